This design comes from an exercise in tuning for small area, a short achievable clock period and few clock cycles per item on the open sky130 flow, not from production work. Only simulation tests tie the RTL to the original design; equivalence was not proved. Runs are listed by start time; runs that overlapped did not see each other's results, and the first one shown may already differ from the original design. Some runs may be left out. An edit can pass the tests and still lose a function that they never use.

<file path="design/flow/config.mk">
export PLATFORM = sky130hd
export DESIGN_NAME = dcache
export DESIGN_NICKNAME = dcache
export VERILOG_FILES = /design/flow/design.v
export SDC_FILE = /design/flow/constraint.sdc
export NUM_CORES = 4
export LEC_CHECK = 0
export CAP_MARGIN = 20
export CORE_MARGIN = 2
export CORE_UTILIZATION = 40
export SETUP_SLACK_MARGIN = 0.8
export SLEW_MARGIN = 20
</file>
<file path="design/flow/constraint.sdc">
create_clock -name core_clock -period 7.5 [get_ports {clk}]
set_input_delay 1.5000 -clock core_clock [delete_from_list [all_inputs] [get_ports {clk}]]
set_output_delay 1.5000 -clock core_clock [all_outputs]
set_load 0.01 [all_outputs]
</file>
<file path="design/flow/design.v">
package dcache_pkg;
	parameter int DEF_SETS = 8;
	parameter int DEF_WORDS_PER_BLK = 2;
	localparam int DEF_IDX_W = $clog2(DEF_SETS);
	localparam int DEF_OFF_W = $clog2(DEF_WORDS_PER_BLK);
	localparam int DEF_TAG_W = 32 - DEF_IDX_W - DEF_OFF_W - 2;
	typedef logic [31:0] word_t;
	typedef logic [DEF_IDX_W-1:0] idx_t;
	typedef logic [DEF_OFF_W-1:0] off_t;
	typedef logic [DEF_TAG_W-1:0] tag_t;
	typedef struct packed {
		logic ren;
		logic wen;
		logic atomic;
		logic halt;
		word_t addr;
		word_t store;
	} dp_req_t;
	typedef struct packed {
		logic hit;
		word_t load;
		logic flushed;
	} dp_rsp_t;
	typedef struct packed {
		logic ren;
		logic wen;
		word_t addr;
		word_t store;
	} mem_req_t;
	typedef struct packed {
		logic busy;
		word_t load;
	} mem_rsp_t;
	typedef struct packed {
		idx_t set;
		logic way;
		off_t word;
		logic data_en;
		word_t data;
		logic tag_en;
		tag_t tag;
		logic valid_en;
		logic valid;
		logic dirty_en;
		logic dirty;
		logic lru_en;
		logic lru;
	} arr_wr_t;
	typedef enum logic [1:0] {
		IDLE,
		WRITEBACK,
		FILL,
		FLUSH
	} ctrl_state_t;
	typedef enum logic {
		WALK,
		DONE
	} flush_state_t;
endpackage
`timescale 1ns/10ps
module dcache_array #(
	parameter int SETS = dcache_pkg::DEF_SETS,
	parameter int WORDS_PER_BLK = dcache_pkg::DEF_WORDS_PER_BLK,
	localparam int IDX_W = $clog2(SETS),
	localparam int OFF_W = $clog2(WORDS_PER_BLK),
	localparam int TAG_W = 32 - IDX_W - OFF_W - 2
) (
	input logic CLK,
	input logic nRST,
	input dcache_pkg::word_t lookup_addr,
	input logic [IDX_W-1:0] rd_set,
	input logic rd_way,
	input logic [OFF_W-1:0] rd_word,
	input dcache_pkg::arr_wr_t wr,
	output logic hit,
	output logic hit_way,
	output dcache_pkg::word_t hit_data,
	output logic lru_way,
	output logic [TAG_W-1:0] victim_tag,
	output logic victim_dirty,
	output logic victim_valid,
	output dcache_pkg::word_t rd_data,
	output logic [TAG_W-1:0] rd_tag,
	output logic rd_dirty,
	output logic rd_valid
);
	dcache_pkg::word_t data_mem [SETS][2][WORDS_PER_BLK];
	logic [TAG_W-1:0] tag_mem [SETS][2];
	logic [SETS-1:0][1:0] valid_q;
	logic [SETS-1:0][1:0] dirty_q;
	logic [SETS-1:0] lru_q;
	logic [TAG_W-1:0] l_tag;
	logic [IDX_W-1:0] l_idx;
	logic [OFF_W-1:0] l_off;
	logic [1:0] way_hit;
	assign l_tag = lookup_addr[31 -: TAG_W];
	assign l_idx = lookup_addr[OFF_W+2 +: IDX_W];
	assign l_off = lookup_addr[2 +: OFF_W];
	assign way_hit[0] = valid_q[l_idx][0] && (tag_mem[l_idx][0] == l_tag);
	assign way_hit[1] = valid_q[l_idx][1] && (tag_mem[l_idx][1] == l_tag);
	assign hit = |way_hit;
	assign hit_way = way_hit[1];
	assign hit_data = data_mem[l_idx][hit_way][l_off];
	assign lru_way = lru_q[l_idx];
	assign victim_tag = tag_mem[l_idx][lru_way];
	assign victim_dirty = dirty_q[l_idx][lru_way];
	assign victim_valid = valid_q[l_idx][lru_way];
	assign rd_data = data_mem[rd_set][rd_way][rd_word];
	assign rd_tag = tag_mem[rd_set][rd_way];
	assign rd_dirty = dirty_q[rd_set][rd_way];
	assign rd_valid = valid_q[rd_set][rd_way];
	always_ff @(posedge CLK) begin
		if (wr.data_en) begin
			data_mem[wr.set][wr.way][wr.word] <= wr.data;
		end
		if (wr.tag_en) begin
			tag_mem[wr.set][wr.way] <= wr.tag;
		end
	end
	always_ff @(posedge CLK, negedge nRST) begin
		if (!nRST) begin
			valid_q <= '0;
			dirty_q <= '0;
			lru_q <= '0;
		end else begin
			if (wr.valid_en) begin
				valid_q[wr.set][wr.way] <= wr.valid;
			end
			if (wr.dirty_en) begin
				dirty_q[wr.set][wr.way] <= wr.dirty;
			end
			if (wr.lru_en) begin
				lru_q[wr.set] <= wr.lru;
			end
		end
	end
endmodule
`timescale 1ns/10ps
module dcache_ctrl #(
	parameter int SETS = dcache_pkg::DEF_SETS,
	parameter int WORDS_PER_BLK = dcache_pkg::DEF_WORDS_PER_BLK,
	localparam int IDX_W = $clog2(SETS),
	localparam int OFF_W = $clog2(WORDS_PER_BLK),
	localparam int TAG_W = 32 - IDX_W - OFF_W - 2
) (
	input logic CLK,
	input logic nRST,
	input dcache_pkg::dp_req_t dp_req,
	output dcache_pkg::dp_rsp_t dp_rsp,
	output dcache_pkg::mem_req_t mem_req,
	input dcache_pkg::mem_rsp_t mem_rsp,
	input logic hit,
	input logic hit_way,
	input dcache_pkg::word_t hit_data,
	input logic lru_way,
	input logic [TAG_W-1:0] victim_tag,
	input logic victim_dirty,
	input logic victim_valid,
	input dcache_pkg::word_t rd_data,
	output logic [IDX_W-1:0] rd_set,
	output logic rd_way,
	output logic [OFF_W-1:0] rd_word,
	output dcache_pkg::arr_wr_t wr,
	input dcache_pkg::mem_req_t flush_mem_req,
	input dcache_pkg::arr_wr_t flush_wr,
	input logic [IDX_W-1:0] flush_rd_set,
	input logic flush_rd_way,
	input logic [OFF_W-1:0] flush_rd_word,
	input logic flush_done,
	output logic flushing
);
	dcache_pkg::ctrl_state_t state_q, state_d;
	logic [OFF_W-1:0] cnt_q, cnt_d;
	dcache_pkg::word_t res_addr_q;
	logic res_valid_q, res_valid_d;
	logic ll_set;
	logic res_match;
	logic [TAG_W-1:0] req_tag;
	logic [IDX_W-1:0] req_idx;
	logic [OFF_W-1:0] req_off;
	logic access;
	logic last_word;
	assign req_tag = dp_req.addr[31 -: TAG_W];
	assign req_idx = dp_req.addr[OFF_W+2 +: IDX_W];
	assign req_off = dp_req.addr[2 +: OFF_W];
	assign access = dp_req.ren | dp_req.wen;
	assign last_word = (cnt_q == OFF_W'(WORDS_PER_BLK - 1));
	assign res_match = res_valid_q && (res_addr_q == dp_req.addr);
	assign flushing = (state_q == dcache_pkg::FLUSH);
	always_ff @(posedge CLK, negedge nRST) begin
		if (!nRST) begin
			state_q <= dcache_pkg::IDLE;
			cnt_q <= '0;
			res_valid_q <= 1'b0;
		end else begin
			state_q <= state_d;
			cnt_q <= cnt_d;
			res_valid_q <= res_valid_d;
		end
	end
	always_ff @(posedge CLK) begin
		if (ll_set) begin
			res_addr_q <= dp_req.addr;
		end
	end
	always_comb begin
		state_d = state_q;
		cnt_d = cnt_q;
		res_valid_d = res_valid_q;
		ll_set = 1'b0;
		dp_rsp = '0;
		dp_rsp.load = hit_data;
		dp_rsp.flushed = flush_done;
		mem_req = '0;
		wr = '0;
		rd_set = req_idx;
		rd_way = lru_way;
		rd_word = cnt_q;
		case (state_q)
			dcache_pkg::IDLE: begin
				if (dp_req.halt) begin
					state_d = dcache_pkg::FLUSH;
				end else if (access && hit) begin
					dp_rsp.hit = 1'b1;
					wr.set = req_idx;
					wr.way = hit_way;
					wr.word = req_off;
					wr.lru_en = 1'b1;
					wr.lru = ~hit_way;
					if (dp_req.wen) begin
						wr.data = dp_req.store;
						wr.dirty = 1'b1;
						if (dp_req.atomic) begin
							wr.data_en = res_match;
							wr.dirty_en = res_match;
							dp_rsp.load = dcache_pkg::word_t'(res_match);
							res_valid_d = 1'b0;
						end else begin
							wr.data_en = 1'b1;
							wr.dirty_en = 1'b1;
							if (res_match) begin
								res_valid_d = 1'b0;
							end
						end
					end else if (dp_req.atomic) begin
						ll_set = 1'b1;
						res_valid_d = 1'b1;
					end
				end else if (access) begin
					cnt_d = '0;
					if (victim_valid && victim_dirty) begin
						state_d = dcache_pkg::WRITEBACK;
					end else begin
						state_d = dcache_pkg::FILL;
					end
				end
			end
			dcache_pkg::WRITEBACK: begin
				mem_req.wen = 1'b1;
				mem_req.addr = {victim_tag, req_idx, cnt_q, 2'b00};
				mem_req.store = rd_data;
				if (!mem_rsp.busy) begin
					cnt_d = cnt_q + 1'b1;
					if (last_word) begin
						cnt_d = '0;
						state_d = dcache_pkg::FILL;
					end
				end
			end
			dcache_pkg::FILL: begin
				mem_req.ren = 1'b1;
				mem_req.addr = {req_tag, req_idx, cnt_q, 2'b00};
				if (!mem_rsp.busy) begin
					wr.set = req_idx;
					wr.way = lru_way;
					wr.word = cnt_q;
					wr.data_en = 1'b1;
					wr.data = mem_rsp.load;
					cnt_d = cnt_q + 1'b1;
					if (last_word) begin
						wr.tag_en = 1'b1;
						wr.tag = req_tag;
						wr.valid_en = 1'b1;
						wr.valid = 1'b1;
						wr.dirty_en = 1'b1;
						wr.dirty = 1'b0;
						cnt_d = '0;
						state_d = dcache_pkg::IDLE;
					end
				end
			end
			dcache_pkg::FLUSH: begin
				mem_req = flush_mem_req;
				wr = flush_wr;
				rd_set = flush_rd_set;
				rd_way = flush_rd_way;
				rd_word = flush_rd_word;
			end
			default: begin
				state_d = dcache_pkg::IDLE;
			end
		endcase
	end
endmodule
`timescale 1ns/10ps
module dcache_flush #(
	parameter int SETS = dcache_pkg::DEF_SETS,
	parameter int WORDS_PER_BLK = dcache_pkg::DEF_WORDS_PER_BLK,
	localparam int IDX_W = $clog2(SETS),
	localparam int OFF_W = $clog2(WORDS_PER_BLK),
	localparam int TAG_W = 32 - IDX_W - OFF_W - 2
) (
	input logic CLK,
	input logic nRST,
	input logic start,
	input dcache_pkg::mem_rsp_t mem_rsp,
	input logic [TAG_W-1:0] rd_tag,
	input dcache_pkg::word_t rd_data,
	input logic rd_dirty,
	input logic rd_valid,
	output dcache_pkg::mem_req_t mem_req,
	output dcache_pkg::arr_wr_t wr,
	output logic [IDX_W-1:0] rd_set,
	output logic rd_way,
	output logic [OFF_W-1:0] rd_word,
	output logic done
);
	dcache_pkg::flush_state_t state_q;
	logic [IDX_W-1:0] set_q;
	logic way_q;
	logic [OFF_W-1:0] word_q;
	logic walking;
	logic need_wb;
	logic advance;
	logic line_end;
	assign walking = start && (state_q == dcache_pkg::WALK);
	assign need_wb = rd_valid && rd_dirty;
	assign advance = walking && (!need_wb || !mem_rsp.busy);
	assign line_end = (word_q == OFF_W'(WORDS_PER_BLK - 1));
	assign rd_set = set_q;
	assign rd_way = way_q;
	assign rd_word = word_q;
	assign done = (state_q == dcache_pkg::DONE);
	always_comb begin
		mem_req = '0;
		if (walking && need_wb) begin
			mem_req.wen = 1'b1;
			mem_req.addr = {rd_tag, set_q, word_q, 2'b00};
			mem_req.store = rd_data;
		end
		wr = '0;
		wr.set = set_q;
		wr.way = way_q;
		wr.word = word_q;
		wr.valid_en = advance && line_end;
		wr.dirty_en = advance && line_end;
	end
	always_ff @(posedge CLK, negedge nRST) begin
		if (!nRST) begin
			state_q <= dcache_pkg::WALK;
			set_q <= '0;
			way_q <= 1'b0;
			word_q <= '0;
		end else if (advance) begin
			if (line_end) begin
				word_q <= '0;
				way_q <= ~way_q;
				if (way_q) begin
					if (set_q == IDX_W'(SETS - 1)) begin
						state_q <= dcache_pkg::DONE;
					end else begin
						set_q <= set_q + 1'b1;
					end
				end
			end else begin
				word_q <= word_q + 1'b1;
			end
		end
	end
endmodule
`timescale 1ns/10ps
module dcache_top #(
	parameter int SETS = dcache_pkg::DEF_SETS,
	parameter int WORDS_PER_BLK = dcache_pkg::DEF_WORDS_PER_BLK,
	localparam int IDX_W = $clog2(SETS),
	localparam int OFF_W = $clog2(WORDS_PER_BLK),
	localparam int TAG_W = 32 - IDX_W - OFF_W - 2
) (
	input logic CLK,
	input logic nRST,
	input dcache_pkg::dp_req_t dp_req,
	output dcache_pkg::dp_rsp_t dp_rsp,
	output dcache_pkg::mem_req_t mem_req,
	input dcache_pkg::mem_rsp_t mem_rsp
);
	logic arr_hit;
	logic arr_hit_way;
	dcache_pkg::word_t arr_hit_data;
	logic arr_lru_way;
	logic [TAG_W-1:0] victim_tag;
	logic victim_dirty;
	logic victim_valid;
	logic [IDX_W-1:0] rd_set;
	logic rd_way;
	logic [OFF_W-1:0] rd_word;
	dcache_pkg::word_t rd_data;
	logic [TAG_W-1:0] rd_tag;
	logic rd_dirty;
	logic rd_valid;
	dcache_pkg::arr_wr_t arr_wr;
	logic flushing;
	logic flush_done;
	dcache_pkg::mem_req_t flush_mem_req;
	dcache_pkg::arr_wr_t flush_wr;
	logic [IDX_W-1:0] flush_rd_set;
	logic flush_rd_way;
	logic [OFF_W-1:0] flush_rd_word;
	dcache_array #(
		.SETS(SETS),
		.WORDS_PER_BLK(WORDS_PER_BLK)
	) u_array (
		.CLK(CLK),
		.nRST(nRST),
		.lookup_addr(dp_req.addr),
		.rd_set(rd_set),
		.rd_way(rd_way),
		.rd_word(rd_word),
		.wr(arr_wr),
		.hit(arr_hit),
		.hit_way(arr_hit_way),
		.hit_data(arr_hit_data),
		.lru_way(arr_lru_way),
		.victim_tag(victim_tag),
		.victim_dirty(victim_dirty),
		.victim_valid(victim_valid),
		.rd_data(rd_data),
		.rd_tag(rd_tag),
		.rd_dirty(rd_dirty),
		.rd_valid(rd_valid)
	);
	dcache_ctrl #(
		.SETS(SETS),
		.WORDS_PER_BLK(WORDS_PER_BLK)
	) u_ctrl (
		.CLK(CLK),
		.nRST(nRST),
		.dp_req(dp_req),
		.dp_rsp(dp_rsp),
		.mem_req(mem_req),
		.mem_rsp(mem_rsp),
		.hit(arr_hit),
		.hit_way(arr_hit_way),
		.hit_data(arr_hit_data),
		.lru_way(arr_lru_way),
		.victim_tag(victim_tag),
		.victim_dirty(victim_dirty),
		.victim_valid(victim_valid),
		.rd_data(rd_data),
		.rd_set(rd_set),
		.rd_way(rd_way),
		.rd_word(rd_word),
		.wr(arr_wr),
		.flush_mem_req(flush_mem_req),
		.flush_wr(flush_wr),
		.flush_rd_set(flush_rd_set),
		.flush_rd_way(flush_rd_way),
		.flush_rd_word(flush_rd_word),
		.flush_done(flush_done),
		.flushing(flushing)
	);
	dcache_flush #(
		.SETS(SETS),
		.WORDS_PER_BLK(WORDS_PER_BLK)
	) u_flush (
		.CLK(CLK),
		.nRST(nRST),
		.start(flushing),
		.mem_rsp(mem_rsp),
		.rd_tag(rd_tag),
		.rd_data(rd_data),
		.rd_dirty(rd_dirty),
		.rd_valid(rd_valid),
		.mem_req(flush_mem_req),
		.wr(flush_wr),
		.rd_set(flush_rd_set),
		.rd_way(flush_rd_way),
		.rd_word(flush_rd_word),
		.done(flush_done)
	);
endmodule
module dcache (
	input  logic        clk,
	input  logic        rst_n,
	input  logic        dp_ren,
	input  logic        dp_wen,
	input  logic        dp_atomic,
	input  logic        dp_halt,
	input  logic [31:0] dp_addr,
	input  logic [31:0] dp_store,
	output logic        dp_hit,
	output logic [31:0] dp_load,
	output logic        dp_flushed,
	output logic        mem_ren,
	output logic        mem_wen,
	output logic [31:0] mem_addr,
	output logic [31:0] mem_store,
	input  logic        mem_busy,
	input  logic [31:0] mem_load
);
	dcache_pkg::dp_req_t dp_req;
	dcache_pkg::dp_rsp_t dp_rsp;
	dcache_pkg::mem_req_t mem_req;
	dcache_pkg::mem_rsp_t mem_rsp;
	assign dp_req.ren = dp_ren;
	assign dp_req.wen = dp_wen;
	assign dp_req.atomic = dp_atomic;
	assign dp_req.halt = dp_halt;
	assign dp_req.addr = dp_addr;
	assign dp_req.store = dp_store;
	assign dp_hit = dp_rsp.hit;
	assign dp_load = dp_rsp.load;
	assign dp_flushed = dp_rsp.flushed;
	assign mem_ren = mem_req.ren;
	assign mem_wen = mem_req.wen;
	assign mem_addr = mem_req.addr;
	assign mem_store = mem_req.store;
	assign mem_rsp.busy = mem_busy;
	assign mem_rsp.load = mem_load;
	dcache_top u_top (
		.CLK(clk), .nRST(rst_n), .dp_req(dp_req), .dp_rsp(dp_rsp),
		.mem_req(mem_req), .mem_rsp(mem_rsp)
	);
endmodule
</file>
<file path="design/flow/run.sh">
#!/bin/bash
# synth_recipe.tcl (not shown) runs the flow's synth.tcl, then flattens the netlist and writes it again
# the make line also repeats each setting of config.mk as NAME=value (left out here)
make -C /OpenROAD-flow-scripts/flow DESIGN_CONFIG=/design/flow/config.mk WORK_HOME=/design/flow/orfs CLKGATE_MAP_FILE= SYNTH_SCRIPT=/design/flow/synth_recipe.tcl finish
</file>
==> results of run 1 <==
cell type report:
class | count | share of cell area, %
inverters | 31 | 0.125
repair buffers | 876 | 9.91
clock buffers | 194 | 4.53
flip-flops and latches | 1522 | 47.9
clock inverters | 115 | 1.29
well taps | 2526 | 3.33
diodes | 2 | 0.00527
multi-input cells | 3547 | 32.9
worst max-delay path by stage:
stage | startpoint | end | slack (ps)
2_1_floorplan | dp_addr[5] | u_top.u_array.data_mem[15][0]$_DFFE_PP_ | 430
3_3_place_gp | dp_addr[4] | dp_load[17] | -890
3_5_place_dp | dp_addr[4] | dp_load[2] | -640
4_1_cts | dp_addr[4] | dp_load[4] | 460
5_1_grt | dp_addr[4] | dp_load[4] | 220
6_report | dp_addr[5] | dp_load[15] | 380
registers in the layout (all words and copies together), names as in the netlist:
signal                    cells
u_top.u_array.data_mem     1024
u_top.u_array.tag_mem       416
u_top.u_ctrl.res_addr_q      32
u_top.u_array.dirty_q        16
u_top.u_array.valid_q        16
u_top.u_array.lru_q           8
u_top.u_flush.set_q           3
u_top.u_ctrl.state_q          2
u_top.u_ctrl.cnt_q            1
u_top.u_ctrl.res_valid_q      1
u_top.u_flush.state_q         1
u_top.u_flush.way_q           1
u_top.u_flush.word_q          1
worst max-delay path, stage by stage:
cell       delay (ps)
clkbuf_16         180
buf_12            190
buf_4             200
mux4_2            310
mux2i_1           180
xnor2_1           120
nor2_1            240
nand3_2           230
nor4_4            520
buf_12            210
buf_4             150
buf_8             140
buf_16            150
mux4_2            190
o22ai_1            70
or3_4             390
a221oi_4          290
buf_6             170
buf_2             130
placed cells by master, fill, tap and decap left out, types with 54 or more instances in the layout:
cell             count
nor3_1              75
a311oi_1           168
mux4_2             542
nor2_1             124
mux2i_1            152
a21oi_1             97
buf_4              475
edfxtp_1          1472
buf_6               57
clkbuf_16          175
clkdlybuf4s50_1    101
nand3_1            276
and3_1             132
a311oi_2            54
nand2_1           1093
buf_12             113
cell families (layout without fill, tap and decap cells):
family | count (synthesis) | count (layout) | share of synthesized area [%]
AOI/OAI and AO/OA | 746 | 746 | 7.32
xor gates and xnor gates | 57 | 57 | 0.657
adders and majority gates | 13 | 13 | 0.211
buffers and inverters | 493 | 1216 | 2.72
DFF | 1522 | 1522 | 59.0
muxes | 763 | 763 | 18.8
other | 1 | 4 | 0.00486
and+or+nand+nor | 1966 | 1966 | 11.3
through the flow:
step / utilization [%] / std cells / setup TNS (ps) / setup slack, ps / area [sq um]
3_3_place_gp: 44.7 / 8344 / -7380 / -886 / 85900
5_1_grt: 49.5 / 8812 / 0 / 218 / 94900
6_report: 49.5 / 8813 / 0 / 382 / 94900
2_1_floorplan: - / 5562 / 0 / 434 / 77100
4_1_cts: 49.0 / 8768 / 0 / 455 / 94000
3_5_place_dp: 44.7 / 8345 / -7400 / -639 / 85900
layer usage:
layer	routed length (um)	vias up	GRT usage [%]
li1	-	23300	-
met1	105000	29400	37.0
met2	134000	3935	45.4
met3	30700	735	5.66
met4	14600	0	12.8
met5	0	-	0
repair_timing:
action / in CTS / in global routing
setup buffers: 93 / 37
cloned: 21 / 5
pin swaps: 104 / 68
gates resized for setup: 460 / 173
setup endpoints to repair: 96 / 81
==> qor.yml, run 1 <==
worst_slew_pin_slew_ps: 1210
ant_nets: 0
yosysWarnings: 3
die_w_um: 443
crit_required_ps: 6000
areaGrowthSynthToFinish_pct: 23.1
crit_arrival_ps: 5620
rsz0062_at_grt: "yes"
status: "complete, no violations"
hpwlAfterDp_um: 171000
seq_area_frac_synth_pct: 59.0
clock.fmax_ghz: 0.140
async_flop_share_pct: 3.29
hold_start: "u_top.u_array.lru_q[1]$_DFFE_PN0P_"
grt_max_degree: 172
drt_iter0_drc: 7907
core_area_sq_um: 192000
ff_latch_area_sq_um: 45500
syn_inst: 5561
vias_per_cell: 6.51
grt_pass1_vias: 55500
hold_viol: 0
hp-class: "reg2reg"
clockBufferDepth: 3
clk_pin_slew_ps: 60
htree_levels: 4
post-synth-top-area-cell: "edfxtp_1"
whs_path_depth: 2
synth_most_common_cell: "edfxtp_1"
final_nets: 6261
clock-sinks: 1522
drive_gt1_share_pct: 29.4
cts_tree: "built"
drc: 0
syn_area_sq_um: 77100
synth_enable_flop_cells: 1472
placementRows: 161
root_buffer: "clkbuf_16"
die-area_sq_um: 196000
port_buffers: 200
dieHeight_um: 443
cap_violations: 0
grt_first_pass_wirelength_um: 402000
grt_overflow_total: 0
clock_latency_ps: 850
antenna_found_initial: 2
r2r_start: "u_top.u_array.tag_mem[3][24]$_DFFE_PP_"
end_kind: "output pin"
report.final.slew_viol_count: 0
nFillCells: 16200
cts_made_buffers: 167
firstDrtPassIters: 7
finalWirelength_um: 285000
multi_input_area_sq_um: 31300
ys_ff_latch: 1522
avgSynthCellArea_sq_um: 13.9
fin_skew_ps: 70.2
whs_endpoint: "u_top.u_array.lru_q[1]$_DFFE_PN0P_"
finalWeightedCongestion: 0.951
synth_common_cells: "edfxtp_1 (1472), nand2_1 (1098), mux4_2 (542), clkbuf_1 (348), nand3_1 (277)"
rrSetupSlack_ps: 1770
ios: 203
yosysTopAreaCellShare_pct: 57.3
vias: 57400
slew_headroom_pct: 19.6
cts_hold_buf: 0
post_drt_wl_per_cell_um: 32.3
start_util_pct: 40.2
path_max_fanout: 20
start_kind: "input pin"
fin_crit_sh_pct: 94.9
ys_types: 79
timing.rr.end: "u_top.u_array.valid_q[1]$_DFFE_PN0P_"
track_usage_pct: 28.3
netlist_top_cells_area: "edfxtp_1 (57%), mux4_2 (16%), nand2_1 (5.3%)"
whs_ps: 503
min_period_ps: 7120
setup_viol: 0
r2r_cells: 22
critPathKind: "in2out"
synth_top_flop_cell: "edfxtp_1"
Testbench counts, summed over its fixed seeds: cycles 21,885, accesses 8,000.
Power of run 1 is not shown: the default activity estimate is doubtful for this run.
==> run 2, diff against run 1 <==
==> design/flow/design.v (replaced) <==
`timescale 1ns/10ps
module dcache (
	input  logic        clk,
	input  logic        rst_n,
	input  logic        dp_ren,
	input  logic        dp_wen,
	input  logic        dp_atomic,
	input  logic        dp_halt,
	input  logic [31:0] dp_addr,
	input  logic [31:0] dp_store,
	output logic        dp_hit,
	output logic [31:0] dp_load,
	output logic        dp_flushed,
	output logic        mem_ren,
	output logic        mem_wen,
	output logic [31:0] mem_addr,
	output logic [31:0] mem_store,
	input  logic        mem_busy,
	input  logic [31:0] mem_load
);
	logic [7:0][1:0][1:0][31:0] dat_q;
	logic [7:0][1:0][25:0] tag_q;
	logic [7:0][1:0] valid_q;
	logic [7:0][1:0] dirty_q;
	logic [7:0] lru_q;
	logic res_valid_q;
	logic [31:0] res_addr_q;
	logic [1:0] cnt_q;
	logic halted_q;
	logic fl_word_q;
	logic [25:0] a_tag;
	logic [2:0] a_set;
	logic a_w;
	assign a_tag = dp_addr[31:6];
	assign a_set = dp_addr[5:3];
	assign a_w = dp_addr[2];
	logic flush_mode;
	logic access;
	assign flush_mode = dp_halt | halted_q;
	assign access = (dp_ren | dp_wen) & ~flush_mode;
	logic [15:0] dmask;
	logic fl_any;
	logic [2:0] fl_set;
	logic fl_way;
	always_comb begin
		dmask = valid_q & dirty_q;
		fl_any = |dmask;
		fl_set = '0;
		fl_way = 1'b0;
		for (int i = 15; i >= 0; i--) begin
			if (dmask[i]) begin
				fl_set = 3'(i >> 1);
				fl_way = i[0];
			end
		end
	end
	logic [2:0] r_set;
	logic r_word;
	assign r_set = flush_mode ? fl_set : a_set;
	assign r_word = flush_mode ? fl_word_q : (a_w ^ cnt_q[0]);
	logic [25:0] t0, t1;
	logic [31:0] d0, d1;
	assign t0 = tag_q[r_set][0];
	assign t1 = tag_q[r_set][1];
	assign d0 = dat_q[r_set][0][r_word];
	assign d1 = dat_q[r_set][1][r_word];
	logic lru_cur;
	logic vic_dirty;
	logic [1:0] way_hit;
	logic hit;
	assign lru_cur = lru_q[a_set];
	assign vic_dirty = valid_q[a_set][lru_cur] & dirty_q[a_set][lru_cur];
	assign way_hit[0] = valid_q[a_set][0] & (t0 == a_tag);
	assign way_hit[1] = valid_q[a_set][1] & (t1 == a_tag);
	assign hit = |way_hit;
	logic x_way;
	logic [25:0] x_tag;
	assign x_way = flush_mode ? fl_way : lru_cur;
	assign x_tag = x_way ? t1 : t0;
	logic [1:0] step;
	logic miss;
	logic is_wb;
	logic is_rd;
	logic m_word;
	logic fin;
	assign step = {cnt_q[1] | ~vic_dirty, cnt_q[0]};
	assign miss = access & ~hit;
	assign is_wb = miss & ~step[1];
	assign is_rd = miss & step[1];
	assign m_word = a_w ^ step[1] ^ step[0];
	assign fin = step[1] & step[0];
	logic res_match;
	logic store_ok;
	logic fill_done;
	logic done;
	assign res_match = res_valid_q & (res_addr_q == dp_addr);
	assign store_ok = dp_wen & (~dp_atomic | res_match);
	assign fill_done = is_rd & ~mem_busy;
	assign done = access & (hit | (fin & ~mem_busy));
	logic fl_wen;
	assign fl_wen = flush_mode & fl_any;
	assign dp_hit = done;
	assign dp_flushed = flush_mode & ~fl_any;
	assign mem_ren = is_rd;
	assign mem_wen = is_wb | fl_wen;
	assign mem_addr = {(flush_mode | ~step[1]) ? x_tag : a_tag, r_set,
		flush_mode ? fl_word_q : m_word, 2'b00};
	assign mem_store = x_way ? d1 : d0;
	always_comb begin
		if (dp_wen & dp_atomic) begin
			dp_load = {31'b0, res_match};
		end else if (fin) begin
			dp_load = mem_load;
		end else begin
			dp_load = way_hit[1] ? d1 : d0;
		end
	end
	logic use_way;
	logic [31:0] wdata;
	logic hit_wr;
	assign use_way = hit ? way_hit[1] : lru_cur;
	assign hit_wr = access & hit & store_ok;
	assign wdata = (hit | (step[0] & store_ok)) ? dp_store : mem_load;
	always_ff @(posedge clk) begin
		for (int s = 0; s < 8; s++) begin
			for (int w = 0; w < 2; w++) begin
				for (int o = 0; o < 2; o++) begin
					if (a_set == 3'(s) && use_way == 1'(w) &&
						((hit_wr && a_w == 1'(o)) || (fill_done && m_word == 1'(o)))) begin
						dat_q[s][w][o] <= wdata;
					end
				end
				if (fill_done && fin && a_set == 3'(s) && lru_cur == 1'(w)) begin
					tag_q[s][w] <= a_tag;
				end
			end
		end
		if (done && dp_ren && dp_atomic) begin
			res_addr_q <= dp_addr;
		end
	end
	always_ff @(posedge clk, negedge rst_n) begin
		if (!rst_n) begin
			valid_q <= '0;
			dirty_q <= '0;
			lru_q <= '0;
			res_valid_q <= 1'b0;
			cnt_q <= '0;
			halted_q <= 1'b0;
			fl_word_q <= 1'b0;
		end else begin
			if (dp_halt) begin
				halted_q <= 1'b1;
			end
			if (done) begin
				cnt_q <= '0;
				lru_q[a_set] <= ~use_way;
				if (!hit) begin
					valid_q[a_set][lru_cur] <= 1'b1;
					dirty_q[a_set][lru_cur] <= store_ok;
				end else if (store_ok) begin
					dirty_q[a_set][use_way] <= 1'b1;
				end
				if (dp_atomic) begin
					res_valid_q <= dp_ren;
				end else if (dp_wen && res_match) begin
					res_valid_q <= 1'b0;
				end
			end else if (miss && !mem_busy) begin
				cnt_q <= cnt_q + 2'd1;
			end
			if (fl_wen && !mem_busy) begin
				fl_word_q <= ~fl_word_q;
				if (fl_word_q) begin
					dirty_q[fl_set][fl_way] <= 1'b0;
				end
			end
		end
	end
endmodule
==> run 2 against run 1 <==
Against the previous run: register-to-register slack worse by 770 ps; global-route usage fell by 2.7 points; still clean; synthesized cell count decreased by 4.2%; count of clock-buffer cells in the layout increased by 11; critical path depth unchanged; sequential cell count is 5 lower.
==> qor.yml, run 2 <==
status: "complete, no violations"  # unchanged
clk_pin_slew_ps: 60  # about the same
rrSetupSlack_ps: 1000  # was 1770 ps
r2r_cells: 39  # was 22
crit_cells: 19  # unchanged
yosysWarnings: 1  # was 3
slew_headroom_pct: 35.4  # was 19.6%
htree_levels: 4  # unchanged
grt_overflow_total: 0  # unchanged
crit_required_ps: 6000  # about the same
cp_slowest_cell: "or3b_4"  # was nor4_4
hp-class: "reg2reg"  # unchanged
grt_first_pass_wirelength_um: 320000  # was 402000 um
cpMostUsedCell: "buf_12"
end_kind: "output pin"  # unchanged
top_register: "dat_q"  # was u_top.u_array.data_mem
track_usage_pct: 25.5  # was 28.3%
dieHeight_um: 414  # was 443 um
layout_setup_ws_ps: 609  # was 382 ps
vias_per_cell: 5.87  # was 6.51
ant_nets: 0  # unchanged
fin_crit_sh_pct: 91.9  # was 94.9%
antenna_cells: 0  # was 2
top_regs: "dat_q x1024, tag_q x416, res_addr_q x32"  # was u_top.u_array.data_mem x1024, u_top.u_array.tag_mem x416, u_top.u_ctrl.res_addr_q x32
largest_register_ffs: 1024  # unchanged
layout_common_cells: "edfxtp_1 (1472), nand2_1 (1303), nand3_1 (611)"  # was edfxtp_1 (1472), nand2_1 (1093), mux4_2 (542)
worstPathCellList: "buf_6 -> or3b_4 -> o31ai_4 -> o21ai_4 -> buf_12 -> clkinv_16 -> bufbuf_16 -> mux2i_4 -> mux2i_1 -> xnor2_1 -> o41a_1 -> nor3b_2 -> buf_4 -> and4_4 -> buf_12 -> buf_12 -> mux2_2 -> a211oi_2 -> buf_2"  # was clkbuf_16 -> buf_12 -> buf_4 -> mux4_2 -> mux2i_1 -> xnor2_1 -> nor2_1 -> nand3_2 -> nor4_4 -> buf_12 -> buf_4 -> buf_8 -> buf_16 -> mux4_2 -> o22ai_1 -> or3_4 -> a221oi_4 -> buf_6 -> buf_2
port_buffers: 200  # unchanged
setup_viol: 0  # unchanged
r2r_start: "dirty_q[1]$_DFF_PN0_"  # was u_top.u_array.tag_mem[3][24]$_DFFE_PP_
cp_num_buf_inv: 8  # was 9
syn_area_sq_um: 67200  # was 77100 sq um
areaGrowthSynthToFinish_pct: 23.4  # was 23.1%
clock.fmax_ghz: 0.145  # was 0.140 GHz
synth_enable_flop_cells: 1472  # unchanged
finalWirelength_um: 222000  # was 285000 um
die_w_um: 414  # was 443 um
hpwlAfterDp_um: 133000  # was 171000 um
synth_most_common_cell: "edfxtp_1"  # unchanged
clockBufferDepth: 3  # unchanged
crit_start: "dp_halt"  # was dp_addr[5]
drc: 0  # unchanged
antenna_found_initial: 4  # was 2
cap_violations: 0  # unchanged
grt_pass1_vias: 46100  # was 55500
worst_slew_pin_slew_ps: 961  # was 1210 ps
async_flop_share_pct: 2.97  # was 3.29%
syn_inst: 5330  # was 5561
rsz0062_at_grt: "yes"  # unchanged
ys_types: 101  # was 79
post-synth-top-area-cell: "edfxtp_1"  # unchanged
hold_start: "lru_q[1]$_DFFE_PN0P_"  # was u_top.u_array.lru_q[1]$_DFFE_PN0P_
place_ws_ps: -1100  # was -639 ps
final_common_cell: "edfxtp_1"  # unchanged
firstDrtPassIters: 8  # was 7
cts_tree: "built"  # unchanged
final_nets: 5997  # was 6261
yosysTopAreaCellShare_pct: 65.8  # was 57.3%
ios: 203  # unchanged
crit_arrival_ps: 5390  # was 5620 ps
synth_top_flop_cell: "edfxtp_1"  # unchanged
crit_family: "buffers and inverters"  # unchanged
cts_hold_buf: 0  # unchanged
finalWeightedCongestion: 0.928  # was 0.951
cpPeakStageDelay_ps: 400  # was 520 ps
path_max_fanout: 7  # was 20
post_drt_wl_per_cell_um: 27.1  # was 32.3 um
start_kind: "input pin"  # unchanged
placementRows: 150  # was 161
netlist_top_cells_area: "edfxtp_1 (66%), nand2_1 (7.3%), nand3_1 (4.6%)"  # was edfxtp_1 (57%), mux4_2 (16%), nand2_1 (5.3%)
hold_viol: 0  # unchanged
min_period_ps: 6890  # was 7120 ps
clock_latency_ps: 800  # was 850 ps
drive_gt1_share_pct: 19.7  # was 29.4%
fin_skew_ps: 35.2  # was 70.2 ps
core_area_sq_um: 167000  # was 192000 sq um
root_buffer: "clkbuf_16"  # unchanged
timing.rr.end: "dirty_q[8]$_DFF_PN0_"  # was u_top.u_array.valid_q[1]$_DFFE_PN0P_
report.final.slew_viol_count: 0  # unchanged
start_util_pct: 40.2  # about the same
cts_made_buffers: 158  # was 167
die-area_sq_um: 171000  # was 196000 sq um
grt_max_degree: 138  # was 172
clock-sinks: 1517  # was 1522
drt_iter0_drc: 5733  # was 7907
ys_ff_latch: 1517  # was 1522
setup.worst_path.end: "dp_load[11]"  # was dp_load[15]
seq_area_frac_synth_pct: 67.4  # was 59.0%
synth_common_cells: "edfxtp_1 (1472), nand2_1 (1307), nand3_1 (612), clkbuf_1 (292), mux2i_1 (216)"  # was edfxtp_1 (1472), nand2_1 (1098), mux4_2 (542), clkbuf_1 (348), nand3_1 (277)
avgSynthCellArea_sq_um: 12.6  # was 13.9 sq um
critPathKind: "in2out"  # unchanged
vias: 48100  # was 57400
[run 2: cell count changes after synthesis, sizes merged, moves of 53 or more]
cell / before / now
a21oi: 109 / 48
a311oi: 225 / 134
a31o: 2 / 67
clkbuf: 348 / 295
mux4: 542 / 45
nand2: 1099 / 1307
nand3: 278 / 613
nor3: 90 / 30
[run 2: routing by layer]
layer  track usage [%]  share of wire [%]  vias to the layer above
li1                  -                  -                    21000
met1              34.0                 40                    24300
met2              41.4                 47                     2386
met3              4.55                8.6                      495
met4              10.2                4.4                        0
met5                 0                  0                        -
[run 2: cell families (layout without fill, tap and decap cells)]
group	count (synthesis)	after routing	share of synthesized area (%)
AOI/OAI and AO/OA	657	658	7.52
adders and majority gates	23	23	0.428
DFF	1517	1517	67.4
xor gates and xnor gates	76	76	0.990
other	1	2	0.00558
and+or+nand+nor	2282	2283	14.7
muxes	350	350	6.22
buffers and inverters	424	1087	2.67
[run 2: stage by stage]
stage	setup TNS [ps]	cells	hold WS (ps)	area, sq um	util [%]
after floorplan	0	5331	459	67400	-
after global placement	-28240	7853	485	76400	45.7
after detailed placement	-26320	7853	491	76400	45.7
after CTS	0	8182	505	82300	49.3
after global routing	0	8200	537	82900	49.6
final	0	8200	500	82900	49.6
[run 2: worst register-to-register path, delay by kind of cell (launching register included)]
kind | cells | cell delay [ps]
multiplexers | 1 | 510
AND/OR/NAND/NOR | 7 | 1310
adder cells (fa/ha/maj) | 2 | 450
buffers and inverters | 20 | 1950
flip-flops | 1 | 500
XOR/XNOR | 1 | 180
AO/OA/AOI/OAI | 8 | 1550
[run 2: final cells by class]
| class | instances | area (sq um) |
|---|---|---|
| timing repair inverter | 3 | 38.8 |
| timing repair buffer | 756 | 8140 |
| clock inverter | 80 | 816 |
| multi-input combinational | 3392 | 21400 |
| tap | 2204 | 2760 |
| inverter | 43 | 210 |
| clock buffer | 205 | 4230 |
| fill | 14400 | 84100 |
| sequential | 1517 | 45300 |
[run 2: worst min path at each step]
| stage | slack, ps | to | cells past startpoint |
|---|---|---|---|
| 2_1_floorplan | 460 | lru_q[4]$_DFFE_PN0P_ | 1 |
| 3_3_place_gp | 480 | lru_q[4]$_DFFE_PN0P_ | 1 |
| 3_5_place_dp | 490 | lru_q[1]$_DFFE_PN0P_ | 2 |
| 4_1_cts | 510 | lru_q[1]$_DFFE_PN0P_ | 2 |
| 5_1_grt | 540 | lru_q[4]$_DFFE_PN0P_ | 1 |
| 6_report | 500 | lru_q[1]$_DFFE_PN0P_ | 2 |
[run 2: timing repair]
action                     CTS  global route
gates cloned                12             1
setup buffers               32            17
gates resized for setup    291            99
pin swaps                   28            31
setup endpoints to repair  110            80
Testbench counts for the RTL of run 2, summed over its fixed seeds: cycles 18,937, accesses 8,000.
Power of run 2 is not shown: the default activity estimate is doubtful for this run.
==> run 3, diff against run 2 <==
--- a/design/flow/design.v
+++ b/design/flow/design.v
@@ -28,6 +28,9 @@
 	logic [1:0] cnt_q;
 	logic halted_q;
 	logic fl_word_q;
+	logic fl_any_q;
+	logic [2:0] fl_set_q;
+	logic fl_way_q;
 	logic [25:0] a_tag;
 	logic [2:0] a_set;
 	logic a_w;
@@ -36,14 +39,21 @@
 	assign a_w = dp_addr[2];
 	logic flush_mode;
 	logic access;
-	assign flush_mode = dp_halt | halted_q;
+	assign flush_mode = halted_q;
 	assign access = (dp_ren | dp_wen) & ~flush_mode;
+	logic fl_wen;
+	logic fl_clr;
 	logic [15:0] dmask;
 	logic fl_any;
 	logic [2:0] fl_set;
 	logic fl_way;
+	assign fl_wen = halted_q & fl_any_q;
+	assign fl_clr = fl_wen & fl_word_q & ~mem_busy;
 	always_comb begin
 		dmask = valid_q & dirty_q;
+		if (fl_clr) begin
+			dmask[{fl_set_q, fl_way_q}] = 1'b0;
+		end
 		fl_any = |dmask;
 		fl_set = '0;
 		fl_way = 1'b0;
@@ -54,9 +64,14 @@
 			end
 		end
 	end
+	always_ff @(posedge clk) begin
+		fl_any_q <= fl_any;
+		fl_set_q <= fl_set;
+		fl_way_q <= fl_way;
+	end
 	logic [2:0] r_set;
 	logic r_word;
-	assign r_set = flush_mode ? fl_set : a_set;
+	assign r_set = flush_mode ? fl_set_q : a_set;
 	assign r_word = flush_mode ? fl_word_q : (a_w ^ cnt_q[0]);
 	logic [25:0] t0, t1;
 	logic [31:0] d0, d1;
@@ -70,12 +85,19 @@
 	logic hit;
 	assign lru_cur = lru_q[a_set];
 	assign vic_dirty = valid_q[a_set][lru_cur] & dirty_q[a_set][lru_cur];
-	assign way_hit[0] = valid_q[a_set][0] & (t0 == a_tag);
-	assign way_hit[1] = valid_q[a_set][1] & (t1 == a_tag);
+	logic [7:0][1:0] match;
+	always_comb begin
+		for (int s = 0; s < 8; s++) begin
+			for (int w = 0; w < 2; w++) begin
+				match[s][w] = valid_q[s][w] & (tag_q[s][w] == a_tag);
+			end
+		end
+	end
+	assign way_hit = match[a_set];
 	assign hit = |way_hit;
 	logic x_way;
 	logic [25:0] x_tag;
-	assign x_way = flush_mode ? fl_way : lru_cur;
+	assign x_way = flush_mode ? fl_way_q : lru_cur;
 	assign x_tag = x_way ? t1 : t0;
 	logic [1:0] step;
 	logic miss;
@@ -97,10 +119,8 @@
 	assign store_ok = dp_wen & (~dp_atomic | res_match);
 	assign fill_done = is_rd & ~mem_busy;
 	assign done = access & (hit | (fin & ~mem_busy));
-	logic fl_wen;
-	assign fl_wen = flush_mode & fl_any;
 	assign dp_hit = done;
-	assign dp_flushed = flush_mode & ~fl_any;
+	assign dp_flushed = halted_q & ~fl_any_q;
 	assign mem_ren = is_rd;
 	assign mem_wen = is_wb | fl_wen;
 	assign mem_addr = {(flush_mode | ~step[1]) ? x_tag : a_tag, r_set,
@@ -171,9 +191,9 @@
 			end
 			if (fl_wen && !mem_busy) begin
 				fl_word_q <= ~fl_word_q;
-				if (fl_word_q) begin
-					dirty_q[fl_set][fl_way] <= 1'b0;
-				end
+			end
+			if (fl_clr) begin
+				dirty_q[fl_set_q][fl_way_q] <= 1'b0;
 			end
 		end
 	end
--- a/design/flow/config.mk
+++ b/design/flow/config.mk
@@ -7,6 +7,6 @@
 export LEC_CHECK = 0
 export CAP_MARGIN = 20
 export CORE_MARGIN = 2
-export CORE_UTILIZATION = 40
+export CORE_UTILIZATION = 60
 export SETUP_SLACK_MARGIN = 0.8
 export SLEW_MARGIN = 20
==> run 3 against run 2 <==
Against the previous run: still clean on timing, DRC and antenna; non-clock buffer count shrank 254; design area shrank 3.1%; register-to-register slack gained 1200 ps; global-route usage grew 10 points; setup slack gained 120 ps; largest cell class unchanged.
==> qor.yml, run 3 <==
status: "complete, no violations"  # unchanged
finalWirelength_um: 210000  # was 222000 um
synth_xor_area_share_pct: 5.79  # was 0.990%
synth_top_flop_cell: "edfxtp_1"  # unchanged
clock.fmax_ghz: 0.148  # was 0.145 GHz
cts_tree: "built"  # unchanged
syn_inst: 4840  # was 5330
rsz0062_at_grt: "yes"  # unchanged
die-area_sq_um: 117000  # was 171000 sq um
synth-simple-area-share_pct: 8.61  # was 14.7%
yosysWarnings: 1  # unchanged
port_buffers: 200  # unchanged
hp-class: "reg2reg"  # unchanged
clock-sinks: 1522  # was 1517
cts_hold_buf: 0  # unchanged
critPathKind: "in2out"  # unchanged
cpPeakStageDelay_ps: 580  # was 400 ps
finalNonFillerCells: 6820  # was 8200
final_common_cell: "edfxtp_1"  # unchanged
ios: 203  # unchanged
place_ws_ps: -490  # was -1100 ps
drc: 0  # unchanged
fin_skew_ps: 36.2  # was 35.2 ps
clock_latency_ps: 790  # was 800 ps
report.final.slew_viol_count: 0  # unchanged
synth_most_common_cell: "edfxtp_1"  # unchanged
crit_arrival_ps: 5270  # was 5390 ps
async_flop_share_pct: 2.96  # was 2.97%
netlist_top_cells_area: "edfxtp_1 (64%), mux2i_1 (6.6%), xor2_1 (3.2%)"  # was edfxtp_1 (66%), nand2_1 (7.3%), nand3_1 (4.6%)
die_w_um: 342  # was 414 um
cpMostUsedCell: "buf_12"  # unchanged
yosysTopAreaCellShare_pct: 64.3  # was 65.8%
firstDrtPassIters: 6  # was 8
worstPathCellList: "clkbuf_4 -> buf_12 -> xor2_1 -> nor4_1 -> nand4_1 -> o311ai_4 -> o22ai_4 -> nor2_4 -> buf_12 -> buf_4 -> mux2i_1 -> nor2_1 -> nor3_1 -> clkdlybuf4s50_1"  # was buf_6 -> or3b_4 -> o31ai_4 -> o21ai_4 -> buf_12 -> clkinv_16 -> bufbuf_16 -> mux2i_4 -> mux2i_1 -> xnor2_1 -> o41a_1 -> nor3b_2 -> buf_4 -> and4_4 -> buf_12 -> buf_12 -> mux2_2 -> a211oi_2 -> buf_2
grt_pass1_vias: 43000  # was 46100
synth_common_cells: "edfxtp_1 (1472), nand2_1 (558), mux2i_1 (454), nor2_1 (273), xor2_1 (255)"  # was edfxtp_1 (1472), nand2_1 (1307), nand3_1 (612), clkbuf_1 (292), mux2i_1 (216)
cts_made_buffers: 159  # was 158
clk_pin_slew_ps: 60  # about the same
post-synth-top-area-cell: "edfxtp_1"  # unchanged
setup_viol: 0  # unchanged
clockBufferDepth: 3  # unchanged
drive_gt1_share_pct: 17.6  # was 19.7%
drt_iter0_drc: 5304  # was 5733
end_kind: "output pin"  # unchanged
layout_common_cells: "edfxtp_1 (1472), nand2_1 (557), mux2i_1 (452)"  # was edfxtp_1 (1472), nand2_1 (1303), nand3_1 (611)
htree_levels: 4  # unchanged
start_kind: "input pin"  # unchanged
antenna_found_initial: 4  # unchanged
final_nets: 5309  # was 5997
synth_compound_area_share_pct: 5.39  # was 7.52%
dieHeight_um: 342  # was 414 um
cp_num_buf_inv: 5  # was 8
ant_nets: 0  # unchanged
core_area_sq_um: 114000  # was 167000 sq um
seq_area_frac_synth_pct: 66.1  # was 67.4%
top_regs: "dat_q x1024, tag_q x416, res_addr_q x32"  # unchanged
cp_slowest_cell: "clkdlybuf4s50_1"  # was or3b_4
finalWeightedCongestion: 0.975  # was 0.928
antenna_cells: 0  # unchanged
layout_setup_ws_ps: 726  # was 609 ps
grt_first_pass_wirelength_um: 300000  # was 320000 um
synth_comb_area_leader: "multiplexers"  # was simple AND/OR/NAND/NOR gates
cap_violations: 0  # unchanged
ys_ff_latch: 1522  # was 1517
crit_family: "buffers and inverters"  # unchanged
synth_enable_flop_cells: 1472  # unchanged
muxShareOfSynthArea_pct: 11.5  # was 6.22%
hpwlAfterDp_um: 129000  # was 133000 um
top_register: "dat_q"  # unchanged
min_period_ps: 6770  # was 6890 ps
placementRows: 124  # was 150
whs_ps: 484  # was 500 ps
start_util_pct: 60.3  # was 40.2%
syn_area_sq_um: 68700  # was 67200 sq um
grt_overflow_total: 0  # unchanged
vias: 44500  # was 48100
avgSynthCellArea_sq_um: 14.2  # was 12.6 sq um
placed_cells: 6505  # was 7853
grt_max_degree: 92  # was 138
track_usage_pct: 35.7  # was 25.5%
crit_required_ps: 6000  # about the same
hold_viol: 0  # unchanged
vias_per_cell: 6.52  # was 5.87
largest_register_ffs: 1024  # unchanged
post_drt_wl_per_cell_um: 30.8  # was 27.1 um
ys_types: 79  # was 101
synth_fa_ha_area_share_pct: 0.473  # was 0.428%
worst_slew_pin_slew_ps: 1140  # was 961 ps
root_buffer: "clkbuf_16"  # unchanged
fin_crit_sh_pct: 90.3  # was 91.9%
areaGrowthSynthToFinish_pct: 17.0  # was 23.4%
rrSetupSlack_ps: 2240  # was 1000 ps
path_max_fanout: 13  # was 7
slew_headroom_pct: 24.0  # was 35.4%
## run 3: path summary, 6_finish.rpt
path,to,start,cells past startpoint
worst max-delay path,dp_load[21],dp_addr[31],14
min in group asynchronous,cnt_q[1]$_DFFE_PN0P_,rst_n,2
worst max register to register,dat_q[651]$_DFFE_PP_,tag_q[334]$_DFFE_PP_,11
worst min register to register,res_valid_q$_DFFE_PN0P_,res_valid_q$_DFFE_PN0P_,1
worst min-delay path,res_valid_q$_DFFE_PN0P_,res_valid_q$_DFFE_PN0P_,1
max in group asynchronous,dirty_q[2]$_DFF_PN0_,rst_n,2
## run 3: cells by family (layout without fill, tap and decap cells)
logic type / Yosys count / count (layout)
adders and majority gates: 26 / 26
AOI/OAI and AO/OA: 492 / 492
xor gates and xnor gates: 454 / 454
buffers and inverters: 358 / 825
other: 1 / 2
and+or+nand+nor: 1303 / 1303
muxes: 684 / 684
DFF: 1522 / 1522
## run 3: per-layer routing
metal / global-route usage, % / wire, um
met5: 0 / 27
met4: 16.6 / 10200
met2: 56.4 / 99500
met3: 6.71 / 20400
met1: 48.2 / 80300
## run 3: metrics by stage
stage | TNS (ps) | instance area (sq um) | util (%)
final | 0 | 80400 | 70.5
after global routing | 0 | 80400 | 70.5
after CTS | 0 | 80000 | 70.1
after detailed placement | -8910 | 74100 | 65.0
after global placement | -7740 | 74100 | 65.0
after floorplan | 0 | 68700 | -
## run 3: timing repair
item | CTS | global route
setup buffers | 8 | 9
gates resized for setup | 98 | 61
cloned | 6 | 3
endpoints found under the setup margin | 66 | 58
pin swaps | 5 | 7
## run 3: area by class of cell
class                   instances  area [sq um]
flip-flops and latches       1522         45400
fillers                      7861         33700
multi-input cells            2961         22600
repair buffers                502          5160
clock buffers                 187          4110
well taps                    1512          1890
clock inverters               102          1010
inverters                      34           155
Testbench counts for the RTL of run 3, summed over its fixed seeds: cycles 18,969, accesses 8,000.
Power of run 3 is not shown: the default activity estimate is doubtful for this run.
==> run 4, diff against run 3 <==
--- a/design/flow/design.v
+++ b/design/flow/design.v
@@ -85,15 +85,8 @@
 	logic hit;
 	assign lru_cur = lru_q[a_set];
 	assign vic_dirty = valid_q[a_set][lru_cur] & dirty_q[a_set][lru_cur];
-	logic [7:0][1:0] match;
-	always_comb begin
-		for (int s = 0; s < 8; s++) begin
-			for (int w = 0; w < 2; w++) begin
-				match[s][w] = valid_q[s][w] & (tag_q[s][w] == a_tag);
-			end
-		end
-	end
-	assign way_hit = match[a_set];
+	assign way_hit[0] = valid_q[a_set][0] & (t0 == a_tag);
+	assign way_hit[1] = valid_q[a_set][1] & (t1 == a_tag);
 	assign hit = |way_hit;
 	logic x_way;
 	logic [25:0] x_tag;
==> run 4 against run 3 <==
Against the previous run: critical endpoint is now dp_load[14]; non-clock buffer count up 68; maximum frequency is 0.11% higher; synthesized cell count up 21%; count of clock-buffer cells in the layout grew 9; first-iteration DRC count up 28%; register-to-register slack worse by 910 ps; critical path type unchanged; global-route usage rose by 2.0 points; utilization rose by 0.51 points; clock skew rose by 12 ps; die area fell by 1.1%; still clean.
==> qor.yml, run 4 <==
avgSynthCellArea_sq_um: 11.6  # was 14.2 sq um
synth_xor_area_share_pct: 0.928  # was 5.79%
fin_skew_ps: 48.1  # was 36.2 ps
synth_top_flop_cell: "edfxtp_1"  # unchanged
drc: 0  # unchanged
report.final.slew_viol_count: 0  # unchanged
async_flop_share_pct: 2.96  # unchanged
finalWeightedCongestion: 0.999  # was 0.975
yosysTopAreaCellShare_pct: 65.0  # was 64.3%
firstDrtPassIters: 9  # was 6
clockBufferDepth: 3  # unchanged
worst_slew_pin_slew_ps: 1140  # about the same
top_register: "dat_q"  # unchanged
synth_common_cells: "edfxtp_1 (1472), nand2_1 (1408), nand3_1 (786), a21oi_1 (280), clkbuf_1 (248)"  # was edfxtp_1 (1472), nand2_1 (558), mux2i_1 (454), nor2_1 (273), xor2_1 (255)
ys_ff_latch: 1522  # unchanged
yosysWarnings: 1  # unchanged
placementRows: 123  # was 124
hold_viol: 0  # unchanged
die_w_um: 341  # was 342 um
clk_pin_slew_ps: 60  # about the same
antenna_found_initial: 0  # was 4
ant_nets: 0  # unchanged
track_usage_pct: 37.7  # was 35.7%
largest_register_ffs: 1024  # unchanged
post-synth-top-area-cell: "edfxtp_1"  # unchanged
cap_violations: 0  # unchanged
netlist_top_cells_area: "edfxtp_1 (65%), nand2_1 (7.8%), nand3_1 (5.8%)"  # was edfxtp_1 (64%), mux2i_1 (6.6%), xor2_1 (3.2%)
areaGrowthSynthToFinish_pct: 17.5  # was 17.0%
grt_first_pass_wirelength_um: 321000  # was 300000 um
start_kind: "input pin"  # unchanged
muxShareOfSynthArea_pct: 2.25  # was 11.5%
syn_inst: 5876  # was 4840
finalWirelength_um: 222000  # was 210000 um
final_common_cell: "edfxtp_1"  # unchanged
crit_arrival_ps: 5270  # about the same
hp-class: "reg2reg"  # unchanged
crit_required_ps: 6000  # about the same
grt_max_degree: 111  # was 92
fin_crit_sh_pct: 90.2  # was 90.3%
synth_comb_area_leader: "simple AND/OR/NAND/NOR gates"  # was multiplexers
drive_gt1_share_pct: 13.0  # was 17.6%
rsz0062_at_grt: "yes"  # unchanged
slew_headroom_pct: 23.9  # was 24.0%
start_util_pct: 60.4  # was 60.3%
dieHeight_um: 341  # was 342 um
synth-simple-area-share_pct: 17.9  # was 8.61%
synth_fa_ha_area_share_pct: 0.478  # was 0.473%
setup_viol: 0  # unchanged
path_max_fanout: 16  # was 13
vias_per_cell: 6.53  # was 6.52
cts_made_buffers: 158  # was 159
synth_enable_flop_cells: 1472  # unchanged
seq_area_frac_synth_pct: 66.8  # was 66.1%
hpwlAfterDp_um: 131000  # was 129000 um
final_nets: 6334  # was 5309
grt_overflow_total: 0  # unchanged
top_regs: "dat_q x1024, tag_q x416, res_addr_q x32"  # unchanged
critPathKind: "in2out"  # unchanged
die-area_sq_um: 116000  # was 117000 sq um
final.setup.tns_ps: 0  # unchanged
post_drt_wl_per_cell_um: 28.3  # was 30.8 um
clock-sinks: 1522  # unchanged
grt_pass1_vias: 48700  # was 43000
synth_most_common_cell: "edfxtp_1"  # unchanged
syn_area_sq_um: 68000  # was 68700 sq um
status: "complete, no violations"  # unchanged
synth_compound_area_share_pct: 8.73  # was 5.39%
ios: 203  # unchanged
clock_latency_ps: 810  # was 790 ps
ys_types: 109  # was 79
end_kind: "output pin"  # unchanged
port_buffers: 200  # unchanged
drt_iter0_drc: 6802  # was 5304
vias: 51200  # was 44500
min_period_ps: 6770  # about the same
core_area_sq_um: 112000  # was 114000 sq um
layout_common_cells: "edfxtp_1 (1472), nand2_1 (1407), nand3_1 (785)"  # was edfxtp_1 (1472), nand2_1 (557), mux2i_1 (452)
htree_levels: 4  # unchanged
root_buffer: "clkbuf_16"  # unchanged
cts_tree: "built"  # unchanged
clock.fmax_ghz: 0.148  # about the same
==> run 4: cell types whose count changed in the layout (fill, tap and decap cells not counted), moves of 103 or more <==
cell and delta:
mux2i_1 -387, a21oi_1 +235, nand3_1 +691, xnor2_1 -163, o21ai_0 +202, xor2_1 -219
mux2_2 -103, nand2_1 +850
==> run 4: timing repair <==
item,CTS,global route
setup endpoints to repair,73,72
hold buffers,0,0
pin swaps,9,22
gates cloned,7,5
resized for setup,85,98
setup buffers,25,21
==> run 4: final timing paths <==
check | start | endpoint | slack, ps | cells past startpoint
setup / recovery | dp_addr[4] | dp_load[14] | 730 | 17
hold / removal | valid_q[12]$_DFFE_PN0P_ | valid_q[12]$_DFFE_PN0P_ | 480 | 1
setup reg to reg | halted_q$_DFFE_PN0P_ | dirty_q[3]$_DFF_PN0_ | 1330 | 23
hold reg to reg | valid_q[12]$_DFFE_PN0P_ | valid_q[12]$_DFFE_PN0P_ | 480 | 1
max in group asynchronous | rst_n | halted_q$_DFFE_PN0P_ | 6140 | 2
min in group asynchronous | rst_n | valid_q[13]$_DFFE_PN0P_ | 840 | 2
==> run 4: per-stage QoR <==
step	hold WS (ps)	area (sq um)	worst slack [ps]	instances	utilization, %
final	481	79900	734	7833	71.0
after global routing	503	79900	661	7831	71.0
after CTS	479	79400	663	7805	70.5
after global placement	467	73600	120	7486	65.5
after detailed placement	468	73700	142	7487	65.5
after floorplan	444	68000	900	5877	-
==> run 4: area by class of cell <==
type                    instances  area [sq um]
diodes                          2          5.00
flip-flops and latches       1522         45400
clock inverters                90           860
clock buffers                 196          4180
inverters                      46           216
fillers                      7868         32600
multi-input cells            3907         21400
repair buffers                570          5930
well taps                    1500          1880
==> run 4: per-layer routing <==
metal / up-vias / GRT usage [%] / part of all wire, %
met2: 3457 / 58.8 / 46
met1: 24900 / 50.8 / 37
met4: 0 / 18.8 / 5.5
li1: 22200 / - / -
met5: - / 0 / 0
met3: 687 / 7.63 / 12
==> run 4: cell families after synthesis <==
group                      Yosys count
DFF                               1522
xor gates and xnor gates            72
muxes                              133
other                                1
buffers and inverters              450
adders and majority gates           26
and+or+nand+nor                   2744
AOI/OAI and AO/OA                  928
==> run 4: worst max-delay path, cell delays in order <==
cell and delay (ps):
buf_6 210, buf_12 210, inv_1 160, buf_4 200
a211oi_1 230, a31oi_1 70, a222oi_1 490, xnor2_1 220
nor4b_2 280, and4_4 290, and4_4 260, buf_12 150
buf_16 170, nor2_1 70, nor3_2 150, nor2_1 60
clkdlybuf4s50_1 480
Testbench counts for the RTL of run 4, summed over its fixed seeds: cycles 18,969, accesses 8,000.
Power of run 4 is not shown: the default activity estimate is doubtful for this run.
==> run 5, diff against run 4 <==
--- a/design/flow/design.v
+++ b/design/flow/design.v
@@ -85,8 +85,15 @@
 	logic hit;
 	assign lru_cur = lru_q[a_set];
 	assign vic_dirty = valid_q[a_set][lru_cur] & dirty_q[a_set][lru_cur];
-	assign way_hit[0] = valid_q[a_set][0] & (t0 == a_tag);
-	assign way_hit[1] = valid_q[a_set][1] & (t1 == a_tag);
+	logic [7:0][1:0] match;
+	always_comb begin
+		for (int s = 0; s < 8; s++) begin
+			for (int w = 0; w < 2; w++) begin
+				match[s][w] = valid_q[s][w] & (tag_q[s][w] == a_tag);
+			end
+		end
+	end
+	assign way_hit = match[a_set];
 	assign hit = |way_hit;
 	logic x_way;
 	logic [25:0] x_tag;
--- a/design/flow/config.mk
+++ b/design/flow/config.mk
@@ -8,5 +8,6 @@
 export CAP_MARGIN = 20
 export CORE_MARGIN = 2
 export CORE_UTILIZATION = 60
-export SETUP_SLACK_MARGIN = 0.8
+export SETUP_SLACK_MARGIN = 1.8
 export SLEW_MARGIN = 20
+export TNS_END_PERCENT = 5
==> run 5 against run 4 <==
Against the previous run: global-route usage decreased by 0.092 points; count of clock-buffer cells in the layout decreased by 9; hold slack improved by 2.8 ps; synthesized area increased by 1.1%; routed wire length decreased by 0.60%; via count decreased by 11%; sequential share of layout area decreased by 2.4 points; sequential cell count unchanged; clock skew decreased by 11 ps; first-iteration DRC count decreased by 15%; die area increased by 1.1%; critical path depth decreased by 3.
==> qor.yml, run 5 <==
status: "complete, no violations"  # unchanged
core_area_sq_um: 114000  # was 112000 sq um
async_flop_share_pct: 2.96  # unchanged
syn_area_sq_um: 68700  # was 68000 sq um
cts_hold_buf: 0  # unchanged
clockBufferDepth: 3  # unchanged
yosysWarnings: 1  # unchanged
firstDrtPassIters: 5  # was 9
synth_common_cells: "edfxtp_1 (1472), nand2_1 (558), mux2i_1 (454), nor2_1 (273), xor2_1 (255)"  # was edfxtp_1 (1472), nand2_1 (1408), nand3_1 (786), a21oi_1 (280), clkbuf_1 (248)
post-synth-top-area-cell: "edfxtp_1"  # unchanged
avgSynthCellArea_sq_um: 14.2  # was 11.6 sq um
worst_slew_pin_slew_ps: 1170  # was 1140 ps
syn_inst: 4840  # was 5876
ant_nets: 0  # unchanged
drive_gt1_share_pct: 23.4  # was 13.0%
final_cell_area_sq_um: 83400  # was 79900 sq um
place_ws_ps: -490  # was 142 ps
synth_most_common_cell: "edfxtp_1"  # unchanged
hpwlAfterDp_um: 129000  # was 131000 um
fin_skew_ps: 37.5  # was 48.1 ps
final_nets: 5425  # was 6334
layout_setup_ws_ps: 1430  # was 734 ps
start_util_pct: 60.3  # was 60.4%
grt_first_pass_wirelength_um: 314000  # was 321000 um
drc: 0  # unchanged
slew_headroom_pct: 21.7  # was 23.9%
cp_slowest_cell: "nor4_4"  # was a222oi_1
vias_per_cell: 6.60  # was 6.53
clk_pin_slew_ps: 60  # about the same
end_kind: "output pin"  # unchanged
drt_iter0_drc: 5783  # was 6802
grt_overflow_total: 0  # unchanged
critPathKind: "in2out"  # unchanged
clock-sinks: 1522  # unchanged
rsz0062_at_grt: "yes"  # unchanged
vias: 45800  # was 51200
post_dp_cell_area_sq_um: 74100  # was 73700 sq um
grt_pass1_vias: 44300  # was 48700
clock_latency_ps: 790  # was 810 ps
fin_crit_sh_pct: 80.9  # was 90.2%
final_common_cell: "edfxtp_1"  # unchanged
finalWeightedCongestion: 0.975  # was 0.999
seq_area_frac_synth_pct: 66.1  # was 66.8%
ys_ff_latch: 1522  # unchanged
netlist_top_cells_area: "edfxtp_1 (64%), mux2i_1 (6.6%), xor2_1 (3.2%)"  # was edfxtp_1 (65%), nand2_1 (7.8%), nand3_1 (5.8%)
hp-class: "reg2reg"  # unchanged
top_regs: "dat_q x1024, tag_q x416, res_addr_q x32"  # unchanged
synth_enable_flop_cells: 1472  # unchanged
areaGrowthSynthToFinish_pct: 21.3  # was 17.5%
use_met3_pct: 7.49  # was 7.63%
placed_cells: 6505  # was 7487
cts_tree: "built"  # unchanged
dieHeight_um: 342  # was 341 um
final_core_util_pct: 73.1  # was 71.0%
busiest_layer: "met2"  # unchanged
report.final.slew_viol_count: 0  # unchanged
globalRouteMet1Util_pct: 50.4  # was 50.8%
track_usage_pct: 37.6  # was 37.7%
antenna_found_initial: 3  # was 0
top_register: "dat_q"  # unchanged
finalWirelength_um: 221000  # was 222000 um
yosysTopAreaCellShare_pct: 64.3  # was 65.0%
min_period_ps: 6070  # was 6770 ps
post_drt_wl_per_cell_um: 31.8  # was 28.3 um
crit_required_ps: 6000  # about the same
layout_common_cells: "edfxtp_1 (1472), nand2_1 (555), mux2i_1 (439)"  # was edfxtp_1 (1472), nand2_1 (1407), nand3_1 (785)
start_kind: "input pin"  # unchanged
path_max_fanout: 12  # was 16
port_buffers: 200  # unchanged
cpPeakStageDelay_ps: 610  # was 490 ps
clock.fmax_ghz: 0.165  # was 0.148 GHz
cap_violations: 0  # unchanged
cts_made_buffers: 159  # was 158
root_buffer: "clkbuf_16"  # unchanged
grt.met2_usage_pct: 59.0  # was 58.8%
ys_types: 79  # was 109
grt_max_degree: 92  # was 111
hold_viol: 0  # unchanged
largest_register_ffs: 1024  # unchanged
htree_levels: 4  # unchanged
die_w_um: 342  # was 341 um
synth_top_flop_cell: "edfxtp_1"  # unchanged
placementRows: 124  # was 123
finalNonFillerCells: 6938  # was 7833
setup_viol: 0  # unchanged
die-area_sq_um: 117000  # was 116000 sq um
ios: 203  # unchanged
worstPathCellList: "buf_2 -> buf_6 -> xnor2_2 -> nand4_1 -> nor4_4 -> o22ai_4 -> nor2_4 -> buf_12 -> buf_12 -> buf_16 -> mux2i_2 -> nor2_1 -> nor3_1 -> buf_2"  # was buf_6 -> buf_12 -> inv_1 -> buf_4 -> a211oi_1 -> a31oi_1 -> a222oi_1 -> xnor2_1 -> nor4b_2 -> and4_4 -> and4_4 -> buf_12 -> buf_16 -> nor2_1 -> nor3_2 -> nor2_1 -> clkdlybuf4s50_1
crit_arrival_ps: 4570  # was 5270 ps
## run 5: kinds of logic after synthesis
family | after synthesis | share of synthesized area [%]
XOR/XNOR | 454 | 5.79
flip-flops | 1522 | 66.1
other | 1 | 0.00546
adder cells (fa/ha/maj) | 26 | 0.473
AO/OA/AOI/OAI | 492 | 5.39
buffers and inverters | 358 | 2.14
multiplexers | 684 | 11.5
AND/OR/NAND/NOR | 1303 | 8.61
## run 5: worst paths after layout
path / start / endpoint / slack, ps / depth (start not counted)
min in group asynchronous: rst_n / valid_q[5]$_DFFE_PN0P_ / 850 / 2
worst max register to register: valid_q[0]$_DFFE_PN0P_ / dat_q[131]$_DFFE_PP_ / 2550 / 11
worst max-delay path: dp_addr[16] / dp_load[3] / 1430 / 14
max in group asynchronous: rst_n / valid_q[0]$_DFFE_PN0P_ / 6190 / 2
worst min-delay path: res_valid_q$_DFFE_PN0P_ / res_valid_q$_DFFE_PN0P_ / 480 / 1
worst min register to register: res_valid_q$_DFFE_PN0P_ / res_valid_q$_DFFE_PN0P_ / 480 / 1
## run 5: worst max-delay path: cells and delay by family
kind / cells / cell delay [ps]
AOI/OAI and AO/OA: 1 / 170
and+or+nand+nor: 5 / 1310
buffers and inverters: 6 / 1130
muxes: 1 / 220
xor gates and xnor gates: 1 / 180
## run 5: what timing repair did
action / 4_1_cts / 5_1_grt
endpoints found under the setup margin: 2608 / 88
setup buffers: 101 / 7
cloned: 34 / 0
pin swaps: 108 / 23
resized for setup: 747 / 45
## run 5: area by class of cell
class	instances	area [sq um]
Tap cell	1512	1890
Clock inverter	102	1010
Sequential cell	1522	45400
Fill cell	7446	30700
Timing Repair inverter	1	8.76
Clock buffer	187	4110
Multi-Input combinational cell	2962	23900
Inverter	34	165
Antenna cell	2	5.00
Timing Repair Buffer	616	6890
## run 5: through the flow
stage,setup TNS [ps],hold slack [ps]
floorplan,0,449
global placement,-7740,463
detailed placement,-8910,472
CTS,0,486
global route,0,523
finish,0,484
## run 5: layer usage
metal / part of all wire [%] / routed length, um
met1: 38 / 82800
met2: 47 / 103000
met3: 10 / 22200
met4: 5.8 / 12800
met5: 0 / 0
Testbench counts for the RTL of run 5, summed over its fixed seeds: cycles 18,969, accesses 8,000.
Power of run 5 is not shown: the default activity estimate is doubtful for this run.
==> run 6, diff against run 5 <==
--- a/design/flow/config.mk
+++ b/design/flow/config.mk
@@ -8,6 +8,6 @@
 export CAP_MARGIN = 20
 export CORE_MARGIN = 2
 export CORE_UTILIZATION = 60
-export SETUP_SLACK_MARGIN = 1.8
+export SETUP_SLACK_MARGIN = 2.8
 export SLEW_MARGIN = 20
 export TNS_END_PERCENT = 5
==> run 6 against run 5 <==
Against the previous run: clock skew grew 25 ps; sequential cell count is the same; first-iteration DRC count grew 13%; critical path type unchanged; maximum frequency decreased by 0.74%; critical path depth unchanged; sequential share of layout area fell by 3.0 points; setup slack got worse by 45 ps; highest routed layer unchanged; synthesized cell count unchanged; synthesized area stayed put; utilization up 4.2 points; still clean; final cell count up 3.6%; global-route usage up 0.31 points.
==> qor.yml, run 6 <==
status: "complete, no violations"  # unchanged
areaGrowthSynthToFinish_pct: 28.3  # was 21.3%
min_period_ps: 6110  # was 6070 ps
end_kind: "output pin"  # unchanged
root_buffer: "clkbuf_16"  # unchanged
top_register: "dat_q"  # unchanged
worst_slew_pin_slew_ps: 1080  # was 1170 ps
antenna_cells: 0  # was 2
whs_ps: 481  # was 484 ps
clockBufferDepth: 3  # unchanged
post_drt_wl_per_cell_um: 32.4  # was 31.8 um
yosysTopAreaCellShare_pct: 64.3  # unchanged
ant_nets: 0  # unchanged
antenna_found_initial: 0  # was 3
final_common_cell: "edfxtp_1"  # unchanged
hold_viol: 0  # unchanged
start_kind: "input pin"  # unchanged
drt_iter0_drc: 6510  # was 5783
r2r_cells: 18  # was 11
crit_required_ps: 6000  # about the same
grt_overflow_total: 0  # unchanged
vias_per_cell: 6.62  # was 6.60
fin_crit_sh_pct: 81.5  # was 80.9%
core_area_sq_um: 114000  # unchanged
setup_viol: 0  # unchanged
path_max_fanout: 8  # was 12
layout_common_cells: "edfxtp_1 (1472), nand2_1 (530), mux2i_1 (418)"  # was edfxtp_1 (1472), nand2_1 (555), mux2i_1 (439)
syn_area_sq_um: 68700  # unchanged
die-area_sq_um: 117000  # unchanged
crit_arrival_ps: 4610  # was 4570 ps
ys_ff_latch: 1522  # unchanged
place_ws_ps: -113  # was -490 ps
final_nets: 5672  # was 5425
synth_most_common_cell: "edfxtp_1"  # unchanged
report.final.slew_viol_count: 0  # unchanged
layout_setup_ws_ps: 1390  # was 1430 ps
clock-sinks: 1522  # unchanged
whs_endpoint: "res_valid_q$_DFFE_PN0P_"  # unchanged
yosysWarnings: 1  # unchanged
clock_latency_ps: 810  # was 790 ps
finalNonFillerCells: 7188  # was 6938
avgSynthCellArea_sq_um: 14.2  # unchanged
timing.rr.end: "dat_q[457]$_DFFE_PP_"  # was dat_q[131]$_DFFE_PP_
final.setup.tns_ps: 0  # unchanged
async_flop_share_pct: 2.96  # unchanged
synth_top_flop_cell: "edfxtp_1"  # unchanged
rrSetupSlack_ps: 2570  # was 2550 ps
ff_latch_area_sq_um: 45400  # about the same
finalWirelength_um: 233000  # was 221000 um
hp-class: "reg2reg"  # unchanged
cts_hold_buf: 0  # unchanged
post-synth-top-area-cell: "edfxtp_1"  # unchanged
firstDrtPassIters: 6  # was 5
ys_types: 79  # unchanged
htree_levels: 4  # unchanged
start_util_pct: 60.3  # unchanged
clock.fmax_ghz: 0.164  # was 0.165 GHz
placementRows: 124  # unchanged
synth_enable_flop_cells: 1472  # unchanged
nFillCells: 6719  # was 7446
grt_max_degree: 105  # was 92
port_buffers: 200  # unchanged
rsz0062_at_grt: "yes"  # unchanged
vias: 47600  # was 45800
finalWeightedCongestion: 0.997  # was 0.975
hold_start: "res_valid_q$_DFFE_PN0P_"  # unchanged
top_regs: "dat_q x1024, tag_q x416, res_addr_q x32"  # unchanged
ios: 203  # unchanged
seq_area_frac_synth_pct: 66.1  # unchanged
grt_pass1_vias: 44500  # was 44300
drc: 0  # unchanged
largest_register_ffs: 1024  # unchanged
cts_tree: "built"  # unchanged
clk_pin_slew_ps: 60  # about the same
synth_common_cells: "edfxtp_1 (1472), nand2_1 (558), mux2i_1 (454), nor2_1 (273), xor2_1 (255)"  # unchanged
drive_gt1_share_pct: 30.3  # was 23.4%
track_usage_pct: 37.9  # was 37.6%
whs_path_depth: 1  # unchanged
syn_inst: 4840  # unchanged
slew_headroom_pct: 28.1  # was 21.7%
die_w_um: 342  # unchanged
dieHeight_um: 342  # unchanged
multi_input_area_sq_um: 25200  # was 23900 sq um
fin_skew_ps: 62.7  # was 37.5 ps
critPathKind: "in2out"  # unchanged
r2r_start: "tag_q[97]$_DFFE_PP_"  # was valid_q[0]$_DFFE_PN0P_
cap_violations: 0  # unchanged
hpwlAfterDp_um: 135000  # was 129000 um
grt_first_pass_wirelength_um: 317000  # was 314000 um
netlist_top_cells_area: "edfxtp_1 (64%), mux2i_1 (6.6%), xor2_1 (3.2%)"  # unchanged
placed_cells: 6527  # was 6505
cts_made_buffers: 160  # was 159
run 6: cell types whose count changed in the layout (fill, tap and decap cells not counted), sizes merged, moves of 2 or more:
cell           previous run  this run
buf                     490       726
bufbuf                   15        12
clkinv                   78        89
clkdlybuf4s15             7         2
diode                     2         0
dlymetal6s2s              0         2
inv                      41        35
dlygate4sd2              25         0
clkbuf                  189       230
run 6: worst max-delay path, cell delays in order:
cell	delay (ps)
buf_8	80
mux4_2	540
mux2i_4	260
buf_12	170
o21a_4	230
buf_6	130
buf_12	120
buf_12	110
nand2_1	40
and3_1	180
a311oi_2	540
a211oi_2	110
a211oi_2	300
clkdlybuf4s15_2	280
run 6: metrics by stage:
step / utilization [%] / area, sq um
4_1_cts: 73.7 / 84000
2_1_floorplan: - / 69500
3_3_place_gp: 65.9 / 75200
5_1_grt: 77.3 / 88200
3_5_place_dp: 66.0 / 75200
6_report: 77.3 / 88200
run 6: what timing repair did:
item / 4_1_cts / 5_1_grt
setup endpoints to repair: 2636 / 2546
setup buffers: 114 / 178
gates cloned: 38 / 35
pin swaps: 86 / 122
gates resized for setup: 627 / 502
run 6: how the worst max path moves through the flow:
| stage | endpoint | cells past startpoint | slack, ps | start |
|---|---|---|---|---|
| after floorplan | mem_addr[22] | 12 | 1930 | dp_addr[4] |
| after global placement | dp_load[21] | 14 | -130 | dp_addr[3] |
| after detailed placement | dp_load[21] | 15 | -110 | dp_addr[25] |
| after CTS | dp_load[0] | 16 | 1520 | dp_addr[25] |
| after global routing | mem_addr[6] | 14 | 1430 | dp_addr[4] |
| final | mem_addr[9] | 14 | 1390 | dp_addr[4] |
run 6: area by class of cell:
class,instances,area share [%]
clock buffer,189,4.69
timing repair inverter,2,0.0255
inverter,34,0.233
timing repair buffer,860,11.6
multi-input combinational,2963,28.6
clock inverter,106,1.20
sequential,1522,51.5
tap,1512,2.14
run 6: metal layers:
metal	up-vias	routed length (um)	track usage, %
met5	-	0	0
li1	19800	-	-
met2	3296	107000	59.5
met3	686	25200	6.90
met1	23800	85500	51.3
met4	0	14700	18.8
run 6: kinds of logic (layout without fill, tap and decap cells):
kind of cell | count (synthesis) | count (layout) | share of synthesized area, %
adders and majority gates | 26 | 26 | 0.473
other | 1 | 2 | 0.00546
buffers and inverters | 358 | 1191 | 2.14
xor gates and xnor gates | 454 | 454 | 5.79
AOI/OAI and AO/OA | 492 | 494 | 5.39
and+or+nand+nor | 1303 | 1303 | 8.61
muxes | 684 | 684 | 11.5
DFF | 1522 | 1522 | 66.1
Power of run 6 is not shown: the default activity estimate is doubtful for this run.
==> run 7, diff against run 6 <==
--- a/design/flow/design.v
+++ b/design/flow/design.v
@@ -83,8 +83,14 @@
 	logic vic_dirty;
 	logic [1:0] way_hit;
 	logic hit;
+	logic [7:0] vd_set;
+	always_comb begin
+		for (int s = 0; s < 8; s++) begin
+			vd_set[s] = lru_q[s] ? (valid_q[s][1] & dirty_q[s][1]) : (valid_q[s][0] & dirty_q[s][0]);
+		end
+	end
 	assign lru_cur = lru_q[a_set];
-	assign vic_dirty = valid_q[a_set][lru_cur] & dirty_q[a_set][lru_cur];
+	assign vic_dirty = vd_set[a_set];
 	logic [7:0][1:0] match;
 	always_comb begin
 		for (int s = 0; s < 8; s++) begin
@@ -126,15 +132,20 @@
 	assign mem_addr = {(flush_mode | ~step[1]) ? x_tag : a_tag, r_set,
 		flush_mode ? fl_word_q : m_word, 2'b00};
 	assign mem_store = x_way ? d1 : d0;
+	logic [31:0] ld0, ld1;
 	always_comb begin
 		if (dp_wen & dp_atomic) begin
-			dp_load = {31'b0, res_match};
+			ld0 = {31'b0, res_match};
+			ld1 = {31'b0, res_match};
 		end else if (fin) begin
-			dp_load = mem_load;
+			ld0 = mem_load;
+			ld1 = mem_load;
 		end else begin
-			dp_load = way_hit[1] ? d1 : d0;
-		end
-	end
+			ld0 = d0;
+			ld1 = d1;
+		end
+	end
+	assign dp_load = way_hit[1] ? ld1 : ld0;
 	logic use_way;
 	logic [31:0] wdata;
 	logic hit_wr;
--- a/design/flow/config.mk
+++ b/design/flow/config.mk
@@ -8,6 +8,6 @@
 export CAP_MARGIN = 20
 export CORE_MARGIN = 2
 export CORE_UTILIZATION = 60
-export SETUP_SLACK_MARGIN = 2.8
+export SETUP_SLACK_MARGIN = 2.2
 export SLEW_MARGIN = 20
 export TNS_END_PERCENT = 5
==> run 7 against run 6 <==
Against the previous run: register-to-register slack lost 300 ps; design area fell by 3.3%; non-clock buffer count decreased by 144; hold slack better by 35 ps.
==> qor.yml, run 7 <==
status: "complete, no violations"  # unchanged
areaGrowthSynthToFinish_pct: 23.6  # was 28.3%
synth_most_common_cell: "edfxtp_1"  # unchanged
syn_inst: 5619  # was 4840
setup_viol: 0  # unchanged
place_ws_ps: 174  # was -113 ps
crit_arrival_ps: 4470  # was 4610 ps
syn_area_sq_um: 69000  # was 68700 sq um
die-area_sq_um: 118000  # was 117000 sq um
path_max_fanout: 8  # unchanged
core_area_sq_um: 114000  # about the same
grt_first_pass_wirelength_um: 353000  # was 317000 um
seq_area_frac_synth_pct: 65.8  # was 66.1%
firstDrtPassIters: 6  # unchanged
fin_skew_ps: 39.7  # was 62.7 ps
rsz0062_at_grt: "yes"  # unchanged
htree_levels: 4  # unchanged
crit_required_ps: 6000  # about the same
drc: 0  # unchanged
finalWeightedCongestion: 1.00  # was 0.997
ys_ff_latch: 1522  # unchanged
placementRows: 124  # unchanged
layout_setup_ws_ps: 1530  # was 1390 ps
synth_common_cells: "edfxtp_1 (1472), nand2_1 (1109), nand3_1 (351), xor2_1 (326), o21ai_0 (301)"  # was edfxtp_1 (1472), nand2_1 (558), mux2i_1 (454), nor2_1 (273), xor2_1 (255)
fin_crit_sh_pct: 79.6  # was 81.5%
final_nets: 6234  # was 5672
clk_pin_slew_ps: 60  # about the same
min_period_ps: 5970  # was 6110 ps
yosysTopAreaCellShare_pct: 64.0  # was 64.3%
netlist_top_cells_area: "edfxtp_1 (64%), nand2_1 (6.0%), xor2_1 (4.1%)"  # was edfxtp_1 (64%), mux2i_1 (6.6%), xor2_1 (3.2%)
slew_headroom_pct: 31.1  # was 28.1%
drive_gt1_share_pct: 20.6  # was 30.3%
use_met3_pct: 8.55  # was 6.90%
start_util_pct: 60.4  # was 60.3%
final_common_cell: "edfxtp_1"  # unchanged
worst_slew_pin_slew_ps: 1030  # was 1080 ps
hpwlAfterDp_um: 143000  # was 135000 um
critPathKind: "in2out"  # unchanged
ys_types: 81  # was 79
end_kind: "output pin"  # unchanged
globalRouteMet1Util_pct: 56.2  # was 51.3%
clock.fmax_ghz: 0.167  # was 0.164 GHz
start_kind: "input pin"  # unchanged
finalWirelength_um: 251000  # was 233000 um
grt_pass1_vias: 49000  # was 44500
dieHeight_um: 343  # was 342 um
root_buffer: "clkbuf_16"  # unchanged
clock-sinks: 1522  # unchanged
avgSynthCellArea_sq_um: 12.3  # was 14.2 sq um
grt_max_degree: 150  # was 105
track_usage_pct: 42.2  # was 37.9%
post_drt_wl_per_cell_um: 32.3  # was 32.4 um
hp-class: "reg2reg"  # unchanged
report.final.slew_viol_count: 0  # unchanged
ant_nets: 0  # unchanged
port_buffers: 200  # unchanged
grt_overflow_total: 0  # unchanged
top_register: "dat_q"  # unchanged
hold_viol: 0  # unchanged
antenna_found_initial: 7  # was 0
post-synth-top-area-cell: "edfxtp_1"  # unchanged
nFillCells: 7284  # was 6719
top_regs: "dat_q x1024, tag_q x416, res_addr_q x32"  # unchanged
layout_common_cells: "edfxtp_1 (1472), nand2_1 (1092), nand3_1 (349)"  # was edfxtp_1 (1472), nand2_1 (530), mux2i_1 (418)
async_flop_share_pct: 2.96  # unchanged
final.setup.tns_ps: 0  # unchanged
vias: 52300  # was 47600
vias_per_cell: 6.76  # was 6.62
cts_made_buffers: 158  # was 160
synth_enable_flop_cells: 1472  # unchanged
largest_register_ffs: 1024  # unchanged
grt.met2_usage_pct: 64.0  # was 59.5%
ios: 203  # unchanged
die_w_um: 343  # was 342 um
clockBufferDepth: 3  # unchanged
busiest_layer: "met2"  # unchanged
synth_top_flop_cell: "edfxtp_1"  # unchanged
cap_violations: 0  # unchanged
drt_iter0_drc: 8020  # was 6510
yosysWarnings: 1  # unchanged
cts_tree: "built"  # unchanged
clock_latency_ps: 790  # was 810 ps
## run 7: changes by cell type after synthesis, moves of 61 or more
| cell | change |
|---|---|
| xnor2_1 | -74 |
| xor2_1 | +71 |
| a311o_1 | +61 |
| clkbuf_1 | +105 |
| mux2i_1 | -374 |
| a21oi_1 | +164 |
| a32oi_1 | +78 |
| o21ai_0 | +291 |
| nand3_1 | +257 |
| o211ai_1 | +100 |
| nand2_1 | +551 |
| mux2_2 | -114 |
| a211oi_1 | -153 |
## run 7: metrics by stage
step | util, % | instance area (sq um) | hold slack (ps) | std cells
after floorplan | - | 69000 | 454 | 5620
after global placement | 65.4 | 74700 | 495 | 7242
after detailed placement | 65.4 | 74700 | 495 | 7242
after CTS | 73.9 | 84400 | 508 | 7707
after global routing | 74.7 | 85300 | 530 | 7744
final | 74.7 | 85300 | 517 | 7746
## run 7: layer usage
layer / up-vias / wire length (um)
li1: 21800 / -
met1: 25600 / 88800
met2: 4013 / 113000
met3: 820 / 30100
met4: 6 / 18900
met5: - / 39
## run 7: logic make-up after synthesis
family	count (synthesis)	synth area share [%]
simple gates	2061	13.1
flops	1522	65.8
compound gates	968	9.20
xor+xnor	451	5.72
buf+inv	436	2.78
mux	152	2.82
fa+ha+maj	28	0.508
other cells	1	0.00543
## run 7: timing repair
action,4_1_cts,5_1_grt
endpoints found under the setup margin,1569,525
gates cloned,55,4
pin swaps,178,50
hold buffers,0,0
hold endpoints to repair,0,0
gates resized for setup,1003,113
setup buffers,122,32
## run 7: critical path: stages
cell and delay (ps):
buf_16 140, buf_12 140, xnor2_4 130, nand4_1 350, nor4_2 320, nand4_1 250
buf_4 220, a22oi_2 200, buf_6 150, nor2_4 50, buf_8 150, buf_6 140
o211ai_1 250, a31oi_1 180, buf_4 180, buf_6 110
## run 7: final cells by class
class	count	area, sq um	share of cell area (%)
sequential	1522	45400	53.2
tap	1512	1890	2.22
multi-input combinational	3664	24100	28.2
timing repair buffer	716	8800	10.3
antenna	3	7.51	0.00880
clock inverter	86	785	0.919
timing repair inverter	1	6.26	0.00733
clock buffer	202	4180	4.90
inverter	40	169	0.198
## run 7: final timing paths
kind | endpoint | depth (start not counted) | slack (ps) | startpoint
worst max-delay path | dp_load[19] | 16 | 1530 | dp_addr[25]
worst min-delay path | fl_word_q$_DFFE_PN0P_ | 1 | 520 | fl_word_q$_DFFE_PN0P_
worst max register to register | dirty_q[15]$_DFF_PN0_ | 28 | 2270 | tag_q[88]$_DFFE_PP_
worst min register to register | fl_word_q$_DFFE_PN0P_ | 1 | 520 | fl_word_q$_DFFE_PN0P_
max in group asynchronous | halted_q$_DFFE_PN0P_ | 1 | 6260 | rst_n
min in group asynchronous | dirty_q[4]$_DFF_PN0_ | 1 | 730 | rst_n
Testbench counts for the RTL of run 7, summed over its fixed seeds: cycles 18,969, accesses 8,000.
Power of run 7 is not shown: the default activity estimate is doubtful for this run.
==> run 8, diff against run 7 <==
--- a/design/flow/config.mk
+++ b/design/flow/config.mk
@@ -8,6 +8,7 @@
 export CAP_MARGIN = 20
 export CORE_MARGIN = 2
 export CORE_UTILIZATION = 60
-export SETUP_SLACK_MARGIN = 2.2
+export CTS_BUF_LIST = sky130_fd_sc_hd__clkbuf_8
+export SETUP_SLACK_MARGIN = 2.0
 export SLEW_MARGIN = 20
 export TNS_END_PERCENT = 5
==> run 8 against run 7 <==
Against the previous run: still clean; global-route usage is 1.1 points lower; synthesized area stayed put; non-clock buffer count is 73 lower; sequential share of layout area is 1.4 points higher; first-iteration DRC count is 3.8% higher; die area stayed put.
==> qor.yml, run 8 <==
status: "complete, no violations"  # unchanged
top_register: "dat_q"  # unchanged
crit_start: "dp_addr[4]"  # was dp_addr[25]
ios: 203  # unchanged
antenna_found_initial: 5  # was 7
report.final.slew_viol_count: 0  # unchanged
slew_headroom_pct: 33.4  # was 31.1%
fin_crit_sh_pct: 81.4  # was 79.6%
vias: 51900  # was 52300
cpPeakStageDelay_ps: 510  # was 350 ps
drive_gt1_share_pct: 18.9  # was 20.6%
clockBufferDepth: 3  # unchanged
ff_latch_area_sq_um: 45400  # about the same
r2r_cells: 22  # was 28
yosysWarnings: 1  # unchanged
avgSynthCellArea_sq_um: 12.3  # unchanged
htree_levels: 4  # unchanged
netlist_top_cells_area: "edfxtp_1 (64%), nand2_1 (6.0%), xor2_1 (4.1%)"  # unchanged
setup_viol: 0  # unchanged
largest_register_ffs: 1024  # unchanged
ys_types: 81  # unchanged
rrSetupSlack_ps: 2420  # was 2270 ps
post-synth-top-area-cell: "edfxtp_1"  # unchanged
worst_slew_pin_slew_ps: 997  # was 1030 ps
grt_first_pass_wirelength_um: 344000  # was 353000 um
syn_area_sq_um: 69000  # unchanged
layout_common_cells: "edfxtp_1 (1472), nand2_1 (1106), nand3_1 (349)"  # was edfxtp_1 (1472), nand2_1 (1092), nand3_1 (349)
final_common_cell: "edfxtp_1"  # unchanged
syn_inst: 5619  # unchanged
dieHeight_um: 343  # unchanged
clock.fmax_ghz: 0.164  # was 0.167 GHz
critPathKind: "in2out"  # unchanged
cpMostUsedCell: "buf_12"  # was buf_6
final.setup.tns_ps: 0  # unchanged
die_w_um: 343  # unchanged
placementRows: 124  # unchanged
clock-sinks: 1522  # unchanged
ys_ff_latch: 1522  # unchanged
firstDrtPassIters: 6  # unchanged
final_core_util_pct: 72.8  # was 74.7%
r2r_start: "tag_q[88]$_DFFE_PP_"  # unchanged
clock_latency_ps: 990  # was 790 ps
cap_violations: 0  # unchanged
ant_nets: 0  # unchanged
hp-class: "reg2reg"  # unchanged
start_util_pct: 60.4  # unchanged
synth_top_flop_cell: "edfxtp_1"  # unchanged
grt_max_degree: 98  # was 150
cts_made_buffers: 237  # was 158
rsz0062_at_grt: "yes"  # unchanged
synth_most_common_cell: "edfxtp_1"  # unchanged
timing.rr.end: "dirty_q[15]$_DFF_PN0_"  # unchanged
grt_overflow_total: 0  # unchanged
synth_enable_flop_cells: 1472  # unchanged
port_buffers: 200  # unchanged
cts_tree: "built"  # unchanged
grt_pass1_vias: 48400  # was 49000
cp_num_buf_inv: 7  # was 8
cp_slowest_cell: "mux4_2"  # was nand4_1
clk_pin_slew_ps: 60  # about the same
crit_family: "buffers and inverters"  # unchanged
track_usage_pct: 41.2  # was 42.2%
top_regs: "dat_q x1024, tag_q x416, res_addr_q x32"  # unchanged
synth_common_cells: "edfxtp_1 (1472), nand2_1 (1109), nand3_1 (351), xor2_1 (326), o21ai_0 (301)"  # unchanged
drt_iter0_drc: 8322  # was 8020
finalWeightedCongestion: 1.02  # was 1.00
worstPathCellList: "buf_12 -> mux2_4 -> mux4_2 -> mux2i_4 -> buf_12 -> buf_16 -> buf_16 -> buf_12 -> nand2_1 -> a311oi_2 -> a21oi_2 -> o31ai_2 -> buf_4 -> clkdlybuf4s15_1"  # was buf_16 -> buf_12 -> xnor2_4 -> nand4_1 -> nor4_2 -> nand4_1 -> buf_4 -> a22oi_2 -> buf_6 -> nor2_4 -> buf_8 -> buf_6 -> o211ai_1 -> a31oi_1 -> buf_4 -> buf_6
nFillCells: 7658  # was 7284
crit_arrival_ps: 4600  # was 4470 ps
vias_per_cell: 6.65  # was 6.76
post_drt_wl_per_cell_um: 31.5  # was 32.3 um
yosysTopAreaCellShare_pct: 64.0  # unchanged
fin_skew_ps: 63.8  # was 39.7 ps
multi_input_area_sq_um: 23700  # was 24100 sq um
root_buffer: "clkbuf_8"  # was clkbuf_16
start_kind: "input pin"  # unchanged
drc: 0  # unchanged
end_kind: "output pin"  # unchanged
finalWirelength_um: 246000  # was 251000 um
crit_required_ps: 6000  # about the same
die-area_sq_um: 118000  # unchanged
min_period_ps: 6100  # was 5970 ps
hpwlAfterDp_um: 143000  # about the same
areaGrowthSynthToFinish_pct: 20.4  # was 23.6%
core_area_sq_um: 114000  # unchanged
whs_ps: 517  # about the same
async_flop_share_pct: 2.96  # unchanged
seq_area_frac_synth_pct: 65.8  # unchanged
hold_viol: 0  # unchanged
crit_cells: 14  # was 16
cts_hold_buf: 0  # unchanged
final_nets: 6237  # was 6234
setup.worst_path.end: "mem_addr[28]"  # was dp_load[19]
path_max_fanout: 6  # was 8
-- run 8: cell counts after synthesis --
Identical to the previous run, type by type.
-- run 8: cells by family (layout without fill, tap and decap cells) --
family / Yosys count / after routing / share of synthesized area, %
and+or+nand+nor: 2061 / 2061 / 13.1
xor gates and xnor gates: 451 / 451 / 5.72
muxes: 152 / 152 / 2.82
adders and majority gates: 28 / 28 / 0.508
DFF: 1522 / 1522 / 65.8
buffers and inverters: 436 / 1097 / 2.78
other: 1 / 8 / 0.00543
AOI/OAI and AO/OA: 968 / 968 / 9.20
-- run 8: worst min path at each step --
stage	startpoint	end	slack [ps]	cells after the start
2_1_floorplan	fl_word_q$_DFFE_PN0P_	fl_word_q$_DFFE_PN0P_	450	1
3_3_place_gp	fl_word_q$_DFFE_PN0P_	fl_word_q$_DFFE_PN0P_	490	1
3_5_place_dp	valid_q[13]$_DFFE_PN0P_	valid_q[13]$_DFFE_PN0P_	490	1
6_report	valid_q[13]$_DFFE_PN0P_	valid_q[13]$_DFFE_PN0P_	520	1
5_1_grt	rst_n	dirty_q[8]$_DFF_PN0_	540	1
4_1_cts	valid_q[13]$_DFFE_PN0P_	valid_q[13]$_DFFE_PN0P_	510	1
-- run 8: area by class of cell --
cell class | instances | share of cell area [%]
clock buffers | 239 | 3.96
multi-input cells | 3662 | 28.5
well taps | 1512 | 2.28
clock inverters | 175 | 1.22
flip-flops and latches | 1522 | 54.7
diodes | 6 | 0.0181
repair buffers | 643 | 9.19
inverters | 40 | 0.206
-- run 8: metal layers --
layer | GRT usage, % | up-vias | share of wire [%]
li1 | - | 21800 | -
met1 | 54.6 | 25400 | 36
met2 | 62.3 | 3918 | 45
met3 | 10.1 | 708 | 12
met4 | 24.2 | 2 | 6.5
met5 | 0 | - | 0.0053
-- run 8: what timing repair did --
item                       CTS  global route
gates resized for setup    622           165
cloned                      36             8
setup endpoints to repair  727            94
pin swaps                   96            57
setup buffers               86            30
-- run 8: per-stage QoR --
step	instances	instance area, sq um	setup WS (ps)
floorplan	5620	69000	1070
global placement	7219	74200	21.0
detailed placement	7219	74200	263
CTS	7755	82200	1470
global route	7794	83100	1420
finish	7799	83100	1400
Power of run 8 is not shown: the default activity estimate is doubtful for this run.
==> run 9, diff against run 8 <==
--- a/design/flow/design.v
+++ b/design/flow/design.v
@@ -169,11 +169,20 @@
 		if (done && dp_ren && dp_atomic) begin
 			res_addr_q <= dp_addr;
 		end
+		if (done) begin
+			if (!hit) begin
+				dirty_q[a_set][lru_cur] <= store_ok;
+			end else if (store_ok) begin
+				dirty_q[a_set][use_way] <= 1'b1;
+			end
+		end
+		if (fl_clr) begin
+			dirty_q[fl_set_q][fl_way_q] <= 1'b0;
+		end
 	end
 	always_ff @(posedge clk, negedge rst_n) begin
 		if (!rst_n) begin
 			valid_q <= '0;
-			dirty_q <= '0;
 			lru_q <= '0;
 			res_valid_q <= 1'b0;
 			cnt_q <= '0;
@@ -188,9 +197,6 @@
 				lru_q[a_set] <= ~use_way;
 				if (!hit) begin
 					valid_q[a_set][lru_cur] <= 1'b1;
-					dirty_q[a_set][lru_cur] <= store_ok;
-				end else if (store_ok) begin
-					dirty_q[a_set][use_way] <= 1'b1;
 				end
 				if (dp_atomic) begin
 					res_valid_q <= dp_ren;
@@ -203,9 +209,6 @@
 			if (fl_wen && !mem_busy) begin
 				fl_word_q <= ~fl_word_q;
 			end
-			if (fl_clr) begin
-				dirty_q[fl_set_q][fl_way_q] <= 1'b0;
-			end
 		end
 	end
 endmodule
--- a/design/flow/config.mk
+++ b/design/flow/config.mk
@@ -7,8 +7,8 @@
 export LEC_CHECK = 0
 export CAP_MARGIN = 20
 export CORE_MARGIN = 2
-export CORE_UTILIZATION = 60
-export CTS_BUF_LIST = sky130_fd_sc_hd__clkbuf_8
+export CORE_UTILIZATION = 70
+export PLACE_DENSITY = 0.75
 export SETUP_SLACK_MARGIN = 2.0
 export SLEW_MARGIN = 20
 export TNS_END_PERCENT = 5
==> run 9 against run 8 <==
Against the previous run: maximum frequency fell by 0.56%; die area fell by 14%; non-clock buffer count rose by 61; critical endpoint is now dp_load[31]; sequential cell count did not move; synthesized area fell by 0.12%; setup slack got worse by 35 ps; synthesized cell count did not move; hold slack got worse by 7.4 ps; critical path depth fell by 1; count of clock-buffer cells in the layout fell by 45; sequential share of layout area fell by 1.1 points.
==> qor.yml, run 9 <==
status: "complete, no violations"  # unchanged
top_regs: "dat_q x1024, tag_q x416, res_addr_q x32"  # unchanged
top_register: "dat_q"  # unchanged
antenna_found_initial: 6  # was 5
finalWirelength_um: 270000  # was 246000 um
synth_most_common_cell: "edfxtp_1"  # unchanged
dieHeight_um: 318  # was 343 um
clock-sinks: 1522  # unchanged
ys_types: 81  # unchanged
root_buffer: "clkbuf_16"  # was clkbuf_8
clk_pin_slew_ps: 70  # was 60 ps
final_cell_area_sq_um: 84700  # was 83100 sq um
vias_per_cell: 7.53  # was 6.65
synth_top_flop_cell: "edfxtp_1"  # unchanged
yosysTopAreaCellShare_pct: 64.1  # was 64.0%
cp_slowest_cell: "xor2_1"  # was mux4_2
cts_made_buffers: 151  # was 237
async_flop_share_pct: 1.91  # was 2.96%
yosysWarnings: 1  # unchanged
hp-class: "reg2reg"  # unchanged
fin_crit_sh_pct: 81.9  # was 81.4%
min_period_ps: 6140  # was 6100 ps
crit_arrival_ps: 4640  # was 4600 ps
crit_family: "buffers and inverters"  # unchanged
setup_viol: 0  # unchanged
cp_num_buf_inv: 6  # was 7
cts_tree: "built"  # unchanged
placementRows: 115  # was 124
netlist_top_cells_area: "edfxtp_1 (64%), nand2_1 (6.0%), xor2_1 (4.1%)"  # unchanged
clock_latency_ps: 810  # was 990 ps
finalWeightedCongestion: 1.01  # was 1.02
clockBufferDepth: 3  # unchanged
areaGrowthSynthToFinish_pct: 22.8  # was 20.4%
firstDrtPassIters: 10  # was 6
port_buffers: 200  # unchanged
ant_nets: 0  # unchanged
synth_common_cells: "edfxtp_1 (1472), nand2_1 (1109), nand3_1 (351), xor2_1 (326), o21ai_0 (301)"  # unchanged
cap_violations: 0  # unchanged
largest_register_ffs: 1024  # unchanged
core_area_sq_um: 98000  # was 114000 sq um
syn_area_sq_um: 68900  # was 69000 sq um
final_nets: 6216  # was 6237
die-area_sq_um: 101000  # was 118000 sq um
avgSynthCellArea_sq_um: 12.3  # about the same
rsz0062_at_grt: "yes"  # unchanged
clock.fmax_ghz: 0.163  # was 0.164 GHz
post-synth-top-area-cell: "edfxtp_1"  # unchanged
ys_ff_latch: 1522  # unchanged
path_max_fanout: 7  # was 6
final.setup.tns_ps: 0  # unchanged
post_drt_wl_per_cell_um: 35.9  # was 31.5 um
synth_enable_flop_cells: 1472  # unchanged
synth_xor_area_share_pct: 5.73  # was 5.72%
htree_levels: 4  # unchanged
syn_inst: 5619  # unchanged
hold_viol: 0  # unchanged
grt_pass1_vias: 54800  # was 48400
final_common_cell: "edfxtp_1"  # unchanged
grt_max_degree: 103  # was 98
cpPeakStageDelay_ps: 850  # was 510 ps
drt_iter0_drc: 11800  # was 8322
nFillCells: 4236  # was 7658
worst_slew_pin_slew_ps: 1030  # was 997 ps
synth_comb_area_leader: "simple AND/OR/NAND/NOR gates"  # unchanged
start_kind: "input pin"  # unchanged
drive_gt1_share_pct: 21.0  # was 18.9%
die_w_um: 318  # was 343 um
seq_area_frac_synth_pct: 65.8  # about the same
track_usage_pct: 52.2  # was 41.2%
synth-simple-area-share_pct: 13.2  # was 13.1%
vias: 56500  # was 51900
ios: 203  # unchanged
cts_hold_buf: 0  # unchanged
muxShareOfSynthArea_pct: 2.82  # about the same
end_kind: "output pin"  # unchanged
drc: 0  # unchanged
grt_overflow_total: 0  # unchanged
grt_first_pass_wirelength_um: 376000  # was 344000 um
synth_fa_ha_area_share_pct: 0.508  # about the same
post_dp_cell_area_sq_um: 74100  # was 74200 sq um
synth_compound_area_share_pct: 9.21  # was 9.20%
report.final.slew_viol_count: 0  # unchanged
slew_headroom_pct: 30.5  # was 33.4%
critPathKind: "in2out"  # unchanged
fin_skew_ps: 36.8  # was 63.8 ps
hpwlAfterDp_um: 144000  # was 143000 um
start_util_pct: 70.4  # was 60.4%
crit_required_ps: 6000  # about the same
layout_common_cells: "edfxtp_1 (1472), nand2_1 (1103), nand3_1 (349)"  # was edfxtp_1 (1472), nand2_1 (1106), nand3_1 (349)
worstPathCellList: "buf_2 -> xor2_1 -> nor3_1 -> a41oi_2 -> buf_4 -> a22oi_2 -> buf_12 -> nor2_4 -> buf_12 -> o211ai_1 -> a31oi_1 -> buf_4 -> buf_6"  # was buf_12 -> mux2_4 -> mux4_2 -> mux2i_4 -> buf_12 -> buf_16 -> buf_16 -> buf_12 -> nand2_1 -> a311oi_2 -> a21oi_2 -> o31ai_2 -> buf_4 -> clkdlybuf4s15_1
==> run 9: what timing repair did <==
action	in CTS	in global routing
pin swaps	162	104
gates resized for setup	949	133
gates cloned	61	8
setup buffers	121	26
setup endpoints to repair	1771	1444
==> run 9: worst reg2reg max path, stage by stage (launching register included) <==
cell and delay, ps:
edfxtp_1 420, xor2_1 830, nor3_1 120, a41oi_2 300
buf_4 170, a22oi_2 90, buf_12 150, buf_8 130
buf_4 140, buf_4 120, a2111oi_2 330, buf_4 230
a21boi_4 790, buf_4 470, mux2_2 660
==> run 9: stage by stage <==
| step | utilization, % | hold WS, ps | instances | setup WS [ps] |
|---|---|---|---|---|
| after floorplan | - | 454 | 5620 | 1070 |
| after global placement | 75.6 | 496 | 7000 | 18.8 |
| after detailed placement | 75.6 | 497 | 7000 | 70.1 |
| after CTS | 85.5 | 510 | 7458 | 1680 |
| after global routing | 86.4 | 542 | 7495 | 1480 |
| final | 86.4 | 510 | 7505 | 1360 |
==> run 9: logic make-up after synthesis <==
logic type / after synthesis
buffers and inverters: 436
flip-flops: 1522
other: 1
AND/OR/NAND/NOR: 2061
multiplexers: 152
AO/OA/AOI/OAI: 968
XOR/XNOR: 451
adder cells (fa/ha/maj): 28
==> run 9: path summary, 6_finish.rpt <==
check,from,to,slack (ps),cells after the start
worst min-delay path,fl_word_q$_DFFE_PN0P_,fl_word_q$_DFFE_PN0P_,510,1
max in group asynchronous,rst_n,cnt_q[0]$_DFFE_PN0P_,6020,2
worst max-delay path,dp_addr[20],dp_load[31],1360,13
worst min register to register,fl_word_q$_DFFE_PN0P_,fl_word_q$_DFFE_PN0P_,510,1
min in group asynchronous,rst_n,lru_q[0]$_DFFE_PN0P_,1140,2
worst max register to register,tag_q[92]$_DFFE_PP_,dat_q[75]$_DFFE_PP_,2170,14
==> run 9: layer usage <==
metal | global-route usage, % | vias to the layer above | part of all wire, % | wire length (um)
met3 | 19.1 | 1897 | 17 | 44800
met4 | 45.8 | 4 | 11 | 30000
met5 | 0 | - | 0.017 | 47
met2 | 76.5 | 6302 | 43 | 117000
li1 | - | 21800 | - | -
met1 | 60.9 | 26500 | 29 | 78100
==> run 9: area by class of cell <==
cell class | count | area (sq um) | share of cell area, %
Sequential cell | 1522 | 45300 | 53.6
Multi-Input combinational cell | 3664 | 24100 | 28.5
Timing Repair Buffer | 704 | 8530 | 10.1
Clock buffer | 194 | 4030 | 4.76
Tap cell | 1287 | 1610 | 1.90
Clock inverter | 82 | 767 | 0.906
Inverter | 40 | 196 | 0.232
Antenna cell | 10 | 25.0 | 0.0296
Timing Repair inverter | 2 | 20.0 | 0.0236
Testbench counts for the RTL of run 9, summed over its fixed seeds: cycles 18,969, accesses 8,000.
Power of run 9 is not shown: the default activity estimate is doubtful for this run.
==> run 10, diff against run 9 <==
==> design/flow/config.mk (replaced) <==
export PLATFORM = sky130hd
export DESIGN_NAME = dcache
export DESIGN_NICKNAME = dcache
export VERILOG_FILES = /design/flow/design.v
export SDC_FILE = /design/flow/constraint.sdc
export NUM_CORES = 4
export LEC_CHECK = 0
export ABC_AREA = 1
export CAP_MARGIN = 20
export CORE_MARGIN = 2
export CORE_UTILIZATION = 60
export CTS_BUF_LIST = sky130_fd_sc_hd__clkbuf_8
export SETUP_SLACK_MARGIN = 2.0
export SLEW_MARGIN = 20
export TNS_END_PERCENT = 5
==> run 10 against run 9 <==
Against the previous run: synthesized area up 5.5%; still clean; global-route usage is 12 points lower; highest routed layer unchanged; critical path depth up 4; maximum frequency increased by 4.0%; sequential share of layout area grew 0.48 points; count of clock-buffer cells in the layout is 46 higher; die area increased by 23%.
==> qor.yml, run 10 <==
grt_overflow_total: 0  # unchanged
post_dp_cell_area_sq_um: 76800  # was 74100 sq um
core_area_sq_um: 120000  # was 98000 sq um
hp-class: "reg2reg"  # unchanged
final_cell_area_sq_um: 83900  # was 84700 sq um
clock.fmax_ghz: 0.169  # was 0.163 GHz
timing.rr.end: "dirty_q[14]$_DFF_P_"  # was dat_q[75]$_DFFE_PP_
ys_types: 59  # was 81
min_period_ps: 5900  # was 6140 ps
syn_area_sq_um: 72700  # was 68900 sq um
fin_skew_ps: 83.8  # was 36.8 ps
whs_path_depth: 2  # was 1
final_core_util_pct: 69.9  # was 86.4%
clock_latency_ps: 1020  # was 810 ps
cap_violations: 0  # unchanged
clk_pin_slew_ps: 60  # was 70 ps
largest_register_ffs: 1024  # unchanged
path_max_fanout: 20  # was 7
setup_viol: 0  # unchanged
setup.worst_path.end: "dp_hit"  # was dp_load[31]
hpwlAfterDp_um: 148000  # was 144000 um
netlist_top_cells_area: "edfxtp_1 (61%), nand2_1 (8.8%), o211ai_1 (5.4%)"  # was edfxtp_1 (64%), nand2_1 (6.0%), xor2_1 (4.1%)
rsz0062_at_grt: "yes"  # unchanged
track_usage_pct: 40.3  # was 52.2%
yosysWarnings: 1  # unchanged
vias: 57800  # was 56500
htree_levels: 4  # unchanged
areaGrowthSynthToFinish_pct: 15.4  # was 22.8%
worst_slew_pin_slew_ps: 1190  # was 1030 ps
start_util_pct: 60.5  # was 70.4%
dieHeight_um: 352  # was 318 um
rrSetupSlack_ps: 2820  # was 2170 ps
post_drt_wl_per_cell_um: 27.3  # was 35.9 um
grt_max_degree: 97  # was 103
drc: 0  # unchanged
die_w_um: 352  # was 318 um
grt_first_pass_wirelength_um: 365000  # was 376000 um
slew_headroom_pct: 20.6  # was 30.5%
die-area_sq_um: 124000  # was 101000 sq um
yosysTopAreaCellShare_pct: 60.8  # was 64.1%
final_nets: 7585  # was 6216
finalWeightedCongestion: 1.01  # about the same
ys_ff_latch: 1522  # unchanged
avgSynthCellArea_sq_um: 10.2  # was 12.3 sq um
firstDrtPassIters: 6  # was 10
ant_nets: 0  # unchanged
clock-sinks: 1522  # unchanged
clockBufferDepth: 3  # unchanged
post-synth-top-area-cell: "edfxtp_1"  # unchanged
fin_crit_sh_pct: 78.7  # was 81.9%
syn_inst: 7152  # was 5619
port_buffers: 200  # unchanged
ios: 203  # unchanged
placementRows: 127  # was 115
crit_required_ps: 6000  # about the same
start_kind: "input pin"  # unchanged
drive_gt1_share_pct: 11.2  # was 21.0%
cts_made_buffers: 239  # was 151
async_flop_share_pct: 1.91  # unchanged
drt_iter0_drc: 9081  # was 11800
final.setup.tns_ps: 0  # unchanged
cts_hold_buf: 0  # unchanged
cts_tree: "built"  # unchanged
layout_common_cells: "nand2_1 (1690), edfxtp_1 (1472), inv_1 (1056)"  # was edfxtp_1 (1472), nand2_1 (1103), nand3_1 (349)
status: "complete, no violations"  # unchanged
critPathKind: "in2out"  # unchanged
finalWirelength_um: 253000  # was 270000 um
hold_viol: 0  # unchanged
root_buffer: "clkbuf_8"  # was clkbuf_16
end_kind: "output pin"  # unchanged
grt_pass1_vias: 54600  # was 54800
top_regs: "dat_q x1024, tag_q x416, res_addr_q x32"  # unchanged
top_register: "dat_q"  # unchanged
final_common_cell: "nand2_1"  # was edfxtp_1
synth_top_flop_cell: "edfxtp_1"  # unchanged
seq_area_frac_synth_pct: 62.4  # was 65.8%
vias_per_cell: 6.24  # was 7.53
synth_most_common_cell: "nand2_1"  # was edfxtp_1
antenna_found_initial: 6  # unchanged
crit_arrival_ps: 4400  # was 4640 ps
synth_common_cells: "nand2_1 (1711), edfxtp_1 (1472), inv_1 (987), o211ai_1 (527), nand3_1 (485)"  # was edfxtp_1 (1472), nand2_1 (1109), nand3_1 (351), xor2_1 (326), o21ai_0 (301)
synth_enable_flop_cells: 1472  # unchanged
report.final.slew_viol_count: 0  # unchanged
r2r_cells: 22  # was 14
r2r_start: "tag_q[242]$_DFFE_PP_"  # was tag_q[92]$_DFFE_PP_
crit_start: "dp_addr[14]"  # was dp_addr[20]
[run 10: changes by cell type in the layout (fill, tap and decap cells not counted), sizes merged, moves of 103 or more]
cell	delta
nand4	+103
inv	+1063
o211ai	+422
xor2	-319
nand3	+141
nand2	+608
buf	-301
[run 10: cells by family after synthesis]
family          Yosys count  share of synthesized area, %
other cells               1                       0.00516
compound gates         1309                          11.2
xor+xnor                 87                          1.06
simple gates           2718                          15.8
fa+ha+maj                28                         0.482
mux                      34                         0.523
flops                  1522                          62.4
buf+inv                1453                          8.56
[run 10: timing repair]
item                                    CTS  global route
gates resized for setup                 418            48
setup buffers                            51             5
pin swaps                                23            12
gates cloned                             38             0
endpoints found under the setup margin  101            94
[run 10: critical path, stage by stage]
cell and delay [ps]:
buf_6 240, inv_6 150, nand2_1 90, nand4_1 460
nor2_1 250, nand2_1 110, nor2_1 100, nand2_1 60
nand3_1 70, nand2_1 50, nand2_1 100, nand2_4 110
buf_8 200, nand3_2 130, nand2_2 90, inv_4 110
clkdlybuf4s50_1 530
[run 10: final cells by class]
| type | count | area, sq um |
|---|---|---|
| clock buffers | 240 | 3300 |
| repair inverters | 5 | 43.8 |
| well taps | 1612 | 2020 |
| inverters | 1028 | 4080 |
| fillers | 9036 | 36200 |
| flip-flops and latches | 1522 | 45400 |
| diodes | 4 | 10.0 |
| repair buffers | 479 | 5780 |
| clock inverters | 204 | 1130 |
| multi-input cells | 4179 | 22200 |
[run 10: worst min-delay path by stage]
| stage | startpoint | to | slack [ps] |
|---|---|---|---|
| floorplan | valid_q[8]$_DFFE_PN0P_ | valid_q[8]$_DFFE_PN0P_ | 450 |
| global placement | dirty_q[0]$_DFF_P_ | dirty_q[0]$_DFF_P_ | 480 |
| detailed placement | res_valid_q$_DFFE_PN0P_ | res_valid_q$_DFFE_PN0P_ | 480 |
| CTS | dirty_q[0]$_DFF_P_ | dirty_q[0]$_DFF_P_ | 490 |
| global route | dirty_q[0]$_DFF_P_ | dirty_q[0]$_DFF_P_ | 510 |
| finish | dirty_q[0]$_DFF_P_ | dirty_q[0]$_DFF_P_ | 490 |
[run 10: stage by stage]
step                      cells  hold slack [ps]  setup WS [ps]
after CTS                  9264              488           1730
after global routing       9270              511           1610
after floorplan            7153              446           2420
after detailed placement   8731              479            654
final                      9273              490           1600
after global placement     8731              476            650
[run 10: layer usage]
metal  global-route usage (%)  wire [um]
met5                        0         28
met4                     21.8      15500
met3                     9.11      32600
met2                     59.9     110000
met1                     55.5      94300
Power of run 10 is not shown: the default activity estimate is doubtful for this run.
==> run 11, diff against run 10 <==
--- a/design/flow/config.mk
+++ b/design/flow/config.mk
@@ -9,7 +9,7 @@
 export CAP_MARGIN = 20
 export CORE_MARGIN = 2
 export CORE_UTILIZATION = 60
-export CTS_BUF_LIST = sky130_fd_sc_hd__clkbuf_8
+export CTS_BUF_LIST = sky130_fd_sc_hd__clkbuf_4
 export SETUP_SLACK_MARGIN = 2.0
 export SLEW_MARGIN = 20
 export TNS_END_PERCENT = 5
==> run 11 against run 10 <==
Against the previous run: still clean; synthesized area unchanged; utilization up 1.0 points; sequential cell count unchanged; sequential share of layout area down 0.79 points; maximum frequency up 2.8%; critical endpoint is now mem_addr[15]; largest cell class unchanged.
==> qor.yml, run 11 <==
final_common_cell: "nand2_1"  # unchanged
synth_top_flop_cell: "edfxtp_1"  # unchanged
drc: 0  # unchanged
drive_gt1_share_pct: 15.7  # was 11.2%
die-area_sq_um: 124000  # unchanged
die_w_um: 352  # unchanged
slew_headroom_pct: 21.7  # was 20.6%
grt_overflow_total: 0  # unchanged
r2r_cells: 22  # unchanged
clockBufferDepth: 4  # was 3
yosysWarnings: 1  # unchanged
clock_latency_ps: 1360  # was 1020 ps
grt_pass1_vias: 56400  # was 54600
cp_slowest_cell: "bufbuf_16"  # was clkdlybuf4s50_1
ys_ff_latch: 1522  # unchanged
placementRows: 127  # unchanged
antenna_found_initial: 6  # unchanged
synth_common_cells: "nand2_1 (1711), edfxtp_1 (1472), inv_1 (987), o211ai_1 (527), nand3_1 (485)"  # unchanged
worst_slew_pin_slew_ps: 1170  # was 1190 ps
firstDrtPassIters: 9  # was 6
port_buffers: 200  # unchanged
timing.rr.end: "dirty_q[14]$_DFF_P_"  # unchanged
largest_register_ffs: 1024  # unchanged
top_register: "dat_q"  # unchanged
grt_max_degree: 97  # unchanged
setup.worst_path.end: "mem_addr[15]"  # was dp_hit
post-synth-top-area-cell: "edfxtp_1"  # unchanged
r2r_start: "tag_q[196]$_DFFE_PP_"  # was tag_q[242]$_DFFE_PP_
worstPathCellList: "buf_2 -> buf_12 -> nand2_1 -> nand3_1 -> nand3_1 -> nand2_1 -> nand2_1 -> nand2_8 -> inv_16 -> bufbuf_16 -> o21ai_0 -> a21oi_1 -> o21ai_0 -> nand3_1 -> a31oi_2 -> dlygate4sd2_1"  # was buf_6 -> inv_6 -> nand2_1 -> nand4_1 -> nor2_1 -> nand2_1 -> nor2_1 -> nand2_1 -> nand3_1 -> nand2_1 -> nand2_1 -> nand2_4 -> buf_8 -> nand3_2 -> nand2_2 -> inv_4 -> clkdlybuf4s50_1
areaGrowthSynthToFinish_pct: 17.1  # was 15.4%
hpwlAfterDp_um: 148000  # unchanged
async_flop_share_pct: 1.91  # unchanged
cp_num_buf_inv: 5  # unchanged
root_buffer: "clkbuf_4"  # was clkbuf_8
min_period_ps: 5740  # was 5900 ps
post_drt_wl_per_cell_um: 27.4  # was 27.3 um
top_regs: "dat_q x1024, tag_q x416, res_addr_q x32"  # unchanged
cts_tree: "built"  # unchanged
core_area_sq_um: 120000  # unchanged
rsz0062_at_grt: "yes"  # unchanged
report.final.slew_viol_count: 0  # unchanged
syn_area_sq_um: 72700  # unchanged
clock-sinks: 1522  # unchanged
cpPeakStageDelay_ps: 330  # was 530 ps
fin_skew_ps: 121  # was 83.8 ps
clk_pin_slew_ps: 60  # about the same
netlist_top_cells_area: "edfxtp_1 (61%), nand2_1 (8.8%), o211ai_1 (5.4%)"  # unchanged
final.setup.tns_ps: 0  # unchanged
seq_area_frac_synth_pct: 62.4  # unchanged
start_kind: "input pin"  # unchanged
grt_first_pass_wirelength_um: 374000  # was 365000 um
syn_inst: 7152  # unchanged
path_max_fanout: 27  # was 20
layout_common_cells: "nand2_1 (1673), edfxtp_1 (1472), inv_1 (979)"  # was nand2_1 (1690), edfxtp_1 (1472), inv_1 (1056)
finalWeightedCongestion: 1.01  # unchanged
vias_per_cell: 6.24  # about the same
yosysTopAreaCellShare_pct: 60.8  # unchanged
avgSynthCellArea_sq_um: 10.2  # unchanged
synth_enable_flop_cells: 1472  # unchanged
vias: 59600  # was 57800
crit_cells: 16  # was 17
end_kind: "output pin"  # unchanged
cap_violations: 0  # unchanged
hp-class: "reg2reg"  # unchanged
ios: 203  # unchanged
crit_required_ps: 6000  # about the same
track_usage_pct: 41.4  # was 40.3%
hold_viol: 0  # unchanged
crit_start: "dp_addr[3]"  # was dp_addr[14]
ys_types: 59  # unchanged
cts_made_buffers: 404  # was 239
nFillCells: 8992  # was 9036
setup_viol: 0  # unchanged
ant_nets: 0  # unchanged
crit_family: "buffers and inverters"  # was simple AND/OR/NAND/NOR gates
critPathKind: "in2out"  # unchanged
htree_levels: 5  # was 4
fin_crit_sh_pct: 76.6  # was 78.7%
synth_most_common_cell: "nand2_1"  # unchanged
status: "complete, no violations"  # unchanged
drt_iter0_drc: 9372  # was 9081
final_nets: 7793  # was 7585
dieHeight_um: 352  # unchanged
finalWirelength_um: 261000  # was 253000 um
clock.fmax_ghz: 0.174  # was 0.169 GHz
crit_arrival_ps: 4240  # was 4400 ps
rrSetupSlack_ps: 2800  # was 2820 ps
start_util_pct: 60.5  # unchanged
-- run 11: cell counts after synthesis --
No cell type changed its count.
-- run 11: cells by family (layout without fill, tap and decap cells) --
family	after synthesis	after routing	synth area share, %
simple gates	2718	2718	15.8
flops	1522	1522	62.4
buf+inv	1453	2229	8.56
compound gates	1309	1310	11.2
xor+xnor	87	87	1.06
mux	34	34	0.523
fa+ha+maj	28	28	0.482
other cells	1	12	0.00516
-- run 11: final cells by class --
cell class                      count  area, sq um  share of cell area (%)
Antenna cell                       10         25.0                  0.0294
Clock buffer                      576         4320                    5.08
Clock inverter                     98          534                   0.627
Inverter                         1028         4080                    4.79
Multi-Input combinational cell   4179        22200                    26.1
Sequential cell                  1522        45400                    53.3
Tap cell                         1612         2020                    2.37
Timing Repair Buffer              517         6470                    7.60
Timing Repair inverter             10          109                   0.128
-- run 11: through the flow --
| stage | setup slack (ps) | hold slack (ps) | cells | instance area, sq um | util, % |
|---|---|---|---|---|---|
| floorplan | 2420 | 446 | 7153 | 72700 | - |
| finish | 1760 | 491 | 9552 | 85200 | 70.9 |
| detailed placement | 654 | 479 | 8731 | 76800 | 63.9 |
| global placement | 650 | 476 | 8731 | 76800 | 63.9 |
| CTS | 1790 | 413 | 9528 | 84900 | 70.7 |
| global route | 1660 | 432 | 9548 | 85200 | 70.9 |
-- run 11: worst reg2reg max path, delay by kind of cell (launching register included) --
family                     cells  cell delay [ps]
buffers and inverters          3              620
AOI/OAI and AO/OA              3              400
adders and majority gates      2              540
DFF                            1              390
and+or+nand+nor               14             2660
-- run 11: repair_timing --
| item | 4_1_cts | 5_1_grt |
|---|---|---|
| setup endpoints to repair | 95 | 94 |
| setup buffers | 67 | 9 |
| hold buffers | 0 | 0 |
| resized for setup | 558 | 38 |
| cloned | 56 | 5 |
| pin swaps | 65 | 7 |
-- run 11: how the worst min path moves through the flow --
stage,from,endpoint,slack [ps],cells past startpoint
final,res_valid_q$_DFFE_PN0P_,res_valid_q$_DFFE_PN0P_,490,2
after global routing,dp_addr[7],tag_q[235]$_DFFE_PP_,430,1
after CTS,dp_addr[15],tag_q[321]$_DFFE_PP_,410,1
after detailed placement,res_valid_q$_DFFE_PN0P_,res_valid_q$_DFFE_PN0P_,480,2
after global placement,dirty_q[0]$_DFF_P_,dirty_q[0]$_DFF_P_,480,2
after floorplan,valid_q[8]$_DFFE_PN0P_,valid_q[8]$_DFFE_PN0P_,450,2
-- run 11: per-layer routing --
layer  global-route usage [%]  share of wire [%]  vias to the layer above  wire length [um]
li1                         -                  -                    26000                 -
met1                     55.3                 37                    28200             95800
met2                     62.0                 44                     4416            115000
met3                     10.0                 13                      933             34000
met4                     24.4                6.2                        6             16200
met5                        0              0.015                        -                38
Power of run 11 is not shown: the default activity estimate is doubtful for this run.
==> run 12, diff against run 11 <==
--- a/design/flow/config.mk
+++ b/design/flow/config.mk
@@ -9,7 +9,7 @@
 export CAP_MARGIN = 20
 export CORE_MARGIN = 2
 export CORE_UTILIZATION = 60
-export CTS_BUF_LIST = sky130_fd_sc_hd__clkbuf_4
-export SETUP_SLACK_MARGIN = 2.0
+export CTS_BUF_LIST = sky130_fd_sc_hd__clkbuf_8
+export SETUP_SLACK_MARGIN = 2.4
 export SLEW_MARGIN = 20
 export TNS_END_PERCENT = 5
==> run 12 against run 11 <==
Against the previous run: via count grew 0.46%; register-to-register slack barely moved; synthesized cell count unchanged; design area grew 2.3%; maximum frequency rose by 4.6%; hold slack about the same; sequential cell count is the same; critical path depth is 4 higher; critical endpoint is now dp_load[7].
==> qor.yml, run 12 <==
track_usage_pct: 42.6  # was 41.4%
drt_iter0_drc: 10300  # was 9372
yosysWarnings: 1  # unchanged
final_nets: 7727  # was 7793
clock-sinks: 1522  # unchanged
status: "complete, no violations"  # unchanged
cts_tree: "built"  # unchanged
synth_top_flop_cell: "edfxtp_1"  # unchanged
rrSetupSlack_ps: 2790  # was 2800 ps
cts_made_buffers: 239  # was 404
cts_hold_buf: 0  # unchanged
vias: 59800  # was 59600
nFillCells: 8557  # was 8992
clock.fmax_ghz: 0.182  # was 0.174 GHz
async_flop_share_pct: 1.91  # unchanged
routed-wl-met2_um: 116000  # was 115000 um
crit_arrival_ps: 3990  # was 4240 ps
cp_num_buf_inv: 7  # was 5
cpPeakStageDelay_ps: 350  # was 330 ps
netlist_top_cells_area: "edfxtp_1 (61%), nand2_1 (8.8%), o211ai_1 (5.4%)"  # unchanged
top_regs: "dat_q x1024, tag_q x416, res_addr_q x32"  # unchanged
avgSynthCellArea_sq_um: 10.2  # unchanged
worst_slew_pin_slew_ps: 1180  # was 1170 ps
firstDrtPassIters: 6  # was 9
syn_inst: 7152  # unchanged
post-synth-top-area-cell: "edfxtp_1"  # unchanged
htree_levels: 4  # was 5
core_area_sq_um: 120000  # unchanged
ys_types: 59  # unchanged
hpwlAfterDp_um: 148000  # unchanged
crit_required_ps: 6000  # about the same
highest_layer: "met5"  # unchanged
seq_area_frac_synth_pct: 62.4  # unchanged
placementRows: 127  # unchanged
ios: 203  # unchanged
ant_nets: 0  # unchanged
ys_ff_latch: 1522  # unchanged
final_core_util_pct: 72.5  # was 70.9%
start_kind: "input pin"  # unchanged
final.setup.tns_ps: 0  # unchanged
place_ws_ps: 654  # unchanged
grt_max_degree: 97  # unchanged
yosysTopAreaCellShare_pct: 60.8  # unchanged
end_kind: "output pin"  # unchanged
areaGrowthSynthToFinish_pct: 19.8  # was 17.1%
grt_pass1_vias: 56400  # about the same
hold_viol: 0  # unchanged
syn_area_sq_um: 72700  # unchanged
final_common_cell: "nand2_1"  # unchanged
hp-class: "reg2reg"  # unchanged
die_w_um: 352  # unchanged
min_period_ps: 5490  # was 5740 ps
wl_met3_um: 38400  # was 34000 um
multi_input_area_sq_um: 22700  # was 22200 sq um
port_buffers: 200  # unchanged
clockBufferDepth: 3  # was 4
clock_latency_ps: 1010  # was 1360 ps
setup_viol: 0  # unchanged
root_buffer: "clkbuf_8"  # was clkbuf_4
wl_met1_um: 97100  # was 95800 um
rsz0062_at_grt: "yes"  # unchanged
crit_family: "simple AND/OR/NAND/NOR gates"  # was buffers and inverters
dieHeight_um: 352  # unchanged
whs_ps: 490  # was 491 ps
synth_common_cells: "nand2_1 (1711), edfxtp_1 (1472), inv_1 (987), o211ai_1 (527), nand3_1 (485)"  # unchanged
start_util_pct: 60.5  # unchanged
layout_setup_ws_ps: 2010  # was 1760 ps
grt_first_pass_wirelength_um: 384000  # was 374000 um
cp_slowest_cell: "nand4_1"  # was bufbuf_16
critPathKind: "in2out"  # unchanged
layout_common_cells: "nand2_1 (1648), edfxtp_1 (1472), inv_1 (1050)"  # was nand2_1 (1673), edfxtp_1 (1472), inv_1 (979)
vias_per_cell: 6.35  # was 6.24
ff_latch_area_sq_um: 45400  # about the same
worstPathCellList: "buf_12 -> inv_6 -> nand2_1 -> nand4_1 -> nor2_1 -> nand2_1 -> nor2_1 -> nand2_1 -> nand3_1 -> nand2_2 -> nand2_2 -> nand2_4 -> inv_12 -> buf_12 -> buf_12 -> buf_16 -> a21oi_1 -> o21ai_1 -> a21boi_1 -> buf_2"  # was buf_2 -> buf_12 -> nand2_1 -> nand3_1 -> nand3_1 -> nand2_1 -> nand2_1 -> nand2_8 -> inv_16 -> bufbuf_16 -> o21ai_0 -> a21oi_1 -> o21ai_0 -> nand3_1 -> a31oi_2 -> dlygate4sd2_1
synth_enable_flop_cells: 1472  # unchanged
die-area_sq_um: 124000  # unchanged
report.final.slew_viol_count: 0  # unchanged
antenna_found_initial: 9  # was 6
drive_gt1_share_pct: 15.2  # was 15.7%
cap_violations: 0  # unchanged
top_register: "dat_q"  # unchanged
largest_register_ffs: 1024  # unchanged
drc: 0  # unchanged
finalWirelength_um: 269000  # was 261000 um
slew_headroom_pct: 21.5  # was 21.7%
path_max_fanout: 20  # was 27
clk_pin_slew_ps: 70  # was 60 ps
fin_crit_sh_pct: 73.2  # was 76.6%
synth_most_common_cell: "nand2_1"  # unchanged
finalWeightedCongestion: 1.01  # unchanged
post_drt_wl_per_cell_um: 28.5  # was 27.4 um
fin_skew_ps: 80.6  # was 121 ps
grt_overflow_total: 0  # unchanged
-- run 12: what timing repair did --
item,CTS,global route
endpoints found under the hold margin,0,0
setup buffers,127,21
gates resized for setup,1058,63
cloned,86,2
endpoints found under the setup margin,921,110
pin swaps,153,34
-- run 12: routing by layer --
layer	global-route usage, %	up-vias
met3	10.7	1013
met5	0	-
met4	23.3	4
met1	58.4	28400
met2	62.7	4797
li1	-	25700
-- run 12: area by class of cell --
class | count | area share [%]
diodes | 5 | 0.0144
clock buffers | 240 | 3.79
clock inverters | 204 | 1.30
inverters | 1028 | 4.80
multi-input cells | 4179 | 26.1
flip-flops and latches | 1522 | 52.0
well taps | 1612 | 2.31
repair buffers | 619 | 9.56
repair inverters | 7 | 0.0790
-- run 12: per-stage QoR --
step	cells	area (sq um)
after global routing	9413	87100
after global placement	8731	76800
after CTS	9388	86800
after detailed placement	8731	76800
final	9416	87100
after floorplan	7153	72700
-- run 12: cell families (layout without fill, tap and decap cells) --
kind of cell | Yosys count | in the layout | synth area share (%)
fa+ha+maj | 28 | 28 | 0.482
flops | 1522 | 1522 | 62.4
other cells | 1 | 7 | 0.00516
mux | 34 | 34 | 0.523
buf+inv | 1453 | 2098 | 8.56
xor+xnor | 87 | 87 | 1.06
simple gates | 2718 | 2718 | 15.8
compound gates | 1309 | 1310 | 11.2
-- run 12: worst register-to-register path, stage by stage (launching register included) --
cell,delay [ps]
edfxtp_1,380
inv_1,100
nand2_4,80
nand4_1,300
nor2_1,200
nand2_1,70
nor2_1,110
nand2_1,90
nand3_2,120
nand2_2,70
nand2_2,80
nand2_4,100
buf_4,160
buf_12,140
nand2_2,300
inv_1,370
ha_1,300
inv_1,50
ha_1,170
o21ai_0,180
nor3_1,600
nand4_1,210
nor2_1,210
nand2_1,80
a21oi_1,140
-- run 12: final timing paths --
| kind | startpoint | to | cells after the start |
|---|---|---|---|
| min in group asynchronous | rst_n | valid_q[5]$_DFFE_PN0P_ | 2 |
| max reg2reg | tag_q[394]$_DFFE_PP_ | dirty_q[14]$_DFF_P_ | 24 |
| min reg2reg | dirty_q[0]$_DFF_P_ | dirty_q[0]$_DFF_P_ | 2 |
| min | dirty_q[0]$_DFF_P_ | dirty_q[0]$_DFF_P_ | 2 |
| max | dp_addr[14] | dp_load[7] | 20 |
| max in group asynchronous | rst_n | halted_q$_DFFE_PN0P_ | 2 |
Power of run 12 is not shown: the default activity estimate is doubtful for this run.
==> run 13, diff against run 12 <==
--- a/design/flow/design.v
+++ b/design/flow/design.v
@@ -19,7 +19,7 @@
 	input  logic [31:0] mem_load
 );
 	logic [7:0][1:0][1:0][31:0] dat_q;
-	logic [7:0][1:0][25:0] tag_q;
+	logic [7:0][1:0][25:0] tagn_q;
 	logic [7:0][1:0] valid_q;
 	logic [7:0][1:0] dirty_q;
 	logic [7:0] lru_q;
@@ -73,12 +73,23 @@
 	logic r_word;
 	assign r_set = flush_mode ? fl_set_q : a_set;
 	assign r_word = flush_mode ? fl_word_q : (a_w ^ cnt_q[0]);
-	logic [25:0] t0, t1;
 	logic [31:0] d0, d1;
-	assign t0 = tag_q[r_set][0];
-	assign t1 = tag_q[r_set][1];
-	assign d0 = dat_q[r_set][0][r_word];
-	assign d1 = dat_q[r_set][1][r_word];
+	logic [7:0][1:0] rsel;
+	always_comb begin
+		for (int i = 0; i < 8; i++) begin
+			for (int o = 0; o < 2; o++) begin
+				rsel[i][o] = (r_set == 3'(i)) && (r_word == 1'(o));
+			end
+		end
+		d0 = '0;
+		d1 = '0;
+		for (int i = 0; i < 8; i++) begin
+			for (int o = 0; o < 2; o++) begin
+				d0 = d0 | (dat_q[i][0][o] & {32{rsel[i][o]}});
+				d1 = d1 | (dat_q[i][1][o] & {32{rsel[i][o]}});
+			end
+		end
+	end
 	logic lru_cur;
 	logic vic_dirty;
 	logic [1:0] way_hit;
@@ -95,7 +106,7 @@
 	always_comb begin
 		for (int s = 0; s < 8; s++) begin
 			for (int w = 0; w < 2; w++) begin
-				match[s][w] = valid_q[s][w] & (tag_q[s][w] == a_tag);
+				match[s][w] = valid_q[s][w] & (tagn_q[s][w] == ~a_tag);
 			end
 		end
 	end
@@ -104,7 +115,13 @@
 	logic x_way;
 	logic [25:0] x_tag;
 	assign x_way = flush_mode ? fl_way_q : lru_cur;
-	assign x_tag = x_way ? t1 : t0;
+	always_comb begin
+		x_tag = '0;
+		for (int i = 0; i < 8; i++) begin
+			x_tag = x_tag | (~tagn_q[i][0] & {26{r_set == 3'(i) && !x_way}})
+				| (~tagn_q[i][1] & {26{r_set == 3'(i) && x_way}});
+		end
+	end
 	logic [1:0] step;
 	logic miss;
 	logic is_wb;
@@ -132,20 +149,15 @@
 	assign mem_addr = {(flush_mode | ~step[1]) ? x_tag : a_tag, r_set,
 		flush_mode ? fl_word_q : m_word, 2'b00};
 	assign mem_store = x_way ? d1 : d0;
-	logic [31:0] ld0, ld1;
 	always_comb begin
 		if (dp_wen & dp_atomic) begin
-			ld0 = {31'b0, res_match};
-			ld1 = {31'b0, res_match};
+			dp_load = {31'b0, res_match};
 		end else if (fin) begin
-			ld0 = mem_load;
-			ld1 = mem_load;
+			dp_load = mem_load;
 		end else begin
-			ld0 = d0;
-			ld1 = d1;
-		end
-	end
-	assign dp_load = way_hit[1] ? ld1 : ld0;
+			dp_load = way_hit[1] ? d1 : d0;
+		end
+	end
 	logic use_way;
 	logic [31:0] wdata;
 	logic hit_wr;
@@ -162,7 +174,7 @@
 					end
 				end
 				if (fill_done && fin && a_set == 3'(s) && lru_cur == 1'(w)) begin
-					tag_q[s][w] <= a_tag;
+					tagn_q[s][w] <= ~a_tag;
 				end
 			end
 		end
--- a/design/flow/config.mk
+++ b/design/flow/config.mk
@@ -9,7 +9,7 @@
 export CAP_MARGIN = 20
 export CORE_MARGIN = 2
 export CORE_UTILIZATION = 60
-export CTS_BUF_LIST = sky130_fd_sc_hd__clkbuf_8
-export SETUP_SLACK_MARGIN = 2.4
+export CTS_BUF_LIST = sky130_fd_sc_hd__clkbuf_4
+export SETUP_SLACK_MARGIN = 2.0
 export SLEW_MARGIN = 20
 export TNS_END_PERCENT = 5
==> run 13 against run 12 <==
Against the previous run: still clean; register-to-register slack got worse by 290 ps; maximum frequency down 9.8%; count of clock-buffer cells in the layout up 321; non-clock buffer count rose by 194; die area decreased by 7.9%; critical endpoint is now mem_store[2].
==> qor.yml, run 13 <==
drt_iter0_drc: 12600  # was 10300
clockBufferDepth: 4  # was 3
synth_top_flop_cell: "edfxtp_1"  # unchanged
worstPathCellList: "buf_12 -> inv_6 -> or2_4 -> a21boi_4 -> buf_12 -> buf_12 -> nor2_4 -> buf_12 -> buf_8 -> nand2_1 -> o21ai_0 -> a221oi_1 -> nand3_1 -> nand2_1 -> nand2_1 -> dlygate4sd2_1"  # was buf_12 -> inv_6 -> nand2_1 -> nand4_1 -> nor2_1 -> nand2_1 -> nor2_1 -> nand2_1 -> nand3_1 -> nand2_2 -> nand2_2 -> nand2_4 -> inv_12 -> buf_12 -> buf_12 -> buf_16 -> a21oi_1 -> o21ai_1 -> a21boi_1 -> buf_2
start_kind: "register"  # was input pin
root_buffer: "clkbuf_4"  # was clkbuf_8
r2r_cells: 13  # was 24
whs_path_depth: 2  # unchanged
critPathKind: "reg2out"  # was in2out
cp_slowest_cell: "dfrtp_4"  # was nand4_1
ios: 203  # unchanged
antenna_found_initial: 25  # was 9
final_common_cell: "nand2_1"  # unchanged
die-area_sq_um: 114000  # was 124000 sq um
hp-class: "reg2reg"  # unchanged
vias_per_cell: 7.06  # was 6.35
cap_violations: 0  # unchanged
synth_enable_flop_cells: 1472  # unchanged
post-synth-top-area-cell: "edfxtp_1"  # unchanged
post_drt_wl_per_cell_um: 37.7  # was 28.5 um
hpwlAfterDp_um: 176000  # was 148000 um
grt_first_pass_wirelength_um: 431000  # was 384000 um
track_usage_pct: 55.4  # was 42.6%
firstDrtPassIters: 10  # was 6
yosysWarnings: 1  # unchanged
largest_register_ffs: 1024  # unchanged
end_kind: "output pin"  # unchanged
clock-sinks: 1522  # unchanged
yosysTopAreaCellShare_pct: 66.1  # was 60.8%
vias: 61100  # was 59800
final_nets: 6995  # was 7727
cts_tree: "built"  # unchanged
areaGrowthSynthToFinish_pct: 26.2  # was 19.8%
layout_common_cells: "nand2_1 (1499), edfxtp_1 (1472), clkbuf_4 (563)"  # was nand2_1 (1648), edfxtp_1 (1472), inv_1 (1050)
grt_pass1_vias: 57700  # was 56400
cpPeakStageDelay_ps: 550  # was 350 ps
async_flop_share_pct: 1.91  # unchanged
synth_comb_area_leader: "simple AND/OR/NAND/NOR gates"  # unchanged
cpMostUsedCell: "buf_12"
crit_arrival_ps: 4580  # was 3990 ps
crit_required_ps: 6000  # about the same
ys_ff_latch: 1522  # unchanged
syn_area_sq_um: 66900  # was 72700 sq um
path_max_fanout: 7  # was 20
netlist_top_cells_area: "edfxtp_1 (66%), nand2_1 (8.7%), nor2_1 (3.4%)"  # was edfxtp_1 (61%), nand2_1 (8.8%), o211ai_1 (5.4%)
dieHeight_um: 338  # was 352 um
synth_common_cells: "nand2_1 (1544), edfxtp_1 (1472), nor2_1 (601), inv_1 (374), nand3_1 (199)"  # was nand2_1 (1711), edfxtp_1 (1472), inv_1 (987), o211ai_1 (527), nand3_1 (485)
clock.fmax_ghz: 0.164  # was 0.182 GHz
port_buffers: 200  # unchanged
synth_fa_ha_area_share_pct: 0.524  # was 0.482%
synth_most_common_cell: "nand2_1"  # unchanged
synth_compound_area_share_pct: 7.94  # was 11.2%
fin_crit_sh_pct: 81.1  # was 73.2%
synth-simple-area-share_pct: 17.4  # was 15.8%
top_regs: "dat_q x1024, tagn_q x416, res_addr_q x32"  # was dat_q x1024, tag_q x416, res_addr_q x32
placementRows: 122  # was 127
finalWeightedCongestion: 1.11  # was 1.01
muxShareOfSynthArea_pct: 0  # was 0.523%
final.setup.tns_ps: 0  # unchanged
worst_slew_pin_slew_ps: 1210  # was 1180 ps
clk_pin_slew_ps: 60  # was 70 ps
avgSynthCellArea_sq_um: 11.3  # was 10.2 sq um
hold_viol: 0  # unchanged
min_period_ps: 6080  # was 5490 ps
fin_skew_ps: 187  # was 80.6 ps
finalWirelength_um: 326000  # was 269000 um
seq_area_frac_synth_pct: 67.8  # was 62.4%
drc: 0  # unchanged
drive_gt1_share_pct: 25.3  # was 15.2%
report.final.slew_viol_count: 0  # unchanged
status: "complete, no violations"  # unchanged
core_area_sq_um: 111000  # was 120000 sq um
ant_nets: 0  # unchanged
setup_viol: 0  # unchanged
grt_max_degree: 42  # was 97
syn_inst: 5898  # was 7152
slew_headroom_pct: 19.3  # was 21.5%
top_register: "dat_q"  # unchanged
cts_made_buffers: 399  # was 239
synth_xor_area_share_pct: 1.96  # was 1.06%
die_w_um: 338  # was 352 um
htree_levels: 5  # was 4
ys_types: 63  # was 59
clock_latency_ps: 1490  # was 1010 ps
grt_overflow_total: 0  # unchanged
start_util_pct: 60.5  # about the same
rsz0062_at_grt: "yes"  # unchanged
==> run 13: cell types whose count changed in the layout (fill, tap and decap cells not counted), moves of 240 or more <==
cell	change
clkbuf_4	+563
nor2_1	+245
clkbuf_8	-240
nand3_1	-278
o211ai_1	-489
inv_1	-692
==> run 13: cell type report <==
cell class	count	area (sq um)
multi-input combinational	3727	21200
clock buffer	561	4210
timing repair inverter	4	37.5
tap	1488	1860
clock inverter	105	494
sequential	1522	45400
timing repair buffer	813	9580
fill	6818	26200
antenna	33	82.6
inverter	397	1660
==> run 13: through the flow <==
step | setup slack (ps) | hold WS, ps | util [%] | std cells | instance area [sq um]
3_5_place_dp | 553 | 466 | 65.7 | 7619 | 72700
5_1_grt | 1520 | 512 | 76.3 | 8621 | 84400
2_1_floorplan | 2110 | 446 | - | 5899 | 66900
6_report | 1420 | 494 | 76.3 | 8650 | 84500
3_3_place_gp | 638 | 469 | 65.6 | 7619 | 72600
4_1_cts | 1800 | 491 | 75.4 | 8568 | 83500
==> run 13: critical path: cells and delay by family, from the launching register on <==
family	cells	cell delay [ps]
buf+inv	7	1100
simple gates	6	810
compound gates	3	730
flops	1	550
==> run 13: what timing repair did <==
action / 4_1_cts / 5_1_grt
hold buffers: 0 / 0
pin swaps: 185 / 51
setup endpoints to repair: 94 / 94
setup buffers: 228 / 44
resized for setup: 964 / 98
gates cloned: 55 / 5
==> run 13: final timing paths <==
check,slack (ps),startpoint,endpoint
setup / recovery,1420,halted_q$_DFFE_PN0P_,mem_store[2]
hold / removal,490,valid_q[13]$_DFFE_PN0P_,valid_q[13]$_DFFE_PN0P_
setup reg to reg,2500,res_addr_q[16]$_DFFE_PP_,dat_q[823]$_DFFE_PP_
hold reg to reg,490,valid_q[13]$_DFFE_PN0P_,valid_q[13]$_DFFE_PN0P_
max in group asynchronous,6530,rst_n,cnt_q[0]$_DFFE_PN0P_
min in group asynchronous,570,rst_n,valid_q[5]$_DFFE_PN0P_
==> run 13: routing by layer <==
| layer | track usage [%] | vias to the layer above | routed length (um) |
|---|---|---|---|
| met3 | 24.2 | 2672 | 58300 |
| met1 | 63.8 | 27900 | 94200 |
| met4 | 52.3 | 20 | 42100 |
| met2 | 77.2 | 7501 | 132000 |
| met5 | 0.340 | - | 184 |
| li1 | - | 23000 | - |
==> run 13: logic make-up (layout without fill, tap and decap cells) <==
| logic type | after synthesis | count (layout) |
|---|---|---|
| AND/OR/NAND/NOR | 2752 | 2758 |
| flip-flops | 1522 | 1522 |
| AO/OA/AOI/OAI | 789 | 789 |
| buffers and inverters | 656 | 1880 |
| XOR/XNOR | 150 | 150 |
| adder cells (fa/ha/maj) | 28 | 28 |
| other | 1 | 35 |
Testbench counts for the RTL of run 13, summed over its fixed seeds: cycles 18,969, accesses 8,000.
Power of run 13 is not shown: the default activity estimate is doubtful for this run.
==> run 14, diff against run 13 <==
==> design/flow/design.v: back to that of run 9 <==
--- a/design/flow/config.mk
+++ b/design/flow/config.mk
@@ -10,6 +10,6 @@
 export CORE_MARGIN = 2
 export CORE_UTILIZATION = 60
 export CTS_BUF_LIST = sky130_fd_sc_hd__clkbuf_4
-export SETUP_SLACK_MARGIN = 2.0
+export SETUP_SLACK_MARGIN = 2.4
 export SLEW_MARGIN = 20
 export TNS_END_PERCENT = 5
==> run 14 against run 13 <==
Against the previous run: utilization shrank 4.5 points; critical path depth is 1 higher; die area grew 8.6%; maximum frequency up 8.2%; sequential share of layout area is 1.1 points lower; still clean on timing, DRC and antenna.
==> qor.yml, run 14 <==
port_buffers: 200  # unchanged
track_usage_pct: 42.0  # was 55.4%
clock.fmax_ghz: 0.178  # was 0.164 GHz
status: "complete, no violations"  # unchanged
clock_latency_ps: 1400  # was 1490 ps
die_w_um: 352  # was 338 um
crit_arrival_ps: 4120  # was 4580 ps
ys_ff_latch: 1522  # unchanged
start_kind: "input pin"  # was register
worst_slew_pin_slew_ps: 1130  # was 1210 ps
ys_types: 59  # was 63
drive_gt1_share_pct: 17.5  # was 25.3%
async_flop_share_pct: 1.91  # unchanged
largest_register_ffs: 1024  # unchanged
netlist_top_cells_area: "edfxtp_1 (61%), nand2_1 (8.8%), o211ai_1 (5.4%)"  # was edfxtp_1 (66%), nand2_1 (8.7%), nor2_1 (3.4%)
cap_violations: 0  # unchanged
ant_nets: 0  # unchanged
drc: 0  # unchanged
post_drt_wl_per_cell_um: 27.7  # was 37.7 um
finalWeightedCongestion: 1.01  # was 1.11
start_util_pct: 60.5  # about the same
grt_first_pass_wirelength_um: 380000  # was 431000 um
synth_top_flop_cell: "edfxtp_1"  # unchanged
top_register: "dat_q"  # unchanged
cts_tree: "built"  # unchanged
synth_most_common_cell: "nand2_1"  # unchanged
syn_area_sq_um: 72700  # was 66900 sq um
final.setup.tns_ps: 0  # unchanged
clk_pin_slew_ps: 60  # about the same
placementRows: 127  # was 122
vias: 60200  # was 61100
syn_inst: 7152  # was 5898
final_common_cell: "nand2_1"  # unchanged
critPathKind: "in2out"  # was reg2out
top_regs: "dat_q x1024, tag_q x416, res_addr_q x32"  # was dat_q x1024, tagn_q x416, res_addr_q x32
yosysWarnings: 1  # unchanged
yosysTopAreaCellShare_pct: 60.8  # was 66.1%
dieHeight_um: 352  # was 338 um
whs_path_depth: 1  # was 2
fin_skew_ps: 134  # was 187 ps
path_max_fanout: 8  # was 7
setup_viol: 0  # unchanged
synth_enable_flop_cells: 1472  # unchanged
cts_made_buffers: 404  # was 399
rsz0062_at_grt: "yes"  # unchanged
grt_max_degree: 97  # was 42
ios: 203  # unchanged
r2r_cells: 24  # was 13
clock-sinks: 1522  # unchanged
avgSynthCellArea_sq_um: 10.2  # was 11.3 sq um
report.final.slew_viol_count: 0  # unchanged
vias_per_cell: 6.28  # was 7.06
synth_common_cells: "nand2_1 (1711), edfxtp_1 (1472), inv_1 (987), o211ai_1 (527), nand3_1 (485)"  # was nand2_1 (1544), edfxtp_1 (1472), nor2_1 (601), inv_1 (374), nand3_1 (199)
hold_viol: 0  # unchanged
die-area_sq_um: 124000  # was 114000 sq um
areaGrowthSynthToFinish_pct: 18.6  # was 26.2%
cts_hold_buf: 0  # unchanged
htree_levels: 5  # unchanged
end_kind: "output pin"  # unchanged
finalWirelength_um: 265000  # was 326000 um
seq_area_frac_synth_pct: 62.4  # was 67.8%
fin_crit_sh_pct: 75.0  # was 81.1%
slew_headroom_pct: 24.5  # was 19.3%
antenna_found_initial: 12  # was 25
layout_common_cells: "nand2_1 (1660), edfxtp_1 (1472), inv_1 (974)"  # was nand2_1 (1499), edfxtp_1 (1472), clkbuf_4 (563)
drt_iter0_drc: 9229  # was 12600
whs_ps: 488  # was 494 ps
firstDrtPassIters: 7  # was 10
post-synth-top-area-cell: "edfxtp_1"  # unchanged
min_period_ps: 5620  # was 6080 ps
hp-class: "in2reg"  # was reg2reg
final_nets: 7830  # was 6995
grt_overflow_total: 0  # unchanged
grt_pass1_vias: 57200  # was 57700
root_buffer: "clkbuf_4"  # unchanged
clockBufferDepth: 4  # unchanged
hpwlAfterDp_um: 148000  # was 176000 um
crit_required_ps: 6000  # about the same
core_area_sq_um: 120000  # was 111000 sq um
## run 14: cell count changes after synthesis, moves of 69 or more
cell and delta:
nor2_1 -301, nand3_1 +286, clkbuf_1 +102, o22ai_1 -172
xor2_1 -134, o21ai_0 +235, nand2_1 +167, o211ai_1 +489
inv_1 +613, a22o_1 -129, xnor2_1 +70, or2_2 -69
a21oi_1 +156
## run 14: what timing repair did
action,in CTS,in global routing
setup buffers,81,19
cloned,71,3
resized for setup,794,81
pin swaps,109,51
setup endpoints to repair,111,97
## run 14: worst paths after layout
path / from / endpoint / slack [ps]
worst max-delay path: dp_addr[16] / mem_wen / 1880
worst min-delay path: dp_addr[7] / tag_q[209]$_DFFE_PP_ / 490
worst max register to register: tag_q[10]$_DFFE_PP_ / dirty_q[0]$_DFF_P_ / 2830
worst min register to register: res_valid_q$_DFFE_PN0P_ / res_valid_q$_DFFE_PN0P_ / 490
max in group asynchronous: rst_n / halted_q$_DFFE_PN0P_ / 6520
min in group asynchronous: rst_n / lru_q[0]$_DFFE_PN0P_ / 630
## run 14: cells by family (layout without fill, tap and decap cells)
family                   count (synthesis)  count (layout)  share of synthesized area, %
buffers and inverters                 1453            2266                          8.56
other                                    1              13                       0.00516
flip-flops                            1522            1522                          62.4
adder cells (fa/ha/maj)                 28              28                         0.482
XOR/XNOR                                87              87                          1.06
multiplexers                            34              34                         0.523
AND/OR/NAND/NOR                       2718            2718                          15.8
AO/OA/AOI/OAI                         1309            1310                          11.2
## run 14: final cells by class
| type | count | area, sq um |
|---|---|---|
| repair buffers | 554 | 7150 |
| well taps | 1612 | 2020 |
| multi-input cells | 4179 | 22600 |
| diodes | 11 | 27.5 |
| fillers | 8826 | 33900 |
| clock inverters | 98 | 534 |
| flip-flops and latches | 1522 | 45400 |
| inverters | 1028 | 4090 |
| clock buffers | 576 | 4320 |
| repair inverters | 10 | 113 |
## run 14: per-stage QoR
step                      worst slack, ps  instances  cell area [sq um]  util [%]
after floorplan                      2420       7153              72700         -
after global placement                650       8731              76800      63.9
after detailed placement              654       8731              76800      63.9
after CTS                            1950       9557              85800      71.4
after global routing                 1800       9585              86200      71.8
final                                1880       9590              86300      71.8
## run 14: layer usage
layer	global-route usage (%)	vias up	wire, um
li1	-	26100	-
met5	0	-	21
met2	62.3	4684	116000
met1	56.2	28500	94800
met3	10.4	1007	36700
met4	25.7	4	17800
## run 14: critical path, cell delays in order
cell           delay [ps]
buf_2                 150
clkinvlp_4            150
buf_12                180
nand2_1                70
nand2_1               170
nand3_1               120
nor2_1                 50
nand2_1               330
nor2_1                 90
nand2_1               110
nand3_2               170
nand3_2               140
nand2_2                80
inv_4                 120
nand2_8                90
o31ai_2               270
dlygate4sd2_1         310
Testbench counts for the RTL of run 14, summed over its fixed seeds: cycles 18,969, accesses 8,000.
Power of run 14 is not shown: the default activity estimate is doubtful for this run.
==> run 15, diff against run 14 <==
--- a/design/flow/config.mk
+++ b/design/flow/config.mk
@@ -9,7 +9,7 @@
 export CAP_MARGIN = 20
 export CORE_MARGIN = 2
 export CORE_UTILIZATION = 60
-export CTS_BUF_LIST = sky130_fd_sc_hd__clkbuf_4
-export SETUP_SLACK_MARGIN = 2.4
+export CTS_BUF_LIST = sky130_fd_sc_hd__clkbuf_8
+export SETUP_SLACK_MARGIN = 2.8
 export SLEW_MARGIN = 20
 export TNS_END_PERCENT = 5
==> run 15 against run 14 <==
Against the previous run: still clean on timing, DRC and antenna; sequential share of layout area fell by 2.6 points; routed wire length rose by 6.8%; non-clock buffer count rose by 203; count of clock-buffer cells in the layout fell by 336.
==> qor.yml, run 15 <==
final_common_cell: "nand2_1"  # unchanged
htree_levels: 4  # was 5
setup_viol: 0  # unchanged
ys_ff_latch: 1522  # unchanged
setup.worst_path.end: "dp_load[2]"  # was mem_wen
avgSynthCellArea_sq_um: 10.2  # unchanged
final_nets: 7869  # was 7830
drive_gt1_share_pct: 18.7  # was 17.5%
post_drt_wl_per_cell_um: 29.7  # was 27.7 um
core_area_sq_um: 120000  # unchanged
clock_latency_ps: 1010  # was 1400 ps
grt_overflow_total: 0  # unchanged
areaGrowthSynthToFinish_pct: 24.9  # was 18.6%
port_buffers: 200  # unchanged
dieHeight_um: 352  # unchanged
hp-class: "reg2reg"  # was in2reg
ios: 203  # unchanged
antenna_found_initial: 9  # was 12
grt_first_pass_wirelength_um: 403000  # was 380000 um
fin_crit_sh_pct: 73.3  # was 75.0%
syn_inst: 7152  # unchanged
start_util_pct: 60.5  # unchanged
yosysTopAreaCellShare_pct: 60.8  # unchanged
grt_pass1_vias: 58600  # was 57200
min_period_ps: 5500  # was 5620 ps
async_flop_share_pct: 1.91  # unchanged
drc: 0  # unchanged
top_regs: "dat_q x1024, tag_q x416, res_addr_q x32"  # unchanged
rsz0062_at_grt: "yes"  # unchanged
top_register: "dat_q"  # unchanged
layout_common_cells: "nand2_1 (1617), edfxtp_1 (1472), inv_1 (1044)"  # was nand2_1 (1660), edfxtp_1 (1472), inv_1 (974)
clockBufferDepth: 3  # was 4
synth_common_cells: "nand2_1 (1711), edfxtp_1 (1472), inv_1 (987), o211ai_1 (527), nand3_1 (485)"  # unchanged
start_kind: "input pin"  # unchanged
finalWirelength_um: 283000  # was 265000 um
syn_area_sq_um: 72700  # unchanged
vias_per_cell: 6.46  # was 6.28
post-synth-top-area-cell: "edfxtp_1"  # unchanged
grt_max_degree: 97  # unchanged
critPathKind: "in2out"  # unchanged
synth_most_common_cell: "nand2_1"  # unchanged
track_usage_pct: 44.9  # was 42.0%
hold_viol: 0  # unchanged
cts_tree: "built"  # unchanged
vias: 61700  # was 60200
worst_slew_pin_slew_ps: 1180  # was 1130 ps
final.setup.tns_ps: 0  # unchanged
die_w_um: 352  # unchanged
rrSetupSlack_ps: 2680  # was 2830 ps
netlist_top_cells_area: "edfxtp_1 (61%), nand2_1 (8.8%), o211ai_1 (5.4%)"  # unchanged
root_buffer: "clkbuf_8"  # was clkbuf_4
crit_arrival_ps: 4000  # was 4120 ps
finalWeightedCongestion: 1.01  # unchanged
clock-sinks: 1522  # unchanged
fin_skew_ps: 84.1  # was 134 ps
hpwlAfterDp_um: 148000  # unchanged
synth_top_flop_cell: "edfxtp_1"  # unchanged
timing.rr.end: "dirty_q[0]$_DFF_P_"  # unchanged
largest_register_ffs: 1024  # unchanged
synth_enable_flop_cells: 1472  # unchanged
clock.fmax_ghz: 0.182  # was 0.178 GHz
r2r_start: "tag_q[237]$_DFFE_PP_"  # was tag_q[10]$_DFFE_PP_
placementRows: 127  # unchanged
yosysWarnings: 1  # unchanged
drt_iter0_drc: 10800  # was 9229
firstDrtPassIters: 7  # unchanged
crit_required_ps: 6000  # about the same
final_core_util_pct: 75.6  # was 71.8%
path_max_fanout: 16  # was 8
ys_types: 59  # unchanged
crit_start: "dp_addr[25]"  # was dp_addr[16]
r2r_cells: 27  # was 24
die-area_sq_um: 124000  # unchanged
seq_area_frac_synth_pct: 62.4  # unchanged
cts_made_buffers: 239  # was 404
ant_nets: 0  # unchanged
report.final.slew_viol_count: 0  # unchanged
end_kind: "output pin"  # unchanged
slew_headroom_pct: 21.3  # was 24.5%
clk_pin_slew_ps: 70  # was 60 ps
cap_violations: 0  # unchanged
status: "complete, no violations"  # unchanged
cts_hold_buf: 0  # unchanged
## run 15: cell count changes in the layout (fill, tap and decap cells not counted), moves of 51 or more
cell / previous run / this run
clkbuf_8: 0 / 240
clkbuf_4: 580 / 0
o21ai_0: 307 / 202
buf_16: 59 / 124
o21ai_1: 55 / 110
buf_12: 60 / 125
inv_1: 974 / 1044
buf_4: 168 / 219
## run 15: final cells by class
class                           instances  area [sq um]
Sequential cell                      1522         45400
Multi-Input combinational cell       4179         23500
Tap cell                             1612          2020
Fill cell                            7958         29300
Clock inverter                        204          1130
Inverter                             1028          4190
Antenna cell                            6          15.0
Clock buffer                          240          3300
Timing Repair inverter                 11           174
Timing Repair Buffer                  757         11200
## run 15: worst max-delay path: stages
cell and delay (ps):
buf_16 130, inv_12 70, nand2_1 70, nand4_1 520, nor2_1 280, nand2_1 120, nor2_1 100, nand2_1 60
nand3_1 80, nand2_2 50, nand2_2 70, nand2_4 110, inv_12 150, buf_12 130, clkbuf_16 150, a21oi_1 60
o21ai_1 80, a21boi_1 70, buf_2 140
## run 15: what timing repair did
action                     4_1_cts  5_1_grt
resized for setup             1503       64
setup buffers                  199       34
setup endpoints to repair     2418      350
gates cloned                   140        5
pin swaps                      278       61
## run 15: kinds of logic (layout without fill, tap and decap cells)
logic type,after synthesis,count (layout),share of synthesized area [%]
buf+inv,1453,2240,8.56
other cells,1,8,0.00516
xor+xnor,87,87,1.06
compound gates,1309,1310,11.2
fa+ha+maj,28,28,0.482
flops,1522,1522,62.4
mux,34,34,0.523
simple gates,2718,2718,15.8
## run 15: how the worst min path moves through the flow
stage	start	endpoint	slack, ps	cells past startpoint
6_report	res_valid_q$_DFFE_PN0P_	res_valid_q$_DFFE_PN0P_	490	2
5_1_grt	dirty_q[0]$_DFF_P_	dirty_q[0]$_DFF_P_	510	2
4_1_cts	dirty_q[0]$_DFF_P_	dirty_q[0]$_DFF_P_	490	2
3_5_place_dp	res_valid_q$_DFFE_PN0P_	res_valid_q$_DFFE_PN0P_	480	2
3_3_place_gp	dirty_q[0]$_DFF_P_	dirty_q[0]$_DFF_P_	480	2
2_1_floorplan	valid_q[8]$_DFFE_PN0P_	valid_q[8]$_DFFE_PN0P_	450	2
## run 15: routing by layer
layer / wire, um / global-route usage (%) / vias to the layer above
met5: 95 / 0 / -
met1: 98500 / 59.3 / 29200
li1: - / - / 26000
met3: 42900 / 14.0 / 1267
met4: 21100 / 27.7 / 8
met2: 121000 / 65.0 / 5222
## run 15: through the flow
stage | std cells | hold WS [ps] | instance area, sq um | setup WS (ps)
after detailed placement | 8731 | 479 | 76800 | 654
after floorplan | 7153 | 446 | 72700 | 2420
after global placement | 8731 | 476 | 76800 | 650
final | 9559 | 494 | 90800 | 2000
after CTS | 9514 | 488 | 90100 | 2230
after global routing | 9555 | 511 | 90800 | 2040
Power of run 15 is not shown: the default activity estimate is doubtful for this run.
==> run 16, diff against run 15 <==
--- a/design/flow/config.mk
+++ b/design/flow/config.mk
@@ -6,10 +6,10 @@
 export NUM_CORES = 4
 export LEC_CHECK = 0
 export ABC_AREA = 1
-export CAP_MARGIN = 20
+export CAP_MARGIN = 10
 export CORE_MARGIN = 2
 export CORE_UTILIZATION = 60
 export CTS_BUF_LIST = sky130_fd_sc_hd__clkbuf_8
-export SETUP_SLACK_MARGIN = 2.8
-export SLEW_MARGIN = 20
+export SETUP_SLACK_MARGIN = 2.4
+export SLEW_MARGIN = 10
 export TNS_END_PERCENT = 5
==> run 16 against run 15 <==
Against the previous run: clock skew is 0.58 ps lower; largest cell class unchanged; setup slack better by 50 ps; first-iteration DRC count is 5.0% lower; routed wire length is 5.1% lower; count of clock-buffer cells in the layout stayed put; non-clock buffer count is 138 lower; still clean; utilization is 3.0 points lower; sequential cell count stayed put; synthesized area stayed put.
==> qor.yml, run 16 <==
grt_first_pass_wirelength_um: 384000  # was 403000 um
fin_crit_sh_pct: 72.7  # was 73.3%
post-synth-top-area-cell: "edfxtp_1"  # unchanged
ant_nets: 0  # unchanged
slew_headroom_pct: 17.6  # was 21.3%
ios: 203  # unchanged
cts_hold_buf: 0  # unchanged
highest_layer: "met5"  # unchanged
post_dp_cell_area_sq_um: 76800  # unchanged
finalWeightedCongestion: 1.01  # unchanged
drc: 0  # unchanged
root_buffer: "clkbuf_8"  # unchanged
grt_pass1_vias: 56400  # was 58600
final_nets: 7727  # was 7869
final_cell_area_sq_um: 87100  # was 90800 sq um
clk_pin_slew_ps: 70  # about the same
placementRows: 127  # unchanged
dieHeight_um: 352  # unchanged
critPathKind: "in2out"  # unchanged
track_usage_pct: 42.6  # was 44.9%
worst_slew_pin_slew_ps: 1240  # was 1180 ps
cap_violations: 0  # unchanged
port_buffers: 200  # unchanged
yosysWarnings: 1  # unchanged
start_util_pct: 60.5  # unchanged
firstDrtPassIters: 9  # was 7
crit_arrival_ps: 3950  # was 4000 ps
clockBufferDepth: 3  # unchanged
core_area_sq_um: 120000  # unchanged
ys_types: 59  # unchanged
routed-wl-met2_um: 117000  # was 121000 um
fin_skew_ps: 83.5  # was 84.1 ps
drt_iter0_drc: 10300  # was 10800
largest_register_ffs: 1024  # unchanged
post_drt_wl_per_cell_um: 28.6  # was 29.7 um
top_register: "dat_q"  # unchanged
finalNonFillerCells: 9417  # was 9559
min_period_ps: 5450  # was 5500 ps
syn_area_sq_um: 72700  # unchanged
wl_met3_um: 38500  # was 42900 um
status: "complete, no violations"  # unchanged
wl_met1_um: 96800  # was 98500 um
antenna_found_initial: 9  # unchanged
drive_gt1_share_pct: 15.1  # was 18.7%
setup_viol: 0  # unchanged
synth_top_flop_cell: "edfxtp_1"  # unchanged
path_max_fanout: 20  # was 16
async_flop_share_pct: 1.91  # unchanged
synth_enable_flop_cells: 1472  # unchanged
cts_tree: "built"  # unchanged
synth_common_cells: "nand2_1 (1711), edfxtp_1 (1472), inv_1 (987), o211ai_1 (527), nand3_1 (485)"  # unchanged
whs_ps: 491  # was 494 ps
clock_latency_ps: 1020  # was 1010 ps
hp-class: "reg2reg"  # unchanged
die_w_um: 352  # unchanged
vias: 60000  # was 61700
grt_max_degree: 97  # unchanged
final.setup.tns_ps: 0  # unchanged
layout_common_cells: "nand2_1 (1648), edfxtp_1 (1472), inv_1 (1050)"  # was nand2_1 (1617), edfxtp_1 (1472), inv_1 (1044)
hold_viol: 0  # unchanged
top_regs: "dat_q x1024, tag_q x416, res_addr_q x32"  # unchanged
cp_slowest_cell: "nand4_1"  # unchanged
avgSynthCellArea_sq_um: 10.2  # unchanged
yosysTopAreaCellShare_pct: 60.8  # unchanged
ys_ff_latch: 1522  # unchanged
placed_cells: 8731  # unchanged
synth_most_common_cell: "nand2_1"  # unchanged
worstPathCellList: "buf_12 -> inv_6 -> nand2_1 -> nand4_1 -> nor2_1 -> nand2_1 -> nor2_1 -> nand2_1 -> nand3_1 -> nand2_2 -> nand2_2 -> nand2_4 -> inv_12 -> buf_4 -> buf_12 -> buf_4 -> nand2_2 -> a31oi_4 -> buf_6"  # was buf_16 -> inv_12 -> nand2_1 -> nand4_1 -> nor2_1 -> nand2_1 -> nor2_1 -> nand2_1 -> nand3_1 -> nand2_2 -> nand2_2 -> nand2_4 -> inv_12 -> buf_12 -> clkbuf_16 -> a21oi_1 -> o21ai_1 -> a21boi_1 -> buf_2
clock.fmax_ghz: 0.183  # was 0.182 GHz
die-area_sq_um: 124000  # unchanged
vias_per_cell: 6.37  # was 6.46
netlist_top_cells_area: "edfxtp_1 (61%), nand2_1 (8.8%), o211ai_1 (5.4%)"  # unchanged
end_kind: "output pin"  # unchanged
cts_made_buffers: 239  # unchanged
report.final.slew_viol_count: 0  # unchanged
hpwlAfterDp_um: 148000  # unchanged
clock-sinks: 1522  # unchanged
syn_inst: 7152  # unchanged
cpPeakStageDelay_ps: 350  # was 520 ps
finalWirelength_um: 269000  # was 283000 um
htree_levels: 4  # unchanged
final_common_cell: "nand2_1"  # unchanged
grt_overflow_total: 0  # unchanged
crit_required_ps: 6000  # about the same
seq_area_frac_synth_pct: 62.4  # unchanged
areaGrowthSynthToFinish_pct: 19.8  # was 24.9%
rsz0062_at_grt: "yes"  # unchanged
start_kind: "input pin"  # unchanged
==> run 16: changes by cell type in the layout (fill, tap and decap cells not counted), moves of 20 or more <==
cell     change
o21ai_1     -26
nand3_2     -22
buf_16      -54
o21ai_0     +72
a21oi_1     +26
nand2_2     -20
nand3_1     +24
nand2_1     +31
buf_12      -34
o21ai_2     -45
buf_2       -20
a21oi_2     -25
==> run 16: final cells by class <==
cell class | instances | area (sq um)
Clock inverter | 204 | 1130
Timing Repair Buffer | 619 | 8340
Tap cell | 1612 | 2020
Multi-Input combinational cell | 4179 | 22700
Fill cell | 8557 | 33000
Timing Repair inverter | 7 | 68.8
Inverter | 1028 | 4180
Sequential cell | 1522 | 45400
Clock buffer | 240 | 3300
Antenna cell | 6 | 15.0
==> run 16: logic make-up after synthesis <==
family	share of synthesized area, %
AO/OA/AOI/OAI	11.2
adder cells (fa/ha/maj)	0.482
XOR/XNOR	1.06
other	0.00516
multiplexers	0.523
flip-flops	62.4
buffers and inverters	8.56
AND/OR/NAND/NOR	15.8
==> run 16: layer usage <==
metal,up-vias,track usage [%]
met2,4910,62.7
met3,998,10.7
met1,28400,58.4
li1,25700,-
met5,-,0
met4,2,23.3
==> run 16: path summary, 6_finish.rpt <==
kind / start / endpoint / slack (ps) / depth (start not counted)
hold reg to reg: dirty_q[0]$_DFF_P_ / dirty_q[0]$_DFF_P_ / 490 / 2
min in group asynchronous: rst_n / valid_q[5]$_DFFE_PN0P_ / 940 / 2
setup reg to reg: tag_q[394]$_DFFE_PP_ / dirty_q[14]$_DFF_P_ / 2770 / 24
hold / removal: dirty_q[0]$_DFF_P_ / dirty_q[0]$_DFF_P_ / 490 / 2
setup / recovery: dp_addr[14] / dp_load[24] / 2050 / 19
max in group asynchronous: rst_n / halted_q$_DFFE_PN0P_ / 6200 / 2
==> run 16: worst max-delay path: cells and delay by family <==
kind                   cells  cell delay (ps)
buffers and inverters      7              920
AO/OA/AOI/OAI              1              170
AND/OR/NAND/NOR           11             1300
==> run 16: metrics by stage <==
stage | utilization [%] | setup WS, ps
detailed placement | 63.9 | 654
CTS | 72.2 | 2210
global route | 72.5 | 2040
floorplan | - | 2420
finish | 72.5 | 2050
global placement | 63.9 | 650
==> run 16: timing repair <==
| action | CTS | global route |
|---|---|---|
| setup buffers | 127 | 21 |
| pin swaps | 153 | 34 |
| cloned | 86 | 2 |
| resized for setup | 1058 | 63 |
| setup endpoints to repair | 921 | 110 |
Power of run 16 is not shown: the default activity estimate is doubtful for this run.
==> run 17, diff against run 16 <==
--- a/design/flow/design.v
+++ b/design/flow/design.v
@@ -19,7 +19,7 @@
 	input  logic [31:0] mem_load
 );
 	logic [7:0][1:0][1:0][31:0] dat_q;
-	logic [7:0][1:0][25:0] tag_q;
+	logic [7:0][1:0][25:0] tagn_q;
 	logic [7:0][1:0] valid_q;
 	logic [7:0][1:0] dirty_q;
 	logic [7:0] lru_q;
@@ -75,8 +75,8 @@
 	assign r_word = flush_mode ? fl_word_q : (a_w ^ cnt_q[0]);
 	logic [25:0] t0, t1;
 	logic [31:0] d0, d1;
-	assign t0 = tag_q[r_set][0];
-	assign t1 = tag_q[r_set][1];
+	assign t0 = ~tagn_q[r_set][0];
+	assign t1 = ~tagn_q[r_set][1];
 	assign d0 = dat_q[r_set][0][r_word];
 	assign d1 = dat_q[r_set][1][r_word];
 	logic lru_cur;
@@ -95,7 +95,7 @@
 	always_comb begin
 		for (int s = 0; s < 8; s++) begin
 			for (int w = 0; w < 2; w++) begin
-				match[s][w] = valid_q[s][w] & (tag_q[s][w] == a_tag);
+				match[s][w] = valid_q[s][w] & (tagn_q[s][w] == ~a_tag);
 			end
 		end
 	end
@@ -162,7 +162,7 @@
 					end
 				end
 				if (fill_done && fin && a_set == 3'(s) && lru_cur == 1'(w)) begin
-					tag_q[s][w] <= a_tag;
+					tagn_q[s][w] <= ~a_tag;
 				end
 			end
 		end
--- a/design/flow/config.mk
+++ b/design/flow/config.mk
@@ -6,10 +6,10 @@
 export NUM_CORES = 4
 export LEC_CHECK = 0
 export ABC_AREA = 1
-export CAP_MARGIN = 10
+export CAP_MARGIN = 20
 export CORE_MARGIN = 2
 export CORE_UTILIZATION = 60
 export CTS_BUF_LIST = sky130_fd_sc_hd__clkbuf_8
 export SETUP_SLACK_MARGIN = 2.4
-export SLEW_MARGIN = 10
+export SLEW_MARGIN = 20
 export TNS_END_PERCENT = 5
==> run 17 against run 16 <==
Against the previous run: final cell count decreased by 3.9%; register-to-register slack improved by 280 ps; via count down 0.71%; critical path depth down 1; largest cell class unchanged; clock skew shrank 31 ps; hold slack got worse by 6.6 ps.
==> qor.yml, run 17 <==
avgSynthCellArea_sq_um: 10.5  # was 10.2 sq um
dieHeight_um: 349  # was 352 um
clock_latency_ps: 1000  # was 1020 ps
crit_arrival_ps: 3920  # was 3950 ps
largest_register_ffs: 1024  # unchanged
grt_first_pass_wirelength_um: 392000  # was 384000 um
top_regs: "dat_q x1024, tagn_q x416, res_addr_q x32"  # was dat_q x1024, tag_q x416, res_addr_q x32
final_nets: 7445  # was 7727
ys_types: 54  # was 59
cap_violations: 0  # unchanged
clockBufferDepth: 3  # unchanged
synth_common_cells: "edfxtp_1 (1472), nand2_1 (1420), o211ai_1 (558), inv_1 (543), a21oi_1 (508)"  # was nand2_1 (1711), edfxtp_1 (1472), inv_1 (987), o211ai_1 (527), nand3_1 (485)
vias: 59600  # was 60000
hpwlAfterDp_um: 158000  # was 148000 um
hp-class: "reg2reg"  # unchanged
layout_setup_ws_ps: 2080  # was 2050 ps
ys_ff_latch: 1522  # unchanged
drc: 0  # unchanged
layout_common_cells: "edfxtp_1 (1472), nand2_1 (1362), inv_1 (597)"  # was nand2_1 (1648), edfxtp_1 (1472), inv_1 (1050)
synth_most_common_cell: "edfxtp_1"  # was nand2_1
root_buffer: "clkbuf_8"  # unchanged
whs_ps: 484  # was 491 ps
firstDrtPassIters: 10  # was 9
final.setup.tns_ps: 0  # unchanged
nFillCells: 8231  # was 8557
setup_viol: 0  # unchanged
whs_endpoint: "dirty_q[0]$_DFF_P_"  # unchanged
grt_max_degree: 79  # was 97
track_usage_pct: 45.3  # was 42.6%
timing.rr.end: "dirty_q[6]$_DFF_P_"  # was dirty_q[14]$_DFF_P_
grt_overflow_total: 0  # unchanged
finalWirelength_um: 279000  # was 269000 um
yosysTopAreaCellShare_pct: 61.8  # was 60.8%
cpPeakStageDelay_ps: 260  # was 350 ps
yosysWarnings: 1  # unchanged
die-area_sq_um: 122000  # was 124000 sq um
drive_gt1_share_pct: 17.1  # was 15.1%
async_flop_share_pct: 1.91  # unchanged
ant_nets: 0  # unchanged
cts_hold_buf: 0  # unchanged
placementRows: 126  # was 127
hold_start: "dirty_q[0]$_DFF_P_"  # unchanged
worstPathCellList: "buf_4 -> inv_2 -> nand2_1 -> nand4_1 -> nor2_1 -> nand2_1 -> nor2_1 -> nand2_1 -> nand3_4 -> nand3_4 -> nand2_8 -> buf_12 -> buf_8 -> buf_12 -> a21oi_2 -> o21ai_2 -> a21oi_2 -> buf_2"  # was buf_12 -> inv_6 -> nand2_1 -> nand4_1 -> nor2_1 -> nand2_1 -> nor2_1 -> nand2_1 -> nand3_1 -> nand2_2 -> nand2_2 -> nand2_4 -> inv_12 -> buf_4 -> buf_12 -> buf_4 -> nand2_2 -> a31oi_4 -> buf_6
synth_top_flop_cell: "edfxtp_1"  # unchanged
core_area_sq_um: 118000  # was 120000 sq um
rrSetupSlack_ps: 3050  # was 2770 ps
cpMostUsedCell: "nand2_1"
path_max_fanout: 8  # was 20
grt_pass1_vias: 55900  # was 56400
finalWeightedCongestion: 1.02  # was 1.01
r2r_start: "tagn_q[286]$_DFFE_PP_"  # was tag_q[394]$_DFFE_PP_
htree_levels: 4  # unchanged
critPathKind: "in2out"  # unchanged
antenna_found_initial: 13  # was 9
report.final.slew_viol_count: 0  # unchanged
start_kind: "input pin"  # unchanged
areaGrowthSynthToFinish_pct: 21.7  # was 19.8%
r2r_cells: 26  # was 24
place_ws_ps: 533  # was 654 ps
final_cell_area_sq_um: 87100  # about the same
status: "complete, no violations"  # unchanged
cp_num_buf_inv: 6  # was 7
fin_crit_sh_pct: 72.2  # was 72.7%
min_period_ps: 5420  # was 5450 ps
syn_area_sq_um: 71600  # was 72700 sq um
whs_path_depth: 2  # unchanged
clock-sinks: 1522  # unchanged
crit_family: "simple AND/OR/NAND/NOR gates"  # unchanged
top_register: "dat_q"  # unchanged
syn_inst: 6805  # was 7152
clk_pin_slew_ps: 60  # was 70 ps
multi_input_area_sq_um: 23600  # was 22700 sq um
crit_required_ps: 6000  # about the same
clock.fmax_ghz: 0.185  # was 0.183 GHz
worst_slew_pin_slew_ps: 1140  # was 1240 ps
post_dp_cell_area_sq_um: 76100  # was 76800 sq um
end_kind: "output pin"  # unchanged
rsz0062_at_grt: "yes"  # unchanged
seq_area_frac_synth_pct: 63.4  # was 62.4%
hold_viol: 0  # unchanged
port_buffers: 200  # unchanged
ff_latch_area_sq_um: 45400  # unchanged
slew_headroom_pct: 24.2  # was 17.6%
cp_slowest_cell: "nand2_1"  # was nand4_1
ios: 203  # unchanged
cts_made_buffers: 238  # was 239
fin_skew_ps: 52.3  # was 83.5 ps
vias_per_cell: 6.58  # was 6.37
die_w_um: 349  # was 352 um
start_util_pct: 60.5  # about the same
post_drt_wl_per_cell_um: 30.8  # was 28.6 um
cts_tree: "built"  # unchanged
drt_iter0_drc: 10100  # was 10300
netlist_top_cells_area: "edfxtp_1 (62%), nand2_1 (7.4%), o211ai_1 (5.9%)"  # was edfxtp_1 (61%), nand2_1 (8.8%), o211ai_1 (5.4%)
final_common_cell: "edfxtp_1"  # was nand2_1
synth_enable_flop_cells: 1472  # unchanged
post-synth-top-area-cell: "edfxtp_1"  # unchanged
run 17: per-stage QoR:
stage,std cells,utilization (%)
after floorplan,6806,-
after global placement,8341,64.4
final,9047,73.7
after CTS,8994,73.0
after global routing,9043,73.7
after detailed placement,8341,64.4
run 17: cells by family after synthesis:
family	count (synthesis)	share of synthesized area [%]
DFF	1522	63.4
xor gates and xnor gates	129	1.58
AOI/OAI and AO/OA	1714	14.4
other	1	0.00524
muxes	31	0.488
buffers and inverters	1027	6.09
and+or+nand+nor	2355	13.7
adders and majority gates	26	0.455
run 17: worst max-delay path by stage:
| stage | to | startpoint | slack (ps) | depth (start not counted) |
|---|---|---|---|---|
| final | dp_load[13] | dp_addr[18] | 2080 | 18 |
| after global routing | dp_hit | dp_addr[16] | 2050 | 15 |
| after floorplan | tagn_q[26]$_DFFE_PP_ | dp_addr[6] | 2260 | 15 |
| after global placement | mem_store[23] | dp_addr[3] | 610 | 14 |
| after detailed placement | dp_load[22] | dp_addr[3] | 530 | 16 |
| after CTS | dp_hit | dp_addr[10] | 2200 | 16 |
run 17: layer usage:
metal  track usage [%]  wire length, um  up-vias
met5                 0               95        -
met4              31.0            22600       12
met3              13.5            40300     1157
met2              67.9           123000     5117
met1              57.0            93300    28100
li1                  -                -    25200
run 17: worst reg2reg max path: stages (launching register included):
cell and delay [ps]:
edfxtp_1 520, nor2_1 120, nor2_1 100, nand2_1 50, nor2_1 120, buf_6 200, nand2_2 90, nor2_4 180
nand2_2 100, nand3_4 120, nand3_4 110, nand2_8 120, buf_6 130, inv_8 50, buf_4 140, buf_4 160
nand2_1 100, inv_2 130, ha_1 200, inv_1 60, o21ai_0 80, ha_1 220, nor3_1 540, nand4_1 230
nor2_1 210, nand2_1 130, a21oi_1 160
run 17: layout make-up:
type | count | share of cell area [%]
clock inverters | 185 | 1.20
repair buffers | 707 | 10.8
repair inverters | 6 | 0.0661
inverters | 580 | 2.65
multi-input cells | 4261 | 27.1
diodes | 6 | 0.0172
flip-flops and latches | 1522 | 52.1
well taps | 1536 | 2.21
clock buffers | 244 | 3.86
run 17: timing repair:
| item | in CTS | in global routing |
|---|---|---|
| endpoints found under the setup margin | 768 | 94 |
| pin swaps | 165 | 52 |
| gates cloned | 81 | 5 |
| gates resized for setup | 1077 | 85 |
| setup buffers | 143 | 40 |
Testbench counts for the RTL of run 17, summed over its fixed seeds: cycles 18,969, accesses 8,000.
Power of run 17 is not shown: the default activity estimate is doubtful for this run.
==> run 18, diff against run 17 <==
--- a/design/flow/config.mk
+++ b/design/flow/config.mk
@@ -10,6 +10,6 @@
 export CORE_MARGIN = 2
 export CORE_UTILIZATION = 60
 export CTS_BUF_LIST = sky130_fd_sc_hd__clkbuf_8
-export SETUP_SLACK_MARGIN = 2.4
+export SETUP_SLACK_MARGIN = 2.6
 export SLEW_MARGIN = 20
 export TNS_END_PERCENT = 5
==> run 18 against run 17 <==
Against the previous run: register-to-register slack worse by 300 ps; largest cell class unchanged; utilization is 3.6 points higher; via count is 4.3% higher; highest routed layer unchanged; critical path depth is 2 lower; global-route usage is 3.1 points higher; critical endpoint is now dp_hit; hold slack better by 4.1 ps.
==> qor.yml, run 18 <==
cpMostUsedCell: "buf_12"  # was nand2_1
drc: 0  # unchanged
layout_common_cells: "edfxtp_1 (1472), nand2_1 (1333), inv_1 (584)"  # was edfxtp_1 (1472), nand2_1 (1362), inv_1 (597)
dieHeight_um: 349  # unchanged
clock-sinks: 1522  # unchanged
antenna_found_initial: 17  # was 13
nFillCells: 7469  # was 8231
final_cell_area_sq_um: 91400  # was 87100 sq um
top_register: "dat_q"  # unchanged
hp-class: "reg2reg"  # unchanged
ios: 203  # unchanged
root_buffer: "clkbuf_8"  # unchanged
syn_area_sq_um: 71600  # unchanged
drive_gt1_share_pct: 21.6  # was 17.1%
final.setup.tns_ps: 0  # unchanged
crit_arrival_ps: 4110  # was 3920 ps
vias: 62100  # was 59600
end_kind: "output pin"  # unchanged
track_usage_pct: 48.4  # was 45.3%
rrSetupSlack_ps: 2750  # was 3050 ps
async_flop_share_pct: 1.91  # unchanged
placementRows: 126  # unchanged
r2r_start: "tagn_q[321]$_DFFE_PP_"  # was tagn_q[286]$_DFFE_PP_
timing.rr.end: "dat_q[207]$_DFFE_PP_"  # was dirty_q[6]$_DFF_P_
hold_start: "dirty_q[0]$_DFF_P_"  # unchanged
cpPeakStageDelay_ps: 860  # was 260 ps
cap_violations: 0  # unchanged
die_w_um: 349  # unchanged
port_buffers: 200  # unchanged
rsz0062_at_grt: "yes"  # unchanged
post_dp_cell_area_sq_um: 76100  # unchanged
path_max_fanout: 5  # was 8
final_common_cell: "edfxtp_1"  # unchanged
report.final.slew_viol_count: 0  # unchanged
ys_types: 54  # unchanged
hold_viol: 0  # unchanged
clock_latency_ps: 1010  # was 1000 ps
grt_pass1_vias: 58700  # was 55900
grt_overflow_total: 0  # unchanged
r2r_cells: 17  # was 26
synth_enable_flop_cells: 1472  # unchanged
cp_slowest_cell: "nand4_1"  # was nand2_1
ff_latch_area_sq_um: 45400  # unchanged
status: "complete, no violations"  # unchanged
grt_first_pass_wirelength_um: 417000  # was 392000 um
ant_nets: 0  # unchanged
cts_tree: "built"  # unchanged
crit_required_ps: 6000  # about the same
clk_pin_slew_ps: 60  # about the same
post_drt_wl_per_cell_um: 32.2  # was 30.8 um
whs_path_depth: 2  # unchanged
ys_ff_latch: 1522  # unchanged
firstDrtPassIters: 9  # was 10
finalWeightedCongestion: 1.02  # unchanged
multi_input_area_sq_um: 24300  # was 23600 sq um
clock.fmax_ghz: 0.178  # was 0.185 GHz
fin_crit_sh_pct: 74.7  # was 72.2%
whs_ps: 488  # was 484 ps
whs_endpoint: "dirty_q[0]$_DFF_P_"  # unchanged
syn_inst: 6805  # unchanged
core_area_sq_um: 118000  # unchanged
cts_made_buffers: 238  # unchanged
avgSynthCellArea_sq_um: 10.5  # unchanged
die-area_sq_um: 122000  # unchanged
largest_register_ffs: 1024  # unchanged
yosysTopAreaCellShare_pct: 61.8  # unchanged
crit_start: "dp_addr[21]"  # was dp_addr[18]
critPathKind: "in2out"  # unchanged
min_period_ps: 5610  # was 5420 ps
start_util_pct: 60.5  # unchanged
htree_levels: 4  # unchanged
synth_top_flop_cell: "edfxtp_1"  # unchanged
slew_headroom_pct: 20.2  # was 24.2%
fin_skew_ps: 54.8  # was 52.3 ps
start_kind: "input pin"  # unchanged
seq_area_frac_synth_pct: 63.4  # unchanged
final_nets: 7667  # was 7445
finalWirelength_um: 298000  # was 279000 um
post-synth-top-area-cell: "edfxtp_1"  # unchanged
worst_slew_pin_slew_ps: 1200  # was 1140 ps
clockBufferDepth: 3  # unchanged
synth_most_common_cell: "edfxtp_1"  # unchanged
worstPathCellList: "buf_12 -> buf_12 -> buf_8 -> nand2_2 -> nand4_1 -> nor2_1 -> nand2_1 -> nor2_2 -> nand2_1 -> nand3_2 -> nand3_4 -> nand2_4 -> buf_12 -> o21ai_4 -> nand2_2 -> buf_6"  # was buf_4 -> inv_2 -> nand2_1 -> nand4_1 -> nor2_1 -> nand2_1 -> nor2_1 -> nand2_1 -> nand3_4 -> nand3_4 -> nand2_8 -> buf_12 -> buf_8 -> buf_12 -> a21oi_2 -> o21ai_2 -> a21oi_2 -> buf_2
vias_per_cell: 6.70  # was 6.58
top_regs: "dat_q x1024, tagn_q x416, res_addr_q x32"  # unchanged
drt_iter0_drc: 10900  # was 10100
netlist_top_cells_area: "edfxtp_1 (62%), nand2_1 (7.4%), o211ai_1 (5.9%)"  # unchanged
areaGrowthSynthToFinish_pct: 27.7  # was 21.7%
synth_common_cells: "edfxtp_1 (1472), nand2_1 (1420), o211ai_1 (558), inv_1 (543), a21oi_1 (508)"  # unchanged
grt_max_degree: 79  # unchanged
hpwlAfterDp_um: 158000  # unchanged
yosysWarnings: 1  # unchanged
setup_viol: 0  # unchanged
final_core_util_pct: 77.3  # was 73.7%
## run 18: cell types whose count changed in the layout (fill, tap and decap cells not counted), moves of 36 or more
cell / change
a21oi_1: -39
a21oi_2: +36
buf_12: +48
buf_16: +48
buf_4: +70
buf_6: +41
o21ai_0: -49
## run 18: timing repair
action	in CTS	in global routing
cloned	127	13
pin swaps	333	73
hold buffers	0	0
resized for setup	1635	63
setup buffers	299	52
setup endpoints to repair	1903	370
## run 18: final cells by class
type	count	share of cell area [%]
Timing Repair Buffer	927	14.1
Inverter	580	2.55
Timing Repair inverter	8	0.119
Antenna cell	9	0.0246
Clock buffer	244	3.68
Multi-Input combinational cell	4261	26.6
Clock inverter	185	1.15
Tap cell	1536	2.10
Sequential cell	1522	49.6
## run 18: stage by stage
| step | setup WS, ps | cells |
|---|---|---|
| after floorplan | 2260 | 6806 |
| after detailed placement | 533 | 8341 |
| after CTS | 2210 | 9196 |
| after global routing | 1830 | 9265 |
| final | 1890 | 9272 |
| after global placement | 606 | 8341 |
## run 18: how the worst max path moves through the flow
stage / end / slack, ps
6_report: dp_hit / 1890
5_1_grt: dp_hit / 1830
4_1_cts: dp_load[30] / 2210
3_5_place_dp: dp_load[22] / 530
3_3_place_gp: mem_store[23] / 610
2_1_floorplan: tagn_q[26]$_DFFE_PP_ / 2260
## run 18: per-layer routing
metal / up-vias / global-route usage, % / part of all wire [%]
li1: 25600 / - / -
met1: 29300 / 59.8 / 32
met2: 5673 / 71.7 / 43
met3: 1456 / 15.6 / 15
met4: 16 / 36.0 / 9.3
met5: - / 0 / 0.033
## run 18: worst max-delay path, delay by kind of cell
kind	cells	cell delay, ps
and+or+nand+nor	10	1950
buffers and inverters	5	580
AOI/OAI and AO/OA	1	50
## run 18: kinds of logic after synthesis
logic type / count (synthesis) / share of synthesized area (%)
AO/OA/AOI/OAI: 1714 / 14.4
XOR/XNOR: 129 / 1.58
adder cells (fa/ha/maj): 26 / 0.455
buffers and inverters: 1027 / 6.09
flip-flops: 1522 / 63.4
multiplexers: 31 / 0.488
other: 1 / 0.00524
AND/OR/NAND/NOR: 2355 / 13.7
Power of run 18 is not shown: the default activity estimate is doubtful for this run.
==> run 19, diff against run 18 <==
--- a/design/flow/design.v
+++ b/design/flow/design.v
@@ -18,7 +18,7 @@
 	input  logic        mem_busy,
 	input  logic [31:0] mem_load
 );
-	logic [7:0][1:0][1:0][31:0] dat_q;
+	logic [7:0][1:0][1:0][31:0] datn_q;
 	logic [7:0][1:0][25:0] tagn_q;
 	logic [7:0][1:0] valid_q;
 	logic [7:0][1:0] dirty_q;
@@ -77,8 +77,8 @@
 	logic [31:0] d0, d1;
 	assign t0 = ~tagn_q[r_set][0];
 	assign t1 = ~tagn_q[r_set][1];
-	assign d0 = dat_q[r_set][0][r_word];
-	assign d1 = dat_q[r_set][1][r_word];
+	assign d0 = ~datn_q[r_set][0][r_word];
+	assign d1 = ~datn_q[r_set][1][r_word];
 	logic lru_cur;
 	logic vic_dirty;
 	logic [1:0] way_hit;
@@ -158,7 +158,7 @@
 				for (int o = 0; o < 2; o++) begin
 					if (a_set == 3'(s) && use_way == 1'(w) &&
 						((hit_wr && a_w == 1'(o)) || (fill_done && m_word == 1'(o)))) begin
-						dat_q[s][w][o] <= wdata;
+						datn_q[s][w][o] <= ~wdata;
 					end
 				end
 				if (fill_done && fin && a_set == 3'(s) && lru_cur == 1'(w)) begin
--- a/design/flow/config.mk
+++ b/design/flow/config.mk
@@ -10,6 +10,6 @@
 export CORE_MARGIN = 2
 export CORE_UTILIZATION = 60
 export CTS_BUF_LIST = sky130_fd_sc_hd__clkbuf_8
-export SETUP_SLACK_MARGIN = 2.6
+export SETUP_SLACK_MARGIN = 2.4
 export SLEW_MARGIN = 20
 export TNS_END_PERCENT = 5
==> run 19 against run 18 <==
Against the previous run: register-to-register slack gained 430 ps; hold slack better by 19 ps; clock skew increased by 13 ps; non-clock buffer count is 217 lower; synthesized cell count shrank 0.72%; critical path depth down 1; first-iteration DRC count decreased by 2.3%; final cell count fell by 2.8%; largest cell class unchanged; critical endpoint is now mem_ren.
==> qor.yml, run 19 <==
syn_area_sq_um: 71400  # was 71600 sq um
ios: 203  # unchanged
synth_most_common_cell: "edfxtp_1"  # unchanged
post_dp_cell_area_sq_um: 76500  # was 76100 sq um
ys_types: 53  # was 54
clock-sinks: 1522  # unchanged
final.setup.tns_ps: 0  # unchanged
final_common_cell: "edfxtp_1"  # unchanged
worstPathCellList: "buf_4 -> buf_8 -> inv_1 -> nand2_1 -> nand3_1 -> nor2_1 -> nand2_1 -> nor2_1 -> nand2_1 -> nand3_2 -> nand3_1 -> nand2_1 -> nor2_4 -> and3_1 -> dlygate4sd2_1"  # was buf_12 -> buf_12 -> buf_8 -> nand2_2 -> nand4_1 -> nor2_1 -> nand2_1 -> nor2_2 -> nand2_1 -> nand3_2 -> nand3_4 -> nand2_4 -> buf_12 -> o21ai_4 -> nand2_2 -> buf_6
root_buffer: "clkbuf_8"  # unchanged
post-synth-top-area-cell: "edfxtp_1"  # unchanged
synth_enable_flop_cells: 1472  # unchanged
ff_latch_area_sq_um: 45400  # about the same
vias: 60500  # was 62100
top_regs: "datn_q x1024, tagn_q x416, res_addr_q x32"  # was dat_q x1024, tagn_q x416, res_addr_q x32
top_register: "datn_q"  # was dat_q
layout_common_cells: "edfxtp_1 (1472), nand2_1 (1373), inv_1 (574)"  # was edfxtp_1 (1472), nand2_1 (1333), inv_1 (584)
crit_required_ps: 6000  # about the same
clock_latency_ps: 1010  # about the same
drive_gt1_share_pct: 18.0  # was 21.6%
areaGrowthSynthToFinish_pct: 22.1  # was 27.7%
htree_levels: 4  # unchanged
routed-wl-met2_um: 122000  # was 129000 um
start_util_pct: 60.5  # about the same
report.final.slew_viol_count: 0  # unchanged
min_period_ps: 5490  # was 5610 ps
largest_register_ffs: 1024  # unchanged
fin_skew_ps: 67.6  # was 54.8 ps
clk_pin_slew_ps: 60  # about the same
finalNonFillerCells: 9014  # was 9272
track_usage_pct: 46.5  # was 48.4%
hpwlAfterDp_um: 151000  # was 158000 um
cap_violations: 0  # unchanged
end_kind: "output pin"  # unchanged
ant_nets: 0  # unchanged
cts_tree: "built"  # unchanged
ys_ff_latch: 1522  # unchanged
fin_crit_sh_pct: 73.2  # was 74.7%
worst_slew_pin_slew_ps: 1040  # was 1200 ps
rsz0062_at_grt: "yes"  # unchanged
status: "complete, no violations"  # unchanged
cp_slowest_cell: "dlygate4sd2_1"  # was nand4_1
critPathKind: "in2out"  # unchanged
hold_viol: 0  # unchanged
setup_viol: 0  # unchanged
core_area_sq_um: 118000  # about the same
placementRows: 126  # unchanged
nFillCells: 8140  # was 7469
async_flop_share_pct: 1.91  # unchanged
syn_inst: 6756  # was 6805
finalWirelength_um: 285000  # was 298000 um
seq_area_frac_synth_pct: 63.5  # was 63.4%
drc: 0  # unchanged
grt_pass1_vias: 56700  # was 58700
firstDrtPassIters: 9  # unchanged
netlist_top_cells_area: "edfxtp_1 (62%), nand2_1 (7.5%), o211ai_1 (5.6%)"  # was edfxtp_1 (62%), nand2_1 (7.4%), o211ai_1 (5.9%)
wl_met3_um: 42000  # was 45600 um
die-area_sq_um: 122000  # about the same
synth_common_cells: "edfxtp_1 (1472), nand2_1 (1422), o211ai_1 (529), inv_1 (521), a21oi_1 (497)"  # was edfxtp_1 (1472), nand2_1 (1420), o211ai_1 (558), inv_1 (543), a21oi_1 (508)
avgSynthCellArea_sq_um: 10.6  # was 10.5 sq um
final_nets: 7399  # was 7667
grt_max_degree: 100  # was 79
die_w_um: 349  # about the same
antenna_found_initial: 15  # was 17
clockBufferDepth: 3  # unchanged
yosysWarnings: 1  # unchanged
post_drt_wl_per_cell_um: 31.6  # was 32.2 um
dieHeight_um: 349  # about the same
grt_overflow_total: 0  # unchanged
finalWeightedCongestion: 1.06  # was 1.02
placed_cells: 8300  # was 8341
yosysTopAreaCellShare_pct: 61.9  # was 61.8%
slew_headroom_pct: 30.5  # was 20.2%
drt_iter0_drc: 10600  # was 10900
wl_met1_um: 94700  # was 96200 um
grt_first_pass_wirelength_um: 401000  # was 417000 um
port_buffers: 200  # unchanged
crit_arrival_ps: 3990  # was 4110 ps
clock.fmax_ghz: 0.182  # was 0.178 GHz
start_kind: "input pin"  # unchanged
multi_input_area_sq_um: 24000  # was 24300 sq um
final_cell_area_sq_um: 87200  # was 91400 sq um
synth_top_flop_cell: "edfxtp_1"  # unchanged
hp-class: "reg2reg"  # unchanged
highest_layer: "met5"  # unchanged
cts_made_buffers: 238  # unchanged
cpMostUsedCell: "nand2_1"  # was buf_12
path_max_fanout: 19  # was 5
cpPeakStageDelay_ps: 290  # was 860 ps
vias_per_cell: 6.71  # was 6.70
run 19: cell types whose count changed in the layout (fill, tap and decap cells not counted), moves of 38 or more:
cell | before | now
or2_2 | 29 | 75
nor2_4 | 52 | 5
nand2_1 | 1333 | 1373
a21oi_2 | 69 | 24
o21ai_0 | 333 | 400
buf_4 | 317 | 279
buf_16 | 118 | 64
o21ai_1 | 150 | 67
nand3_1 | 195 | 264
buf_12 | 154 | 111
buf_6 | 94 | 38
run 19: layout make-up:
class                      instances  share of cell area (%)
antenna                            5                  0.0143
clock inverter                   203                    1.45
inverter                         535                    2.44
clock buffer                     242                    3.82
tap                             1536                    2.20
sequential                      1522                    52.0
timing repair buffer             710                    10.4
timing repair inverter             9                   0.110
multi-input combinational       4252                    27.5
run 19: kinds of logic after synthesis:
kind of cell               synth area share [%]
and+or+nand+nor                            13.7
AOI/OAI and AO/OA                          14.8
DFF                                        63.5
buffers and inverters                      5.98
xor gates and xnor gates                   1.56
adders and majority gates                 0.491
other                                   0.00525
run 19: path summary, 6_finish.rpt:
check,depth (start not counted),from,slack [ps],end
max,15,dp_addr[27],2010,mem_ren
min,2,valid_q[15]$_DFFE_PN0P_,510,valid_q[15]$_DFFE_PN0P_
max reg2reg,25,tagn_q[363]$_DFFE_PP_,3180,dirty_q[2]$_DFF_P_
min reg2reg,2,valid_q[15]$_DFFE_PN0P_,510,valid_q[15]$_DFFE_PN0P_
max in group asynchronous,2,rst_n,6150,halted_q$_DFFE_PN0P_
min in group asynchronous,2,rst_n,940,valid_q[3]$_DFFE_PN0P_
run 19: metrics by stage:
stage	utilization, %	setup slack, ps	hold WS (ps)
global placement	64.8	636	480
floorplan	-	1410	446
global route	73.8	2010	544
finish	73.8	2010	507
CTS	73.5	2080	510
detailed placement	64.8	571	485
run 19: worst max-delay path: cells and delay by family:
family	cells	cell delay [ps]
simple gates	11	1460
buf+inv	4	990
run 19: metal layers:
metal / vias to the layer above / global-route usage [%]
met3: 1276 / 13.1
met1: 28600 / 58.9
met4: 12 / 34.2
met5: - / 0
met2: 5384 / 68.5
li1: 25200 / -
run 19: repair_timing:
item	4_1_cts	5_1_grt
endpoints found under the setup margin	695	94
gates cloned	84	5
hold buffers	0	0
gates resized for setup	945	75
pin swaps	164	48
setup buffers	159	15
Testbench counts for the RTL of run 19, summed over its fixed seeds: cycles 18,969, accesses 8,000.
Power of run 19 is not shown: the default activity estimate is doubtful for this run.
==> run 20, diff against run 19 <==
--- a/design/flow/design.v
+++ b/design/flow/design.v
@@ -18,7 +18,7 @@
 	input  logic        mem_busy,
 	input  logic [31:0] mem_load
 );
-	logic [7:0][1:0][1:0][31:0] datn_q;
+	logic [7:0][1:0][1:0][31:0] dat_q;
 	logic [7:0][1:0][25:0] tagn_q;
 	logic [7:0][1:0] valid_q;
 	logic [7:0][1:0] dirty_q;
@@ -77,8 +77,8 @@
 	logic [31:0] d0, d1;
 	assign t0 = ~tagn_q[r_set][0];
 	assign t1 = ~tagn_q[r_set][1];
-	assign d0 = ~datn_q[r_set][0][r_word];
-	assign d1 = ~datn_q[r_set][1][r_word];
+	assign d0 = dat_q[r_set][0][r_word];
+	assign d1 = dat_q[r_set][1][r_word];
 	logic lru_cur;
 	logic vic_dirty;
 	logic [1:0] way_hit;
@@ -158,7 +158,7 @@
 				for (int o = 0; o < 2; o++) begin
 					if (a_set == 3'(s) && use_way == 1'(w) &&
 						((hit_wr && a_w == 1'(o)) || (fill_done && m_word == 1'(o)))) begin
-						datn_q[s][w][o] <= ~wdata;
+						dat_q[s][w][o] <= wdata;
 					end
 				end
 				if (fill_done && fin && a_set == 3'(s) && lru_cur == 1'(w)) begin
--- a/design/flow/config.mk
+++ b/design/flow/config.mk
@@ -10,6 +10,6 @@
 export CORE_MARGIN = 2
 export CORE_UTILIZATION = 60
 export CTS_BUF_LIST = sky130_fd_sc_hd__clkbuf_8
-export SETUP_SLACK_MARGIN = 2.4
+export SETUP_SLACK_MARGIN = 2.2
 export SLEW_MARGIN = 20
 export TNS_END_PERCENT = 5
==> run 20 against run 19 <==
Against the previous run: synthesized cell count is 0.73% higher; setup slack worse by 130 ps; sequential share of layout area is 1.8 points higher; critical path type unchanged; hold slack worse by 21 ps; synthesized area is 0.23% higher; highest routed layer unchanged; via count is 4.3% lower; critical path depth is 2 higher.
==> qor.yml, run 20 <==
r2r_cells: 22  # was 25
end_kind: "output pin"  # unchanged
setup.worst_path.end: "dp_load[14]"  # was mem_ren
clock.fmax_ghz: 0.178  # was 0.182 GHz
ant_nets: 0  # unchanged
crit_family: "buffers and inverters"  # was simple AND/OR/NAND/NOR gates
whs_ps: 486  # was 507 ps
crit_cells: 17  # was 15
port_buffers: 200  # unchanged
cts_hold_buf: 0  # unchanged
critPathKind: "in2out"  # unchanged
clock_latency_ps: 1000  # was 1010 ps
start_kind: "input pin"  # unchanged
netlist_top_cells_area: "edfxtp_1 (62%), nand2_1 (7.4%), o211ai_1 (5.9%)"  # was edfxtp_1 (62%), nand2_1 (7.5%), o211ai_1 (5.6%)
final_cell_area_sq_um: 84200  # was 87200 sq um
path_max_fanout: 8  # was 19
ys_ff_latch: 1522  # unchanged
vias: 57900  # was 60500
layout_common_cells: "edfxtp_1 (1472), nand2_1 (1393), inv_1 (606)"  # was edfxtp_1 (1472), nand2_1 (1373), inv_1 (574)
drt_iter0_drc: 9354  # was 10600
rrSetupSlack_ps: 3010  # was 3180 ps
async_flop_share_pct: 1.91  # unchanged
grt_max_degree: 79  # was 100
cap_violations: 0  # unchanged
final_nets: 7310  # was 7399
start_util_pct: 60.5  # about the same
crit_arrival_ps: 4120  # was 3990 ps
crit_required_ps: 6000  # about the same
yosysWarnings: 1  # unchanged
hp-class: "reg2reg"  # unchanged
grt_first_pass_wirelength_um: 378000  # was 401000 um
core_area_sq_um: 118000  # about the same
seq_area_frac_synth_pct: 63.4  # was 63.5%
vias_per_cell: 6.50  # was 6.71
status: "complete, no violations"  # unchanged
r2r_start: "tagn_q[235]$_DFFE_PP_"  # was tagn_q[363]$_DFFE_PP_
hpwlAfterDp_um: 158000  # was 151000 um
finalNonFillerCells: 8913  # was 9014
areaGrowthSynthToFinish_pct: 17.7  # was 22.1%
synth_enable_flop_cells: 1472  # unchanged
synth_common_cells: "edfxtp_1 (1472), nand2_1 (1420), o211ai_1 (558), inv_1 (543), a21oi_1 (508)"  # was edfxtp_1 (1472), nand2_1 (1422), o211ai_1 (529), inv_1 (521), a21oi_1 (497)
placed_cells: 8341  # was 8300
htree_levels: 4  # unchanged
yosysTopAreaCellShare_pct: 61.8  # was 61.9%
nFillCells: 8596  # was 8140
setup_viol: 0  # unchanged
clk_pin_slew_ps: 60  # about the same
clockBufferDepth: 3  # unchanged
final_common_cell: "edfxtp_1"  # unchanged
syn_area_sq_um: 71600  # was 71400 sq um
min_period_ps: 5620  # was 5490 ps
syn_inst: 6805  # was 6756
die_w_um: 349  # about the same
final.setup.tns_ps: 0  # unchanged
hold_viol: 0  # unchanged
rsz0062_at_grt: "yes"  # unchanged
timing.rr.end: "dat_q[207]$_DFFE_PP_"  # was dirty_q[2]$_DFF_P_
synth_most_common_cell: "edfxtp_1"  # unchanged
worst_slew_pin_slew_ps: 1140  # was 1040 ps
cp_slowest_cell: "bufbuf_16"  # was dlygate4sd2_1
crit_start: "dp_addr[2]"  # was dp_addr[27]
fin_crit_sh_pct: 74.9  # was 73.2%
ios: 203  # unchanged
avgSynthCellArea_sq_um: 10.5  # was 10.6 sq um
root_buffer: "clkbuf_8"  # unchanged
placementRows: 126  # unchanged
cp_num_buf_inv: 6  # was 4
clock-sinks: 1522  # unchanged
grt_overflow_total: 0  # unchanged
report.final.slew_viol_count: 0  # unchanged
drive_gt1_share_pct: 13.6  # was 18.0%
grt_pass1_vias: 54000  # was 56700
fin_skew_ps: 52.0  # was 67.6 ps
cts_made_buffers: 238  # unchanged
antenna_found_initial: 8  # was 15
die-area_sq_um: 122000  # about the same
finalWeightedCongestion: 1.02  # was 1.06
top_register: "dat_q"  # was datn_q
slew_headroom_pct: 24.2  # was 30.5%
firstDrtPassIters: 8  # was 9
drc: 0  # unchanged
synth_top_flop_cell: "edfxtp_1"  # unchanged
post_drt_wl_per_cell_um: 30.1  # was 31.6 um
cts_tree: "built"  # unchanged
largest_register_ffs: 1024  # unchanged
worstPathCellList: "buf_2 -> xnor2_4 -> nand2_8 -> nand2_8 -> buf_12 -> bufbuf_16 -> buf_4 -> nand2_1 -> o211ai_1 -> o21ai_1 -> o211ai_1 -> nand2_1 -> inv_1 -> a21oi_1 -> o21ai_1 -> a21oi_1 -> dlygate4sd2_1"  # was buf_4 -> buf_8 -> inv_1 -> nand2_1 -> nand3_1 -> nor2_1 -> nand2_1 -> nor2_1 -> nand2_1 -> nand3_2 -> nand3_1 -> nand2_1 -> nor2_4 -> and3_1 -> dlygate4sd2_1
finalWirelength_um: 269000  # was 285000 um
top_regs: "dat_q x1024, tagn_q x416, res_addr_q x32"  # was datn_q x1024, tagn_q x416, res_addr_q x32
dieHeight_um: 349  # about the same
post_dp_cell_area_sq_um: 76100  # was 76500 sq um
cpPeakStageDelay_ps: 310  # was 290 ps
post-synth-top-area-cell: "edfxtp_1"  # unchanged
ys_types: 54  # was 53
track_usage_pct: 43.5  # was 46.5%
[run 20: changes by cell type in the layout (fill, tap and decap cells not counted), moves of 29 or more]
cell      before  now
a21oi_1      441  490
a21oi_4       32    2
buf_12       111   69
buf_4        279  196
inv_1        574  606
nand3_1      264  213
nor2_1       344  403
nor2_4         5   41
o211ai_1     529  558
o21ai_1       67  106
or2_1          7   40
or2_2         75   30
[run 20: area by class of cell]
cell class | count | area (sq um) | area share (%)
antenna | 7 | 17.5 | 0.0208
clock buffer | 244 | 3360 | 3.99
clock inverter | 185 | 1050 | 1.24
inverter | 580 | 2290 | 2.72
multi-input combinational | 4261 | 23000 | 27.3
sequential | 1522 | 45400 | 53.9
tap | 1536 | 1920 | 2.28
timing repair buffer | 574 | 7170 | 8.51
timing repair inverter | 4 | 35.0 | 0.0416
[run 20: metal layers]
layer | GRT usage (%) | part of all wire (%) | up-vias
li1 | - | - | 24900
met1 | 56.4 | 34 | 27500
met2 | 65.9 | 45 | 4601
met3 | 11.1 | 14 | 943
met4 | 27.6 | 7.5 | 4
met5 | 0 | 0.0097 | -
[run 20: through the flow]
step	worst slack [ps]	util (%)
2_1_floorplan	2260	-
3_3_place_gp	606	64.4
3_5_place_dp	533	64.4
4_1_cts	1950	70.9
5_1_grt	1830	71.2
6_report	1880	71.2
[run 20: kinds of logic after synthesis]
| kind of cell | share of synthesized area, % |
|---|---|
| AO/OA/AOI/OAI | 14.4 |
| other | 0.00524 |
| AND/OR/NAND/NOR | 13.7 |
| XOR/XNOR | 1.58 |
| buffers and inverters | 6.09 |
| adder cells (fa/ha/maj) | 0.455 |
| multiplexers | 0.488 |
| flip-flops | 63.4 |
[run 20: worst register-to-register path, cell delays in order (launching register included)]
cell,delay (ps)
edfxtp_1,510
nor2_4,200
nor3_1,80
buf_4,170
nand2_1,60
nor2_1,40
nand2_1,150
nor2_1,60
nand2_1,100
nand3_4,130
nand3_2,120
nand2_4,110
buf_12,190
buf_6,140
nor2_8,190
nand2_4,100
nor2_4,140
nand2_1,80
nor2_2,130
nor2_4,90
buf_12,200
nor2_4,520
buf_4,580
[run 20: worst min path at each step]
stage	startpoint	slack, ps	to	cells past startpoint
floorplan	valid_q[8]$_DFFE_PN0P_	450	valid_q[8]$_DFFE_PN0P_	2
global placement	dirty_q[0]$_DFF_P_	470	dirty_q[0]$_DFF_P_	2
detailed placement	dirty_q[0]$_DFF_P_	480	dirty_q[0]$_DFF_P_	2
CTS	dirty_q[0]$_DFF_P_	480	dirty_q[0]$_DFF_P_	2
global route	valid_q[9]$_DFFE_PN0P_	530	valid_q[9]$_DFFE_PN0P_	2
finish	dirty_q[0]$_DFF_P_	490	dirty_q[0]$_DFF_P_	2
[run 20: what timing repair did]
| item | CTS | global route |
|---|---|---|
| gates cloned | 50 | 7 |
| setup buffers | 67 | 10 |
| setup endpoints to repair | 201 | 94 |
| pin swaps | 57 | 28 |
| resized for setup | 640 | 59 |
Testbench counts for the RTL of run 20, summed over its fixed seeds: cycles 18,969, accesses 8,000.
Power of run 20 is not shown: the default activity estimate is doubtful for this run.

[static timing again, ports no longer ideal]
The results above use ideal ports. As a check the final layouts listed here were re-extracted and re-timed, cells and wires unchanged. Step 1 sets driving cells, clkbuf_16 on the clock port and buf_2 on the other inputs (assumed; they add their load-dependent delay and slew). Step 2, shift: input delay + t, output delay - t, t = (earliest + latest rising clock arrival at the registers) / 2. This alone moves slack from input paths to output paths. a / b / c = ideal ports / drivers / drivers and shift; a / b = the first two.
| run | t, ns | setup WS [ns] | worst setup path at the end | slew at the worst register clock pin (ns) |
|---|---|---|---|---|
| run 1 | 0.911 | 0.382 / 0.190 / 0.190 | input to output | 0.07 / 0.07 |
| run 2 | 0.867 | 0.609 / 0.547 / 0.070 | input to register | 0.06 / 0.06 |
| run 3 | 0.852 | 0.726 / 0.701 / 0.701 | input to output | 0.07 / 0.07 |
| run 4 | 0.868 | 0.734 / 0.678 / 0.419 | input to register | 0.07 / 0.07 |
| run 5 | 0.857 | 1.435 / 1.401 / 1.189 | input to register | 0.07 / 0.07 |
| run 6 | 0.859 | 1.389 / 1.327 / 1.327 | input to output | 0.07 / 0.07 |
| run 7 | 0.852 | 1.528 / 1.418 / 0.961 | input to register | 0.07 / 0.07 |
| run 8 | 1.044 | 1.396 / 1.344 / 1.159 | input to register | 0.08 / 0.08 |
| run 9 | 0.875 | 1.361 / 1.330 / 0.777 | input to register | 0.07 / 0.07 |
| run 10 | 1.060 | 1.599 / 1.561 / 1.252 | input to register | 0.07 / 0.07 |
| run 11 | 1.370 | 1.758 / 1.716 / 1.319 | input to register | 0.08 / 0.08 |
| run 12 | 1.060 | 2.013 / 1.942 / 1.391 | input to register | 0.07 / 0.07 |
| run 13 | 1.470 | 1.417 / 1.340 / 0.745 | input to register | 0.11 / 0.11 |
| run 14 | 1.407 | 1.879 / 1.855 / 1.260 | input to register | 0.08 / 0.08 |
| run 15 | 1.053 | 2.000 / 1.846 / 1.277 | input to register | 0.07 / 0.07 |
| run 16 | 1.060 | 2.050 / 1.978 / 1.392 | input to register | 0.07 / 0.07 |
| run 17 | 1.052 | 2.084 / 2.033 / 1.840 | input to register | 0.07 / 0.07 |
| run 18 | 1.069 | 1.894 / 1.844 / 1.309 | input to register | 0.07 / 0.07 |
| run 19 | 1.058 | 2.007 / 1.977 / 1.742 | input to register | 0.07 / 0.07 |
| run 20 | 1.059 | 1.882 / 1.859 / 1.743 | input to register | 0.07 / 0.07 |
After both steps setup and hold are still met in every run listed. For run 15, which loses most, drivers alone change the setup slack by -0.154 ns; drivers and shift together by -0.723 ns.
